Background: an optimization exercise with open tools, aiming at small area and a short achievable clock period. Do not read the settings as production practice. At most, simulation tests tie the RTL to the original design; equivalence was not proved. Runs are listed by start time; runs that overlapped did not see each other's results, and the first one shown may already differ from the original design. The series may have gaps, and a smaller design here may also do less where the tests do not look. Function not checked in run 2: the RTL went through the layout flow alone. Power is estimated from default activity; no workload was simulated.

$ cat design/flow/design.v
`timescale 1ns/1ps
package eqPkg;
    localparam int numBands     = 13;    
    localparam int sampleWidth  = 16;    
    localparam int axiAddrWidth = 6;
    localparam int axiDataWidth = 32;
    localparam int gainBaseAddr = 4;     
    localparam int gainLastAddr = gainBaseAddr + 4 * (numBands - 1);   
    localparam logic [sampleWidth-1:0] gainReset = 16'h7fff;    
    localparam logic signed [2*sampleWidth-1:0] roundConst = 32'h00004000;
    localparam logic [1:0] axiRespOkay = 2'b00;
    localparam logic wrIdle = 1'b0;      
    localparam logic wrResp = 1'b1;      
    localparam logic rdIdle = 1'b0;
    localparam logic rdData = 1'b1;      
endpackage
`timescale 1ns/1ps
import eqPkg::*;
module axiLiteGainRegs (
    input  logic                                          S_AXI_ACLK,
    input  logic                                          S_AXI_ARESETN,
    input  logic [axiAddrWidth-1:0]                S_AXI_AWADDR,
    input  logic                                          S_AXI_AWVALID,
    output logic                                          S_AXI_AWREADY,
    input  logic [axiDataWidth-1:0]                S_AXI_WDATA,
    input  logic                                          S_AXI_WVALID,
    output logic                                          S_AXI_WREADY,
    output logic [1:0]                                    S_AXI_BRESP,
    output logic                                          S_AXI_BVALID,
    input  logic                                          S_AXI_BREADY,
    input  logic [axiAddrWidth-1:0]                S_AXI_ARADDR,
    input  logic                                          S_AXI_ARVALID,
    output logic                                          S_AXI_ARREADY,
    output logic [axiDataWidth-1:0]                S_AXI_RDATA,
    output logic [1:0]                                    S_AXI_RRESP,
    output logic                                          S_AXI_RVALID,
    input  logic                                          S_AXI_RREADY,
    output logic [numBands*sampleWidth-1:0] gains      
);
    logic                    wrState;
    logic                    rdState;
    logic                    wrAccept;
    logic                    rdAccept;
    logic [axiDataWidth-1:0] rdWord;     
    logic                    wrHit;
    logic                    rdHit;
    logic [axiAddrWidth-1:0] wrOffset;
    logic [axiAddrWidth-1:0] rdOffset;
    logic [sampleWidth-1:0]  rdGain;
    assign wrHit = (S_AXI_AWADDR[1:0] == 2'b00) && (S_AXI_AWADDR >= gainBaseAddr) && (S_AXI_AWADDR <= gainLastAddr);
    assign rdHit = (S_AXI_ARADDR[1:0] == 2'b00) && (S_AXI_ARADDR >= gainBaseAddr) && (S_AXI_ARADDR <= gainLastAddr);
    assign wrOffset = S_AXI_AWADDR - axiAddrWidth'(gainBaseAddr);
    assign rdOffset = S_AXI_ARADDR - axiAddrWidth'(gainBaseAddr);
    assign S_AXI_AWREADY = (wrState == wrIdle);
    assign S_AXI_WREADY  = (wrState == wrIdle);      
    assign S_AXI_BVALID  = (wrState == wrResp);
    assign S_AXI_BRESP   = axiRespOkay;              
    assign S_AXI_ARREADY = (rdState == rdIdle);
    assign S_AXI_RVALID  = (rdState == rdData);
    assign S_AXI_RRESP   = axiRespOkay;
    assign S_AXI_RDATA   = rdWord;
    assign wrAccept = S_AXI_AWVALID && S_AXI_WVALID && S_AXI_AWREADY && S_AXI_WREADY;
    assign rdAccept = S_AXI_ARVALID && S_AXI_ARREADY;
    always_ff @(posedge S_AXI_ACLK) begin
        if (!S_AXI_ARESETN) begin
            wrState <= wrIdle;
            gains   <= {numBands{gainReset}};
        end else begin
            case (wrState)
                wrIdle: begin
                    if (wrAccept) begin
                        wrState <= wrResp;
                        for (int k = 0; k < numBands; k++) begin
                            if (wrHit && wrOffset[axiAddrWidth-1:2] == k) begin
                                gains[k*sampleWidth +: sampleWidth] <= S_AXI_WDATA[sampleWidth-1:0];
                            end
                        end
                    end
                end
                default: begin
                    if (S_AXI_BREADY) begin
                        wrState <= wrIdle;
                    end
                end
            endcase
        end
    end
    always_ff @(posedge S_AXI_ACLK) begin
        if (!S_AXI_ARESETN) begin
            rdState <= rdIdle;
        end else begin
            case (rdState)
                rdIdle: begin
                    if (rdAccept) begin
                        rdState <= rdData;
                    end
                end
                default: begin
                    if (S_AXI_RREADY) begin
                        rdState <= rdIdle;
                    end
                end
            endcase
        end
    end
    always_comb begin
        rdGain = '0;
        for (int k = 0; k < numBands; k++) begin
            if (rdOffset[axiAddrWidth-1:2] == k) begin
                rdGain = gains[k*sampleWidth +: sampleWidth];
            end
        end
    end
    always_ff @(posedge S_AXI_ACLK) begin
        if (rdAccept) begin
            if (rdHit) begin
                rdWord <= {{(axiDataWidth-sampleWidth){rdGain[sampleWidth-1]}}, rdGain};     
            end else begin
                rdWord <= '0;
            end
        end
    end
endmodule
`timescale 1ns/1ps
import eqPkg::*;
module bandMixer (
    input  logic                                          S_AXI_ACLK,
    input  logic                                          S_AXI_ARESETN,
    input  logic [numBands*sampleWidth-1:0] bandIn,
    input  logic                                          bandValid,
    input  logic [numBands*sampleWidth-1:0] gains,
    output logic [sampleWidth-1:0]                 mixSum,
    output logic                                          mixValid
);
    logic [numBands*sampleWidth-1:0] termD;
    logic [numBands*sampleWidth-1:0] termQ;      
    logic                            termValid;
    logic [sampleWidth-1:0]          sumD;
    for (genvar k = 0; k < numBands; k++) begin : gTerm
        logic signed [2*sampleWidth-1:0] product;
        assign product = $signed(gains[k*sampleWidth +: sampleWidth]) * $signed(bandIn[k*sampleWidth +: sampleWidth])
                       + roundConst;
        assign termD[k*sampleWidth +: sampleWidth] = product[2*sampleWidth-2:sampleWidth-1];
    end
    always_comb begin
        sumD = '0;
        for (int k = 0; k < numBands; k++) begin
            sumD = sumD + termQ[k*sampleWidth +: sampleWidth];
        end
    end
    always_ff @(posedge S_AXI_ACLK) begin
        if (!S_AXI_ARESETN) begin
            termValid <= 1'b0;
            mixValid  <= 1'b0;
        end else begin
            termValid <= bandValid;
            mixValid  <= termValid;
        end
    end
    always_ff @(posedge S_AXI_ACLK) begin
        termQ  <= termD;     
        mixSum <= sumD;
    end
endmodule
`timescale 1ns/1ps
import eqPkg::*;
module dacSampleFormatter (
    input  logic                          S_AXI_ACLK,
    input  logic                          S_AXI_ARESETN,
    input  logic [sampleWidth-1:0] mixSum,
    input  logic                          mixValid,
    output logic [sampleWidth-1:0] dacWord,
    output logic                          dacChannel,
    output logic                          dacValid
);
    logic nextChannel;   
    always_ff @(posedge S_AXI_ACLK) begin
        if (!S_AXI_ARESETN) begin
            dacValid    <= 1'b0;
            dacChannel  <= 1'b0;
            nextChannel <= 1'b0;
        end else begin
            dacValid <= mixValid;
            if (mixValid) begin
                dacChannel  <= nextChannel;
                nextChannel <= ~nextChannel;     
            end
        end
    end
    always_ff @(posedge S_AXI_ACLK) begin
        if (mixValid) begin
            dacWord <= {~mixSum[sampleWidth-1], mixSum[sampleWidth-2:0]};
        end
    end
endmodule
`timescale 1ns/1ps
import eqPkg::*;
module equalizerTop (
    input  logic S_AXI_ACLK,
    input  logic S_AXI_ARESETN,
    input  logic [5:0] S_AXI_AWADDR,
    input  logic S_AXI_AWVALID,
    output logic S_AXI_AWREADY,
    input  logic [31:0] S_AXI_WDATA,
    input  logic S_AXI_WVALID,
    output logic S_AXI_WREADY,
    output logic [1:0] S_AXI_BRESP,
    output logic S_AXI_BVALID,
    input  logic S_AXI_BREADY,
    input  logic [5:0] S_AXI_ARADDR,
    input  logic S_AXI_ARVALID,
    output logic S_AXI_ARREADY,
    output logic [31:0] S_AXI_RDATA,
    output logic [1:0] S_AXI_RRESP,
    output logic S_AXI_RVALID,
    input  logic S_AXI_RREADY,
    input  logic [207:0] bandIn,       
    input  logic bandValid,
    output logic [15:0] dacWord,
    output logic dacChannel,
    output logic dacValid
);
    logic [numBands*sampleWidth-1:0] gains;      
    logic [sampleWidth-1:0]          mixSum;
    logic                            mixValid;
    axiLiteGainRegs gainRegs (
        .S_AXI_ACLK    (S_AXI_ACLK),
        .S_AXI_ARESETN (S_AXI_ARESETN),
        .S_AXI_AWADDR  (S_AXI_AWADDR),
        .S_AXI_AWVALID (S_AXI_AWVALID),
        .S_AXI_AWREADY (S_AXI_AWREADY),
        .S_AXI_WDATA   (S_AXI_WDATA),
        .S_AXI_WVALID  (S_AXI_WVALID),
        .S_AXI_WREADY  (S_AXI_WREADY),
        .S_AXI_BRESP   (S_AXI_BRESP),
        .S_AXI_BVALID  (S_AXI_BVALID),
        .S_AXI_BREADY  (S_AXI_BREADY),
        .S_AXI_ARADDR  (S_AXI_ARADDR),
        .S_AXI_ARVALID (S_AXI_ARVALID),
        .S_AXI_ARREADY (S_AXI_ARREADY),
        .S_AXI_RDATA   (S_AXI_RDATA),
        .S_AXI_RRESP   (S_AXI_RRESP),
        .S_AXI_RVALID  (S_AXI_RVALID),
        .S_AXI_RREADY  (S_AXI_RREADY),
        .gains         (gains)
    );
    bandMixer mixer (
        .S_AXI_ACLK    (S_AXI_ACLK),
        .S_AXI_ARESETN (S_AXI_ARESETN),
        .bandIn        (bandIn),
        .bandValid     (bandValid),
        .gains         (gains),
        .mixSum        (mixSum),
        .mixValid      (mixValid)
    );
    dacSampleFormatter formatter (
        .S_AXI_ACLK    (S_AXI_ACLK),
        .S_AXI_ARESETN (S_AXI_ARESETN),
        .mixSum        (mixSum),
        .mixValid      (mixValid),
        .dacWord       (dacWord),
        .dacChannel    (dacChannel),
        .dacValid      (dacValid)
    );
endmodule
$ cat design/flow/run.sh
#!/bin/bash
# synth_recipe.tcl (not shown) runs the flow's synth.tcl, then flattens the netlist and writes it again
# the make line also repeats each setting of config.mk as NAME=value (left out here)
make -C /OpenROAD-flow-scripts/flow DESIGN_CONFIG=/design/flow/config.mk WORK_HOME=/design/flow/orfs CLKGATE_MAP_FILE= SYNTH_SCRIPT=/design/flow/synth_recipe.tcl finish
$ cat design/flow/config.mk
export PLATFORM = sky130hd
export DESIGN_NAME = equalizerTop
export DESIGN_NICKNAME = equalizerTop
export VERILOG_FILES = /design/flow/design.v
export SDC_FILE = /design/flow/constraint.sdc
export NUM_CORES = 4
export LEC_CHECK = 0
export CAP_MARGIN = 20
export CORE_MARGIN = 2
export CORE_UTILIZATION = 40
export SLEW_MARGIN = 20
$ cat design/flow/constraint.sdc
create_clock -name core_clock -period 10.0 [get_ports {S_AXI_ACLK}]
set_input_delay 2.0000 -clock core_clock [delete_from_list [all_inputs] [get_ports {S_AXI_ACLK}]]
set_output_delay 2.0000 -clock core_clock [all_outputs]
set_load 0.01 [all_outputs]
==> results of run 1 <==
sequential cells by signal (all words and copies together), names as in the netlist:
register	count
gainRegs.gains	208
mixer.termQ	208
formatter.dacWord	16
gainRegs.rdWord	16
mixer.mixSum	16
formatter.dacChannel	1
formatter.dacValid	1
formatter.nextChannel	1
gainRegs.rdState	1
gainRegs.wrState	1
mixer.mixValid	1
mixer.termValid	1
kinds of logic after synthesis:
| family | count (synthesis) | synth area share |
|---|---|---|
| buffers and inverters | 4362 | 0.119 |
| other | 1 | 0.0000272 |
| DFF | 471 | 0.0707 |
| adders and majority gates | 4479 | 0.596 |
| AOI/OAI and AO/OA | 673 | 0.0342 |
| xor gates and xnor gates | 376 | 0.0239 |
| and+or+nand+nor | 4438 | 0.155 |
| muxes | 19 | 0.00142 |
cell usage after synthesis, drive strengths merged (10+ instances only):
master,instances,share of area
nand3,244,0.0088
a22oi,33,0.0019
a31oi,43,0.0021
a211o,17,0.0011
buf,23,0.0012
clkbuf,555,0.015
inv,3783,0.10
o21bai,17,0.00092
nand4,24,0.0011
a211oi,19,0.0011
o21ai,120,0.0044
a221oi,10,0.00063
edfxtp,32,0.0070
and4,13,0.00083
a22o,13,0.00083
xnor2,297,0.019
and3,38,0.0017
fa,3485,0.51
xor2,79,0.0050
nor2b,32,0.0015
o21a,43,0.0023
dfxtp,439,0.064
nand2,2166,0.059
a21oi,127,0.0047
and2,1468,0.067
ha,994,0.090
o311ai,12,0.00076
mux2i,14,0.0010
nor3,52,0.0019
a21boi,18,0.00098
a2111oi,13,0.0010
or3,15,0.00068
a21o,90,0.0049
o211ai,17,0.00096
nand2b,91,0.0041
nor2,266,0.0072
layout make-up:
type	count	share of cell area
clock buffers	72	0.0108
well taps	4557	0.0385
repair buffers	490	0.0294
inverters	3784	0.0960
diodes	24	0.000406
flip-flops and latches	471	0.0659
clock inverters	34	0.00293
multi-input cells	9989	0.756
worst max-delay path: cells and delay by family:
family,cells,cell delay (ns)
AO/OA/AOI/OAI,7,1.85
buffers and inverters,4,1.05
AND/OR/NAND/NOR,3,0.71
adder cells (fa/ha/maj),7,3.56
path summary, 6_finish.rpt:
kind	from	to	slack, ns
worst min register to register	mixer.mixSum[10]	formatter.dacWord[10]	0.40
worst min-delay path	mixer.mixSum[10]	formatter.dacWord[10]	0.40
worst max register to register	gainRegs.gains[86]	mixer.termQ[95]	2.68
worst max-delay path	bandIn[129]	mixer.termQ[143]	1.46
metal layers:
layer	vias to the layer above	GRT usage	part of all wire
li1	42800	-	-
met1	50500	0.305	0.41
met2	2974	0.374	0.47
met3	609	0.0378	0.072
met4	32	0.0870	0.044
met5	-	0	0.00061
per-stage QoR:
stage	worst slack (ns)	utilization
3_5_place_dp	0.699	0.425
2_1_floorplan	2.15	-
6_report	1.46	0.431
4_1_cts	1.45	0.431
3_3_place_gp	0.735	0.425
5_1_grt	1.11	0.431
==> reports/metrics.cfg, run 1 <==
[timing]
grt_setup_unrepaired=false
maxSlewViolCount=0
whs_ns=0.397
finalCritPeriodShare=0.854
maxSlewHeadroom=0.180
fmax_mhz=117
finalCriticalPeriod_ns=8.54
tightest_slew_ns=1.23
fin_worst_skew_ns=0.0356
fin_tns_setup_ns=0
hold_viol=0
setup_viol=0

[clocking]
postCtsHoldBufs=0
insertion_delay_ns=0.73
cts.clk_slew.worst_paths_ns=0.06
cts_tree=built
clock_sinks=471
cts_resized=0
cts_buffers=58
clockBufferDepth=3
htree_levels=2
post-cts-setup-buffers=0
clockRootBuffer=clkbuf_16

[logic_synthesis]
syn_inst=14800
seq_area_frac_synth=0.0707
synth_edf_count=32
yosys_warnings=3
syn_avg_cell_area_um2=9.31
synth_ff_type=dfxtp_1
synth_area_um2=138000
synthDistinctLibCells=90
synthArstFlopShare=0
ys_seq_elements=471

[detailed_routing]
drt_first_iter_violations=6353
wl_per_cell_um=19.9
dr.pass1.iters=9
finalWirelength_um=387000
drc_errors=0
viasPerCell=4.99
ant_nets=0
vias=96900

[floorplan]
die_w_um=591
rows=215
initial_utilization=0.402
io_pins=319
core_area_um2=343000
chipHeight_um=591
die_area_um2=350000

[layout]
multi_input_area_um2=112000
drive_above_1_share=0.0238
fin_area_um2=148000
register_area_um2=9750
fin_cells=19400
nNetsFinal=19500
mostFrequentLayoutCells=inv_1 (3782), fa_1 (3485), nand2_1 (2166), and2_1 (1467), ha_1 (994)
n_fill_cell=34000
mostFrequentLayoutCell=inv_1
syn_to_final_growth_pct=7.21

[hold_path]
hold_depth=0
hp-class=flip-flop to flip-flop

[global_route]
antenna_found_initial=48
track_usage=0.229
grt_pass1_wl_um=612000
grt_max_degree=81
grt-ovfl-total=0
grt_pass1_vias=104000

[placed_design]
place_inst=19300
dp_hpwl_um=319000
io_buffers=298
place.gp.congestion=0.907
placed_cell_area_um2=146000

[worst_setup_path]
crit_fanout=15
crit_type=input port to flip-flop
crit_chain=clkdlybuf4s50_1 -> nand2_1 -> inv_1 -> fa_1 -> fa_1 -> fa_1 -> fa_1 -> fa_1 -> inv_1 -> fa_1 -> inv_1 -> ha_1 -> a21o_1 -> a221o_1 -> a21o_1 -> a21o_1 -> a41oi_2 -> o21ai_1 -> o41a_1 -> and4_1 -> nor3_1
cp-start-kind=input port
endpoint_kind=flip-flop
r2r_cells=21
slowest_delay_ns=0.84
arrival_ns=9.18
required_ns=10.64
crit_slowest_cell=clkdlybuf4s50_1
crit_path_frequent_cell=fa_1

[run_status]
outcome=timing/DRC/antenna clean

[flow_run]
maxCapViolCount=0

Power of run 1 is not shown: default switching activity piles up to over one toggle a cycle in this logic, so the estimate is an artifact.
## Run 2: large edit since run 1, in outline
design/flow/design.v: 265 -> 11273 lines; modules unchanged: 0
  axiLiteGainRegs: edited, 105 -> 91 lines
  bandMixer: edited, 39 -> 11076 lines, shown in part
  dacSampleFormatter: edited, 29 -> 17 lines
  equalizerTop: edited, 68 -> 65 lines
==> module axiLiteGainRegs as of run 2 <==
module axiLiteGainRegs (
    input  logic                            S_AXI_ACLK,
    input  logic                            S_AXI_ARESETN,
    input  logic [axiAddrWidth-1:0]         S_AXI_AWADDR,
    input  logic                            S_AXI_AWVALID,
    output logic                            S_AXI_AWREADY,
    input  logic [axiDataWidth-1:0]         S_AXI_WDATA,
    input  logic                            S_AXI_WVALID,
    output logic                            S_AXI_WREADY,
    output logic [1:0]                      S_AXI_BRESP,
    output logic                            S_AXI_BVALID,
    input  logic                            S_AXI_BREADY,
    input  logic [axiAddrWidth-1:0]         S_AXI_ARADDR,
    input  logic                            S_AXI_ARVALID,
    output logic                            S_AXI_ARREADY,
    output logic [axiDataWidth-1:0]         S_AXI_RDATA,
    output logic [1:0]                      S_AXI_RRESP,
    output logic                            S_AXI_RVALID,
    input  logic                            S_AXI_RREADY,
    output logic [numBands*sampleWidth-1:0] gains      
);
    logic                   bvalid;
    logic                   rvalid;
    logic                   wrAccept;
    logic                   rdAccept;
    logic                   wrHit;
    logic                   rdHit;
    logic [3:0]             wrSlot;      
    logic [3:0]             rdSlot;
    logic                   pendValid;   
    logic [3:0]             pendSlot;
    logic [sampleWidth-1:0] pendData;
    logic [sampleWidth-1:0] rdGain;
    logic [sampleWidth-1:0] rdWord;      
    assign wrSlot = S_AXI_AWADDR[5:2];
    assign rdSlot = S_AXI_ARADDR[5:2];
    assign wrHit  = (S_AXI_AWADDR[1:0] == 2'b00) && (wrSlot >= 4'd1) && (wrSlot <= 4'(numBands));
    assign rdHit  = (S_AXI_ARADDR[1:0] == 2'b00) && (rdSlot >= 4'd1) && (rdSlot <= 4'(numBands));
    assign S_AXI_AWREADY = !bvalid;
    assign S_AXI_WREADY  = !bvalid;
    assign S_AXI_BVALID  = bvalid;
    assign S_AXI_BRESP   = axiRespOkay;
    assign S_AXI_ARREADY = !rvalid;
    assign S_AXI_RVALID  = rvalid;
    assign S_AXI_RRESP   = axiRespOkay;
    assign S_AXI_RDATA   = {{(axiDataWidth-sampleWidth){rdWord[sampleWidth-1]}}, rdWord};
    assign wrAccept = S_AXI_AWVALID && S_AXI_WVALID && !bvalid;
    assign rdAccept = S_AXI_ARVALID && !rvalid;
    always_ff @(posedge S_AXI_ACLK) begin
        if (!S_AXI_ARESETN) begin
            bvalid    <= 1'b0;
            rvalid    <= 1'b0;
            pendValid <= 1'b0;
        end else begin
            if (!bvalid) bvalid <= wrAccept;
            else if (S_AXI_BREADY) bvalid <= 1'b0;
            if (!rvalid) rvalid <= rdAccept;
            else if (S_AXI_RREADY) rvalid <= 1'b0;
            pendValid <= wrAccept && wrHit;
        end
    end
    always_ff @(posedge S_AXI_ACLK) begin
        pendSlot <= wrSlot;
        pendData <= S_AXI_WDATA[sampleWidth-1:0];
    end
    for (genvar k = 0; k < numBands; k++) begin : gGain
        always_ff @(posedge S_AXI_ACLK) begin
            if (!S_AXI_ARESETN) begin
                gains[k*sampleWidth +: sampleWidth] <= gainReset;
            end else if (pendValid && pendSlot == 4'(k + 1)) begin
                gains[k*sampleWidth +: sampleWidth] <= pendData;
            end
        end
    end
    always_comb begin
        rdGain = '0;
        for (int k = 0; k < numBands; k++) begin
            if (rdSlot == 4'(k + 1)) begin
                rdGain = gains[k*sampleWidth +: sampleWidth];
            end
        end
        if (pendValid && pendSlot == rdSlot) begin
            rdGain = pendData;
        end
    end
    always_ff @(posedge S_AXI_ACLK) begin
        if (rdAccept) begin
            rdWord <= rdHit ? rdGain : '0;
        end
    end
endmodule
==> module bandMixer, changes in run 2, first 36 of 11104 lines <==
@@ -1,24 +1,27 @@
 module bandMixer (
-    input  logic                                          S_AXI_ACLK,
-    input  logic                                          S_AXI_ARESETN,
+    input  logic                            S_AXI_ACLK,
+    input  logic                            S_AXI_ARESETN,
     input  logic [numBands*sampleWidth-1:0] bandIn,
-    input  logic                                          bandValid,
+    input  logic                            bandValid,
     input  logic [numBands*sampleWidth-1:0] gains,
-    output logic [sampleWidth-1:0]                 mixSum,
-    output logic                                          mixValid
+    output logic [sampleWidth-1:0]          dacWord,
+    output logic                            mixValid,
+    output logic                            dacValid
 );
-    logic [numBands*sampleWidth-1:0] termD;
-    logic [numBands*sampleWidth-1:0] termQ;      
-    logic                            termValid;
-    logic [sampleWidth-1:0]          sumD;
-    for (genvar k = 0; k < numBands; k++) begin : gTerm
-        logic signed [2*sampleWidth-1:0] product;
-        assign product = $signed(gains[k*sampleWidth +: sampleWidth]) * $signed(bandIn[k*sampleWidth +: sampleWidth])
-                       + roundConst;
-        assign termD[k*sampleWidth +: sampleWidth] = product[2*sampleWidth-2:sampleWidth-1];
-    end
-    always_comb begin
-        sumD = '0;
-        for (int k = 0; k < numBands; k++) begin
-            sumD = sumD + termQ[k*sampleWidth +: sampleWidth];
+    logic v1;
+    logic [numBands*8-1:0] sOne, sTwo, sNeg;    
+    logic [numBands*8-1:0] eOne, eTwo, eNeg;
+    for (genvar k = 0; k < numBands; k++) begin : gEnc
+        for (genvar i = 0; i < 8; i++) begin : gDig
+            logic b2, b1, b0;
==> module dacSampleFormatter as of run 2 <==
module dacSampleFormatter (
    input  logic S_AXI_ACLK,
    input  logic S_AXI_ARESETN,
    input  logic mixValid,       
    output logic dacChannel
);
    logic nextChannel;   
    always_ff @(posedge S_AXI_ACLK) begin
        if (!S_AXI_ARESETN) begin
            dacChannel  <= 1'b0;
            nextChannel <= 1'b0;
        end else if (mixValid) begin
            dacChannel  <= nextChannel;
            nextChannel <= ~nextChannel;     
        end
    end
endmodule
==> module equalizerTop, changes in run 2 <==
@@ -26,3 +26,2 @@
     logic [numBands*sampleWidth-1:0] gains;      
-    logic [sampleWidth-1:0]          mixSum;
     logic                            mixValid;
@@ -55,4 +54,5 @@
         .gains         (gains),
-        .mixSum        (mixSum),
-        .mixValid      (mixValid)
+        .dacWord       (dacWord),
+        .mixValid      (mixValid),
+        .dacValid      (dacValid)
     );
@@ -61,7 +61,4 @@
         .S_AXI_ARESETN (S_AXI_ARESETN),
-        .mixSum        (mixSum),
         .mixValid      (mixValid),
-        .dacWord       (dacWord),
-        .dacChannel    (dacChannel),
-        .dacValid      (dacValid)
+        .dacChannel    (dacChannel)
     );
==> reports/metrics.cfg, run 2 <==
[global_route]
grt_max_degree=87
use_met2=0.539
grt_pass1_wl_um=605000
antenna_found_initial=35
grt-ovfl-total=0
grt_use_met3=0.111
grt_pass1_vias=76900
met1_usage=0.460
track_usage=0.363
busiest_layer=met2

[logic_synthesis]
synth_ff_type=dfxtp_1
synthTopCellsByCount=a22oi_1 (1551), fa_1 (1520), inv_1 (1488)
synth.most_common_cell=a22oi_1
synth_edf_count=16
syn_avg_cell_area_um2=9.21
synth_area_leaders=fa_1 (33%), dfxtp_1 (14%), a22oi_1 (13%), xnor2_1 (9.7%), xor2_1 (7.9%)
syn_inst=10100
synth_area_um2=92800
yosys_warnings=3
synthDistinctLibCells=83
synth_top_cell_area_share=0.328
ys_seq_elements=674
seq_area_frac_synth=0.147
synthArstFlopShare=0
synth_top_area_cell=fa_1

[worst_setup_path]
crit_type=flip-flop to flip-flop
critPathBufInv=2
crit_path_frequent_cell=fa_1
crit_chain=a22oi_1 -> xnor2_1 -> fa_1 -> inv_1 -> fa_1 -> fa_1 -> inv_1 -> fa_1 -> fa_1 -> fa_1 -> fa_1
r2r_cells=11
rrSetupSlack_ns=3.85
r2r_end=mixer.r2[20]
endpoint_kind=flip-flop
reg2reg_from=mixer.sOne[40]
critical_path.startpoint=mixer.sOne[40]
required_ns=10.64
endpoint=mixer.r2[20]
cp-start-kind=flip-flop
crit_fanout=17
crit_slowest_cell=xnor2_1
cp_num_cells=11
crit_family=adder cells
arrival_ns=6.79
slowest_delay_ns=0.92

[detailed_routing]
ant_nets=0
wl_per_cell_um=33.7
finalWirelength_um=432000
drt_first_iter_violations=11100
drc_errors=0
viasPerCell=6.03
vias=77300
dr.pass1.iters=7

[timing]
hold_viol=0
fmax_mhz=163
finalCritPeriodShare=0.615
maxSlewViolCount=0
setup_viol=0
finalCriticalPeriod_ns=6.15
maxSlewHeadroom=0.160
tightest_slew_ns=1.26
fin_tns_setup_ns=0
grt_setup_unrepaired=false
fin_worst_skew_ns=0.0589

[layout]
syn_to_final_growth_pct=8.53
largest-register=gainRegs.gains
fin_cells=12800
nNetsFinal=11600
finish.utilization=0.437
mostFrequentLayoutCell=a22oi_1
mostFrequentLayoutCells=a22oi_1 (1551), fa_1 (1520), inv_1 (1488), xnor2_1 (1030), xor2_1 (833)
largest_reg_flops=208
drive_above_1_share=0.0531

[placed_design]
place_inst=12600
place.gp.congestion=1.09
io_buffers=298
dp_hpwl_um=338000

[hold_path]
hold_depth=1
hp-class=flip-flop to flip-flop

[clocking]
insertion_delay_ns=0.82
clock_sinks=674
cts.clk_slew.worst_paths_ns=0.06
clockRootBuffer=clkbuf_16
post-cts-setup-buffers=0
cts_resized=0
postCtsHoldBufs=0
cts_tree=built
cts_buffers=87
clockBufferDepth=3
htree_levels=3

[floorplan]
die_area_um2=236000
io_pins=319
rows=176
die_w_um=486
initial_utilization=0.403
core_area_um2=230000
chipHeight_um=486

[flow_run]
maxCapViolCount=0

[run_status]
outcome=timing/DRC/antenna clean

## run 2: changes by cell type after synthesis, sizes merged, moves of 754 or more
cell | before | now
inv | 3783 | 1495
nand2 | 2166 | 587
ha | 994 | 107
a22oi | 33 | 1553
and2 | 1468 | 9
xor2 | 79 | 833
fa | 3485 | 1520
## run 2: layer usage
layer,routed length (um),vias to the layer above
met5,270,-
met4,34100,42
met3,51100,1068
met2,185000,5231
met1,162000,39400
li1,-,31500
## run 2: worst min-delay path by stage
stage | endpoint | from | slack [ns]
6_report | mixer.mixValid | mixer.v1 | 0.44
5_1_grt | mixer.mixValid | mixer.v1 | 0.48
4_1_cts | mixer.mixValid | mixer.v1 | 0.45
3_5_place_dp | mixer.mixValid | mixer.v1 | 0.43
3_3_place_gp | mixer.mixValid | mixer.v1 | 0.42
2_1_floorplan | mixer.mixValid | mixer.v1 | 0.41
## run 2: metrics by stage
| stage | setup WS [ns] | hold slack [ns] | area, um^2 |
|---|---|---|---|
| 6_report | 3.85 | 0.440 | 101000 |
| 5_1_grt | 3.79 | 0.478 | 101000 |
| 4_1_cts | 3.97 | 0.451 | 101000 |
| 3_5_place_dp | 3.99 | 0.435 | 97600 |
| 3_3_place_gp | 3.98 | 0.423 | 97600 |
| 2_1_floorplan | 5.01 | 0.412 | 92800 |
## run 2: cell families (layout without fill, tap and decap cells)
family,Yosys count,count (layout),synth area share
and+or+nand+nor,1194,1194,0.0597
xor gates and xnor gates,1863,1863,0.176
adders and majority gates,1642,1642,0.344
other,1,35,0.0000404
DFF,674,674,0.147
AOI/OAI and AO/OA,2081,2081,0.162
muxes,48,48,0.00558
buffers and inverters,2570,2256,0.106
## run 2: layout make-up
type / instances / area, um^2
well taps: 3026 / 3790
inverters: 1498 / 5620
repair buffers: 596 / 5220
flip-flops and latches: 674 / 13700
clock buffers: 117 / 2470
clock inverters: 45 / 536
fillers: 22500 / 130000
multi-input cells: 6832 / 69400
diodes: 31 / 77.6
Power of run 2 is left out for the same reason.
## Run 3: large edit since run 2, in outline
design/flow/design.v: 11273 -> 10118 lines; modules unchanged: 2
  axiLiteGainRegs: edited, 91 -> 94 lines
  bandMixer: edited, 11076 -> 9899 lines, shown in part
  mixFullAdder: new, 10 lines
  mixHalfAdder: new, 9 lines
==> module axiLiteGainRegs, changes in run 3 <==
@@ -32,4 +32,7 @@
     logic [sampleWidth-1:0] pendData;
+    logic [numBands-1:0]    rdSel;       
+    logic                   rdHold;      
     logic [sampleWidth-1:0] rdGain;
-    logic [sampleWidth-1:0] rdWord;      
+    logic [sampleWidth-1:0] rdWord;
+    logic                   gainRst;     
     assign wrSlot = S_AXI_AWADDR[5:2];
@@ -45,3 +48,3 @@
     assign S_AXI_RRESP   = axiRespOkay;
-    assign S_AXI_RDATA   = {{(axiDataWidth-sampleWidth){rdWord[sampleWidth-1]}}, rdWord};
+    assign S_AXI_RDATA   = {{(axiDataWidth-sampleWidth){rdGain[sampleWidth-1]}}, rdGain};
     assign wrAccept = S_AXI_AWVALID && S_AXI_WVALID && !bvalid;
@@ -65,5 +68,8 @@
     end
+    always_ff @(posedge S_AXI_ACLK) begin
+        gainRst <= !S_AXI_ARESETN;
+    end
     for (genvar k = 0; k < numBands; k++) begin : gGain
         always_ff @(posedge S_AXI_ACLK) begin
-            if (!S_AXI_ARESETN) begin
+            if (gainRst) begin
                 gains[k*sampleWidth +: sampleWidth] <= gainReset;
@@ -74,16 +80,13 @@
     end
+    always_ff @(posedge S_AXI_ACLK) begin
+        for (int k = 0; k < numBands; k++) begin
+            rdSel[k] <= rdAccept && rdHit && rdSlot == 4'(k + 1);
+        end
+        rdHold <= !rdAccept;
+        rdWord <= rdGain;
+    end
     always_comb begin
-        rdGain = '0;
+        rdGain = rdHold ? rdWord : '0;
         for (int k = 0; k < numBands; k++) begin
-            if (rdSlot == 4'(k + 1)) begin
-                rdGain = gains[k*sampleWidth +: sampleWidth];
-            end
-        end
-        if (pendValid && pendSlot == rdSlot) begin
-            rdGain = pendData;
-        end
-    end
-    always_ff @(posedge S_AXI_ACLK) begin
-        if (rdAccept) begin
-            rdWord <= rdHit ? rdGain : '0;
+            rdGain = rdGain | (rdSel[k] ? gains[k*sampleWidth +: sampleWidth] : '0);
         end
==> module bandMixer, changes in run 3, first 95 of 11070 lines <==
@@ -45,3 +45,3 @@
     end
-    logic [93:0] r2d, r2;
+    logic [162:0] r2d, r2;
     logic pp0;
@@ -1844,4 +1844,4 @@
     logic c1797;
-    logic s1798;
-    logic c1799;
+    logic hs1798;
+    logic hc1799;
     logic s1800;
@@ -1852,4 +1852,4 @@
     logic c1805;
-    logic hs1806;
-    logic hc1807;
+    logic s1806;
+    logic c1807;
     logic s1808;
@@ -1862,4 +1862,4 @@
     logic c1815;
-    logic s1816;
-    logic c1817;
+    logic hs1816;
+    logic hc1817;
     logic s1818;
@@ -1884,4 +1884,4 @@
     logic c1837;
-    logic s1838;
-    logic c1839;
+    logic hs1838;
+    logic hc1839;
     logic s1840;
@@ -1898,4 +1898,4 @@
     logic c1851;
-    logic s1852;
-    logic c1853;
+    logic ks1852;
+    logic kc1853;
     logic s1854;
@@ -1942,4 +1942,4 @@
     logic c1895;
-    logic s1896;
-    logic c1897;
+    logic hs1896;
+    logic hc1897;
     logic s1898;
@@ -1950,4 +1950,4 @@
     logic c1903;
-    logic hs1904;
-    logic hc1905;
+    logic s1904;
+    logic c1905;
     logic s1906;
@@ -1960,4 +1960,4 @@
     logic c1913;
-    logic s1914;
-    logic c1915;
+    logic hs1914;
+    logic hc1915;
     logic s1916;
@@ -1982,4 +1982,4 @@
     logic c1935;
-    logic s1936;
-    logic c1937;
+    logic hs1936;
+    logic hc1937;
     logic s1938;
@@ -1996,4 +1996,4 @@
     logic c1949;
-    logic s1950;
-    logic c1951;
+    logic ks1950;
+    logic kc1951;
     logic s1952;
@@ -2040,4 +2040,4 @@
     logic c1993;
-    logic s1994;
-    logic c1995;
+    logic hs1994;
+    logic hc1995;
     logic s1996;
@@ -2048,4 +2048,4 @@
     logic c2001;
-    logic hs2002;
-    logic hc2003;
+    logic s2002;
+    logic c2003;
     logic s2004;
@@ -2058,4 +2058,4 @@
     logic c2011;
-    logic s2012;
-    logic c2013;
+    logic hs2012;
+    logic hc2013;
==> module mixFullAdder as of run 3 <==
module mixFullAdder (
    input  logic a,
    input  logic b,
    input  logic c,
    output logic s,
    output logic co
);
    assign s  = a ^ b ^ c;
    assign co = (a & (b | c)) | (b & c);
endmodule
==> module mixHalfAdder as of run 3 <==
module mixHalfAdder (
    input  logic a,
    input  logic b,
    output logic s,
    output logic co
);
    assign s  = a ^ b;
    assign co = a & b;
endmodule
--- a/design/flow/config.mk
+++ b/design/flow/config.mk
@@ -9,3 +9,6 @@
 export CORE_MARGIN = 2
-export CORE_UTILIZATION = 40
+export CORE_UTILIZATION = 60
+export SETUP_SLACK_MARGIN = 5
 export SLEW_MARGIN = 20
+export SYNTH_HIERARCHICAL = 1
+export SYNTH_MINIMUM_KEEP_SIZE = 0
==> reports/metrics.cfg, run 3 <==
[run_status]
outcome=timing/DRC/antenna clean

[layout]
largest_reg_flops=208
multi_input_area_um2=69500
reg.largest.list=gainRegs.gains (208), mixer.r2 (163)
n_fill_cell=11700
mostFrequentLayoutCells=a22oi_1 (1640), xnor2_1 (1623), fa_1 (1527), dfxtp_1 (694), clkdlybuf4s50_1 (298)
largest-register=gainRegs.gains
register_area_um2=15500
drive_above_1_share=0.0676
mostFrequentLayoutCell=a22oi_1
nNetsFinal=9944
fin_area_um2=95900
syn_to_final_growth_pct=7.52

[worst_setup_path]
critPathBufInv=1
r2r_end=mixer.r2[17]
arrival_ns=5.70
crit_family=adder cells
crit_type=flip-flop to flip-flop
crit_path_frequent_cell=fa_1
slowest_delay_ns=0.70
rrSetupSlack_ns=4.92
r2r_cells=9
endpoint_kind=flip-flop
crit_fanout=10
crit_slowest_cell=fa_1
required_ns=10.62
crit_chain=buf_4 -> nand2_1 -> xnor2_2 -> fa_1 -> fa_1 -> fa_1 -> fa_1 -> fa_1 -> fa_1
cp-start-kind=flip-flop
reg2reg_from=gainRegs.gains[0]

[logic_synthesis]
syn_avg_cell_area_um2=10.6
synth_ff_type=dfxtp_1
ys_seq_elements=771
synthMuxAreaShare=0.0233
synthTopCellsByCount=a22oi_1 (1640), xnor2_1 (1632), fa_1 (1527)
synth_top_area_cell=fa_1
synthSimpleGateAreaFrac=0.0428
synth_edf_count=0
synth_xor_area_frac=0.181
synthArstFlopShare=0
yosys_warnings=9
synth_area_um2=89200
synth_area_leaders=fa_1 (34%), dfxtp_1 (17%), xnor2_1 (16%), a22oi_1 (14%), clkbuf_1 (3.7%)
syn_inst=8399
synth.most_common_cell=a22oi_1
synth_fa_ha_area_frac=0.363
synth_compound_area_frac=0.167
synth_comb_area_leader=adder cells
synthDistinctLibCells=64
seq_area_frac_synth=0.173
synth_top_cell_area_share=0.343

[timing]
fmax_mhz=197
fin_tns_setup_ns=0
grt_setup_unrepaired=false
maxSlewHeadroom=0.200
tightest_slew_ns=1.20
setup_viol=0
hold_viol=0
fin_worst_skew_ns=0.0921
maxSlewViolCount=0
finalCriticalPeriod_ns=5.08
finalCritPeriodShare=0.508

[placed_design]
io_buffers=298
placed_cell_area_um2=92400
place.gp.congestion=1.13
dp_hpwl_um=289000

[hold_path]
hp-start=mixer.v1
hp-class=flip-flop to flip-flop
min_to=mixer.mixValid
hold_depth=1

[detailed_routing]
ant_nets=0
drc_errors=0
dr.pass1.iters=8
drt_first_iter_violations=11800
wl_per_cell_um=37.4
finalWirelength_um=376000
vias=71600
viasPerCell=7.14

[global_route]
grt_pass1_wl_um=534000
track_usage=0.495
grt_pass1_vias=71700
grt-ovfl-total=0
antenna_found_initial=22
grt_max_degree=108

[clocking]
clockRootBuffer=clkbuf_16
htree_levels=3
cts_buffers=89
insertion_delay_ns=0.79
clock_sinks=771
clockBufferDepth=3
cts.clk_slew.worst_paths_ns=0.06
cts_tree=built
postCtsHoldBufs=0

[flow_run]
maxCapViolCount=0

[floorplan]
rows=141
initial_utilization=0.604
chipHeight_um=390
io_pins=319
core_area_um2=148000
die_area_um2=152000
die_w_um=390

-- run 3: how the worst max path moves through the flow --
stage / from / to / slack [ns] / cells after the start
floorplan: mixer.sNeg[6] / mixer.r2[68] / 5.84 / 9
CTS: mixer.sOne[24] / mixer.r2[28] / 4.91 / 8
finish: gainRegs.gains[0] / mixer.r2[17] / 4.92 / 9
detailed placement: gainRegs.gains[15] / mixer.r2[28] / 4.56 / 8
global placement: gainRegs.gains[15] / mixer.r2[28] / 4.59 / 8
global route: gainRegs.gains[0] / mixer.r2[18] / 4.99 / 9
-- run 3: modules after synthesis (local to each module, per instance), a selection --
module	cell area (um^2)	copies in the design	cells inside
dacSampleFormatter	71.3	1	6
bandMixer	47200	1	5763
mixHalfAdder	12.5	97	1
mixFullAdder	20.0	1527	1
axiLiteGainRegs	10200	1	1006
-- run 3: cells by family after synthesis --
logic type / count (synthesis)
buf+inv: 1103
flops: 771
compound gates: 2037
mux: 208
other cells: 1
simple gates: 760
fa+ha+maj: 1673
xor+xnor: 1846
-- run 3: layer usage --
metal | part of all wire | vias to the layer above | track usage
li1 | - | 27900 | -
met1 | 0.34 | 36000 | 0.597
met2 | 0.41 | 6110 | 0.697
met3 | 0.17 | 1535 | 0.236
met4 | 0.093 | 24 | 0.337
met5 | 0.00037 | - | 0
-- run 3: layout make-up --
class | instances | share of cell area
Clock buffer | 122 | 0.0269
Timing Repair Buffer | 570 | 0.0525
Multi-Input combinational cell | 6528 | 0.724
Clock inverter | 42 | 0.00653
Sequential cell | 771 | 0.162
Inverter | 64 | 0.00250
Tap cell | 1930 | 0.0252
Antenna cell | 14 | 0.000365
-- run 3: stage by stage --
| step | utilization | worst slack [ns] | cells | hold slack, ns |
|---|---|---|---|---|
| floorplan | - | 5.84 | 8402 | 0.412 |
| global placement | 0.626 | 4.59 | 9856 | 0.422 |
| detailed placement | 0.626 | 4.56 | 9858 | 0.431 |
| CTS | 0.648 | 4.91 | 10000 | 0.438 |
| global route | 0.650 | 4.99 | 10000 | 0.455 |
| finish | 0.650 | 4.92 | 10000 | 0.436 |
-- run 3: what timing repair did --
item / in CTS / in global routing
pin swaps: 2 / 3
gates resized for setup: 30 / 60
setup endpoints to repair: 55 / 62
setup buffers: 2 / 2
Power of run 3 is not shown: the default activity estimate is doubtful for this run.
==> run 4: too many edits to list; what changed since run 3 <==
design/flow/design.v: 10118 -> 10219 lines; modules unchanged: 5
  bandMixer: edited, 9899 -> 10000 lines, shown in part
==> module bandMixer, changes in run 4, first 98 of 7832 lines <==
@@ -45,3 +45,3 @@
     end
-    logic [162:0] r2d, r2;
+    logic [289:0] r2d, r2;
     logic pp0;
@@ -3118,4 +3118,4 @@
     logic g3071;
-    logic p3072;
-    logic g3073;
+    logic g3072;
+    logic p3073;
     logic g3074;
@@ -3123,30 +3123,30 @@
     logic g3076;
-    logic g3077;
-    logic p3078;
-    logic g3079;
-    logic p3080;
-    logic g3081;
-    logic p3082;
-    logic g3083;
-    logic p3084;
-    logic g3085;
-    logic p3086;
-    logic g3087;
-    logic p3088;
+    logic p3077;
+    logic g3078;
+    logic p3079;
+    logic g3080;
+    logic p3081;
+    logic g3082;
+    logic p3083;
+    logic g3084;
+    logic p3085;
+    logic g3086;
+    logic p3087;
+    logic g3088;
     logic g3089;
-    logic p3090;
+    logic g3090;
     logic g3091;
-    logic p3092;
+    logic g3092;
     logic g3093;
     logic g3094;
-    logic g3095;
+    logic p3095;
     logic g3096;
     logic g3097;
-    logic g3098;
+    logic p3098;
     logic g3099;
-    logic p3100;
+    logic g3100;
     logic g3101;
-    logic g3102;
-    logic p3103;
-    logic g3104;
+    logic p3102;
+    logic g3103;
+    logic p3104;
     logic g3105;
@@ -3154,5 +3154,5 @@
     logic g3107;
-    logic g3108;
-    logic p3109;
-    logic g3110;
+    logic p3108;
+    logic g3109;
+    logic p3110;
     logic g3111;
@@ -3164,7 +3164,7 @@
     logic g3117;
-    logic p3118;
+    logic g3118;
     logic g3119;
-    logic p3120;
+    logic g3120;
     logic g3121;
-    logic p3122;
+    logic g3122;
     logic g3123;
@@ -3172,4 +3172,4 @@
     logic g3125;
-    logic p3126;
-    logic g3127;
+    logic g3126;
+    logic p3127;
     logic g3128;
@@ -3177,7 +3177,7 @@
     logic g3130;
-    logic g3131;
+    logic p3131;
     logic g3132;
-    logic g3133;
-    logic p3134;
-    logic g3135;
==> reports/metrics.cfg, run 4 <==
[run_status]
outcome=timing/DRC/antenna clean

[clocking]
clock_sinks=898
htree_levels=3
postCtsHoldBufs=0
clockRootBuffer=clkbuf_16
cts_buffers=106
cts.clk_slew.worst_paths_ns=0.07
insertion_delay_ns=0.80
cts_tree=built
clockBufferDepth=3

[logic_synthesis]
ys_seq_elements=898
synthTopCellsByCount=xnor2_1 (1630), a22oi_1 (1627), fa_1 (1527)
syn_avg_cell_area_um2=10.8
synth_area_um2=91700
synth_edf_count=0
synthDistinctLibCells=61
synth_area_leaders=fa_1 (33%), dfxtp_1 (20%), xnor2_1 (16%), a22oi_1 (13%), clkbuf_1 (3.4%)
syn_inst=8504
synth_top_area_cell=fa_1
synth_top_cell_area_share=0.333
synthArstFlopShare=0
synth_ff_type=dfxtp_1
seq_area_frac_synth=0.196
synth.most_common_cell=xnor2_1
yosys_warnings=9

[global_route]
track_usage=0.508
grt-ovfl-total=0
grt_pass1_vias=73100
grt_max_degree=83
antenna_found_initial=24
grt_pass1_wl_um=558000

[floorplan]
io_pins=319
initial_utilization=0.604
rows=143
core_area_um2=152000
chipHeight_um=395
die_w_um=395
die_area_um2=156000

[layout]
largest_reg_flops=290
syn_to_final_growth_pct=7.71
drive_above_1_share=0.0706
reg.largest.list=mixer.r2 (290), gainRegs.gains (208)
nNetsFinal=10100
largest-register=mixer.r2
mostFrequentLayoutCells=xnor2_1 (1630), a22oi_1 (1615), fa_1 (1527), dfxtp_1 (814), clkdlybuf4s50_1 (296)
mostFrequentLayoutCell=xnor2_1

[hold_path]
hold_depth=1
hp-start=mixer.v1
min_to=mixer.mixValid
hp-class=flip-flop to flip-flop

[timing]
maxSlewViolCount=0
maxSlewHeadroom=0.117
tightest_slew_ns=1.32
finalCritPeriodShare=0.528
grt_setup_unrepaired=true
setup_viol=0
finalCriticalPeriod_ns=5.28
fin_tns_setup_ns=0
hold_viol=0
fin_worst_skew_ns=0.0679
fmax_mhz=190

[worst_setup_path]
r2r_cells=7
reg2reg_from=mixer.sOne[7]
rrSetupSlack_ns=5.16
endpoint_kind=output port
crit_type=flip-flop to output port
cp-start-kind=flip-flop
crit_fanout=18
arrival_ns=3.28
required_ns=8.00
r2r_end=mixer.r2[47]

[flow_run]
maxCapViolCount=0

[placed_design]
dp_hpwl_um=299000
io_buffers=298
place.gp.congestion=1.09

[detailed_routing]
dr.pass1.iters=9
drc_errors=0
finalWirelength_um=397000
viasPerCell=7.11
wl_per_cell_um=38.6
vias=73000
drt_first_iter_violations=12200
ant_nets=0

run 4: per-module statistics from Yosys (local to each module, per instance), excerpt:
module              flip-flops and latches  area [um^2]  cells  copies in the design
dacSampleFormatter                       2         71.3      6                     1
mixFullAdder                             0         20.0      1                  1527
bandMixer                              634        49600   5868                     1
axiLiteGainRegs                        262        10200   1006                     1
mixHalfAdder                             0         12.5      1                    97
run 4: worst max path at each step:
stage | from | end | slack (ns) | cells past startpoint
after floorplan | mixer.r2[0] | mixer.r3[4] | 6.21 | 8
after global placement | gainRegs.gains[51] | S_AXI_RDATA[3] | 5.33 | 4
after detailed placement | mixer.sOne[7] | mixer.r2[47] | 5.29 | 7
after CTS | gainRegs.gains[192] | S_AXI_RDATA[0] | 5.01 | 3
after global routing | gainRegs.gains[125] | S_AXI_RDATA[13] | 4.79 | 4
final | gainRegs.gains[29] | S_AXI_RDATA[13] | 4.72 | 3
run 4: cell families (layout without fill, tap and decap cells):
family	after synthesis	in the layout	synth area share
other	1	21	0.0000409
DFF	898	898	0.196
AOI/OAI and AO/OA	2074	2074	0.163
buffers and inverters	1078	791	0.0483
adders and majority gates	1660	1660	0.352
muxes	207	207	0.0226
xor gates and xnor gates	1849	1849	0.177
and+or+nand+nor	737	737	0.0414
run 4: area by class of cell:
cell class,count,area (um^2)
inverter,61,229
tap,2030,2540
sequential,898,18100
clock inverter,63,714
fill,11900,53200
clock buffer,135,2930
multi-input combinational,6531,69500
antenna,17,42.5
timing repair buffer,532,4750
run 4: stage by stage:
step                      hold WS [ns]  utilization  cell area (um^2)  std cells  setup slack [ns]
final                            0.441        0.650             98800      10300              4.72
after global routing             0.458        0.650             98700      10300              4.79
after CTS                        0.446        0.649             98600      10200              5.01
after detailed placement         0.432        0.624             94800      10000              5.29
after global placement           0.423        0.624             94800      10000              5.33
after floorplan                  0.412            -             91700       8507              6.21
run 4: worst max-delay path: stages, from the launching register on:
cell and delay [ns]:
dfxtp_1 1.09, a22oi_1 0.25, nand4_1 0.50, clkdlybuf4s50_1 0.65
run 4: what timing repair did:
| item | 4_1_cts | 5_1_grt |
|---|---|---|
| endpoints found under the hold margin | 0 | 0 |
| setup endpoints to repair | 36 | 34 |
| setup buffers | 5 | 1 |
| pin swaps | 4 | 3 |
| resized for setup | 61 | 30 |
run 4: layer usage:
metal	track usage	routed length (um)	vias to the layer above
li1	-	-	28300
met1	0.632	137000	36900
met2	0.701	159000	6320
met3	0.213	61100	1527
met4	0.382	39200	30
met5	0.00647	428	-
Power of run 4 is not shown: the default activity estimate is doubtful for this run.
--- run 5: outline of the changes from run 4 ---
design/flow/design.v: 10219 -> 14876 lines; modules unchanged: 4
  axiLiteGainRegs: edited, 94 -> 79 lines
  bandMixer: edited, 10000 -> 14658 lines, shown in part
  mixBoothDigit: new, 14 lines
==> module axiLiteGainRegs as of run 5 <==
module axiLiteGainRegs (
    input  logic                            S_AXI_ACLK,
    input  logic                            S_AXI_ARESETN,
    input  logic [axiAddrWidth-1:0]         S_AXI_AWADDR,
    input  logic                            S_AXI_AWVALID,
    output logic                            S_AXI_AWREADY,
    input  logic [axiDataWidth-1:0]         S_AXI_WDATA,
    input  logic                            S_AXI_WVALID,
    output logic                            S_AXI_WREADY,
    output logic [1:0]                      S_AXI_BRESP,
    output logic                            S_AXI_BVALID,
    input  logic                            S_AXI_BREADY,
    input  logic [axiAddrWidth-1:0]         S_AXI_ARADDR,
    input  logic                            S_AXI_ARVALID,
    output logic                            S_AXI_ARREADY,
    output logic [axiDataWidth-1:0]         S_AXI_RDATA,
    output logic [1:0]                      S_AXI_RRESP,
    output logic                            S_AXI_RVALID,
    input  logic                            S_AXI_RREADY,
    output logic [numBands*sampleWidth-1:0] gains      
);
    logic                   bvalid;
    logic                   rvalid;
    logic                   wrAccept;
    logic                   rdAccept;
    logic                   wrHit;
    logic                   rdHit;
    logic [3:0]             wrSlot;      
    logic [3:0]             rdSlot;
    logic [sampleWidth-1:0] rdGain;
    logic [sampleWidth-1:0] rdWord;      
    assign wrSlot = S_AXI_AWADDR[5:2];
    assign rdSlot = S_AXI_ARADDR[5:2];
    assign wrHit  = (S_AXI_AWADDR[1:0] == 2'b00) && (wrSlot >= 4'd1) && (wrSlot <= 4'(numBands));
    assign rdHit  = (S_AXI_ARADDR[1:0] == 2'b00) && (rdSlot >= 4'd1) && (rdSlot <= 4'(numBands));
    assign S_AXI_AWREADY = !bvalid;
    assign S_AXI_WREADY  = !bvalid;
    assign S_AXI_BVALID  = bvalid;
    assign S_AXI_BRESP   = axiRespOkay;
    assign S_AXI_ARREADY = !rvalid;
    assign S_AXI_RVALID  = rvalid;
    assign S_AXI_RRESP   = axiRespOkay;
    assign S_AXI_RDATA   = {{(axiDataWidth-sampleWidth){rdWord[sampleWidth-1]}}, rdWord};
    assign wrAccept = S_AXI_AWVALID && S_AXI_WVALID && !bvalid;
    assign rdAccept = S_AXI_ARVALID && !rvalid;
    always_ff @(posedge S_AXI_ACLK) begin
        if (!S_AXI_ARESETN) begin
            bvalid <= 1'b0;
            rvalid <= 1'b0;
        end else begin
            if (!bvalid) bvalid <= wrAccept;
            else if (S_AXI_BREADY) bvalid <= 1'b0;
            if (!rvalid) rvalid <= rdAccept;
            else if (S_AXI_RREADY) rvalid <= 1'b0;
        end
    end
    for (genvar k = 0; k < numBands; k++) begin : gGain
        always_ff @(posedge S_AXI_ACLK) begin
            if (!S_AXI_ARESETN) begin
                gains[k*sampleWidth +: sampleWidth] <= gainReset;
            end else if (wrAccept && wrHit && wrSlot == 4'(k + 1)) begin
                gains[k*sampleWidth +: sampleWidth] <= S_AXI_WDATA[sampleWidth-1:0];
            end
        end
    end
    always_comb begin
        rdGain = '0;
        for (int k = 0; k < numBands; k++) begin
            if (rdHit && rdSlot == 4'(k + 1)) begin
                rdGain = gains[k*sampleWidth +: sampleWidth];
            end
        end
    end
    always_ff @(posedge S_AXI_ACLK) begin
        if (rdAccept) begin
            rdWord <= rdGain;
        end
    end
endmodule
==> module bandMixer, changes in run 5, first 77 of 22520 lines <==
@@ -11,25 +11,2 @@
     logic v1;
-    logic [numBands*8-1:0] sOne, sTwo, sNeg;    
-    logic [numBands*8-1:0] eOne, eTwo, eNeg;
-    for (genvar k = 0; k < numBands; k++) begin : gEnc
-        for (genvar i = 0; i < 8; i++) begin : gDig
-            logic b2, b1, b0;
-            assign b2 = bandIn[k*16 + 2*i + 1];
-            assign b1 = bandIn[k*16 + 2*i];
-            if (i == 0) begin : gLsb
-                assign b0 = 1'b0;
-            end else begin : gMid
-                assign b0 = bandIn[k*16 + 2*i - 1];
-            end
-            assign eNeg[k*8+i] = b2;
-            assign eOne[k*8+i] = b1 ^ b0;
-            assign eTwo[k*8+i] = (b2 & ~b1 & ~b0) | (~b2 & b1 & b0);
-        end
-    end
-    always_ff @(posedge S_AXI_ACLK) begin
-        sOne <= eOne;
-        sTwo <= eTwo;
-        sNeg <= eNeg;
-    end
-    logic v2;
     always_ff @(posedge S_AXI_ACLK) begin
@@ -45,23 +22,25 @@
     end
-    logic [289:0] r2d, r2;
-    logic pp0;
-    logic pp1;
-    logic pp2;
-    logic pp3;
-    logic pp4;
-    logic pp5;
-    logic pp6;
-    logic pp7;
-    logic pp8;
-    logic pp9;
-    logic pp10;
-    logic pp11;
-    logic pp12;
-    logic pp13;
-    logic pp14;
-    logic pp15;
-    logic pp16;
-    logic pp17;
-    logic pp18;
-    logic pp19;
+    logic [710:0] r1d, r1;
+    logic [36:0] r2d, r2;
+    logic [15:0] r3d;
+    logic bneg0;
+    logic bnegn1;
+    logic bone2;
+    logic btwo3;
+    logic bx4;
+    logic bx5;
+    logic bx6;
+    logic bx7;
+    logic bx8;
+    logic bx9;
+    logic bx10;
+    logic bx11;
+    logic bx12;
+    logic bx13;
+    logic bx14;
+    logic bx15;
+    logic bx16;
+    logic bx17;
+    logic bx18;
+    logic bx19;
     logic pp20;
@@ -83,22 +62,22 @@
     logic pp36;
-    logic pp37;
-    logic pp38;
==> module mixBoothDigit as of run 5 <==
module mixBoothDigit (
    input  logic b2,
    input  logic b1,
    input  logic b0,
    output logic neg,
    output logic negn,
    output logic one,
    output logic two
);
    assign neg = b2 & ~(b1 & b0);    
    assign negn = ~neg;
    assign one = b1 ^ b0;
    assign two = (b2 & ~b1 & ~b0) | (~b2 & b1 & b0);
endmodule
removed: design/flow/run.sh
==> design/flow/flow/run.sh (new file) <==
#!/bin/bash
set -euo pipefail
SETUP_MARGIN=6.2
bash standard.sh "SETUP_SLACK_MARGIN=${SETUP_MARGIN}" \
    "BUFFER_PORTS_ARGS=-buffer_cell sky130_fd_sc_hd__buf_2" \
    finish > standard.log 2>&1
==> design/flow/standard.sh (new file) <==
#!/bin/bash
# synth_recipe.tcl (not shown) runs the flow's synth.tcl, then flattens the netlist and writes it again
# the make line also repeats each setting of config.mk as NAME=value (left out here)
make -C /OpenROAD-flow-scripts/flow DESIGN_CONFIG=/design/flow/config.mk WORK_HOME=/design/flow/orfs CLKGATE_MAP_FILE= SYNTH_SCRIPT=/design/flow/synth_recipe.tcl "${@:-finish}"
--- a/design/flow/config.mk
+++ b/design/flow/config.mk
@@ -10,3 +10,2 @@
 export CORE_UTILIZATION = 60
-export SETUP_SLACK_MARGIN = 5
 export SLEW_MARGIN = 20
==> reports/metrics.cfg, run 5 <==
[timing]
hold_viol=0
finalCriticalPeriod_ns=4.13
maxSlewHeadroom=0.238
finalCritPeriodShare=0.413
tightest_slew_ns=1.14
grt_setup_unrepaired=true
maxSlewViolCount=0
fin_worst_skew_ns=0.0988
fin_tns_setup_ns=0
setup_viol=0
fmax_mhz=242

[layout]
reg.largest.list=mixer.r1 (711), gainRegs.gains (208), mixer.r2 (37)
nNetsFinal=11200
fin_cells=11400
drive_above_1_share=0.220
mostFrequentLayoutCell=a22oi_1
largest-register=mixer.r1
mostFrequentLayoutCells=a22oi_1 (1428), xor2_1 (1384), fa_1 (1021), dfxtp_1 (898), fa_2 (505)
largest_reg_flops=711
syn_to_final_growth_pct=11.9
n_fill_cell=12500

[logic_synthesis]
synth.most_common_cell=a22oi_1
synthArstFlopShare=0
yosys_warnings=9
synth_edf_count=16
synthDistinctLibCells=82
synth_area_um2=98700
synthTopCellsByCount=a22oi_1 (1571), xor2_1 (1565), fa_1 (1526)
seq_area_frac_synth=0.203
synth_ff_type=dfxtp_1
synth_top_cell_area_share=0.309
syn_avg_cell_area_um2=10.5
ys_seq_elements=995
syn_inst=9401
synth_area_leaders=fa_1 (31%), dfxtp_1 (20%), xor2_1 (14%), a22oi_1 (12%), ha_1 (3.1%)
synth_top_area_cell=fa_1

[detailed_routing]
viasPerCell=6.58
finalWirelength_um=387000
vias=75200
drt_first_iter_violations=9771
ant_nets=0
drc_errors=0
wl_per_cell_um=33.9
dr.pass1.iters=7

[clocking]
clockRootBuffer=clkbuf_16
insertion_delay_ns=0.86
cts.clk_slew.worst_paths_ns=0.06
htree_levels=3
clock_sinks=995
clockBufferDepth=3
cts_buffers=109
postCtsHoldBufs=0
cts_tree=built

[power]
powerDensity_nw_per_um2=163
vdd_drop_max_mv=0.635
p_leak_nw=40.7

[worst_setup_path]
crit_fanout=2
endpoint_kind=flip-flop
critical_path.startpoint=mixer.r1[23]
rrSetupSlack_ns=5.87
crit_type=flip-flop to flip-flop
reg2reg_from=mixer.r1[23]
cp-start-kind=flip-flop
required_ns=10.66
r2r_cells=9
arrival_ns=4.79
r2r_end=mixer.r2[3]

[floorplan]
core_area_um2=163000
die_w_um=410
io_pins=319
chipHeight_um=410
rows=148
initial_utilization=0.605
die_area_um2=168000

[hold_path]
hold_depth=1
min_to=mixer.mixValid
hp-class=flip-flop to flip-flop
hp-start=mixer.v1

[global_route]
grt-ovfl-total=0
grt_pass1_wl_um=546000
antenna_found_initial=15
grt_pass1_vias=75100
track_usage=0.459
grt_max_degree=112

[placed_design]
place.gp.congestion=1.12
io_buffers=298
place_inst=11000
dp_hpwl_um=324000

[flow_run]
maxCapViolCount=0

[run_status]
outcome=timing/DRC/antenna clean

run 5: changes by cell type after synthesis, moves of 126 or more:
cell	delta
inv_1	+386
o21ai_0	-195
clkbuf_1	-340
mux2i_1	-126
nand3_1	+174
xor2_1	+1346
xnor2_1	-1519
buf_1	+204
nand2_1	+319
run 5: per-module statistics from Yosys, one instance, submodules excluded, a selection:
module / cells inside / cell area, um^2
bandMixer: 6071 / 52200
mixBoothDigit: 6 / 52.6
mixHalfAdder: 1 / 12.5
mixFullAdder: 1 / 20.0
axiLiteGainRegs: 1152 / 10200
dacSampleFormatter: 6 / 71.3
run 5: routing by layer:
| metal | global-route usage | up-vias | part of all wire |
|---|---|---|---|
| li1 | - | 31200 | - |
| met1 | 0.570 | 38400 | 0.36 |
| met2 | 0.666 | 4519 | 0.42 |
| met3 | 0.150 | 1096 | 0.12 |
| met4 | 0.343 | 10 | 0.097 |
| met5 | 0.00546 | - | 0.00049 |
run 5: cell families (layout without fill, tap and decap cells):
group,after synthesis,in the layout,synth area share
buffers and inverters,1412,1211,0.0580
multiplexers,113,113,0.0136
flip-flops,995,995,0.203
other,2,49,0.0000761
adder cells (fa/ha/maj),1784,1784,0.342
XOR/XNOR,1676,1676,0.149
AND/OR/NAND/NOR,1378,1378,0.0779
AO/OA/AOI/OAI,2041,2041,0.157
run 5: final cells by class:
type	count	area, um^2	share of cell area
multi-input combinational	7035	77300	0.700
inverter	448	1680	0.0152
antenna	6	15.0	0.000136
sequential	995	20200	0.183
tap	2175	2720	0.0246
clock inverter	57	847	0.00767
timing repair buffer	564	4550	0.0412
clock buffer	142	3010	0.0273
run 5: where the power goes:
group / internal, mW / switching [mW] / leakage, nW
sequential: 4.56 / 0.347 / 8.21
combinational: 3.64 / 5.06 / 30.7
clock: 2.48 / 1.88 / 1.87
total: 10.7 / 7.28 / 40.7
run 5: how the worst max path moves through the flow:
stage | to | slack, ns | cells after the start
final | mixer.r2[3] | 5.87 | 9
after global routing | mixer.r2[3] | 5.84 | 9
after CTS | mixer.r2[3] | 5.90 | 9
after detailed placement | mixer.r1[55] | 4.53 | 6
after global placement | mixer.r1[55] | 4.58 | 6
after floorplan | mixer.r1[229] | 5.91 | 6
run 5: critical path: stages, from the launching register on:
cell	delay, ns
dfxtp_2	0.32
fa_1	0.56
fa_2	0.50
nor2_2	0.13
o211ai_1	0.19
o31a_1	0.32
maj3_4	0.48
fa_2	0.48
fa_1	0.49
fa_1	0.48
run 5: through the flow:
step | worst slack [ns] | util | hold slack (ns) | area (um^2) | total power [mW]
2_1_floorplan | 5.91 | - | 0.412 | 105000 | 9.73
3_3_place_gp | 4.58 | 0.628 | 0.416 | 102000 | 12.8
3_5_place_dp | 4.53 | 0.628 | 0.435 | 102000 | 13.0
4_1_cts | 5.90 | 0.661 | 0.447 | 108000 | 17.6
5_1_grt | 5.84 | 0.677 | 0.455 | 110000 | 18.7
6_report | 5.87 | 0.677 | 0.443 | 110000 | 18.0
run 5: what timing repair did:
action / in CTS / in global routing
setup endpoints to repair: 205 / 122
gates cloned: 0 / 0
setup buffers: 64 / 170
pin swaps: 54 / 81
resized for setup: 294 / 225
==> run 6, diff against run 5 <==
==> design/flow/flow/run.sh (replaced) <==
#!/bin/bash
set -euo pipefail
SETUP_MARGIN=6.2
bash standard.sh "SETUP_SLACK_MARGIN=${SETUP_MARGIN}" \
    finish > standard.log 2>&1
==> reports/metrics.cfg, run 6 <==
[run_status]
outcome=timing/DRC/antenna clean

[detailed_routing]
finalWirelength_um=398000
drc_errors=0
wl_per_cell_um=34.7
ant_nets=0
drt_first_iter_violations=10200
viasPerCell=6.67
vias=76500
dr.pass1.iters=9

[worst_setup_path]
r2r_cells=7
crit_slowest_cell=nor2_1
arrival_ns=4.88
crit_fanout=8
critPathBufInv=1
slowest_delay_ns=0.80
endpoint_kind=flip-flop
reg2reg_from=gainRegs.gains[117]
required_ns=10.66
rrSetupSlack_ns=5.80
crit_chain=buf_4 -> xnor2_2 -> nor2_1 -> fa_1 -> fa_2 -> fa_2
crit_family=adder cells
crit_type=input port to flip-flop
r2r_end=mixer.r1[251]
cp-start-kind=input port
crit_path_frequent_cell=fa_2

[layout]
largest-register=mixer.r1
n_fill_cell=12100
nNetsFinal=11200
drive_above_1_share=0.231
reg.largest.list=mixer.r1 (711), gainRegs.gains (208), mixer.r2 (37)
syn_to_final_growth_pct=13.5
largest_reg_flops=711
mostFrequentLayoutCell=xor2_1
mostFrequentLayoutCells=xor2_1 (1364), a22oi_1 (1361), fa_1 (989), dfxtp_1 (910), fa_2 (537)

[hold_path]
min_to=mixer.mixValid
hold_depth=1
hp-class=flip-flop to flip-flop
hp-start=mixer.v1

[timing]
grt_setup_unrepaired=true
maxSlewHeadroom=0.188
hold_viol=0
fin_worst_skew_ns=0.0777
fmax_mhz=237
maxSlewViolCount=0
tightest_slew_ns=1.21
whs_ns=0.440
finalCritPeriodShare=0.422
setup_ws_ns=5.78
setup_viol=0
fin_tns_setup_ns=0
finalCriticalPeriod_ns=4.22

[clocking]
htree_levels=3
clockRootBuffer=clkbuf_16
insertion_delay_ns=0.82
cts.clk_slew.worst_paths_ns=0.06
cts_tree=built
clock_sinks=995
cts_buffers=109
clockBufferDepth=3

[placed_design]
dp_hpwl_um=328000
place.gp.congestion=1.13
place_ws_ns=4.17
io_buffers=298

[logic_synthesis]
synth_top_cell_area_share=0.309
synth_ff_type=dfxtp_1
synth_edf_count=16
synthArstFlopShare=0
ys_seq_elements=995
syn_inst=9401
synthDistinctLibCells=82
synth.most_common_cell=a22oi_1
synth_area_um2=98700
yosys_warnings=9
syn_avg_cell_area_um2=10.5
synth_top_area_cell=fa_1
synth_area_leaders=fa_1 (31%), dfxtp_1 (20%), xor2_1 (14%), a22oi_1 (12%), ha_1 (3.1%)
synthTopCellsByCount=a22oi_1 (1571), xor2_1 (1565), fa_1 (1526)
seq_area_frac_synth=0.203

[global_route]
grt_pass1_vias=75500
met1_usage=0.580
track_usage=0.468
antenna_found_initial=17
grt_max_degree=113
grt_use_met3=0.149
grt-ovfl-total=0
grt_pass1_wl_um=556000
use_met2=0.688
busiest_layer=met2

[floorplan]
die_area_um2=168000
initial_utilization=0.605
rows=148
die_w_um=410
io_pins=319
core_area_um2=163000
chipHeight_um=410

[power]
vdd_drop_max_mv=0.530
swShare=0.414
clkPwrFrac=0.232
seq_power_share=0.265
p_leak_nw=41.1
switchingPower_mw=7.63
combPwrFrac=0.504
power.total_mw=18.4
p_int_mw=10.8
powerDensity_nw_per_um2=165

[flow_run]
maxCapViolCount=0

==> run 6: cell types whose count changed in the layout (fill, tap and decap cells not counted), sizes merged, moves of 3 or more <==
| cell | change |
|---|---|
| clkinv | -8 |
| clkdlybuf4s18 | +4 |
| clkbuf | +11 |
| inv | +3 |
| diode | +4 |
| buf | -73 |
| clkdlybuf4s15 | +21 |
| bufinv | -5 |
| dlygate4sd2 | +23 |
| clkdlybuf4s50 | +64 |
==> run 6: logic make-up after synthesis <==
family / synth area share
flip-flops: 0.203
AND/OR/NAND/NOR: 0.0779
AO/OA/AOI/OAI: 0.157
multiplexers: 0.0136
other: 0.0000761
adder cells (fa/ha/maj): 0.342
XOR/XNOR: 0.149
buffers and inverters: 0.0580
==> run 6: power by group through the flow <==
stage	registers [mW]	logic (mW)	clock network (mW)
6_report	4.88	9.29	4.27
5_1_grt	4.89	9.92	4.44
4_1_cts	4.86	8.78	4.28
3_5_place_dp	4.95	8.46	0
3_3_place_gp	4.94	8.29	0
2_1_floorplan	4.80	4.93	0
==> run 6: final cells by class <==
class	count	area (um^2)	area share
Clock inverter	49	632	0.00564
Timing Repair Buffer	611	5420	0.0484
Inverter	448	1680	0.0150
Clock buffer	147	3080	0.0275
Multi-Input combinational cell	7036	78300	0.698
Antenna cell	10	25.0	0.000223
Tap cell	2175	2720	0.0243
Sequential cell	995	20200	0.181
==> run 6: what timing repair did <==
action                                   CTS  global route
hold buffers                               0             0
pin swaps                                112            93
setup buffers                             63           209
resized for setup                       1274           401
gates cloned                               1             0
endpoints found under the setup margin   607           253
==> run 6: modules after synthesis (local to each module, per instance), excerpt <==
module | flops+latches | copies in the design
dacSampleFormatter | 2 | 1
mixHalfAdder | 0 | 23
axiLiteGainRegs | 226 | 1
bandMixer | 767 | 1
mixBoothDigit | 0 | 104
mixFullAdder | 0 | 1525
==> run 6: worst max path at each step <==
stage	from	end	depth (start not counted)
6_report	bandIn[127]	mixer.r1[323]	6
3_3_place_gp	bandIn[14]	mixer.r1[57]	6
4_1_cts	bandIn[0]	mixer.r1[57]	6
2_1_floorplan	bandIn[154]	mixer.r1[229]	6
3_5_place_dp	bandIn[14]	mixer.r1[57]	6
5_1_grt	bandIn[127]	mixer.r1[323]	6
==> run 6: per-stage QoR <==
step,area (um^2),util,instances
floorplan,105000,-,9442
finish,112000,0.687,11500
global placement,104000,0.637,11000
detailed placement,104000,0.637,11000
global route,112000,0.687,11500
CTS,109000,0.670,11300
==> run 6: metal layers <==
| layer | vias up | routed length, um |
|---|---|---|
| met2 | 4984 | 168000 |
| met5 | - | 148 |
| met3 | 1280 | 49300 |
| met4 | 14 | 39300 |
| met1 | 39000 | 142000 |
| li1 | 31200 | - |
==> run 7, diff against run 6 <==
--- a/design/flow/design.v
+++ b/design/flow/design.v
@@ -122,3 +122,3 @@
     logic [710:0] r1d, r1;
-    logic [36:0] r2d, r2;
+    logic [34:0] r2d, r2;
     logic [15:0] r3d;
@@ -7538,4 +7538,4 @@
     logic c7413;
-    logic s7414;
-    logic c7415;
+    logic ns7414;
+    logic nc7415;
     logic s7416;
@@ -7758,4 +7758,4 @@
     logic c7633;
-    logic ns7634;
-    logic nc7635;
+    logic s7634;
+    logic c7635;
     logic s7636;
@@ -7764,4 +7764,4 @@
     logic c7639;
-    logic s7640;
-    logic c7641;
+    logic ns7640;
+    logic nc7641;
     logic s7642;
@@ -7784,4 +7784,4 @@
     logic c7659;
-    logic ns7660;
-    logic nc7661;
+    logic s7660;
+    logic c7661;
     logic s7662;
@@ -7790,4 +7790,4 @@
     logic c7665;
-    logic s7666;
-    logic c7667;
+    logic ns7666;
+    logic nc7667;
     logic s7668;
@@ -7824,4 +7824,4 @@
     logic c7699;
-    logic ns7700;
-    logic nc7701;
+    logic s7700;
+    logic c7701;
     logic s7702;
@@ -7830,4 +7830,4 @@
     logic c7705;
-    logic s7706;
-    logic c7707;
+    logic ns7706;
+    logic nc7707;
     logic s7708;
@@ -7844,4 +7844,4 @@
     logic c7719;
-    logic ns7720;
-    logic nc7721;
+    logic s7720;
+    logic c7721;
     logic s7722;
@@ -7852,4 +7852,4 @@
     logic nc7727;
-    logic s7728;
-    logic c7729;
+    logic ns7728;
+    logic nc7729;
     logic ns7730;
@@ -7858,8 +7858,8 @@
     logic c7733;
-    logic ns7734;
-    logic nc7735;
-    logic s7736;
-    logic c7737;
-    logic ns7738;
-    logic nc7739;
+    logic s7734;
+    logic c7735;
+    logic ns7736;
+    logic nc7737;
+    logic s7738;
+    logic c7739;
     logic ns7740;
@@ -7872,4 +7872,4 @@
     logic nc7747;
-    logic fp7748;
-    logic fp7749;
+    logic ns7748;
+    logic nc7749;
     logic fp7750;
@@ -7888,4 +7888,4 @@
     logic fp7763;
-    logic fg7764;
-    logic fg7765;
+    logic fp7764;
+    logic fp7765;
     logic fg7766;
@@ -7903,5 +7903,5 @@
     logic fg7778;
-    logic fG7779;
-    logic fG7780;
-    logic fP7781;
+    logic fg7779;
+    logic fg7780;
+    logic fG7781;
     logic fG7782;
@@ -7931,5 +7931,5 @@
     logic fG7806;
-    logic fG7807;
+    logic fP7807;
     logic fG7808;
-    logic fP7809;
+    logic fG7809;
     logic fG7810;
@@ -7955,3 +7955,3 @@
     logic fG7830;
-    logic fG7831;
+    logic fP7831;
     logic fG7832;
@@ -7959,3 +7959,3 @@
     logic fG7834;
-    logic fP7835;
+    logic fG7835;
     logic fG7836;
@@ -7973,3 +7973,3 @@
     logic fG7848;
-    logic fG7849;
+    logic fP7849;
     logic fG7850;
@@ -7979,4 +7979,4 @@
     logic fG7854;
-    logic fs7855;
-    logic fs7856;
+    logic fG7855;
+    logic fG7856;
     logic fs7857;
@@ -7994,2 +7994,4 @@
     logic fs7869;
+    logic fs7870;
+    logic fs7871;
     mixBoothDigit ubneg0 (.b2(gains[1]), .b1(gains[0]), .b0(1'b0), .neg(bneg0), .negn(bnegn1), .one(bone2), .two(btwo3));
@@ -14333,239 +14335,243 @@
     mixFullAdder us7248 (.a(c7185), .b(s7244), .c(s7246), .s(s7248), .co(c7249));
-    mixFullAdder us7250 (.a(r1[124]), .b(r1[125]), .c(r1[126]), .s(s7250), .co(c7251));
-    mixFullAdder us7252 (.a(r1[127]), .b(r1[128]), .c(r1[129]), .s(s7252), .co(c7253));
-    mixFullAdder us7254 (.a(r1[130]), .b(r1[131]), .c(r1[132]), .s(s7254), .co(c7255));
-    mixFullAdder us7256 (.a(r1[133]), .b(r1[134]), .c(r1[135]), .s(s7256), .co(c7257));
-    mixFullAdder us7258 (.a(r1[136]), .b(r1[137]), .c(r1[138]), .s(s7258), .co(c7259));
-    mixFullAdder us7260 (.a(r1[139]), .b(r1[140]), .c(r1[141]), .s(s7260), .co(c7261));
-    mixFullAdder us7262 (.a(r1[142]), .b(r1[143]), .c(r1[144]), .s(s7262), .co(c7263));
-    mixFullAdder us7264 (.a(r1[145]), .b(r1[146]), .c(r1[147]), .s(s7264), .co(c7265));
-    mixFullAdder us7266 (.a(r1[148]), .b(r1[149]), .c(r1[150]), .s(s7266), .co(c7267));
-    mixFullAdder us7268 (.a(r1[151]), .b(r1[152]), .c(r1[153]), .s(s7268), .co(c7269));
-    mixFullAdder us7270 (.a(r1[154]), .b(c7195), .c(c7197), .s(s7270), .co(c7271));
-    mixFullAdder us7272 (.a(c7199), .b(c7201), .c(c7203), .s(s7272), .co(c7273));
-    mixFullAdder us7274 (.a(c7205), .b(c7207), .c(c7209), .s(s7274), .co(c7275));
-    mixFullAdder us7276 (.a(c7211), .b(c7213), .c(s7250), .s(s7276), .co(c7277));
-    mixFullAdder us7278 (.a(s7252), .b(s7254), .c(s7256), .s(s7278), .co(c7279));
-    mixFullAdder us7280 (.a(s7258), .b(s7260), .c(s7262), .s(s7280), .co(c7281));
-    mixFullAdder us7282 (.a(s7264), .b(s7266), .c(s7268), .s(s7282), .co(c7283));
-    mixFullAdder us7284 (.a(c7215), .b(c7217), .c(c7219), .s(s7284), .co(c7285));
-    mixFullAdder us7286 (.a(c7221), .b(c7223), .c(c7225), .s(s7286), .co(c7287));
-    mixFullAdder us7288 (.a(c7227), .b(s7270), .c(s7272), .s(s7288), .co(c7289));
-    mixFullAdder us7290 (.a(s7274), .b(s7276), .c(s7278), .s(s7290), .co(c7291));
-    mixFullAdder us7292 (.a(s7280), .b(s7282), .c(c7229), .s(s7292), .co(c7293));
-    mixFullAdder us7294 (.a(c7231), .b(c7233), .c(s7284), .s(s7294), .co(c7295));
-    mixFullAdder us7296 (.a(c7235), .b(c7237), .c(s7286), .s(s7296), .co(c7297));
-    mixFullAdder us7298 (.a(s7288), .b(s7290), .c(c7239), .s(s7298), .co(c7299));
-    mixFullAdder us7300 (.a(s7292), .b(s7294), .c(c7241), .s(s7300), .co(c7301));
-    mixFullAdder us7302 (.a(c7243), .b(s7296), .c(c7245), .s(s7302), .co(c7303));
-    mixFullAdder us7304 (.a(s7298), .b(s7300), .c(c7247), .s(s7304), .co(c7305));
-    mixFullAdder us7306 (.a(s7302), .b(c7249), .c(s7304), .s(s7306), .co(c7307));
-    mixFullAdder us7308 (.a(r1[155]), .b(r1[156]), .c(r1[157]), .s(s7308), .co(c7309));
-    mixFullAdder us7310 (.a(r1[158]), .b(r1[159]), .c(r1[160]), .s(s7310), .co(c7311));
-    mixFullAdder us7312 (.a(r1[161]), .b(r1[162]), .c(r1[163]), .s(s7312), .co(c7313));
-    mixFullAdder us7314 (.a(r1[164]), .b(r1[165]), .c(r1[166]), .s(s7314), .co(c7315));
-    mixFullAdder us7316 (.a(r1[167]), .b(r1[168]), .c(r1[169]), .s(s7316), .co(c7317));
-    mixFullAdder us7318 (.a(r1[170]), .b(r1[171]), .c(r1[172]), .s(s7318), .co(c7319));
-    mixFullAdder us7320 (.a(r1[173]), .b(r1[174]), .c(r1[175]), .s(s7320), .co(c7321));
-    mixFullAdder us7322 (.a(r1[176]), .b(r1[177]), .c(r1[178]), .s(s7322), .co(c7323));
-    mixFullAdder us7324 (.a(r1[179]), .b(r1[180]), .c(r1[181]), .s(s7324), .co(c7325));
-    mixFullAdder us7326 (.a(c7251), .b(c7253), .c(c7255), .s(s7326), .co(c7327));
-    mixFullAdder us7328 (.a(c7257), .b(c7259), .c(c7261), .s(s7328), .co(c7329));
-    mixFullAdder us7330 (.a(c7263), .b(c7265), .c(c7267), .s(s7330), .co(c7331));
-    mixFullAdder us7332 (.a(c7269), .b(s7308), .c(s7310), .s(s7332), .co(c7333));
-    mixFullAdder us7334 (.a(s7312), .b(s7314), .c(s7316), .s(s7334), .co(c7335));
-    mixFullAdder us7336 (.a(s7318), .b(s7320), .c(s7322), .s(s7336), .co(c7337));
-    mixFullAdder us7338 (.a(s7324), .b(c7271), .c(c7273), .s(s7338), .co(c7339));
-    mixFullAdder us7340 (.a(c7275), .b(c7277), .c(c7279), .s(s7340), .co(c7341));
-    mixFullAdder us7342 (.a(c7281), .b(c7283), .c(s7326), .s(s7342), .co(c7343));
-    mixFullAdder us7344 (.a(s7328), .b(s7330), .c(s7332), .s(s7344), .co(c7345));
-    mixFullAdder us7346 (.a(s7334), .b(s7336), .c(c7285), .s(s7346), .co(c7347));
-    mixFullAdder us7348 (.a(c7287), .b(s7338), .c(c7289), .s(s7348), .co(c7349));
-    mixFullAdder us7350 (.a(c7291), .b(s7340), .c(s7342), .s(s7350), .co(c7351));
-    mixFullAdder us7352 (.a(s7344), .b(c7293), .c(c7295), .s(s7352), .co(c7353));
-    mixFullAdder us7354 (.a(s7346), .b(c7297), .c(s7348), .s(s7354), .co(c7355));
-    mixFullAdder us7356 (.a(s7350), .b(c7299), .c(c7301), .s(s7356), .co(c7357));
-    mixFullAdder us7358 (.a(s7352), .b(s7354), .c(c7303), .s(s7358), .co(c7359));
-    mixFullAdder us7360 (.a(r1[182]), .b(r1[183]), .c(r1[184]), .s(s7360), .co(c7361));
-    mixFullAdder us7362 (.a(r1[185]), .b(r1[186]), .c(r1[187]), .s(s7362), .co(c7363));
-    mixFullAdder us7364 (.a(r1[188]), .b(r1[189]), .c(r1[190]), .s(s7364), .co(c7365));
-    mixFullAdder us7366 (.a(r1[191]), .b(r1[192]), .c(r1[193]), .s(s7366), .co(c7367));
-    mixFullAdder us7368 (.a(r1[194]), .b(r1[195]), .c(r1[196]), .s(s7368), .co(c7369));
-    mixFullAdder us7370 (.a(r1[197]), .b(r1[198]), .c(r1[199]), .s(s7370), .co(c7371));
-    mixFullAdder us7372 (.a(r1[200]), .b(r1[201]), .c(r1[202]), .s(s7372), .co(c7373));
-    mixFullAdder us7374 (.a(r1[203]), .b(r1[204]), .c(r1[205]), .s(s7374), .co(c7375));
-    mixFullAdder us7376 (.a(r1[206]), .b(r1[207]), .c(c7309), .s(s7376), .co(c7377));
-    mixFullAdder us7378 (.a(c7311), .b(c7313), .c(c7315), .s(s7378), .co(c7379));
-    mixFullAdder us7380 (.a(c7317), .b(c7319), .c(c7321), .s(s7380), .co(c7381));
-    mixFullAdder us7382 (.a(c7323), .b(c7325), .c(s7360), .s(s7382), .co(c7383));
-    mixFullAdder us7384 (.a(s7362), .b(s7364), .c(s7366), .s(s7384), .co(c7385));
-    mixFullAdder us7386 (.a(s7368), .b(s7370), .c(s7372), .s(s7386), .co(c7387));
-    mixFullAdder us7388 (.a(s7374), .b(c7327), .c(c7329), .s(s7388), .co(c7389));
-    mixFullAdder us7390 (.a(c7331), .b(c7333), .c(c7335), .s(s7390), .co(c7391));
-    mixFullAdder us7392 (.a(c7337), .b(s7376), .c(s7378), .s(s7392), .co(c7393));
-    mixFullAdder us7394 (.a(s7380), .b(s7382), .c(s7384), .s(s7394), .co(c7395));
-    mixFullAdder us7396 (.a(s7386), .b(c7339), .c(c7341), .s(s7396), .co(c7397));
-    mixFullAdder us7398 (.a(s7388), .b(c7343), .c(c7345), .s(s7398), .co(c7399));
-    mixFullAdder us7400 (.a(s7390), .b(s7392), .c(s7394), .s(s7400), .co(c7401));
-    mixFullAdder us7402 (.a(c7347), .b(c7349), .c(s7396), .s(s7402), .co(c7403));
-    mixFullAdder us7404 (.a(c7351), .b(s7398), .c(s7400), .s(s7404), .co(c7405));
-    mixFullAdder us7406 (.a(c7353), .b(c7355), .c(s7402), .s(s7406), .co(c7407));
-    mixFullAdder us7408 (.a(s7404), .b(c7357), .c(s7406), .s(s7408), .co(c7409));
-    mixFullAdder us7410 (.a(r1[208]), .b(r1[209]), .c(r1[210]), .s(s7410), .co(c7411));
-    mixFullAdder us7412 (.a(r1[211]), .b(r1[212]), .c(r1[213]), .s(s7412), .co(c7413));
-    mixFullAdder us7414 (.a(r1[214]), .b(r1[215]), .c(r1[216]), .s(s7414), .co(c7415));
-    mixFullAdder us7416 (.a(r1[217]), .b(r1[218]), .c(r1[219]), .s(s7416), .co(c7417));
-    mixFullAdder us7418 (.a(r1[220]), .b(r1[221]), .c(r1[222]), .s(s7418), .co(c7419));
-    mixFullAdder us7420 (.a(r1[223]), .b(r1[224]), .c(r1[225]), .s(s7420), .co(c7421));
-    mixFullAdder us7422 (.a(r1[226]), .b(r1[227]), .c(r1[228]), .s(s7422), .co(c7423));
-    mixFullAdder us7424 (.a(r1[229]), .b(r1[230]), .c(c7361), .s(s7424), .co(c7425));
-    mixFullAdder us7426 (.a(c7363), .b(c7365), .c(c7367), .s(s7426), .co(c7427));
-    mixFullAdder us7428 (.a(c7369), .b(c7371), .c(c7373), .s(s7428), .co(c7429));
-    mixFullAdder us7430 (.a(c7375), .b(s7410), .c(s7412), .s(s7430), .co(c7431));
-    mixFullAdder us7432 (.a(s7414), .b(s7416), .c(s7418), .s(s7432), .co(c7433));
-    mixFullAdder us7434 (.a(s7420), .b(s7422), .c(c7377), .s(s7434), .co(c7435));
-    mixFullAdder us7436 (.a(c7379), .b(c7381), .c(c7383), .s(s7436), .co(c7437));
-    mixFullAdder us7438 (.a(c7385), .b(c7387), .c(s7424), .s(s7438), .co(c7439));
-    mixFullAdder us7440 (.a(s7426), .b(s7428), .c(s7430), .s(s7440), .co(c7441));
-    mixFullAdder us7442 (.a(s7432), .b(c7389), .c(c7391), .s(s7442), .co(c7443));
-    mixFullAdder us7444 (.a(s7434), .b(c7393), .c(c7395), .s(s7444), .co(c7445));
-    mixFullAdder us7446 (.a(s7436), .b(s7438), .c(s7440), .s(s7446), .co(c7447));
-    mixFullAdder us7448 (.a(c7397), .b(c7399), .c(s7442), .s(s7448), .co(c7449));
-    mixFullAdder us7450 (.a(c7401), .b(s7444), .c(s7446), .s(s7450), .co(c7451));
-    mixFullAdder us7452 (.a(c7403), .b(s7448), .c(c7405), .s(s7452), .co(c7453));
-    mixFullAdder us7454 (.a(s7450), .b(c7407), .c(s7452), .s(s7454), .co(c7455));
-    mixFullAdder us7456 (.a(r1[231]), .b(r1[232]), .c(r1[233]), .s(s7456), .co(c7457));
-    mixFullAdder us7458 (.a(r1[234]), .b(r1[235]), .c(r1[236]), .s(s7458), .co(c7459));
-    mixFullAdder us7460 (.a(r1[237]), .b(r1[238]), .c(r1[239]), .s(s7460), .co(c7461));
-    mixFullAdder us7462 (.a(r1[240]), .b(r1[241]), .c(r1[242]), .s(s7462), .co(c7463));
-    mixFullAdder us7464 (.a(r1[243]), .b(r1[244]), .c(r1[245]), .s(s7464), .co(c7465));
-    mixFullAdder us7466 (.a(r1[246]), .b(r1[247]), .c(r1[248]), .s(s7466), .co(c7467));
-    mixFullAdder us7468 (.a(r1[249]), .b(r1[250]), .c(r1[251]), .s(s7468), .co(c7469));
-    mixFullAdder us7470 (.a(r1[252]), .b(c7411), .c(c7413), .s(s7470), .co(c7471));
-    mixFullAdder us7472 (.a(c7415), .b(c7417), .c(c7419), .s(s7472), .co(c7473));
-    mixFullAdder us7474 (.a(c7421), .b(c7423), .c(s7456), .s(s7474), .co(c7475));
-    mixFullAdder us7476 (.a(s7458), .b(s7460), .c(s7462), .s(s7476), .co(c7477));
-    mixFullAdder us7478 (.a(s7464), .b(s7466), .c(s7468), .s(s7478), .co(c7479));
-    mixFullAdder us7480 (.a(c7425), .b(c7427), .c(c7429), .s(s7480), .co(c7481));
-    mixFullAdder us7482 (.a(c7431), .b(c7433), .c(s7470), .s(s7482), .co(c7483));
-    mixFullAdder us7484 (.a(s7472), .b(s7474), .c(s7476), .s(s7484), .co(c7485));
-    mixFullAdder us7486 (.a(s7478), .b(c7435), .c(c7437), .s(s7486), .co(c7487));
-    mixFullAdder us7488 (.a(s7480), .b(c7439), .c(c7441), .s(s7488), .co(c7489));
-    mixFullAdder us7490 (.a(s7482), .b(s7484), .c(c7443), .s(s7490), .co(c7491));
-    mixFullAdder us7492 (.a(c7445), .b(s7486), .c(c7447), .s(s7492), .co(c7493));
-    mixFullAdder us7494 (.a(s7488), .b(c7449), .c(s7490), .s(s7494), .co(c7495));
-    mixFullAdder us7496 (.a(c7451), .b(s7492), .c(s7494), .s(s7496), .co(c7497));
-    mixFullAdder us7498 (.a(r1[253]), .b(r1[254]), .c(r1[255]), .s(s7498), .co(c7499));
-    mixFullAdder us7500 (.a(r1[256]), .b(r1[257]), .c(r1[258]), .s(s7500), .co(c7501));
-    mixFullAdder us7502 (.a(r1[259]), .b(r1[260]), .c(r1[261]), .s(s7502), .co(c7503));
-    mixFullAdder us7504 (.a(r1[262]), .b(r1[263]), .c(r1[264]), .s(s7504), .co(c7505));
-    mixFullAdder us7506 (.a(r1[265]), .b(r1[266]), .c(r1[267]), .s(s7506), .co(c7507));
-    mixFullAdder us7508 (.a(r1[268]), .b(r1[269]), .c(r1[270]), .s(s7508), .co(c7509));
-    mixFullAdder us7510 (.a(r1[271]), .b(r1[272]), .c(r1[273]), .s(s7510), .co(c7511));
-    mixFullAdder us7512 (.a(c7457), .b(c7459), .c(c7461), .s(s7512), .co(c7513));
-    mixFullAdder us7514 (.a(c7463), .b(c7465), .c(c7467), .s(s7514), .co(c7515));
-    mixFullAdder us7516 (.a(c7469), .b(s7498), .c(s7500), .s(s7516), .co(c7517));
-    mixFullAdder us7518 (.a(s7502), .b(s7504), .c(s7506), .s(s7518), .co(c7519));
-    mixFullAdder us7520 (.a(s7508), .b(s7510), .c(c7471), .s(s7520), .co(c7521));
-    mixFullAdder us7522 (.a(c7473), .b(c7475), .c(c7477), .s(s7522), .co(c7523));
-    mixFullAdder us7524 (.a(c7479), .b(s7512), .c(s7514), .s(s7524), .co(c7525));
-    mixFullAdder us7526 (.a(s7516), .b(s7518), .c(c7481), .s(s7526), .co(c7527));
-    mixFullAdder us7528 (.a(s7520), .b(c7483), .c(c7485), .s(s7528), .co(c7529));
-    mixFullAdder us7530 (.a(s7522), .b(s7524), .c(c7487), .s(s7530), .co(c7531));
-    mixFullAdder us7532 (.a(s7526), .b(c7489), .c(s7528), .s(s7532), .co(c7533));
-    mixFullAdder us7534 (.a(c7491), .b(s7530), .c(c7493), .s(s7534), .co(c7535));
-    mixFullAdder us7536 (.a(s7532), .b(c7495), .c(s7534), .s(s7536), .co(c7537));
-    mixFullAdder us7538 (.a(r1[274]), .b(r1[275]), .c(r1[276]), .s(s7538), .co(c7539));
-    mixFullAdder us7540 (.a(r1[277]), .b(r1[278]), .c(r1[279]), .s(s7540), .co(c7541));
-    mixFullAdder us7542 (.a(r1[280]), .b(r1[281]), .c(r1[282]), .s(s7542), .co(c7543));
-    mixFullAdder us7544 (.a(r1[283]), .b(r1[284]), .c(r1[285]), .s(s7544), .co(c7545));
-    mixFullAdder us7546 (.a(r1[286]), .b(r1[287]), .c(r1[288]), .s(s7546), .co(c7547));
-    mixFullAdder us7548 (.a(r1[289]), .b(r1[290]), .c(r1[291]), .s(s7548), .co(c7549));
-    mixFullAdder us7550 (.a(r1[292]), .b(c7499), .c(c7501), .s(s7550), .co(c7551));
-    mixFullAdder us7552 (.a(c7503), .b(c7505), .c(c7507), .s(s7552), .co(c7553));
-    mixFullAdder us7554 (.a(c7509), .b(c7511), .c(s7538), .s(s7554), .co(c7555));
-    mixFullAdder us7556 (.a(s7540), .b(s7542), .c(s7544), .s(s7556), .co(c7557));
-    mixFullAdder us7558 (.a(s7546), .b(s7548), .c(c7513), .s(s7558), .co(c7559));
-    mixFullAdder us7560 (.a(c7515), .b(c7517), .c(c7519), .s(s7560), .co(c7561));
-    mixFullAdder us7562 (.a(s7550), .b(s7552), .c(s7554), .s(s7562), .co(c7563));
-    mixFullAdder us7564 (.a(s7556), .b(c7521), .c(c7523), .s(s7564), .co(c7565));
-    mixFullAdder us7566 (.a(s7558), .b(c7525), .c(s7560), .s(s7566), .co(c7567));
-    mixFullAdder us7568 (.a(s7562), .b(c7527), .c(c7529), .s(s7568), .co(c7569));
-    mixFullAdder us7570 (.a(s7564), .b(s7566), .c(c7531), .s(s7570), .co(c7571));
-    mixFullAdder us7572 (.a(s7568), .b(c7533), .c(s7570), .s(s7572), .co(c7573));
-    mixFullAdder us7574 (.a(r1[293]), .b(r1[294]), .c(r1[295]), .s(s7574), .co(c7575));
-    mixFullAdder us7576 (.a(r1[296]), .b(r1[297]), .c(r1[298]), .s(s7576), .co(c7577));
-    mixFullAdder us7578 (.a(r1[299]), .b(r1[300]), .c(r1[301]), .s(s7578), .co(c7579));
-    mixFullAdder us7580 (.a(r1[302]), .b(r1[303]), .c(r1[304]), .s(s7580), .co(c7581));
-    mixFullAdder us7582 (.a(r1[305]), .b(r1[306]), .c(r1[307]), .s(s7582), .co(c7583));
-    mixFullAdder us7584 (.a(r1[308]), .b(c7539), .c(c7541), .s(s7584), .co(c7585));
-    mixFullAdder us7586 (.a(c7543), .b(c7545), .c(c7547), .s(s7586), .co(c7587));
-    mixFullAdder us7588 (.a(c7549), .b(s7574), .c(s7576), .s(s7588), .co(c7589));
-    mixFullAdder us7590 (.a(s7578), .b(s7580), .c(s7582), .s(s7590), .co(c7591));
-    mixFullAdder us7592 (.a(c7551), .b(c7553), .c(c7555), .s(s7592), .co(c7593));
-    mixFullAdder us7594 (.a(c7557), .b(s7584), .c(s7586), .s(s7594), .co(c7595));
-    mixFullAdder us7596 (.a(s7588), .b(s7590), .c(c7559), .s(s7596), .co(c7597));
-    mixFullAdder us7598 (.a(c7561), .b(c7563), .c(s7592), .s(s7598), .co(c7599));
-    mixFullAdder us7600 (.a(s7594), .b(c7565), .c(s7596), .s(s7600), .co(c7601));
-    mixFullAdder us7602 (.a(c7567), .b(s7598), .c(c7569), .s(s7602), .co(c7603));
-    mixFullAdder us7604 (.a(s7600), .b(c7571), .c(s7602), .s(s7604), .co(c7605));
-    mixFullAdder us7606 (.a(r1[309]), .b(r1[310]), .c(r1[311]), .s(s7606), .co(c7607));
-    mixFullAdder us7608 (.a(r1[312]), .b(r1[313]), .c(r1[314]), .s(s7608), .co(c7609));
-    mixFullAdder us7610 (.a(r1[315]), .b(r1[316]), .c(r1[317]), .s(s7610), .co(c7611));
-    mixFullAdder us7612 (.a(r1[318]), .b(r1[319]), .c(r1[320]), .s(s7612), .co(c7613));
-    mixFullAdder us7614 (.a(r1[321]), .b(r1[322]), .c(r1[323]), .s(s7614), .co(c7615));
-    mixFullAdder us7616 (.a(c7575), .b(c7577), .c(c7579), .s(s7616), .co(c7617));
-    mixFullAdder us7618 (.a(c7581), .b(c7583), .c(s7606), .s(s7618), .co(c7619));
-    mixFullAdder us7620 (.a(s7608), .b(s7610), .c(s7612), .s(s7620), .co(c7621));
-    mixFullAdder us7622 (.a(s7614), .b(c7585), .c(c7587), .s(s7622), .co(c7623));
-    mixFullAdder us7624 (.a(c7589), .b(c7591), .c(s7616), .s(s7624), .co(c7625));
-    mixFullAdder us7626 (.a(s7618), .b(s7620), .c(c7593), .s(s7626), .co(c7627));
-    mixFullAdder us7628 (.a(s7622), .b(c7595), .c(s7624), .s(s7628), .co(c7629));
-    mixFullAdder us7630 (.a(c7597), .b(s7626), .c(c7599), .s(s7630), .co(c7631));
-    mixFullAdder us7632 (.a(s7628), .b(c7601), .c(s7630), .s(s7632), .co(c7633));
-    assign ns7634 = ~(c7603 ^ s7632);
-    assign nc7635 = c7603 | s7632;
-    mixFullAdder us7636 (.a(r1[324]), .b(r1[325]), .c(r1[326]), .s(s7636), .co(c7637));
-    mixFullAdder us7638 (.a(r1[327]), .b(r1[328]), .c(r1[329]), .s(s7638), .co(c7639));
-    mixFullAdder us7640 (.a(r1[330]), .b(r1[331]), .c(r1[332]), .s(s7640), .co(c7641));
-    mixFullAdder us7642 (.a(r1[333]), .b(r1[334]), .c(r1[335]), .s(s7642), .co(c7643));
-    mixFullAdder us7644 (.a(c7607), .b(c7609), .c(c7611), .s(s7644), .co(c7645));
-    mixFullAdder us7646 (.a(c7613), .b(c7615), .c(s7636), .s(s7646), .co(c7647));
-    mixFullAdder us7648 (.a(s7638), .b(s7640), .c(s7642), .s(s7648), .co(c7649));
-    mixFullAdder us7650 (.a(c7617), .b(c7619), .c(c7621), .s(s7650), .co(c7651));
-    mixFullAdder us7652 (.a(s7644), .b(s7646), .c(s7648), .s(s7652), .co(c7653));
-    mixFullAdder us7654 (.a(c7623), .b(c7625), .c(s7650), .s(s7654), .co(c7655));
-    mixFullAdder us7656 (.a(s7652), .b(c7627), .c(c7629), .s(s7656), .co(c7657));
-    mixFullAdder us7658 (.a(s7654), .b(c7631), .c(s7656), .s(s7658), .co(c7659));
-    assign ns7660 = ~(c7633 ^ s7658);
-    assign nc7661 = c7633 | s7658;
-    mixFullAdder us7662 (.a(r1[336]), .b(r1[337]), .c(r1[338]), .s(s7662), .co(c7663));
-    mixFullAdder us7664 (.a(r1[339]), .b(r1[340]), .c(r1[341]), .s(s7664), .co(c7665));
-    mixFullAdder us7666 (.a(r1[342]), .b(r1[343]), .c(r1[344]), .s(s7666), .co(c7667));
-    mixFullAdder us7668 (.a(r1[345]), .b(r1[346]), .c(c7637), .s(s7668), .co(c7669));
-    mixFullAdder us7670 (.a(c7639), .b(c7641), .c(c7643), .s(s7670), .co(c7671));
-    mixFullAdder us7672 (.a(s7662), .b(s7664), .c(s7666), .s(s7672), .co(c7673));
-    mixFullAdder us7674 (.a(c7645), .b(c7647), .c(c7649), .s(s7674), .co(c7675));
-    mixFullAdder us7676 (.a(s7668), .b(s7670), .c(s7672), .s(s7676), .co(c7677));
-    mixFullAdder us7678 (.a(c7651), .b(c7653), .c(s7674), .s(s7678), .co(c7679));
-    mixFullAdder us7680 (.a(s7676), .b(c7655), .c(s7678), .s(s7680), .co(c7681));
-    mixFullAdder us7682 (.a(c7657), .b(s7680), .c(c7659), .s(s7682), .co(c7683));
-    mixFullAdder us7684 (.a(r1[347]), .b(r1[348]), .c(r1[349]), .s(s7684), .co(c7685));
-    mixFullAdder us7686 (.a(r1[350]), .b(r1[351]), .c(r1[352]), .s(s7686), .co(c7687));
-    mixFullAdder us7688 (.a(r1[353]), .b(r1[354]), .c(c7663), .s(s7688), .co(c7689));
-    mixFullAdder us7690 (.a(c7665), .b(c7667), .c(s7684), .s(s7690), .co(c7691));
-    mixFullAdder us7692 (.a(s7686), .b(c7669), .c(c7671), .s(s7692), .co(c7693));
-    mixFullAdder us7694 (.a(c7673), .b(s7688), .c(s7690), .s(s7694), .co(c7695));
-    mixFullAdder us7696 (.a(c7675), .b(s7692), .c(c7677), .s(s7696), .co(c7697));
-    mixFullAdder us7698 (.a(s7694), .b(c7679), .c(s7696), .s(s7698), .co(c7699));
-    assign ns7700 = ~(c7681 ^ s7698);
-    assign nc7701 = c7681 | s7698;
-    mixFullAdder us7702 (.a(r1[355]), .b(r1[356]), .c(r1[357]), .s(s7702), .co(c7703));
-    mixFullAdder us7704 (.a(r1[358]), .b(r1[359]), .c(r1[360]), .s(s7704), .co(c7705));
-    mixFullAdder us7706 (.a(r1[361]), .b(r1[362]), .c(c7685), .s(s7706), .co(c7707));
-    mixFullAdder us7708 (.a(c7687), .b(s7702), .c(s7704), .s(s7708), .co(c7709));
-    mixFullAdder us7710 (.a(c7689), .b(c7691), .c(s7706), .s(s7710), .co(c7711));
-    mixFullAdder us7712 (.a(s7708), .b(c7693), .c(c7695), .s(s7712), .co(c7713));
-    mixFullAdder us7714 (.a(s7710), .b(c7697), .c(s7712), .s(s7714), .co(c7715));
-    mixFullAdder us7716 (.a(c7699), .b(s7714), .c(nc7701), .s(s7716), .co(c7717));
+    mixFullAdder us7250 (.a(c7187), .b(c7189), .c(s7248), .s(s7250), .co(c7251));
+    mixFullAdder us7252 (.a(r1[124]), .b(r1[125]), .c(r1[126]), .s(s7252), .co(c7253));
+    mixFullAdder us7254 (.a(r1[127]), .b(r1[128]), .c(r1[129]), .s(s7254), .co(c7255));
+    mixFullAdder us7256 (.a(r1[130]), .b(r1[131]), .c(r1[132]), .s(s7256), .co(c7257));
+    mixFullAdder us7258 (.a(r1[133]), .b(r1[134]), .c(r1[135]), .s(s7258), .co(c7259));
+    mixFullAdder us7260 (.a(r1[136]), .b(r1[137]), .c(r1[138]), .s(s7260), .co(c7261));
+    mixFullAdder us7262 (.a(r1[139]), .b(r1[140]), .c(r1[141]), .s(s7262), .co(c7263));
+    mixFullAdder us7264 (.a(r1[142]), .b(r1[143]), .c(r1[144]), .s(s7264), .co(c7265));
+    mixFullAdder us7266 (.a(r1[145]), .b(r1[146]), .c(r1[147]), .s(s7266), .co(c7267));
+    mixFullAdder us7268 (.a(r1[148]), .b(r1[149]), .c(r1[150]), .s(s7268), .co(c7269));
+    mixFullAdder us7270 (.a(r1[151]), .b(r1[152]), .c(r1[153]), .s(s7270), .co(c7271));
+    mixFullAdder us7272 (.a(r1[154]), .b(c7195), .c(c7197), .s(s7272), .co(c7273));
+    mixFullAdder us7274 (.a(c7199), .b(c7201), .c(c7203), .s(s7274), .co(c7275));
+    mixFullAdder us7276 (.a(c7205), .b(c7207), .c(c7209), .s(s7276), .co(c7277));
+    mixFullAdder us7278 (.a(c7211), .b(c7213), .c(s7252), .s(s7278), .co(c7279));
+    mixFullAdder us7280 (.a(s7254), .b(s7256), .c(s7258), .s(s7280), .co(c7281));
+    mixFullAdder us7282 (.a(s7260), .b(s7262), .c(s7264), .s(s7282), .co(c7283));
+    mixFullAdder us7284 (.a(s7266), .b(s7268), .c(s7270), .s(s7284), .co(c7285));
+    mixFullAdder us7286 (.a(c7215), .b(c7217), .c(c7219), .s(s7286), .co(c7287));
+    mixFullAdder us7288 (.a(c7221), .b(c7223), .c(c7225), .s(s7288), .co(c7289));
+    mixFullAdder us7290 (.a(c7227), .b(s7272), .c(s7274), .s(s7290), .co(c7291));
+    mixFullAdder us7292 (.a(s7276), .b(s7278), .c(s7280), .s(s7292), .co(c7293));
+    mixFullAdder us7294 (.a(s7282), .b(s7284), .c(c7229), .s(s7294), .co(c7295));
+    mixFullAdder us7296 (.a(c7231), .b(c7233), .c(s7286), .s(s7296), .co(c7297));
+    mixFullAdder us7298 (.a(c7235), .b(c7237), .c(s7288), .s(s7298), .co(c7299));
+    mixFullAdder us7300 (.a(s7290), .b(s7292), .c(c7239), .s(s7300), .co(c7301));
+    mixFullAdder us7302 (.a(s7294), .b(s7296), .c(c7241), .s(s7302), .co(c7303));
+    mixFullAdder us7304 (.a(c7243), .b(s7298), .c(c7245), .s(s7304), .co(c7305));
+    mixFullAdder us7306 (.a(s7300), .b(s7302), .c(c7247), .s(s7306), .co(c7307));
+    mixFullAdder us7308 (.a(s7304), .b(c7249), .c(s7306), .s(s7308), .co(c7309));
+    mixFullAdder us7310 (.a(r1[155]), .b(r1[156]), .c(r1[157]), .s(s7310), .co(c7311));
+    mixFullAdder us7312 (.a(r1[158]), .b(r1[159]), .c(r1[160]), .s(s7312), .co(c7313));
+    mixFullAdder us7314 (.a(r1[161]), .b(r1[162]), .c(r1[163]), .s(s7314), .co(c7315));
+    mixFullAdder us7316 (.a(r1[164]), .b(r1[165]), .c(r1[166]), .s(s7316), .co(c7317));
+    mixFullAdder us7318 (.a(r1[167]), .b(r1[168]), .c(r1[169]), .s(s7318), .co(c7319));
+    mixFullAdder us7320 (.a(r1[170]), .b(r1[171]), .c(r1[172]), .s(s7320), .co(c7321));
+    mixFullAdder us7322 (.a(r1[173]), .b(r1[174]), .c(r1[175]), .s(s7322), .co(c7323));
+    mixFullAdder us7324 (.a(r1[176]), .b(r1[177]), .c(r1[178]), .s(s7324), .co(c7325));
+    mixFullAdder us7326 (.a(r1[179]), .b(r1[180]), .c(r1[181]), .s(s7326), .co(c7327));
+    mixFullAdder us7328 (.a(c7253), .b(c7255), .c(c7257), .s(s7328), .co(c7329));
+    mixFullAdder us7330 (.a(c7259), .b(c7261), .c(c7263), .s(s7330), .co(c7331));
+    mixFullAdder us7332 (.a(c7265), .b(c7267), .c(c7269), .s(s7332), .co(c7333));
+    mixFullAdder us7334 (.a(c7271), .b(s7310), .c(s7312), .s(s7334), .co(c7335));
+    mixFullAdder us7336 (.a(s7314), .b(s7316), .c(s7318), .s(s7336), .co(c7337));
+    mixFullAdder us7338 (.a(s7320), .b(s7322), .c(s7324), .s(s7338), .co(c7339));
+    mixFullAdder us7340 (.a(s7326), .b(c7273), .c(c7275), .s(s7340), .co(c7341));
+    mixFullAdder us7342 (.a(c7277), .b(c7279), .c(c7281), .s(s7342), .co(c7343));
+    mixFullAdder us7344 (.a(c7283), .b(c7285), .c(s7328), .s(s7344), .co(c7345));
+    mixFullAdder us7346 (.a(s7330), .b(s7332), .c(s7334), .s(s7346), .co(c7347));
+    mixFullAdder us7348 (.a(s7336), .b(s7338), .c(c7287), .s(s7348), .co(c7349));
+    mixFullAdder us7350 (.a(c7289), .b(s7340), .c(c7291), .s(s7350), .co(c7351));
+    mixFullAdder us7352 (.a(c7293), .b(s7342), .c(s7344), .s(s7352), .co(c7353));
+    mixFullAdder us7354 (.a(s7346), .b(c7295), .c(c7297), .s(s7354), .co(c7355));
+    mixFullAdder us7356 (.a(s7348), .b(c7299), .c(s7350), .s(s7356), .co(c7357));
+    mixFullAdder us7358 (.a(s7352), .b(c7301), .c(c7303), .s(s7358), .co(c7359));
+    mixFullAdder us7360 (.a(s7354), .b(s7356), .c(c7305), .s(s7360), .co(c7361));
+    mixFullAdder us7362 (.a(s7358), .b(c7307), .c(s7360), .s(s7362), .co(c7363));
+    mixFullAdder us7364 (.a(r1[182]), .b(r1[183]), .c(r1[184]), .s(s7364), .co(c7365));
+    mixFullAdder us7366 (.a(r1[185]), .b(r1[186]), .c(r1[187]), .s(s7366), .co(c7367));
+    mixFullAdder us7368 (.a(r1[188]), .b(r1[189]), .c(r1[190]), .s(s7368), .co(c7369));
+    mixFullAdder us7370 (.a(r1[191]), .b(r1[192]), .c(r1[193]), .s(s7370), .co(c7371));
+    mixFullAdder us7372 (.a(r1[194]), .b(r1[195]), .c(r1[196]), .s(s7372), .co(c7373));
+    mixFullAdder us7374 (.a(r1[197]), .b(r1[198]), .c(r1[199]), .s(s7374), .co(c7375));
+    mixFullAdder us7376 (.a(r1[200]), .b(r1[201]), .c(r1[202]), .s(s7376), .co(c7377));
+    mixFullAdder us7378 (.a(r1[203]), .b(r1[204]), .c(r1[205]), .s(s7378), .co(c7379));
+    mixFullAdder us7380 (.a(r1[206]), .b(r1[207]), .c(c7311), .s(s7380), .co(c7381));
+    mixFullAdder us7382 (.a(c7313), .b(c7315), .c(c7317), .s(s7382), .co(c7383));
+    mixFullAdder us7384 (.a(c7319), .b(c7321), .c(c7323), .s(s7384), .co(c7385));
+    mixFullAdder us7386 (.a(c7325), .b(c7327), .c(s7364), .s(s7386), .co(c7387));
+    mixFullAdder us7388 (.a(s7366), .b(s7368), .c(s7370), .s(s7388), .co(c7389));
+    mixFullAdder us7390 (.a(s7372), .b(s7374), .c(s7376), .s(s7390), .co(c7391));
+    mixFullAdder us7392 (.a(s7378), .b(c7329), .c(c7331), .s(s7392), .co(c7393));
+    mixFullAdder us7394 (.a(c7333), .b(c7335), .c(c7337), .s(s7394), .co(c7395));
+    mixFullAdder us7396 (.a(c7339), .b(s7380), .c(s7382), .s(s7396), .co(c7397));
+    mixFullAdder us7398 (.a(s7384), .b(s7386), .c(s7388), .s(s7398), .co(c7399));
+    mixFullAdder us7400 (.a(s7390), .b(c7341), .c(c7343), .s(s7400), .co(c7401));
+    mixFullAdder us7402 (.a(s7392), .b(c7345), .c(c7347), .s(s7402), .co(c7403));
+    mixFullAdder us7404 (.a(s7394), .b(s7396), .c(s7398), .s(s7404), .co(c7405));
+    mixFullAdder us7406 (.a(c7349), .b(c7351), .c(s7400), .s(s7406), .co(c7407));
+    mixFullAdder us7408 (.a(c7353), .b(s7402), .c(s7404), .s(s7408), .co(c7409));
+    mixFullAdder us7410 (.a(c7355), .b(c7357), .c(s7406), .s(s7410), .co(c7411));
+    mixFullAdder us7412 (.a(s7408), .b(c7359), .c(s7410), .s(s7412), .co(c7413));
+    assign ns7414 = ~(c7361 ^ s7412);
+    assign nc7415 = c7361 | s7412;
+    mixFullAdder us7416 (.a(r1[208]), .b(r1[209]), .c(r1[210]), .s(s7416), .co(c7417));
+    mixFullAdder us7418 (.a(r1[211]), .b(r1[212]), .c(r1[213]), .s(s7418), .co(c7419));
+    mixFullAdder us7420 (.a(r1[214]), .b(r1[215]), .c(r1[216]), .s(s7420), .co(c7421));
+    mixFullAdder us7422 (.a(r1[217]), .b(r1[218]), .c(r1[219]), .s(s7422), .co(c7423));
+    mixFullAdder us7424 (.a(r1[220]), .b(r1[221]), .c(r1[222]), .s(s7424), .co(c7425));
+    mixFullAdder us7426 (.a(r1[223]), .b(r1[224]), .c(r1[225]), .s(s7426), .co(c7427));
+    mixFullAdder us7428 (.a(r1[226]), .b(r1[227]), .c(r1[228]), .s(s7428), .co(c7429));
+    mixFullAdder us7430 (.a(r1[229]), .b(r1[230]), .c(c7365), .s(s7430), .co(c7431));
+    mixFullAdder us7432 (.a(c7367), .b(c7369), .c(c7371), .s(s7432), .co(c7433));
+    mixFullAdder us7434 (.a(c7373), .b(c7375), .c(c7377), .s(s7434), .co(c7435));
+    mixFullAdder us7436 (.a(c7379), .b(s7416), .c(s7418), .s(s7436), .co(c7437));
+    mixFullAdder us7438 (.a(s7420), .b(s7422), .c(s7424), .s(s7438), .co(c7439));
+    mixFullAdder us7440 (.a(s7426), .b(s7428), .c(c7381), .s(s7440), .co(c7441));
+    mixFullAdder us7442 (.a(c7383), .b(c7385), .c(c7387), .s(s7442), .co(c7443));
+    mixFullAdder us7444 (.a(c7389), .b(c7391), .c(s7430), .s(s7444), .co(c7445));
+    mixFullAdder us7446 (.a(s7432), .b(s7434), .c(s7436), .s(s7446), .co(c7447));
+    mixFullAdder us7448 (.a(s7438), .b(c7393), .c(c7395), .s(s7448), .co(c7449));
+    mixFullAdder us7450 (.a(s7440), .b(c7397), .c(c7399), .s(s7450), .co(c7451));
+    mixFullAdder us7452 (.a(s7442), .b(s7444), .c(s7446), .s(s7452), .co(c7453));
+    mixFullAdder us7454 (.a(c7401), .b(c7403), .c(s7448), .s(s7454), .co(c7455));
+    mixFullAdder us7456 (.a(c7405), .b(s7450), .c(s7452), .s(s7456), .co(c7457));
+    mixFullAdder us7458 (.a(c7407), .b(s7454), .c(c7409), .s(s7458), .co(c7459));
+    mixFullAdder us7460 (.a(s7456), .b(c7411), .c(s7458), .s(s7460), .co(c7461));
+    mixFullAdder us7462 (.a(r1[231]), .b(r1[232]), .c(r1[233]), .s(s7462), .co(c7463));
+    mixFullAdder us7464 (.a(r1[234]), .b(r1[235]), .c(r1[236]), .s(s7464), .co(c7465));
+    mixFullAdder us7466 (.a(r1[237]), .b(r1[238]), .c(r1[239]), .s(s7466), .co(c7467));
+    mixFullAdder us7468 (.a(r1[240]), .b(r1[241]), .c(r1[242]), .s(s7468), .co(c7469));
+    mixFullAdder us7470 (.a(r1[243]), .b(r1[244]), .c(r1[245]), .s(s7470), .co(c7471));
+    mixFullAdder us7472 (.a(r1[246]), .b(r1[247]), .c(r1[248]), .s(s7472), .co(c7473));
+    mixFullAdder us7474 (.a(r1[249]), .b(r1[250]), .c(r1[251]), .s(s7474), .co(c7475));
+    mixFullAdder us7476 (.a(r1[252]), .b(c7417), .c(c7419), .s(s7476), .co(c7477));
+    mixFullAdder us7478 (.a(c7421), .b(c7423), .c(c7425), .s(s7478), .co(c7479));
+    mixFullAdder us7480 (.a(c7427), .b(c7429), .c(s7462), .s(s7480), .co(c7481));
+    mixFullAdder us7482 (.a(s7464), .b(s7466), .c(s7468), .s(s7482), .co(c7483));
+    mixFullAdder us7484 (.a(s7470), .b(s7472), .c(s7474), .s(s7484), .co(c7485));
+    mixFullAdder us7486 (.a(c7431), .b(c7433), .c(c7435), .s(s7486), .co(c7487));
+    mixFullAdder us7488 (.a(c7437), .b(c7439), .c(s7476), .s(s7488), .co(c7489));
+    mixFullAdder us7490 (.a(s7478), .b(s7480), .c(s7482), .s(s7490), .co(c7491));
+    mixFullAdder us7492 (.a(s7484), .b(c7441), .c(c7443), .s(s7492), .co(c7493));
+    mixFullAdder us7494 (.a(s7486), .b(c7445), .c(c7447), .s(s7494), .co(c7495));
+    mixFullAdder us7496 (.a(s7488), .b(s7490), .c(c7449), .s(s7496), .co(c7497));
+    mixFullAdder us7498 (.a(c7451), .b(s7492), .c(c7453), .s(s7498), .co(c7499));
+    mixFullAdder us7500 (.a(s7494), .b(c7455), .c(s7496), .s(s7500), .co(c7501));
+    mixFullAdder us7502 (.a(c7457), .b(s7498), .c(s7500), .s(s7502), .co(c7503));
+    mixFullAdder us7504 (.a(r1[253]), .b(r1[254]), .c(r1[255]), .s(s7504), .co(c7505));
+    mixFullAdder us7506 (.a(r1[256]), .b(r1[257]), .c(r1[258]), .s(s7506), .co(c7507));
+    mixFullAdder us7508 (.a(r1[259]), .b(r1[260]), .c(r1[261]), .s(s7508), .co(c7509));
+    mixFullAdder us7510 (.a(r1[262]), .b(r1[263]), .c(r1[264]), .s(s7510), .co(c7511));
+    mixFullAdder us7512 (.a(r1[265]), .b(r1[266]), .c(r1[267]), .s(s7512), .co(c7513));
+    mixFullAdder us7514 (.a(r1[268]), .b(r1[269]), .c(r1[270]), .s(s7514), .co(c7515));
+    mixFullAdder us7516 (.a(r1[271]), .b(r1[272]), .c(r1[273]), .s(s7516), .co(c7517));
+    mixFullAdder us7518 (.a(c7463), .b(c7465), .c(c7467), .s(s7518), .co(c7519));
+    mixFullAdder us7520 (.a(c7469), .b(c7471), .c(c7473), .s(s7520), .co(c7521));
+    mixFullAdder us7522 (.a(c7475), .b(s7504), .c(s7506), .s(s7522), .co(c7523));
+    mixFullAdder us7524 (.a(s7508), .b(s7510), .c(s7512), .s(s7524), .co(c7525));
+    mixFullAdder us7526 (.a(s7514), .b(s7516), .c(c7477), .s(s7526), .co(c7527));
+    mixFullAdder us7528 (.a(c7479), .b(c7481), .c(c7483), .s(s7528), .co(c7529));
+    mixFullAdder us7530 (.a(c7485), .b(s7518), .c(s7520), .s(s7530), .co(c7531));
+    mixFullAdder us7532 (.a(s7522), .b(s7524), .c(c7487), .s(s7532), .co(c7533));
+    mixFullAdder us7534 (.a(s7526), .b(c7489), .c(c7491), .s(s7534), .co(c7535));
+    mixFullAdder us7536 (.a(s7528), .b(s7530), .c(c7493), .s(s7536), .co(c7537));
+    mixFullAdder us7538 (.a(s7532), .b(c7495), .c(s7534), .s(s7538), .co(c7539));
+    mixFullAdder us7540 (.a(c7497), .b(s7536), .c(c7499), .s(s7540), .co(c7541));
+    mixFullAdder us7542 (.a(s7538), .b(c7501), .c(s7540), .s(s7542), .co(c7543));
+    mixFullAdder us7544 (.a(r1[274]), .b(r1[275]), .c(r1[276]), .s(s7544), .co(c7545));
+    mixFullAdder us7546 (.a(r1[277]), .b(r1[278]), .c(r1[279]), .s(s7546), .co(c7547));
+    mixFullAdder us7548 (.a(r1[280]), .b(r1[281]), .c(r1[282]), .s(s7548), .co(c7549));
+    mixFullAdder us7550 (.a(r1[283]), .b(r1[284]), .c(r1[285]), .s(s7550), .co(c7551));
+    mixFullAdder us7552 (.a(r1[286]), .b(r1[287]), .c(r1[288]), .s(s7552), .co(c7553));
+    mixFullAdder us7554 (.a(r1[289]), .b(r1[290]), .c(r1[291]), .s(s7554), .co(c7555));
+    mixFullAdder us7556 (.a(r1[292]), .b(c7505), .c(c7507), .s(s7556), .co(c7557));
+    mixFullAdder us7558 (.a(c7509), .b(c7511), .c(c7513), .s(s7558), .co(c7559));
+    mixFullAdder us7560 (.a(c7515), .b(c7517), .c(s7544), .s(s7560), .co(c7561));
+    mixFullAdder us7562 (.a(s7546), .b(s7548), .c(s7550), .s(s7562), .co(c7563));
+    mixFullAdder us7564 (.a(s7552), .b(s7554), .c(c7519), .s(s7564), .co(c7565));
+    mixFullAdder us7566 (.a(c7521), .b(c7523), .c(c7525), .s(s7566), .co(c7567));
+    mixFullAdder us7568 (.a(s7556), .b(s7558), .c(s7560), .s(s7568), .co(c7569));
+    mixFullAdder us7570 (.a(s7562), .b(c7527), .c(c7529), .s(s7570), .co(c7571));
+    mixFullAdder us7572 (.a(s7564), .b(c7531), .c(s7566), .s(s7572), .co(c7573));
+    mixFullAdder us7574 (.a(s7568), .b(c7533), .c(c7535), .s(s7574), .co(c7575));
+    mixFullAdder us7576 (.a(s7570), .b(s7572), .c(c7537), .s(s7576), .co(c7577));
+    mixFullAdder us7578 (.a(s7574), .b(c7539), .c(s7576), .s(s7578), .co(c7579));
+    mixFullAdder us7580 (.a(r1[293]), .b(r1[294]), .c(r1[295]), .s(s7580), .co(c7581));
+    mixFullAdder us7582 (.a(r1[296]), .b(r1[297]), .c(r1[298]), .s(s7582), .co(c7583));
+    mixFullAdder us7584 (.a(r1[299]), .b(r1[300]), .c(r1[301]), .s(s7584), .co(c7585));
+    mixFullAdder us7586 (.a(r1[302]), .b(r1[303]), .c(r1[304]), .s(s7586), .co(c7587));
+    mixFullAdder us7588 (.a(r1[305]), .b(r1[306]), .c(r1[307]), .s(s7588), .co(c7589));
+    mixFullAdder us7590 (.a(r1[308]), .b(c7545), .c(c7547), .s(s7590), .co(c7591));
+    mixFullAdder us7592 (.a(c7549), .b(c7551), .c(c7553), .s(s7592), .co(c7593));
+    mixFullAdder us7594 (.a(c7555), .b(s7580), .c(s7582), .s(s7594), .co(c7595));
+    mixFullAdder us7596 (.a(s7584), .b(s7586), .c(s7588), .s(s7596), .co(c7597));
+    mixFullAdder us7598 (.a(c7557), .b(c7559), .c(c7561), .s(s7598), .co(c7599));
+    mixFullAdder us7600 (.a(c7563), .b(s7590), .c(s7592), .s(s7600), .co(c7601));
+    mixFullAdder us7602 (.a(s7594), .b(s7596), .c(c7565), .s(s7602), .co(c7603));
+    mixFullAdder us7604 (.a(c7567), .b(c7569), .c(s7598), .s(s7604), .co(c7605));
+    mixFullAdder us7606 (.a(s7600), .b(c7571), .c(s7602), .s(s7606), .co(c7607));
+    mixFullAdder us7608 (.a(c7573), .b(s7604), .c(c7575), .s(s7608), .co(c7609));
+    mixFullAdder us7610 (.a(s7606), .b(c7577), .c(s7608), .s(s7610), .co(c7611));
+    mixFullAdder us7612 (.a(r1[309]), .b(r1[310]), .c(r1[311]), .s(s7612), .co(c7613));
+    mixFullAdder us7614 (.a(r1[312]), .b(r1[313]), .c(r1[314]), .s(s7614), .co(c7615));
+    mixFullAdder us7616 (.a(r1[315]), .b(r1[316]), .c(r1[317]), .s(s7616), .co(c7617));
+    mixFullAdder us7618 (.a(r1[318]), .b(r1[319]), .c(r1[320]), .s(s7618), .co(c7619));
+    mixFullAdder us7620 (.a(r1[321]), .b(r1[322]), .c(r1[323]), .s(s7620), .co(c7621));
+    mixFullAdder us7622 (.a(c7581), .b(c7583), .c(c7585), .s(s7622), .co(c7623));
+    mixFullAdder us7624 (.a(c7587), .b(c7589), .c(s7612), .s(s7624), .co(c7625));
+    mixFullAdder us7626 (.a(s7614), .b(s7616), .c(s7618), .s(s7626), .co(c7627));
+    mixFullAdder us7628 (.a(s7620), .b(c7591), .c(c7593), .s(s7628), .co(c7629));
+    mixFullAdder us7630 (.a(c7595), .b(c7597), .c(s7622), .s(s7630), .co(c7631));
+    mixFullAdder us7632 (.a(s7624), .b(s7626), .c(c7599), .s(s7632), .co(c7633));
+    mixFullAdder us7634 (.a(s7628), .b(c7601), .c(s7630), .s(s7634), .co(c7635));
+    mixFullAdder us7636 (.a(c7603), .b(s7632), .c(c7605), .s(s7636), .co(c7637));
+    mixFullAdder us7638 (.a(s7634), .b(c7607), .c(s7636), .s(s7638), .co(c7639));
+    assign ns7640 = ~(c7609 ^ s7638);
+    assign nc7641 = c7609 | s7638;
+    mixFullAdder us7642 (.a(r1[324]), .b(r1[325]), .c(r1[326]), .s(s7642), .co(c7643));
+    mixFullAdder us7644 (.a(r1[327]), .b(r1[328]), .c(r1[329]), .s(s7644), .co(c7645));
+    mixFullAdder us7646 (.a(r1[330]), .b(r1[331]), .c(r1[332]), .s(s7646), .co(c7647));
+    mixFullAdder us7648 (.a(r1[333]), .b(r1[334]), .c(r1[335]), .s(s7648), .co(c7649));
+    mixFullAdder us7650 (.a(c7613), .b(c7615), .c(c7617), .s(s7650), .co(c7651));
+    mixFullAdder us7652 (.a(c7619), .b(c7621), .c(s7642), .s(s7652), .co(c7653));
+    mixFullAdder us7654 (.a(s7644), .b(s7646), .c(s7648), .s(s7654), .co(c7655));
+    mixFullAdder us7656 (.a(c7623), .b(c7625), .c(c7627), .s(s7656), .co(c7657));
+    mixFullAdder us7658 (.a(s7650), .b(s7652), .c(s7654), .s(s7658), .co(c7659));
+    mixFullAdder us7660 (.a(c7629), .b(c7631), .c(s7656), .s(s7660), .co(c7661));
+    mixFullAdder us7662 (.a(s7658), .b(c7633), .c(c7635), .s(s7662), .co(c7663));
+    mixFullAdder us7664 (.a(s7660), .b(c7637), .c(s7662), .s(s7664), .co(c7665));
+    assign ns7666 = ~(c7639 ^ s7664);
+    assign nc7667 = c7639 | s7664;
+    mixFullAdder us7668 (.a(r1[336]), .b(r1[337]), .c(r1[338]), .s(s7668), .co(c7669));
+    mixFullAdder us7670 (.a(r1[339]), .b(r1[340]), .c(r1[341]), .s(s7670), .co(c7671));
+    mixFullAdder us7672 (.a(r1[342]), .b(r1[343]), .c(r1[344]), .s(s7672), .co(c7673));
+    mixFullAdder us7674 (.a(r1[345]), .b(r1[346]), .c(c7643), .s(s7674), .co(c7675));
+    mixFullAdder us7676 (.a(c7645), .b(c7647), .c(c7649), .s(s7676), .co(c7677));
+    mixFullAdder us7678 (.a(s7668), .b(s7670), .c(s7672), .s(s7678), .co(c7679));
+    mixFullAdder us7680 (.a(c7651), .b(c7653), .c(c7655), .s(s7680), .co(c7681));
+    mixFullAdder us7682 (.a(s7674), .b(s7676), .c(s7678), .s(s7682), .co(c7683));
+    mixFullAdder us7684 (.a(c7657), .b(c7659), .c(s7680), .s(s7684), .co(c7685));
+    mixFullAdder us7686 (.a(s7682), .b(c7661), .c(s7684), .s(s7686), .co(c7687));
+    mixFullAdder us7688 (.a(c7663), .b(s7686), .c(c7665), .s(s7688), .co(c7689));
+    mixFullAdder us7690 (.a(r1[347]), .b(r1[348]), .c(r1[349]), .s(s7690), .co(c7691));
+    mixFullAdder us7692 (.a(r1[350]), .b(r1[351]), .c(r1[352]), .s(s7692), .co(c7693));
+    mixFullAdder us7694 (.a(r1[353]), .b(r1[354]), .c(c7669), .s(s7694), .co(c7695));
+    mixFullAdder us7696 (.a(c7671), .b(c7673), .c(s7690), .s(s7696), .co(c7697));
+    mixFullAdder us7698 (.a(s7692), .b(c7675), .c(c7677), .s(s7698), .co(c7699));
+    mixFullAdder us7700 (.a(c7679), .b(s7694), .c(s7696), .s(s7700), .co(c7701));
+    mixFullAdder us7702 (.a(c7681), .b(s7698), .c(c7683), .s(s7702), .co(c7703));
+    mixFullAdder us7704 (.a(s7700), .b(c7685), .c(s7702), .s(s7704), .co(c7705));
+    assign ns7706 = ~(c7687 ^ s7704);
+    assign nc7707 = c7687 | s7704;
+    mixFullAdder us7708 (.a(r1[355]), .b(r1[356]), .c(r1[357]), .s(s7708), .co(c7709));
+    mixFullAdder us7710 (.a(r1[358]), .b(r1[359]), .c(r1[360]), .s(s7710), .co(c7711));
+    mixFullAdder us7712 (.a(r1[361]), .b(r1[362]), .c(c7691), .s(s7712), .co(c7713));
+    mixFullAdder us7714 (.a(c7693), .b(s7708), .c(s7710), .s(s7714), .co(c7715));
+    mixFullAdder us7716 (.a(c7695), .b(c7697), .c(s7712), .s(s7716), .co(c7717));
+    mixFullAdder us7718 (.a(s7714), .b(c7699), .c(c7701), .s(s7718), .co(c7719));
+    mixFullAdder us7720 (.a(s7716), .b(c7703), .c(s7718), .s(s7720), .co(c7721));
+    mixFullAdder us7722 (.a(c7705), .b(s7720), .c(nc7707), .s(s7722), .co(c7723));
     assign r2d[0] = s7132;
@@ -14574,122 +14580,116 @@
     assign r2d[3] = s7192;
-    assign r2d[4] = c7187;
-    assign r2d[5] = c7189;
-    assign r2d[6] = s7248;
-    assign r2d[7] = c7191;
-    assign r2d[8] = c7193;
-    assign r2d[9] = s7306;
-    assign r2d[10] = s7356;
-    assign r2d[11] = c7305;
-    assign r2d[12] = s7358;
-    assign r2d[13] = c7307;
-    assign r2d[14] = c7359;
-    assign r2d[15] = s7408;
-    assign r2d[16] = c7409;
-    assign r2d[17] = s7454;
-    assign r2d[18] = c7453;
-    assign r2d[19] = s7496;
-    assign r2d[20] = c7455;
-    assign r2d[21] = c7497;
-    assign r2d[22] = s7536;
-    assign r2d[23] = c7535;
-    assign r2d[24] = s7572;
-    assign r2d[25] = c7537;
-    assign r2d[26] = c7573;
-    assign r2d[27] = s7604;
-    assign r2d[28] = ns7634;
-    assign r2d[29] = c7605;
-    assign r2d[30] = nc7635;
-    assign r2d[31] = ns7660;
-    assign r2d[32] = nc7661;
-    assign r2d[33] = s7682;
-    assign r2d[34] = ns7700;
-    assign r2d[35] = c7683;
-    assign r2d[36] = s7716;
+    assign r2d[4] = c7191;
+    assign r2d[5] = c7193;
+    assign r2d[6] = s7250;
+    assign r2d[7] = c7251;
+    assign r2d[8] = s7308;
+    assign r2d[9] = c7309;
+    assign r2d[10] = s7362;
+    assign r2d[11] = ns7414;
+    assign r2d[12] = c7363;
+    assign r2d[13] = c7413;
+    assign r2d[14] = s7460;
+    assign r2d[15] = nc7415;
+    assign r2d[16] = c7459;
+    assign r2d[17] = s7502;
+    assign r2d[18] = c7461;
+    assign r2d[19] = c7503;
+    assign r2d[20] = s7542;
+    assign r2d[21] = c7541;
+    assign r2d[22] = s7578;
+    assign r2d[23] = c7543;
+    assign r2d[24] = c7579;
+    assign r2d[25] = s7610;
+    assign r2d[26] = ns7640;
+    assign r2d[27] = c7611;
+    assign r2d[28] = nc7641;
+    assign r2d[29] = ns7666;
+    assign r2d[30] = nc7667;
+    assign r2d[31] = s7688;
+    assign r2d[32] = ns7706;
+    assign r2d[33] = c7689;
+    assign r2d[34] = s7722;
     always_ff @(posedge S_AXI_ACLK) r2 <= r2d;
-    mixFullAdder us7718 (.a(r2[4]), .b(r2[5]), .c(r2[6]), .s(s7718), .co(c7719));
-    assign ns7720 = ~(r2[7] ^ r2[8]);
-    assign nc7721 = r2[7] | r2[8];
-    mixFullAdder us7722 (.a(r2[9]), .b(nc7721), .c(c7719), .s(s7722), .co(c7723));
-    mixFullAdder us7724 (.a(r2[10]), .b(r2[11]), .c(r2[12]), .s(s7724), .co(c7725));
-    assign ns7726 = ~(r2[13] ^ s7724);
-    assign nc7727 = r2[13] | s7724;
-    mixFullAdder us7728 (.a(r2[14]), .b(r2[15]), .c(c7725), .s(s7728), .co(c7729));
-    assign ns7730 = ~(r2[16] ^ r2[17]);
-    assign nc7731 = r2[16] | r2[17];
-    mixFullAdder us7732 (.a(r2[18]), .b(r2[19]), .c(r2[20]), .s(s7732), .co(c7733));
-    assign ns7734 = ~(r2[21] ^ r2[22]);
-    assign nc7735 = r2[21] | r2[22];
-    mixFullAdder us7736 (.a(r2[23]), .b(r2[24]), .c(r2[25]), .s(s7736), .co(c7737));
-    assign ns7738 = ~(r2[26] ^ r2[27]);
-    assign nc7739 = r2[26] | r2[27];
-    assign ns7740 = ~(r2[28] ^ r2[29]);
-    assign nc7741 = r2[28] | r2[29];
-    assign ns7742 = ~(r2[30] ^ r2[31]);
-    assign nc7743 = r2[30] | r2[31];
-    assign ns7744 = ~(r2[32] ^ r2[33]);
-    assign nc7745 = r2[32] | r2[33];
-    assign ns7746 = ~(r2[34] ^ r2[35]);
-    assign nc7747 = r2[34] | r2[35];
-    assign fp7748 = r2[0] ^ r2[1];
-    assign fp7749 = r2[2] ^ r2[3];
-    assign fp7750 = ns7720 ^ s7718;
-    assign fp7751 = s7722 ^ 1'b1;
-    assign fp7752 = ns7726 ^ c7723;
-    assign fp7753 = nc7727 ^ s7728;
-    assign fp7754 = ns7730 ^ c7729;
-    assign fp7755 = nc7731 ^ s7732;
-    assign fp7756 = ns7734 ^ c7733;
-    assign fp7757 = nc7735 ^ s7736;
-    assign fp7758 = ns7738 ^ c7737;
-    assign fp7759 = nc7739 ^ ns7740;
-    assign fp7760 = nc7741 ^ ns7742;
-    assign fp7761 = nc7743 ^ ns7744;
-    assign fp7762 = nc7745 ^ ns7746;
-    assign fp7763 = r2[36] ^ nc7747;
-    assign fg7764 = ~(r2[0] | r2[1]);
-    assign fg7765 = ~(r2[2] | r2[3]);
-    assign fg7766 = ~(ns7720 | s7718);
-    assign fg7767 = ~(s7722 | 1'b1);
-    assign fg7768 = ~(ns7726 | c7723);
-    assign fg7769 = ~(nc7727 | s7728);
-    assign fg7770 = ~(ns7730 | c7729);
-    assign fg7771 = ~(nc7731 | s7732);
-    assign fg7772 = ~(ns7734 | c7733);
-    assign fg7773 = ~(nc7735 | s7736);
-    assign fg7774 = ~(ns7738 | c7737);
-    assign fg7775 = ~(nc7739 | ns7740);
-    assign fg7776 = ~(nc7741 | ns7742);
-    assign fg7777 = ~(nc7743 | ns7744);
-    assign fg7778 = ~(nc7745 | ns7746);
-    assign fG7779 = fg7765 | (fp7749 & fg7764);
-    assign fG7780 = fg7766 | (fp7750 & fg7765);
-    assign fP7781 = fp7750 & fp7749;
-    assign fG7782 = fg7767 | (fp7751 & fg7766);
-    assign fP7783 = fp7751 & fp7750;
-    assign fG7784 = fg7768 | (fp7752 & fg7767);
-    assign fP7785 = fp7752 & fp7751;
-    assign fG7786 = fg7769 | (fp7753 & fg7768);
-    assign fP7787 = fp7753 & fp7752;
-    assign fG7788 = fg7770 | (fp7754 & fg7769);
-    assign fP7789 = fp7754 & fp7753;
-    assign fG7790 = fg7771 | (fp7755 & fg7770);
-    assign fP7791 = fp7755 & fp7754;
-    assign fG7792 = fg7772 | (fp7756 & fg7771);
-    assign fP7793 = fp7756 & fp7755;
-    assign fG7794 = fg7773 | (fp7757 & fg7772);
-    assign fP7795 = fp7757 & fp7756;
-    assign fG7796 = fg7774 | (fp7758 & fg7773);
-    assign fP7797 = fp7758 & fp7757;
-    assign fG7798 = fg7775 | (fp7759 & fg7774);
-    assign fP7799 = fp7759 & fp7758;
-    assign fG7800 = fg7776 | (fp7760 & fg7775);
-    assign fP7801 = fp7760 & fp7759;
-    assign fG7802 = fg7777 | (fp7761 & fg7776);
-    assign fP7803 = fp7761 & fp7760;
-    assign fG7804 = fg7778 | (fp7762 & fg7777);
-    assign fP7805 = fp7762 & fp7761;
-    assign fG7806 = fG7780 | (fP7781 & fg7764);
-    assign fG7807 = fG7782 | (fP7783 & fG7779);
-    assign fG7808 = fG7784 | (fP7785 & fG7780);
-    assign fP7809 = fP7785 & fP7781;
+    mixFullAdder us7724 (.a(r2[4]), .b(r2[5]), .c(r2[6]), .s(s7724), .co(c7725));
+    assign ns7726 = ~(r2[7] ^ r2[8]);
+    assign nc7727 = r2[7] | r2[8];
+    assign ns7728 = ~(r2[10] ^ r2[9]);
+    assign nc7729 = r2[10] | r2[9];
+    assign ns7730 = ~(r2[11] ^ r2[12]);
+    assign nc7731 = r2[11] | r2[12];
+    mixFullAdder us7732 (.a(r2[13]), .b(r2[14]), .c(r2[15]), .s(s7732), .co(c7733));
+    mixFullAdder us7734 (.a(r2[16]), .b(r2[17]), .c(r2[18]), .s(s7734), .co(c7735));
+    assign ns7736 = ~(r2[19] ^ r2[20]);
+    assign nc7737 = r2[19] | r2[20];
+    mixFullAdder us7738 (.a(r2[21]), .b(r2[22]), .c(r2[23]), .s(s7738), .co(c7739));
+    assign ns7740 = ~(r2[24] ^ r2[25]);
+    assign nc7741 = r2[24] | r2[25];
+    assign ns7742 = ~(r2[26] ^ r2[27]);
+    assign nc7743 = r2[26] | r2[27];
+    assign ns7744 = ~(r2[28] ^ r2[29]);
+    assign nc7745 = r2[28] | r2[29];
+    assign ns7746 = ~(r2[30] ^ r2[31]);
+    assign nc7747 = r2[30] | r2[31];
+    assign ns7748 = ~(r2[32] ^ r2[33]);
+    assign nc7749 = r2[32] | r2[33];
+    assign fp7750 = r2[0] ^ r2[1];
+    assign fp7751 = r2[2] ^ r2[3];
+    assign fp7752 = s7724 ^ 1'b1;
+    assign fp7753 = ns7726 ^ c7725;
+    assign fp7754 = nc7727 ^ ns7728;
+    assign fp7755 = nc7729 ^ ns7730;
+    assign fp7756 = nc7731 ^ s7732;
+    assign fp7757 = c7733 ^ s7734;
+    assign fp7758 = ns7736 ^ c7735;
+    assign fp7759 = nc7737 ^ s7738;
+    assign fp7760 = ns7740 ^ c7739;
+    assign fp7761 = nc7741 ^ ns7742;
+    assign fp7762 = nc7743 ^ ns7744;
+    assign fp7763 = nc7745 ^ ns7746;
+    assign fp7764 = nc7747 ^ ns7748;
+    assign fp7765 = r2[34] ^ nc7749;
+    assign fg7766 = ~(r2[0] | r2[1]);
+    assign fg7767 = ~(r2[2] | r2[3]);
+    assign fg7768 = ~(s7724 | 1'b1);
+    assign fg7769 = ~(ns7726 | c7725);
+    assign fg7770 = ~(nc7727 | ns7728);
+    assign fg7771 = ~(nc7729 | ns7730);
+    assign fg7772 = ~(nc7731 | s7732);
+    assign fg7773 = ~(c7733 | s7734);
+    assign fg7774 = ~(ns7736 | c7735);
+    assign fg7775 = ~(nc7737 | s7738);
+    assign fg7776 = ~(ns7740 | c7739);
+    assign fg7777 = ~(nc7741 | ns7742);
+    assign fg7778 = ~(nc7743 | ns7744);
+    assign fg7779 = ~(nc7745 | ns7746);
+    assign fg7780 = ~(nc7747 | ns7748);
+    assign fG7781 = fg7767 | (fp7751 & fg7766);
+    assign fG7782 = fg7768 | (fp7752 & fg7767);
+    assign fP7783 = fp7752 & fp7751;
+    assign fG7784 = fg7769 | (fp7753 & fg7768);
+    assign fP7785 = fp7753 & fp7752;
+    assign fG7786 = fg7770 | (fp7754 & fg7769);
+    assign fP7787 = fp7754 & fp7753;
+    assign fG7788 = fg7771 | (fp7755 & fg7770);
+    assign fP7789 = fp7755 & fp7754;
+    assign fG7790 = fg7772 | (fp7756 & fg7771);
+    assign fP7791 = fp7756 & fp7755;
+    assign fG7792 = fg7773 | (fp7757 & fg7772);
+    assign fP7793 = fp7757 & fp7756;
+    assign fG7794 = fg7774 | (fp7758 & fg7773);
+    assign fP7795 = fp7758 & fp7757;
+    assign fG7796 = fg7775 | (fp7759 & fg7774);
+    assign fP7797 = fp7759 & fp7758;
+    assign fG7798 = fg7776 | (fp7760 & fg7775);
+    assign fP7799 = fp7760 & fp7759;
+    assign fG7800 = fg7777 | (fp7761 & fg7776);
+    assign fP7801 = fp7761 & fp7760;
+    assign fG7802 = fg7778 | (fp7762 & fg7777);
+    assign fP7803 = fp7762 & fp7761;
+    assign fG7804 = fg7779 | (fp7763 & fg7778);
+    assign fP7805 = fp7763 & fp7762;
+    assign fG7806 = fg7780 | (fp7764 & fg7779);
+    assign fP7807 = fp7764 & fp7763;
+    assign fG7808 = fG7782 | (fP7783 & fg7766);
+    assign fG7809 = fG7784 | (fP7785 & fG7781);
     assign fG7810 = fG7786 | (fP7787 & fG7782);
@@ -14714,8 +14714,8 @@
     assign fP7829 = fP7805 & fP7801;
-    assign fG7830 = fG7808 | (fP7809 & fg7764);
-    assign fG7831 = fG7810 | (fP7811 & fG7779);
-    assign fG7832 = fG7812 | (fP7813 & fG7806);
-    assign fG7833 = fG7814 | (fP7815 & fG7807);
-    assign fG7834 = fG7816 | (fP7817 & fG7808);
-    assign fP7835 = fP7817 & fP7809;
+    assign fG7830 = fG7806 | (fP7807 & fG7802);
+    assign fP7831 = fP7807 & fP7803;
+    assign fG7832 = fG7810 | (fP7811 & fg7766);
+    assign fG7833 = fG7812 | (fP7813 & fG7781);
+    assign fG7834 = fG7814 | (fP7815 & fG7808);
+    assign fG7835 = fG7816 | (fP7817 & fG7809);
     assign fG7836 = fG7818 | (fP7819 & fG7810);
@@ -14732,19 +14732,19 @@
     assign fP7847 = fP7829 & fP7821;
-    assign fG7848 = fG7834 | (fP7835 & fg7764);
-    assign fG7849 = fG7836 | (fP7837 & fG7779);
-    assign fG7850 = fG7838 | (fP7839 & fG7806);
-    assign fG7851 = fG7840 | (fP7841 & fG7807);
-    assign fG7852 = fG7842 | (fP7843 & fG7830);
-    assign fG7853 = fG7844 | (fP7845 & fG7831);
-    assign fG7854 = fG7846 | (fP7847 & fG7832);
-    assign fs7855 = fp7749 ^ fg7764;
-    assign fs7856 = fp7750 ^ fG7779;
-    assign fs7857 = fp7751 ^ fG7806;
-    assign fs7858 = fp7752 ^ fG7807;
-    assign fs7859 = fp7753 ^ fG7830;
-    assign fs7860 = fp7754 ^ fG7831;
+    assign fG7848 = fG7830 | (fP7831 & fG7822);
+    assign fP7849 = fP7831 & fP7823;
+    assign fG7850 = fG7836 | (fP7837 & fg7766);
+    assign fG7851 = fG7838 | (fP7839 & fG7781);
+    assign fG7852 = fG7840 | (fP7841 & fG7808);
+    assign fG7853 = fG7842 | (fP7843 & fG7809);
+    assign fG7854 = fG7844 | (fP7845 & fG7832);
+    assign fG7855 = fG7846 | (fP7847 & fG7833);
+    assign fG7856 = fG7848 | (fP7849 & fG7834);
+    assign fs7857 = fp7751 ^ fg7766;
+    assign fs7858 = fp7752 ^ fG7781;
+    assign fs7859 = fp7753 ^ fG7808;
+    assign fs7860 = fp7754 ^ fG7809;
     assign fs7861 = fp7755 ^ fG7832;
     assign fs7862 = fp7756 ^ fG7833;
-    assign fs7863 = fp7757 ^ fG7848;
-    assign fs7864 = fp7758 ^ fG7849;
+    assign fs7863 = fp7757 ^ fG7834;
+    assign fs7864 = fp7758 ^ fG7835;
     assign fs7865 = fp7759 ^ fG7850;
@@ -14754,3 +14754,5 @@
     assign fs7869 = fp7763 ^ fG7854;
-    assign r3d = {fs7869, fs7868, fs7867, fs7866, fs7865, fs7864, fs7863, fs7862, fs7861, fs7860, fs7859, fs7858, fs7857, fs7856, fs7855, fp7748};
+    assign fs7870 = fp7764 ^ fG7855;
+    assign fs7871 = fp7765 ^ fG7856;
+    assign r3d = {fs7871, fs7870, fs7869, fs7868, fs7867, fs7866, fs7865, fs7864, fs7863, fs7862, fs7861, fs7860, fs7859, fs7858, fs7857, fp7750};
     always_ff @(posedge S_AXI_ACLK) dacWord <= r3d;
==> design/flow/flow/run.sh (replaced) <==
#!/bin/bash
set -euo pipefail
SETUP_MARGIN=6.3
bash standard.sh "SETUP_SLACK_MARGIN=${SETUP_MARGIN}" \
    "BUFFER_PORTS_ARGS=-buffer_cell sky130_fd_sc_hd__buf_2" \
    finish > standard.log 2>&1
==> reports/metrics.cfg, run 7 <==
[logic_synthesis]
seq_area_frac_synth=0.204
synth_ff_type=dfxtp_1
syn_avg_cell_area_um2=10.5
ys_seq_elements=993
synth_area_um2=98400
syn_inst=9352
synth.most_common_cell=xor2_1
synth_area_leaders=fa_1 (31%), dfxtp_1 (20%), xor2_1 (14%), a22oi_1 (12%), ha_1 (3.1%)
synthArstFlopShare=0
synth_top_area_cell=fa_1
synth_edf_count=16
synthTopCellsByCount=xor2_1 (1566), a22oi_1 (1557), fa_1 (1526)
yosys_warnings=9
synthDistinctLibCells=81
synth_top_cell_area_share=0.310

[global_route]
grt_pass1_wl_um=532000
grt-ovfl-total=0
antenna_found_initial=30
grt_pass1_vias=73400
grt_max_degree=143
track_usage=0.447

[placed_design]
placed_cell_area_um2=102000
place_inst=10900
place.gp.congestion=1.11
io_buffers=298
dp_hpwl_um=315000

[timing]
grt_setup_unrepaired=true
fin_tns_setup_ns=0
fin_worst_skew_ns=0.0381
fmax_mhz=245
finalCriticalPeriod_ns=4.09
whs_ns=0.425
tightest_slew_ns=1.15
setup_viol=0
maxSlewViolCount=0
hold_viol=0
finalCritPeriodShare=0.409
maxSlewHeadroom=0.236

[layout]
nNetsFinal=11200
syn_to_final_growth_pct=13.9
fin_area_um2=112000
largest_reg_flops=711
reg.largest.list=mixer.r1 (711), gainRegs.gains (208), mixer.r2 (35)
fin_cells=11400
mostFrequentLayoutCell=a22oi_1
largest-register=mixer.r1
drive_above_1_share=0.249
mostFrequentLayoutCells=a22oi_1 (1359), xor2_1 (1350), fa_1 (940), dfxtp_1 (890), fa_2 (586)

[clocking]
cts.clk_slew.worst_paths_ns=0.07
postCtsHoldBufs=0
cts_tree=built
clock_sinks=993
insertion_delay_ns=0.80
cts_buffers=110
clockBufferDepth=3
htree_levels=3
clockRootBuffer=clkbuf_16

[worst_setup_path]
arrival_ns=4.77
r2r_end=mixer.r2[11]
crit_chain=fa_1 -> fa_2 -> fa_2 -> fa_1 -> fa_1 -> fa_1 -> fa_1 -> inv_1 -> ha_1 -> inv_1
crit_fanout=1
crit_path_frequent_cell=fa_1
slowest_delay_ns=0.53
cp-start-kind=flip-flop
crit_slowest_cell=fa_1
cp_num_cells=10
crit_family=adder cells
required_ns=10.69
endpoint=mixer.r2[11]
crit_type=flip-flop to flip-flop
critPathBufInv=2
r2r_cells=10
reg2reg_from=mixer.r1[129]
rrSetupSlack_ns=5.91
endpoint_kind=flip-flop
critical_path.startpoint=mixer.r1[129]

[floorplan]
io_pins=319
die_area_um2=167000
core_area_um2=163000
rows=148
die_w_um=409
initial_utilization=0.605
chipHeight_um=409

[detailed_routing]
wl_per_cell_um=33.1
drc_errors=0
viasPerCell=6.57
drt_first_iter_violations=9823
ant_nets=0
vias=75000
dr.pass1.iters=6
finalWirelength_um=378000

[power]
vdd_drop_max_mv=0.474
powerDensity_nw_per_um2=156
p_leak_nw=41.0

[hold_path]
hp-class=flip-flop to flip-flop

[run_status]
outcome=timing/DRC/antenna clean

[flow_run]
maxCapViolCount=0

==> run 7: modules after synthesis (local to each module, per instance), a selection <==
module / times used / cells
axiLiteGainRegs: 1 / 1152
bandMixer: 1 / 6022
dacSampleFormatter: 1 / 6
mixBoothDigit: 104 / 6
mixFullAdder: 1525 / 1
mixHalfAdder: 23 / 1
==> run 7: worst min path at each step <==
stage	from	cells past startpoint	slack [ns]	endpoint
after floorplan	mixer.v1	1	0.41	mixer.mixValid
after global placement	mixer.v1	1	0.43	mixer.mixValid
after detailed placement	mixer.v1	1	0.43	mixer.mixValid
after CTS	mixer.v1	1	0.43	mixer.mixValid
after global routing	mixer.v1	1	0.44	mixer.mixValid
final	mixer.v1	1	0.43	mixer.mixValid
==> run 7: cells by family after synthesis <==
kind of cell,synth area share
AOI/OAI and AO/OA,0.156
and+or+nand+nor,0.0760
adders and majority gates,0.344
muxes,0.0137
other,0.0000763
DFF,0.204
xor gates and xnor gates,0.149
buffers and inverters,0.0579
==> run 7: power breakdown <==
group / internal (mW) / leakage [nW] / switching [mW] / total, mW
Combinational: 3.60 / 30.9 / 4.58 / 8.18
Sequential: 4.55 / 8.19 / 0.297 / 4.85
Clock: 2.63 / 1.94 / 1.89 / 4.52
Total: 10.8 / 41.0 / 6.76 / 17.5
==> run 7: per-layer routing <==
metal,GRT usage,part of all wire,vias to the layer above
met5,0,0.00046,-
met4,0.289,0.082,28
met3,0.143,0.12,1095
met2,0.642,0.42,4715
met1,0.583,0.37,38100
li1,-,-,31000
==> run 7: area by class of cell <==
| type | count | area [um^2] |
|---|---|---|
| flip-flops and latches | 993 | 20200 |
| repair buffers | 592 | 5310 |
| fillers | 12200 | 50700 |
| clock inverters | 66 | 896 |
| diodes | 13 | 32.5 |
| clock buffers | 136 | 3070 |
| well taps | 2175 | 2720 |
| inverters | 446 | 1670 |
| multi-input cells | 6992 | 78200 |
==> run 7: stage by stage <==
| stage | util | setup slack [ns] | power [mW] |
|---|---|---|---|
| final | 0.689 | 5.91 | 17.5 |
| after global routing | 0.689 | 5.88 | 18.5 |
| after CTS | 0.663 | 5.98 | 17.3 |
| after detailed placement | 0.627 | 4.80 | 12.7 |
| after global placement | 0.627 | 4.82 | 12.5 |
| after floorplan | - | 5.91 | 9.92 |
==> run 7: what timing repair did <==
item	4_1_cts	5_1_grt
pin swaps	83	99
setup buffers	55	216
gates resized for setup	412	392
cloned	0	0
setup endpoints to repair	243	141
==> run 8, diff against run 7 <==
--- a/design/flow/flow/run.sh
+++ b/design/flow/flow/run.sh
@@ -2,3 +2,3 @@
 set -euo pipefail
-SETUP_MARGIN=6.3
+SETUP_MARGIN=6.1
 bash standard.sh "SETUP_SLACK_MARGIN=${SETUP_MARGIN}" \
--- a/design/flow/config.mk
+++ b/design/flow/config.mk
@@ -10,2 +10,3 @@
 export CORE_UTILIZATION = 60
+export CTS_BUF_LIST = sky130_fd_sc_hd__clkbuf_8
 export SLEW_MARGIN = 20
==> reports/metrics.cfg, run 8 <==
[worst_setup_path]
cp-start-kind=flip-flop
rrSetupSlack_ns=5.89
endpoint_kind=flip-flop
required_ns=10.87
arrival_ns=4.98
r2r_cells=10
reg2reg_from=mixer.r1[129]
critical_path.startpoint=mixer.r1[129]
r2r_end=mixer.r2[11]
crit_type=flip-flop to flip-flop
crit_fanout=1

[logic_synthesis]
synth_xor_area_frac=0.149
synthTopCellsByCount=xor2_1 (1566), a22oi_1 (1557), fa_1 (1526)
synth_compound_area_frac=0.156
seq_area_frac_synth=0.204
synth_top_area_cell=fa_1
synthDistinctLibCells=81
synth_top_cell_area_share=0.310
synth_comb_area_leader=adder cells
synth_area_um2=98400
syn_avg_cell_area_um2=10.5
syn_inst=9352
synthMuxAreaShare=0.0137
ys_seq_elements=993
synthSimpleGateAreaFrac=0.0760
synthArstFlopShare=0
synth_ff_type=dfxtp_1
synth_fa_ha_area_frac=0.344
yosys_warnings=9
synth_edf_count=16
synth_area_leaders=fa_1 (31%), dfxtp_1 (20%), xor2_1 (14%), a22oi_1 (12%), ha_1 (3.1%)
synth.most_common_cell=xor2_1

[timing]
maxSlewHeadroom=0.212
finalCritPeriodShare=0.411
finalCriticalPeriod_ns=4.11
fin_tns_setup_ns=0
fin_worst_skew_ns=0.0630
hold_viol=0
setup_viol=0
fmax_mhz=243
maxSlewViolCount=0
grt_setup_unrepaired=true
tightest_slew_ns=1.18

[detailed_routing]
drt_first_iter_violations=9431
finalWirelength_um=373000
wl_per_cell_um=33.0
dr.pass1.iters=7
ant_nets=0
vias=74200
viasPerCell=6.56
drc_errors=0

[layout]
mostFrequentLayoutCells=xor2_1 (1516), a22oi_1 (1504), fa_1 (1217), dfxtp_1 (899), inv_1 (491)
fin_area_um2=105000
largest_reg_flops=711
reg.largest.list=mixer.r1 (711), gainRegs.gains (208), mixer.r2 (35)
largest-register=mixer.r1
mostFrequentLayoutCell=xor2_1
syn_to_final_growth_pct=7.19
nNetsFinal=11000
fin_cells=11300
drive_above_1_share=0.164

[power]
swShare=0.415
p_int_mw=10.5
powerDensity_nw_per_um2=170
clkPwrFrac=0.230
seq_power_share=0.275
vdd_drop_max_mv=0.524
combPwrFrac=0.496
switchingPower_mw=7.42
p_leak_nw=39.4

[global_route]
track_usage=0.446
grt_max_degree=90
antenna_found_initial=34
grt_pass1_wl_um=530000
grt-ovfl-total=0
grt_pass1_vias=73400

[flow_run]
maxCapViolCount=0

[floorplan]
initial_utilization=0.605
chipHeight_um=409
die_area_um2=167000
core_area_um2=163000
die_w_um=409
io_pins=319
rows=148

[hold_path]
hp-start=mixer.v1
hold_depth=1
hp-class=flip-flop to flip-flop
min_to=mixer.mixValid

[placed_design]
io_buffers=298
placed_cell_area_um2=101000
place.gp.congestion=1.09
place_inst=10900
dp_hpwl_um=313000

[clocking]
clock_sinks=993
clockBufferDepth=3
htree_levels=4
cts_buffers=176
insertion_delay_ns=0.99
clockRootBuffer=clkbuf_8
cts.clk_slew.worst_paths_ns=0.07
cts_tree=built

[run_status]
outcome=timing/DRC/antenna clean

-- run 8: cell count changes in the layout (fill, tap and decap cells not counted), moves of 114 or more --
cell / previous run / this run
fa_1: 940 / 1217
fa_2: 586 / 309
buf_4: 274 / 62
clkbuf_8: 13 / 215
xor2_1: 1350 / 1516
buf_2: 136 / 296
xor2_2: 198 / 50
a22oi_1: 1359 / 1504
a22oi_2: 198 / 53
clkbuf_16: 114 / 0
-- run 8: metrics by stage --
step	utilization	hold slack [ns]	power [mW]	setup slack, ns
after global routing	0.648	0.459	18.6	5.85
after floorplan	-	0.412	9.81	5.91
final	0.648	0.429	17.9	5.89
after CTS	0.643	0.434	17.4	5.90
after detailed placement	0.618	0.428	13.2	4.74
after global placement	0.618	0.420	13.0	4.76
-- run 8: per-module statistics from Yosys (local to each module, per instance), a selection --
module	flops+latches	area (um^2)
mixFullAdder	0	20.0
bandMixer	765	51800
mixHalfAdder	0	12.5
mixBoothDigit	0	52.6
axiLiteGainRegs	226	10200
dacSampleFormatter	2	71.3
-- run 8: cells by family after synthesis --
group                      after synthesis
other                                    2
and+or+nand+nor                       1362
muxes                                  114
adders and majority gates             1790
DFF                                    993
xor gates and xnor gates              1677
AOI/OAI and AO/OA                     2006
buffers and inverters                 1408
-- run 8: how the worst max path moves through the flow --
| stage | to | slack [ns] |
|---|---|---|
| 2_1_floorplan | mixer.r1[308] | 5.91 |
| 3_3_place_gp | mixer.r1[146] | 4.76 |
| 3_5_place_dp | mixer.r1[146] | 4.74 |
| 4_1_cts | mixer.r2[10] | 5.90 |
| 5_1_grt | mixer.r2[11] | 5.85 |
| 6_report | mixer.r2[11] | 5.89 |
-- run 8: metal layers --
metal | track usage | vias to the layer above | share of wire
li1 | - | 30800 | -
met1 | 0.582 | 37900 | 0.38
met2 | 0.651 | 4427 | 0.42
met3 | 0.145 | 940 | 0.12
met4 | 0.253 | 32 | 0.070
met5 | 0.00776 | - | 0.0010
-- run 8: cell type report --
cell class | instances | area (um^2)
Multi-Input combinational cell | 6992 | 74900
Fill cell | 13000 | 57300
Sequential cell | 993 | 20200
Clock buffer | 215 | 2960
Tap cell | 2175 | 2720
Timing Repair Buffer | 372 | 2210
Inverter | 446 | 1680
Clock inverter | 101 | 792
Antenna cell | 14 | 35.0
-- run 8: critical path, cell delays in order (launching register included) --
cell,delay (ns)
dfxtp_4,0.39
fa_1,0.54
fa_2,0.41
fa_2,0.36
fa_1,0.51
fa_1,0.43
fa_1,0.47
fa_1,0.55
inv_1,0.06
ha_1,0.27
inv_1,0.03
-- run 8: power by group through the flow --
stage | Sequential (mW) | Combinational [mW] | Clock, mW
after floorplan | 4.80 | 5.01 | 0
after global placement | 4.96 | 8.04 | 0
after detailed placement | 4.97 | 8.20 | 0
after CTS | 4.89 | 8.39 | 4.15
after global routing | 4.93 | 9.35 | 4.32
final | 4.91 | 8.87 | 4.11
-- run 8: timing repair --
| item | CTS | global route |
|---|---|---|
| endpoints found under the setup margin | 58 | 56 |
| resized for setup | 162 | 71 |
| hold buffers | 0 | 0 |
| setup buffers | 6 | 48 |
| pin swaps | 26 | 26 |
==> run 9, diff against run 8 <==
--- a/design/flow/flow/run.sh
+++ b/design/flow/flow/run.sh
@@ -2,3 +2,3 @@
 set -euo pipefail
-SETUP_MARGIN=6.1
+SETUP_MARGIN=5.9
 bash standard.sh "SETUP_SLACK_MARGIN=${SETUP_MARGIN}" \
==> reports/metrics.cfg, run 9 <==
[layout]
mostFrequentLayoutCells=xor2_1 (1565), a22oi_1 (1552), fa_1 (1465), dfxtp_1 (932), inv_1 (478)
drive_above_1_share=0.115
reg.largest.list=mixer.r1 (711), gainRegs.gains (208), mixer.r2 (35)
syn_to_final_growth_pct=5.34
mostFrequentLayoutCell=xor2_1
fin_cells=11300
largest-register=mixer.r1
largest_reg_flops=711
nNetsFinal=11000

[worst_setup_path]
crit_type=input port to flip-flop
endpoint_kind=flip-flop
required_ns=10.95
reg2reg_from=mixer.r1[49]
r2r_end=mixer.r2[10]
rrSetupSlack_ns=5.83
cp-start-kind=input port
endpoint=mixer.r1[79]
r2r_cells=8
arrival_ns=5.23
critical_path.startpoint=bandIn[15]
crit_fanout=8

[timing]
maxSlewViolCount=0
tightest_slew_ns=1.18
setup_viol=0
finalCritPeriodShare=0.428
fmax_mhz=234
hold_viol=0
fin_tns_setup_ns=0
finalCriticalPeriod_ns=4.28
fin_worst_skew_ns=0.0781
grt_setup_unrepaired=true
setup_ws_ns=5.72
whs_ns=0.449
maxSlewHeadroom=0.205

[run_status]
outcome=timing/DRC/antenna clean

[logic_synthesis]
synthSimpleGateAreaFrac=0.0760
ys_seq_elements=993
seq_area_frac_synth=0.204
syn_avg_cell_area_um2=10.5
synth_top_area_cell=fa_1
synth_top_cell_area_share=0.310
synth_fa_ha_area_frac=0.344
synthArstFlopShare=0
synthTopCellsByCount=xor2_1 (1566), a22oi_1 (1557), fa_1 (1526)
synth_edf_count=16
synthMuxAreaShare=0.0137
synth.most_common_cell=xor2_1
synthDistinctLibCells=81
synth_ff_type=dfxtp_1
synth_compound_area_frac=0.156
yosys_warnings=9
synth_xor_area_frac=0.149
syn_inst=9352
synth_comb_area_leader=adder cells
synth_area_um2=98400
synth_area_leaders=fa_1 (31%), dfxtp_1 (20%), xor2_1 (14%), a22oi_1 (12%), ha_1 (3.1%)

[global_route]
grt_max_degree=119
track_usage=0.448
antenna_found_initial=26
grt-ovfl-total=0
grt_pass1_wl_um=532000
grt_pass1_vias=73300

[floorplan]
chipHeight_um=409
initial_utilization=0.605
io_pins=319
core_area_um2=163000
die_w_um=409
die_area_um2=167000
rows=148

[clocking]
clock_sinks=993
postCtsHoldBufs=0
insertion_delay_ns=1.05
cts.clk_slew.worst_paths_ns=0.07
clockBufferDepth=3
cts_buffers=176
htree_levels=4
cts_tree=built
clockRootBuffer=clkbuf_8

[placed_design]
dp_hpwl_um=313000
io_buffers=298
place_ws_ns=4.76
place.gp.congestion=1.07
place_inst=10900

[detailed_routing]
viasPerCell=6.58
wl_per_cell_um=33.3
drc_errors=0
finalWirelength_um=375000
vias=74100
drt_first_iter_violations=9539
dr.pass1.iters=8
ant_nets=0

[power]
vdd_drop_max_mv=0.572
p_leak_nw=39.0
powerDensity_nw_per_um2=172

[hold_path]
hp-class=flip-flop to flip-flop
hold_depth=1

[flow_run]
maxCapViolCount=0

## run 9: cell types whose count changed in the layout (fill, tap and decap cells not counted), sizes merged
cell and delta:
buf -51, inv -7, bufinv +7, clkinv -1, clkbuf +4, diode -1
## run 9: Yosys stat by module (local to each module, per instance), excerpt
module	cells inside	copies in the design
mixFullAdder	1	1525
dacSampleFormatter	6	1
mixBoothDigit	6	104
axiLiteGainRegs	1152	1
bandMixer	6022	1
mixHalfAdder	1	23
## run 9: worst min-delay path by stage
stage / start / end / slack (ns)
CTS: mixer.v1 / mixer.mixValid / 0.45
global route: mixer.v1 / mixer.mixValid / 0.46
global placement: mixer.v1 / mixer.mixValid / 0.44
floorplan: mixer.v1 / mixer.mixValid / 0.41
finish: mixer.v1 / mixer.mixValid / 0.45
detailed placement: mixer.v1 / mixer.mixValid / 0.43
## run 9: kinds of logic after synthesis
family                     Yosys count
AOI/OAI and AO/OA                 2006
adders and majority gates         1790
xor gates and xnor gates          1677
buffers and inverters             1408
and+or+nand+nor                   1362
DFF                                993
muxes                              114
other                                2
## run 9: stage by stage
stage          total power [mW]  utilization  cell area (um^2)
2_1_floorplan              9.70            -             99700
3_3_place_gp               13.1        0.610             99200
3_5_place_dp               13.2        0.610             99200
4_1_cts                    17.7        0.636            104000
5_1_grt                    18.7        0.637            104000
6_report                   17.9        0.637            104000
## run 9: routing by layer
metal | global-route usage | part of all wire | vias to the layer above
li1 | - | - | 30800
met4 | 0.278 | 0.077 | 12
met5 | 0 | 0.00033 | -
met2 | 0.658 | 0.43 | 4477
met3 | 0.115 | 0.11 | 909
met1 | 0.593 | 0.38 | 37900
## run 9: repair_timing
action                     in CTS  in global routing
pin swaps                      14                 10
gates cloned                    0                  0
gates resized for setup        90                 46
setup buffers                   2                  0
setup endpoints to repair      18                 26
## run 9: cell type report
type | count | area [um^2]
Fill cell | 13200 | 59100
Clock inverter | 100 | 1030
Antenna cell | 13 | 32.5
Inverter | 446 | 1680
Tap cell | 2175 | 2720
Clock buffer | 220 | 3030
Multi-Input combinational cell | 6992 | 73400
Sequential cell | 993 | 20100
Timing Repair Buffer | 320 | 1670
## run 9: power by group
part           internal [mW]  switching (mW)  leakage, nW  total, mW
combinational           3.56            5.00         28.6       8.56
clock                   2.42            2.01         2.21       4.42
sequential              4.55           0.341         8.20       4.89
total                   10.5            7.35         39.0       17.9
## run 9: worst max-delay path, cell delays in order
cell and delay, ns:
buf_2 0.45, xnor2_1 0.21, nor2b_1 0.07, a21oi_1 0.78, fa_1 0.58, fa_1 0.55, fa_1 0.58
==> run 10, diff against run 9 <==
--- a/design/flow/flow/run.sh
+++ b/design/flow/flow/run.sh
@@ -2,3 +2,3 @@
 set -euo pipefail
-SETUP_MARGIN=5.9
+SETUP_MARGIN=6.1
 bash standard.sh "SETUP_SLACK_MARGIN=${SETUP_MARGIN}" \
--- a/design/flow/config.mk
+++ b/design/flow/config.mk
@@ -9,3 +9,3 @@
 export CORE_MARGIN = 2
-export CORE_UTILIZATION = 60
+export CORE_UTILIZATION = 70
 export CTS_BUF_LIST = sky130_fd_sc_hd__clkbuf_8
==> reports/metrics.cfg, run 10 <==
[power]
swShare=0.415
combPwrFrac=0.496
clkPwrFrac=0.234
powerDensity_nw_per_um2=173
seq_power_share=0.270
p_leak_nw=39.3
vdd_drop_max_mv=0.503
switchingPower_mw=7.51
p_int_mw=10.6

[placed_design]
dp_hpwl_um=306000
place.gp.congestion=1.10
placed_cell_area_um2=100000
io_buffers=298

[logic_synthesis]
synth_area_um2=98400
ys_seq_elements=993
synthArstFlopShare=0
synthDistinctLibCells=81
synth_ff_type=dfxtp_1
synth_edf_count=16
synth_area_leaders=fa_1 (31%), dfxtp_1 (20%), xor2_1 (14%), a22oi_1 (12%), ha_1 (3.1%)
syn_inst=9352
syn_avg_cell_area_um2=10.5
synth_top_cell_area_share=0.310
seq_area_frac_synth=0.204
yosys_warnings=9
synthTopCellsByCount=xor2_1 (1566), a22oi_1 (1557), fa_1 (1526)
synth_top_area_cell=fa_1
synth.most_common_cell=xor2_1

[worst_setup_path]
r2r_cells=10
crit_type=flip-flop to flip-flop
cp-start-kind=flip-flop
required_ns=10.82
rrSetupSlack_ns=5.83
endpoint=mixer.r2[11]
critical_path.startpoint=mixer.r1[128]
crit_fanout=1
reg2reg_from=mixer.r1[128]
r2r_end=mixer.r2[11]
endpoint_kind=flip-flop
arrival_ns=4.99

[floorplan]
die_area_um2=144000
core_area_um2=140000
rows=137
initial_utilization=0.705
io_pins=319
die_w_um=379
chipHeight_um=379

[clocking]
clock_sinks=993
cts_buffers=169
htree_levels=4
clockBufferDepth=3
cts.clk_slew.worst_paths_ns=0.06
clockRootBuffer=clkbuf_8
insertion_delay_ns=0.96
postCtsHoldBufs=0
cts_tree=built

[timing]
setup_viol=0
hold_viol=0
fin_worst_skew_ns=0.0466
grt_setup_unrepaired=true
fin_tns_setup_ns=0
maxSlewViolCount=0
fmax_mhz=240
maxSlewHeadroom=0.211
finalCriticalPeriod_ns=4.17
finalCritPeriodShare=0.417
tightest_slew_ns=1.18

[run_status]
outcome=timing/DRC/antenna clean

[layout]
drive_above_1_share=0.161
mostFrequentLayoutCells=xor2_1 (1517), a22oi_1 (1500), fa_1 (1225), dfxtp_1 (912), inv_1 (475)
mostFrequentLayoutCell=xor2_1
largest_reg_flops=711
fin_area_um2=105000
syn_to_final_growth_pct=6.64
n_fill_cell=9318
reg.largest.list=mixer.r1 (711), gainRegs.gains (208), mixer.r2 (35)
nNetsFinal=11000
largest-register=mixer.r1

[detailed_routing]
wl_per_cell_um=34.2
dr.pass1.iters=8
vias=77100
drc_errors=0
finalWirelength_um=375000
ant_nets=0
drt_first_iter_violations=12100
viasPerCell=7.02

[global_route]
track_usage=0.521
grt_pass1_wl_um=529000
grt-ovfl-total=0
grt_max_degree=135
grt_pass1_vias=76100
antenna_found_initial=38

[hold_path]
hp-class=flip-flop to flip-flop
hold_depth=1

[flow_run]
maxCapViolCount=0

-- run 10: cell families (layout without fill, tap and decap cells) --
kind of cell	Yosys count	count (layout)	synth area share
xor+xnor	1677	1677	0.149
fa+ha+maj	1790	1790	0.344
other cells	2	65	0.0000763
simple gates	1362	1362	0.0760
buf+inv	1408	1110	0.0579
mux	114	114	0.0137
compound gates	2006	2006	0.156
flops	993	993	0.204
-- run 10: worst max-delay path, stage by stage (launching register included) --
cell and delay (ns):
dfxtp_2 0.35, fa_1 0.53, fa_2 0.42, fa_2 0.40, fa_1 0.46, fa_1 0.57, fa_1 0.46, fa_1 0.52
inv_1 0.05, ha_1 0.26, inv_1 0.04
-- run 10: how the worst min path moves through the flow --
stage | startpoint | to | slack [ns]
floorplan | mixer.v1 | mixer.mixValid | 0.41
global placement | mixer.v1 | mixer.mixValid | 0.42
detailed placement | mixer.v1 | mixer.mixValid | 0.42
CTS | mixer.v1 | mixer.mixValid | 0.43
finish | mixer.v1 | mixer.mixValid | 0.43
global route | mixer.v1 | mixer.mixValid | 0.45
-- run 10: cell type report --
| class | instances | area (um^2) | share of cell area |
|---|---|---|---|
| Inverter | 446 | 1680 | 0.0160 |
| Multi-Input combinational cell | 6992 | 74800 | 0.713 |
| Tap cell | 1876 | 2350 | 0.0224 |
| Clock inverter | 87 | 855 | 0.00814 |
| Antenna cell | 22 | 55.1 | 0.000525 |
| Sequential cell | 993 | 20200 | 0.192 |
| Clock buffer | 214 | 2950 | 0.0281 |
| Timing Repair Buffer | 363 | 2070 | 0.0198 |
-- run 10: power by group through the flow --
stage | Combinational [mW] | Sequential, mW | Clock (mW)
floorplan | 5.01 | 4.80 | 0
global placement | 8.08 | 4.94 | 0
detailed placement | 8.28 | 4.95 | 0
CTS | 8.46 | 4.87 | 4.21
global route | 9.51 | 4.90 | 4.38
finish | 8.99 | 4.89 | 4.23
-- run 10: per-layer routing --
metal	part of all wire	track usage	vias up
li1	-	-	30800
met1	0.35	0.648	38500
met2	0.41	0.748	6292
met3	0.15	0.209	1522
met4	0.089	0.346	26
met5	0.00064	0.000343	-
-- run 10: modules after synthesis, one instance, submodules excluded, a selection --
module / cell area, um^2 / cells
bandMixer: 51800 / 6022
axiLiteGainRegs: 10200 / 1152
dacSampleFormatter: 71.3 / 6
mixBoothDigit: 52.6 / 6
mixFullAdder: 20.0 / 1
mixHalfAdder: 12.5 / 1
-- run 10: timing repair --
item                       CTS  global route
pin swaps                   24            19
cloned                       0             0
resized for setup          123            82
setup buffers                4            43
setup endpoints to repair   50            54
-- run 10: metrics by stage --
step	hold slack [ns]	total power, mW	cells	setup WS (ns)	utilization
3_5_place_dp	0.425	13.2	10600	4.96	0.718
4_1_cts	0.430	17.5	10900	5.86	0.747
2_1_floorplan	0.412	9.81	9393	5.91	-
6_report	0.428	18.1	11000	5.83	0.752
5_1_grt	0.445	18.8	11000	5.80	0.752
3_3_place_gp	0.424	13.0	10600	4.73	0.718
==> run 11, diff against run 10 <==
--- a/design/flow/design.v
+++ b/design/flow/design.v
@@ -122,3 +122,3 @@
     logic [710:0] r1d, r1;
-    logic [34:0] r2d, r2;
+    logic [30:0] r2d, r2;
     logic [15:0] r3d;
@@ -7436,4 +7436,4 @@
     logic c7311;
-    logic s7312;
-    logic c7313;
+    logic ns7312;
+    logic nc7313;
     logic s7314;
@@ -7538,8 +7538,8 @@
     logic c7413;
-    logic ns7414;
-    logic nc7415;
+    logic s7414;
+    logic c7415;
     logic s7416;
     logic c7417;
-    logic s7418;
-    logic c7419;
+    logic ns7418;
+    logic nc7419;
     logic s7420;
@@ -7674,4 +7674,4 @@
     logic c7549;
-    logic s7550;
-    logic c7551;
+    logic ns7550;
+    logic nc7551;
     logic s7552;
@@ -7746,4 +7746,4 @@
     logic c7621;
-    logic s7622;
-    logic c7623;
+    logic ns7622;
+    logic nc7623;
     logic s7624;
@@ -7764,4 +7764,4 @@
     logic c7639;
-    logic ns7640;
-    logic nc7641;
+    logic s7640;
+    logic c7641;
     logic s7642;
@@ -7790,4 +7790,4 @@
     logic c7665;
-    logic ns7666;
-    logic nc7667;
+    logic s7666;
+    logic c7667;
     logic s7668;
@@ -7802,4 +7802,4 @@
     logic c7677;
-    logic s7678;
-    logic c7679;
+    logic ns7678;
+    logic nc7679;
     logic s7680;
@@ -7830,4 +7830,4 @@
     logic c7705;
-    logic ns7706;
-    logic nc7707;
+    logic s7706;
+    logic c7707;
     logic s7708;
@@ -7842,4 +7842,4 @@
     logic c7717;
-    logic s7718;
-    logic c7719;
+    logic ns7718;
+    logic nc7719;
     logic s7720;
@@ -7850,8 +7850,8 @@
     logic c7725;
-    logic ns7726;
-    logic nc7727;
-    logic ns7728;
-    logic nc7729;
-    logic ns7730;
-    logic nc7731;
+    logic s7726;
+    logic c7727;
+    logic s7728;
+    logic c7729;
+    logic s7730;
+    logic c7731;
     logic s7732;
@@ -7860,16 +7860,16 @@
     logic c7735;
-    logic ns7736;
-    logic nc7737;
-    logic s7738;
-    logic c7739;
-    logic ns7740;
-    logic nc7741;
-    logic ns7742;
-    logic nc7743;
-    logic ns7744;
-    logic nc7745;
-    logic ns7746;
-    logic nc7747;
-    logic ns7748;
-    logic nc7749;
+    logic s7736;
+    logic c7737;
+    logic ns7738;
+    logic nc7739;
+    logic s7740;
+    logic c7741;
+    logic fp7742;
+    logic fp7743;
+    logic fp7744;
+    logic fp7745;
+    logic fp7746;
+    logic fp7747;
+    logic fp7748;
+    logic fp7749;
     logic fp7750;
@@ -7882,10 +7882,10 @@
     logic fp7757;
-    logic fp7758;
-    logic fp7759;
-    logic fp7760;
-    logic fp7761;
-    logic fp7762;
-    logic fp7763;
-    logic fp7764;
-    logic fp7765;
+    logic fg7758;
+    logic fg7759;
+    logic fg7760;
+    logic fg7761;
+    logic fg7762;
+    logic fg7763;
+    logic fg7764;
+    logic fg7765;
     logic fg7766;
@@ -7897,11 +7897,11 @@
     logic fg7772;
-    logic fg7773;
-    logic fg7774;
-    logic fg7775;
-    logic fg7776;
-    logic fg7777;
-    logic fg7778;
-    logic fg7779;
-    logic fg7780;
-    logic fG7781;
+    logic fG7773;
+    logic fG7774;
+    logic fP7775;
+    logic fG7776;
+    logic fP7777;
+    logic fG7778;
+    logic fP7779;
+    logic fG7780;
+    logic fP7781;
     logic fG7782;
@@ -7925,3 +7925,3 @@
     logic fG7800;
-    logic fP7801;
+    logic fG7801;
     logic fG7802;
@@ -7933,3 +7933,3 @@
     logic fG7808;
-    logic fG7809;
+    logic fP7809;
     logic fG7810;
@@ -7949,5 +7949,5 @@
     logic fG7824;
-    logic fP7825;
+    logic fG7825;
     logic fG7826;
-    logic fP7827;
+    logic fG7827;
     logic fG7828;
@@ -7957,5 +7957,5 @@
     logic fG7832;
-    logic fG7833;
+    logic fP7833;
     logic fG7834;
-    logic fG7835;
+    logic fP7835;
     logic fG7836;
@@ -7967,16 +7967,16 @@
     logic fG7842;
-    logic fP7843;
+    logic fG7843;
     logic fG7844;
-    logic fP7845;
+    logic fG7845;
     logic fG7846;
-    logic fP7847;
+    logic fG7847;
     logic fG7848;
-    logic fP7849;
-    logic fG7850;
-    logic fG7851;
-    logic fG7852;
-    logic fG7853;
-    logic fG7854;
-    logic fG7855;
-    logic fG7856;
+    logic fs7849;
+    logic fs7850;
+    logic fs7851;
+    logic fs7852;
+    logic fs7853;
+    logic fs7854;
+    logic fs7855;
+    logic fs7856;
     logic fs7857;
@@ -7988,10 +7988,2 @@
     logic fs7863;
-    logic fs7864;
-    logic fs7865;
-    logic fs7866;
-    logic fs7867;
-    logic fs7868;
-    logic fs7869;
-    logic fs7870;
-    logic fs7871;
     mixBoothDigit ubneg0 (.b2(gains[1]), .b1(gains[0]), .b0(1'b0), .neg(bneg0), .negn(bnegn1), .one(bone2), .two(btwo3));
@@ -14336,242 +14328,250 @@
     mixFullAdder us7250 (.a(c7187), .b(c7189), .c(s7248), .s(s7250), .co(c7251));
-    mixFullAdder us7252 (.a(r1[124]), .b(r1[125]), .c(r1[126]), .s(s7252), .co(c7253));
-    mixFullAdder us7254 (.a(r1[127]), .b(r1[128]), .c(r1[129]), .s(s7254), .co(c7255));
-    mixFullAdder us7256 (.a(r1[130]), .b(r1[131]), .c(r1[132]), .s(s7256), .co(c7257));
-    mixFullAdder us7258 (.a(r1[133]), .b(r1[134]), .c(r1[135]), .s(s7258), .co(c7259));
-    mixFullAdder us7260 (.a(r1[136]), .b(r1[137]), .c(r1[138]), .s(s7260), .co(c7261));
-    mixFullAdder us7262 (.a(r1[139]), .b(r1[140]), .c(r1[141]), .s(s7262), .co(c7263));
-    mixFullAdder us7264 (.a(r1[142]), .b(r1[143]), .c(r1[144]), .s(s7264), .co(c7265));
-    mixFullAdder us7266 (.a(r1[145]), .b(r1[146]), .c(r1[147]), .s(s7266), .co(c7267));
-    mixFullAdder us7268 (.a(r1[148]), .b(r1[149]), .c(r1[150]), .s(s7268), .co(c7269));
-    mixFullAdder us7270 (.a(r1[151]), .b(r1[152]), .c(r1[153]), .s(s7270), .co(c7271));
-    mixFullAdder us7272 (.a(r1[154]), .b(c7195), .c(c7197), .s(s7272), .co(c7273));
-    mixFullAdder us7274 (.a(c7199), .b(c7201), .c(c7203), .s(s7274), .co(c7275));
-    mixFullAdder us7276 (.a(c7205), .b(c7207), .c(c7209), .s(s7276), .co(c7277));
-    mixFullAdder us7278 (.a(c7211), .b(c7213), .c(s7252), .s(s7278), .co(c7279));
-    mixFullAdder us7280 (.a(s7254), .b(s7256), .c(s7258), .s(s7280), .co(c7281));
-    mixFullAdder us7282 (.a(s7260), .b(s7262), .c(s7264), .s(s7282), .co(c7283));
-    mixFullAdder us7284 (.a(s7266), .b(s7268), .c(s7270), .s(s7284), .co(c7285));
-    mixFullAdder us7286 (.a(c7215), .b(c7217), .c(c7219), .s(s7286), .co(c7287));
-    mixFullAdder us7288 (.a(c7221), .b(c7223), .c(c7225), .s(s7288), .co(c7289));
-    mixFullAdder us7290 (.a(c7227), .b(s7272), .c(s7274), .s(s7290), .co(c7291));
-    mixFullAdder us7292 (.a(s7276), .b(s7278), .c(s7280), .s(s7292), .co(c7293));
-    mixFullAdder us7294 (.a(s7282), .b(s7284), .c(c7229), .s(s7294), .co(c7295));
-    mixFullAdder us7296 (.a(c7231), .b(c7233), .c(s7286), .s(s7296), .co(c7297));
-    mixFullAdder us7298 (.a(c7235), .b(c7237), .c(s7288), .s(s7298), .co(c7299));
-    mixFullAdder us7300 (.a(s7290), .b(s7292), .c(c7239), .s(s7300), .co(c7301));
-    mixFullAdder us7302 (.a(s7294), .b(s7296), .c(c7241), .s(s7302), .co(c7303));
-    mixFullAdder us7304 (.a(c7243), .b(s7298), .c(c7245), .s(s7304), .co(c7305));
-    mixFullAdder us7306 (.a(s7300), .b(s7302), .c(c7247), .s(s7306), .co(c7307));
-    mixFullAdder us7308 (.a(s7304), .b(c7249), .c(s7306), .s(s7308), .co(c7309));
-    mixFullAdder us7310 (.a(r1[155]), .b(r1[156]), .c(r1[157]), .s(s7310), .co(c7311));
-    mixFullAdder us7312 (.a(r1[158]), .b(r1[159]), .c(r1[160]), .s(s7312), .co(c7313));
-    mixFullAdder us7314 (.a(r1[161]), .b(r1[162]), .c(r1[163]), .s(s7314), .co(c7315));
-    mixFullAdder us7316 (.a(r1[164]), .b(r1[165]), .c(r1[166]), .s(s7316), .co(c7317));
-    mixFullAdder us7318 (.a(r1[167]), .b(r1[168]), .c(r1[169]), .s(s7318), .co(c7319));
-    mixFullAdder us7320 (.a(r1[170]), .b(r1[171]), .c(r1[172]), .s(s7320), .co(c7321));
-    mixFullAdder us7322 (.a(r1[173]), .b(r1[174]), .c(r1[175]), .s(s7322), .co(c7323));
-    mixFullAdder us7324 (.a(r1[176]), .b(r1[177]), .c(r1[178]), .s(s7324), .co(c7325));
-    mixFullAdder us7326 (.a(r1[179]), .b(r1[180]), .c(r1[181]), .s(s7326), .co(c7327));
-    mixFullAdder us7328 (.a(c7253), .b(c7255), .c(c7257), .s(s7328), .co(c7329));
-    mixFullAdder us7330 (.a(c7259), .b(c7261), .c(c7263), .s(s7330), .co(c7331));
-    mixFullAdder us7332 (.a(c7265), .b(c7267), .c(c7269), .s(s7332), .co(c7333));
-    mixFullAdder us7334 (.a(c7271), .b(s7310), .c(s7312), .s(s7334), .co(c7335));
-    mixFullAdder us7336 (.a(s7314), .b(s7316), .c(s7318), .s(s7336), .co(c7337));
-    mixFullAdder us7338 (.a(s7320), .b(s7322), .c(s7324), .s(s7338), .co(c7339));
-    mixFullAdder us7340 (.a(s7326), .b(c7273), .c(c7275), .s(s7340), .co(c7341));
-    mixFullAdder us7342 (.a(c7277), .b(c7279), .c(c7281), .s(s7342), .co(c7343));
-    mixFullAdder us7344 (.a(c7283), .b(c7285), .c(s7328), .s(s7344), .co(c7345));
-    mixFullAdder us7346 (.a(s7330), .b(s7332), .c(s7334), .s(s7346), .co(c7347));
-    mixFullAdder us7348 (.a(s7336), .b(s7338), .c(c7287), .s(s7348), .co(c7349));
-    mixFullAdder us7350 (.a(c7289), .b(s7340), .c(c7291), .s(s7350), .co(c7351));
-    mixFullAdder us7352 (.a(c7293), .b(s7342), .c(s7344), .s(s7352), .co(c7353));
-    mixFullAdder us7354 (.a(s7346), .b(c7295), .c(c7297), .s(s7354), .co(c7355));
-    mixFullAdder us7356 (.a(s7348), .b(c7299), .c(s7350), .s(s7356), .co(c7357));
-    mixFullAdder us7358 (.a(s7352), .b(c7301), .c(c7303), .s(s7358), .co(c7359));
-    mixFullAdder us7360 (.a(s7354), .b(s7356), .c(c7305), .s(s7360), .co(c7361));
-    mixFullAdder us7362 (.a(s7358), .b(c7307), .c(s7360), .s(s7362), .co(c7363));
-    mixFullAdder us7364 (.a(r1[182]), .b(r1[183]), .c(r1[184]), .s(s7364), .co(c7365));
-    mixFullAdder us7366 (.a(r1[185]), .b(r1[186]), .c(r1[187]), .s(s7366), .co(c7367));
-    mixFullAdder us7368 (.a(r1[188]), .b(r1[189]), .c(r1[190]), .s(s7368), .co(c7369));
-    mixFullAdder us7370 (.a(r1[191]), .b(r1[192]), .c(r1[193]), .s(s7370), .co(c7371));
-    mixFullAdder us7372 (.a(r1[194]), .b(r1[195]), .c(r1[196]), .s(s7372), .co(c7373));
-    mixFullAdder us7374 (.a(r1[197]), .b(r1[198]), .c(r1[199]), .s(s7374), .co(c7375));
-    mixFullAdder us7376 (.a(r1[200]), .b(r1[201]), .c(r1[202]), .s(s7376), .co(c7377));
-    mixFullAdder us7378 (.a(r1[203]), .b(r1[204]), .c(r1[205]), .s(s7378), .co(c7379));
-    mixFullAdder us7380 (.a(r1[206]), .b(r1[207]), .c(c7311), .s(s7380), .co(c7381));
-    mixFullAdder us7382 (.a(c7313), .b(c7315), .c(c7317), .s(s7382), .co(c7383));
-    mixFullAdder us7384 (.a(c7319), .b(c7321), .c(c7323), .s(s7384), .co(c7385));
-    mixFullAdder us7386 (.a(c7325), .b(c7327), .c(s7364), .s(s7386), .co(c7387));
-    mixFullAdder us7388 (.a(s7366), .b(s7368), .c(s7370), .s(s7388), .co(c7389));
-    mixFullAdder us7390 (.a(s7372), .b(s7374), .c(s7376), .s(s7390), .co(c7391));
-    mixFullAdder us7392 (.a(s7378), .b(c7329), .c(c7331), .s(s7392), .co(c7393));
-    mixFullAdder us7394 (.a(c7333), .b(c7335), .c(c7337), .s(s7394), .co(c7395));
-    mixFullAdder us7396 (.a(c7339), .b(s7380), .c(s7382), .s(s7396), .co(c7397));
-    mixFullAdder us7398 (.a(s7384), .b(s7386), .c(s7388), .s(s7398), .co(c7399));
-    mixFullAdder us7400 (.a(s7390), .b(c7341), .c(c7343), .s(s7400), .co(c7401));
-    mixFullAdder us7402 (.a(s7392), .b(c7345), .c(c7347), .s(s7402), .co(c7403));
-    mixFullAdder us7404 (.a(s7394), .b(s7396), .c(s7398), .s(s7404), .co(c7405));
-    mixFullAdder us7406 (.a(c7349), .b(c7351), .c(s7400), .s(s7406), .co(c7407));
-    mixFullAdder us7408 (.a(c7353), .b(s7402), .c(s7404), .s(s7408), .co(c7409));
-    mixFullAdder us7410 (.a(c7355), .b(c7357), .c(s7406), .s(s7410), .co(c7411));
-    mixFullAdder us7412 (.a(s7408), .b(c7359), .c(s7410), .s(s7412), .co(c7413));
-    assign ns7414 = ~(c7361 ^ s7412);
-    assign nc7415 = c7361 | s7412;
-    mixFullAdder us7416 (.a(r1[208]), .b(r1[209]), .c(r1[210]), .s(s7416), .co(c7417));
-    mixFullAdder us7418 (.a(r1[211]), .b(r1[212]), .c(r1[213]), .s(s7418), .co(c7419));
-    mixFullAdder us7420 (.a(r1[214]), .b(r1[215]), .c(r1[216]), .s(s7420), .co(c7421));
-    mixFullAdder us7422 (.a(r1[217]), .b(r1[218]), .c(r1[219]), .s(s7422), .co(c7423));
-    mixFullAdder us7424 (.a(r1[220]), .b(r1[221]), .c(r1[222]), .s(s7424), .co(c7425));
-    mixFullAdder us7426 (.a(r1[223]), .b(r1[224]), .c(r1[225]), .s(s7426), .co(c7427));
-    mixFullAdder us7428 (.a(r1[226]), .b(r1[227]), .c(r1[228]), .s(s7428), .co(c7429));
-    mixFullAdder us7430 (.a(r1[229]), .b(r1[230]), .c(c7365), .s(s7430), .co(c7431));
-    mixFullAdder us7432 (.a(c7367), .b(c7369), .c(c7371), .s(s7432), .co(c7433));
-    mixFullAdder us7434 (.a(c7373), .b(c7375), .c(c7377), .s(s7434), .co(c7435));
-    mixFullAdder us7436 (.a(c7379), .b(s7416), .c(s7418), .s(s7436), .co(c7437));
-    mixFullAdder us7438 (.a(s7420), .b(s7422), .c(s7424), .s(s7438), .co(c7439));
-    mixFullAdder us7440 (.a(s7426), .b(s7428), .c(c7381), .s(s7440), .co(c7441));
-    mixFullAdder us7442 (.a(c7383), .b(c7385), .c(c7387), .s(s7442), .co(c7443));
-    mixFullAdder us7444 (.a(c7389), .b(c7391), .c(s7430), .s(s7444), .co(c7445));
-    mixFullAdder us7446 (.a(s7432), .b(s7434), .c(s7436), .s(s7446), .co(c7447));
-    mixFullAdder us7448 (.a(s7438), .b(c7393), .c(c7395), .s(s7448), .co(c7449));
-    mixFullAdder us7450 (.a(s7440), .b(c7397), .c(c7399), .s(s7450), .co(c7451));
-    mixFullAdder us7452 (.a(s7442), .b(s7444), .c(s7446), .s(s7452), .co(c7453));
-    mixFullAdder us7454 (.a(c7401), .b(c7403), .c(s7448), .s(s7454), .co(c7455));
-    mixFullAdder us7456 (.a(c7405), .b(s7450), .c(s7452), .s(s7456), .co(c7457));
-    mixFullAdder us7458 (.a(c7407), .b(s7454), .c(c7409), .s(s7458), .co(c7459));
-    mixFullAdder us7460 (.a(s7456), .b(c7411), .c(s7458), .s(s7460), .co(c7461));
-    mixFullAdder us7462 (.a(r1[231]), .b(r1[232]), .c(r1[233]), .s(s7462), .co(c7463));
-    mixFullAdder us7464 (.a(r1[234]), .b(r1[235]), .c(r1[236]), .s(s7464), .co(c7465));
-    mixFullAdder us7466 (.a(r1[237]), .b(r1[238]), .c(r1[239]), .s(s7466), .co(c7467));
-    mixFullAdder us7468 (.a(r1[240]), .b(r1[241]), .c(r1[242]), .s(s7468), .co(c7469));
-    mixFullAdder us7470 (.a(r1[243]), .b(r1[244]), .c(r1[245]), .s(s7470), .co(c7471));
-    mixFullAdder us7472 (.a(r1[246]), .b(r1[247]), .c(r1[248]), .s(s7472), .co(c7473));
-    mixFullAdder us7474 (.a(r1[249]), .b(r1[250]), .c(r1[251]), .s(s7474), .co(c7475));
-    mixFullAdder us7476 (.a(r1[252]), .b(c7417), .c(c7419), .s(s7476), .co(c7477));
-    mixFullAdder us7478 (.a(c7421), .b(c7423), .c(c7425), .s(s7478), .co(c7479));
-    mixFullAdder us7480 (.a(c7427), .b(c7429), .c(s7462), .s(s7480), .co(c7481));
-    mixFullAdder us7482 (.a(s7464), .b(s7466), .c(s7468), .s(s7482), .co(c7483));
-    mixFullAdder us7484 (.a(s7470), .b(s7472), .c(s7474), .s(s7484), .co(c7485));
-    mixFullAdder us7486 (.a(c7431), .b(c7433), .c(c7435), .s(s7486), .co(c7487));
-    mixFullAdder us7488 (.a(c7437), .b(c7439), .c(s7476), .s(s7488), .co(c7489));
-    mixFullAdder us7490 (.a(s7478), .b(s7480), .c(s7482), .s(s7490), .co(c7491));
-    mixFullAdder us7492 (.a(s7484), .b(c7441), .c(c7443), .s(s7492), .co(c7493));
-    mixFullAdder us7494 (.a(s7486), .b(c7445), .c(c7447), .s(s7494), .co(c7495));
-    mixFullAdder us7496 (.a(s7488), .b(s7490), .c(c7449), .s(s7496), .co(c7497));
-    mixFullAdder us7498 (.a(c7451), .b(s7492), .c(c7453), .s(s7498), .co(c7499));
-    mixFullAdder us7500 (.a(s7494), .b(c7455), .c(s7496), .s(s7500), .co(c7501));
-    mixFullAdder us7502 (.a(c7457), .b(s7498), .c(s7500), .s(s7502), .co(c7503));
-    mixFullAdder us7504 (.a(r1[253]), .b(r1[254]), .c(r1[255]), .s(s7504), .co(c7505));
-    mixFullAdder us7506 (.a(r1[256]), .b(r1[257]), .c(r1[258]), .s(s7506), .co(c7507));
-    mixFullAdder us7508 (.a(r1[259]), .b(r1[260]), .c(r1[261]), .s(s7508), .co(c7509));
-    mixFullAdder us7510 (.a(r1[262]), .b(r1[263]), .c(r1[264]), .s(s7510), .co(c7511));
-    mixFullAdder us7512 (.a(r1[265]), .b(r1[266]), .c(r1[267]), .s(s7512), .co(c7513));
-    mixFullAdder us7514 (.a(r1[268]), .b(r1[269]), .c(r1[270]), .s(s7514), .co(c7515));
-    mixFullAdder us7516 (.a(r1[271]), .b(r1[272]), .c(r1[273]), .s(s7516), .co(c7517));
-    mixFullAdder us7518 (.a(c7463), .b(c7465), .c(c7467), .s(s7518), .co(c7519));
-    mixFullAdder us7520 (.a(c7469), .b(c7471), .c(c7473), .s(s7520), .co(c7521));
-    mixFullAdder us7522 (.a(c7475), .b(s7504), .c(s7506), .s(s7522), .co(c7523));
-    mixFullAdder us7524 (.a(s7508), .b(s7510), .c(s7512), .s(s7524), .co(c7525));
-    mixFullAdder us7526 (.a(s7514), .b(s7516), .c(c7477), .s(s7526), .co(c7527));
-    mixFullAdder us7528 (.a(c7479), .b(c7481), .c(c7483), .s(s7528), .co(c7529));
-    mixFullAdder us7530 (.a(c7485), .b(s7518), .c(s7520), .s(s7530), .co(c7531));
-    mixFullAdder us7532 (.a(s7522), .b(s7524), .c(c7487), .s(s7532), .co(c7533));
-    mixFullAdder us7534 (.a(s7526), .b(c7489), .c(c7491), .s(s7534), .co(c7535));
-    mixFullAdder us7536 (.a(s7528), .b(s7530), .c(c7493), .s(s7536), .co(c7537));
-    mixFullAdder us7538 (.a(s7532), .b(c7495), .c(s7534), .s(s7538), .co(c7539));
-    mixFullAdder us7540 (.a(c7497), .b(s7536), .c(c7499), .s(s7540), .co(c7541));
-    mixFullAdder us7542 (.a(s7538), .b(c7501), .c(s7540), .s(s7542), .co(c7543));
-    mixFullAdder us7544 (.a(r1[274]), .b(r1[275]), .c(r1[276]), .s(s7544), .co(c7545));
-    mixFullAdder us7546 (.a(r1[277]), .b(r1[278]), .c(r1[279]), .s(s7546), .co(c7547));
-    mixFullAdder us7548 (.a(r1[280]), .b(r1[281]), .c(r1[282]), .s(s7548), .co(c7549));
-    mixFullAdder us7550 (.a(r1[283]), .b(r1[284]), .c(r1[285]), .s(s7550), .co(c7551));
-    mixFullAdder us7552 (.a(r1[286]), .b(r1[287]), .c(r1[288]), .s(s7552), .co(c7553));
-    mixFullAdder us7554 (.a(r1[289]), .b(r1[290]), .c(r1[291]), .s(s7554), .co(c7555));
-    mixFullAdder us7556 (.a(r1[292]), .b(c7505), .c(c7507), .s(s7556), .co(c7557));
-    mixFullAdder us7558 (.a(c7509), .b(c7511), .c(c7513), .s(s7558), .co(c7559));
-    mixFullAdder us7560 (.a(c7515), .b(c7517), .c(s7544), .s(s7560), .co(c7561));
-    mixFullAdder us7562 (.a(s7546), .b(s7548), .c(s7550), .s(s7562), .co(c7563));
-    mixFullAdder us7564 (.a(s7552), .b(s7554), .c(c7519), .s(s7564), .co(c7565));
-    mixFullAdder us7566 (.a(c7521), .b(c7523), .c(c7525), .s(s7566), .co(c7567));
-    mixFullAdder us7568 (.a(s7556), .b(s7558), .c(s7560), .s(s7568), .co(c7569));
-    mixFullAdder us7570 (.a(s7562), .b(c7527), .c(c7529), .s(s7570), .co(c7571));
-    mixFullAdder us7572 (.a(s7564), .b(c7531), .c(s7566), .s(s7572), .co(c7573));
-    mixFullAdder us7574 (.a(s7568), .b(c7533), .c(c7535), .s(s7574), .co(c7575));
-    mixFullAdder us7576 (.a(s7570), .b(s7572), .c(c7537), .s(s7576), .co(c7577));
-    mixFullAdder us7578 (.a(s7574), .b(c7539), .c(s7576), .s(s7578), .co(c7579));
-    mixFullAdder us7580 (.a(r1[293]), .b(r1[294]), .c(r1[295]), .s(s7580), .co(c7581));
-    mixFullAdder us7582 (.a(r1[296]), .b(r1[297]), .c(r1[298]), .s(s7582), .co(c7583));
-    mixFullAdder us7584 (.a(r1[299]), .b(r1[300]), .c(r1[301]), .s(s7584), .co(c7585));
-    mixFullAdder us7586 (.a(r1[302]), .b(r1[303]), .c(r1[304]), .s(s7586), .co(c7587));
-    mixFullAdder us7588 (.a(r1[305]), .b(r1[306]), .c(r1[307]), .s(s7588), .co(c7589));
-    mixFullAdder us7590 (.a(r1[308]), .b(c7545), .c(c7547), .s(s7590), .co(c7591));
-    mixFullAdder us7592 (.a(c7549), .b(c7551), .c(c7553), .s(s7592), .co(c7593));
-    mixFullAdder us7594 (.a(c7555), .b(s7580), .c(s7582), .s(s7594), .co(c7595));
-    mixFullAdder us7596 (.a(s7584), .b(s7586), .c(s7588), .s(s7596), .co(c7597));
-    mixFullAdder us7598 (.a(c7557), .b(c7559), .c(c7561), .s(s7598), .co(c7599));
-    mixFullAdder us7600 (.a(c7563), .b(s7590), .c(s7592), .s(s7600), .co(c7601));
-    mixFullAdder us7602 (.a(s7594), .b(s7596), .c(c7565), .s(s7602), .co(c7603));
-    mixFullAdder us7604 (.a(c7567), .b(c7569), .c(s7598), .s(s7604), .co(c7605));
-    mixFullAdder us7606 (.a(s7600), .b(c7571), .c(s7602), .s(s7606), .co(c7607));
-    mixFullAdder us7608 (.a(c7573), .b(s7604), .c(c7575), .s(s7608), .co(c7609));
-    mixFullAdder us7610 (.a(s7606), .b(c7577), .c(s7608), .s(s7610), .co(c7611));
-    mixFullAdder us7612 (.a(r1[309]), .b(r1[310]), .c(r1[311]), .s(s7612), .co(c7613));
-    mixFullAdder us7614 (.a(r1[312]), .b(r1[313]), .c(r1[314]), .s(s7614), .co(c7615));
-    mixFullAdder us7616 (.a(r1[315]), .b(r1[316]), .c(r1[317]), .s(s7616), .co(c7617));
-    mixFullAdder us7618 (.a(r1[318]), .b(r1[319]), .c(r1[320]), .s(s7618), .co(c7619));
-    mixFullAdder us7620 (.a(r1[321]), .b(r1[322]), .c(r1[323]), .s(s7620), .co(c7621));
-    mixFullAdder us7622 (.a(c7581), .b(c7583), .c(c7585), .s(s7622), .co(c7623));
-    mixFullAdder us7624 (.a(c7587), .b(c7589), .c(s7612), .s(s7624), .co(c7625));
-    mixFullAdder us7626 (.a(s7614), .b(s7616), .c(s7618), .s(s7626), .co(c7627));
-    mixFullAdder us7628 (.a(s7620), .b(c7591), .c(c7593), .s(s7628), .co(c7629));
-    mixFullAdder us7630 (.a(c7595), .b(c7597), .c(s7622), .s(s7630), .co(c7631));
-    mixFullAdder us7632 (.a(s7624), .b(s7626), .c(c7599), .s(s7632), .co(c7633));
-    mixFullAdder us7634 (.a(s7628), .b(c7601), .c(s7630), .s(s7634), .co(c7635));
-    mixFullAdder us7636 (.a(c7603), .b(s7632), .c(c7605), .s(s7636), .co(c7637));
-    mixFullAdder us7638 (.a(s7634), .b(c7607), .c(s7636), .s(s7638), .co(c7639));
-    assign ns7640 = ~(c7609 ^ s7638);
-    assign nc7641 = c7609 | s7638;
-    mixFullAdder us7642 (.a(r1[324]), .b(r1[325]), .c(r1[326]), .s(s7642), .co(c7643));
-    mixFullAdder us7644 (.a(r1[327]), .b(r1[328]), .c(r1[329]), .s(s7644), .co(c7645));
-    mixFullAdder us7646 (.a(r1[330]), .b(r1[331]), .c(r1[332]), .s(s7646), .co(c7647));
-    mixFullAdder us7648 (.a(r1[333]), .b(r1[334]), .c(r1[335]), .s(s7648), .co(c7649));
-    mixFullAdder us7650 (.a(c7613), .b(c7615), .c(c7617), .s(s7650), .co(c7651));
-    mixFullAdder us7652 (.a(c7619), .b(c7621), .c(s7642), .s(s7652), .co(c7653));
-    mixFullAdder us7654 (.a(s7644), .b(s7646), .c(s7648), .s(s7654), .co(c7655));
-    mixFullAdder us7656 (.a(c7623), .b(c7625), .c(c7627), .s(s7656), .co(c7657));
-    mixFullAdder us7658 (.a(s7650), .b(s7652), .c(s7654), .s(s7658), .co(c7659));
-    mixFullAdder us7660 (.a(c7629), .b(c7631), .c(s7656), .s(s7660), .co(c7661));
-    mixFullAdder us7662 (.a(s7658), .b(c7633), .c(c7635), .s(s7662), .co(c7663));
-    mixFullAdder us7664 (.a(s7660), .b(c7637), .c(s7662), .s(s7664), .co(c7665));
-    assign ns7666 = ~(c7639 ^ s7664);
-    assign nc7667 = c7639 | s7664;
-    mixFullAdder us7668 (.a(r1[336]), .b(r1[337]), .c(r1[338]), .s(s7668), .co(c7669));
-    mixFullAdder us7670 (.a(r1[339]), .b(r1[340]), .c(r1[341]), .s(s7670), .co(c7671));
-    mixFullAdder us7672 (.a(r1[342]), .b(r1[343]), .c(r1[344]), .s(s7672), .co(c7673));
-    mixFullAdder us7674 (.a(r1[345]), .b(r1[346]), .c(c7643), .s(s7674), .co(c7675));
-    mixFullAdder us7676 (.a(c7645), .b(c7647), .c(c7649), .s(s7676), .co(c7677));
-    mixFullAdder us7678 (.a(s7668), .b(s7670), .c(s7672), .s(s7678), .co(c7679));
-    mixFullAdder us7680 (.a(c7651), .b(c7653), .c(c7655), .s(s7680), .co(c7681));
-    mixFullAdder us7682 (.a(s7674), .b(s7676), .c(s7678), .s(s7682), .co(c7683));
-    mixFullAdder us7684 (.a(c7657), .b(c7659), .c(s7680), .s(s7684), .co(c7685));
-    mixFullAdder us7686 (.a(s7682), .b(c7661), .c(s7684), .s(s7686), .co(c7687));
-    mixFullAdder us7688 (.a(c7663), .b(s7686), .c(c7665), .s(s7688), .co(c7689));
-    mixFullAdder us7690 (.a(r1[347]), .b(r1[348]), .c(r1[349]), .s(s7690), .co(c7691));
-    mixFullAdder us7692 (.a(r1[350]), .b(r1[351]), .c(r1[352]), .s(s7692), .co(c7693));
-    mixFullAdder us7694 (.a(r1[353]), .b(r1[354]), .c(c7669), .s(s7694), .co(c7695));
-    mixFullAdder us7696 (.a(c7671), .b(c7673), .c(s7690), .s(s7696), .co(c7697));
-    mixFullAdder us7698 (.a(s7692), .b(c7675), .c(c7677), .s(s7698), .co(c7699));
-    mixFullAdder us7700 (.a(c7679), .b(s7694), .c(s7696), .s(s7700), .co(c7701));
-    mixFullAdder us7702 (.a(c7681), .b(s7698), .c(c7683), .s(s7702), .co(c7703));
-    mixFullAdder us7704 (.a(s7700), .b(c7685), .c(s7702), .s(s7704), .co(c7705));
-    assign ns7706 = ~(c7687 ^ s7704);
-    assign nc7707 = c7687 | s7704;
-    mixFullAdder us7708 (.a(r1[355]), .b(r1[356]), .c(r1[357]), .s(s7708), .co(c7709));
-    mixFullAdder us7710 (.a(r1[358]), .b(r1[359]), .c(r1[360]), .s(s7710), .co(c7711));
-    mixFullAdder us7712 (.a(r1[361]), .b(r1[362]), .c(c7691), .s(s7712), .co(c7713));
-    mixFullAdder us7714 (.a(c7693), .b(s7708), .c(s7710), .s(s7714), .co(c7715));
-    mixFullAdder us7716 (.a(c7695), .b(c7697), .c(s7712), .s(s7716), .co(c7717));
-    mixFullAdder us7718 (.a(s7714), .b(c7699), .c(c7701), .s(s7718), .co(c7719));
-    mixFullAdder us7720 (.a(s7716), .b(c7703), .c(s7718), .s(s7720), .co(c7721));
-    mixFullAdder us7722 (.a(c7705), .b(s7720), .c(nc7707), .s(s7722), .co(c7723));
+    mixFullAdder us7252 (.a(c7191), .b(c7193), .c(s7250), .s(s7252), .co(c7253));
+    mixFullAdder us7254 (.a(r1[124]), .b(r1[125]), .c(r1[126]), .s(s7254), .co(c7255));
+    mixFullAdder us7256 (.a(r1[127]), .b(r1[128]), .c(r1[129]), .s(s7256), .co(c7257));
+    mixFullAdder us7258 (.a(r1[130]), .b(r1[131]), .c(r1[132]), .s(s7258), .co(c7259));
+    mixFullAdder us7260 (.a(r1[133]), .b(r1[134]), .c(r1[135]), .s(s7260), .co(c7261));
+    mixFullAdder us7262 (.a(r1[136]), .b(r1[137]), .c(r1[138]), .s(s7262), .co(c7263));
+    mixFullAdder us7264 (.a(r1[139]), .b(r1[140]), .c(r1[141]), .s(s7264), .co(c7265));
+    mixFullAdder us7266 (.a(r1[142]), .b(r1[143]), .c(r1[144]), .s(s7266), .co(c7267));
+    mixFullAdder us7268 (.a(r1[145]), .b(r1[146]), .c(r1[147]), .s(s7268), .co(c7269));
+    mixFullAdder us7270 (.a(r1[148]), .b(r1[149]), .c(r1[150]), .s(s7270), .co(c7271));
+    mixFullAdder us7272 (.a(r1[151]), .b(r1[152]), .c(r1[153]), .s(s7272), .co(c7273));
+    mixFullAdder us7274 (.a(r1[154]), .b(c7195), .c(c7197), .s(s7274), .co(c7275));
+    mixFullAdder us7276 (.a(c7199), .b(c7201), .c(c7203), .s(s7276), .co(c7277));
+    mixFullAdder us7278 (.a(c7205), .b(c7207), .c(c7209), .s(s7278), .co(c7279));
+    mixFullAdder us7280 (.a(c7211), .b(c7213), .c(s7254), .s(s7280), .co(c7281));
+    mixFullAdder us7282 (.a(s7256), .b(s7258), .c(s7260), .s(s7282), .co(c7283));
+    mixFullAdder us7284 (.a(s7262), .b(s7264), .c(s7266), .s(s7284), .co(c7285));
+    mixFullAdder us7286 (.a(s7268), .b(s7270), .c(s7272), .s(s7286), .co(c7287));
+    mixFullAdder us7288 (.a(c7215), .b(c7217), .c(c7219), .s(s7288), .co(c7289));
+    mixFullAdder us7290 (.a(c7221), .b(c7223), .c(c7225), .s(s7290), .co(c7291));
+    mixFullAdder us7292 (.a(c7227), .b(s7274), .c(s7276), .s(s7292), .co(c7293));
+    mixFullAdder us7294 (.a(s7278), .b(s7280), .c(s7282), .s(s7294), .co(c7295));
+    mixFullAdder us7296 (.a(s7284), .b(s7286), .c(c7229), .s(s7296), .co(c7297));
+    mixFullAdder us7298 (.a(c7231), .b(c7233), .c(s7288), .s(s7298), .co(c7299));
+    mixFullAdder us7300 (.a(c7235), .b(c7237), .c(s7290), .s(s7300), .co(c7301));
+    mixFullAdder us7302 (.a(s7292), .b(s7294), .c(c7239), .s(s7302), .co(c7303));
+    mixFullAdder us7304 (.a(s7296), .b(s7298), .c(c7241), .s(s7304), .co(c7305));
+    mixFullAdder us7306 (.a(c7243), .b(s7300), .c(c7245), .s(s7306), .co(c7307));
+    mixFullAdder us7308 (.a(s7302), .b(s7304), .c(c7247), .s(s7308), .co(c7309));
+    mixFullAdder us7310 (.a(s7306), .b(c7249), .c(s7308), .s(s7310), .co(c7311));
+    assign ns7312 = ~(c7251 ^ s7310);
+    assign nc7313 = c7251 | s7310;
+    mixFullAdder us7314 (.a(r1[155]), .b(r1[156]), .c(r1[157]), .s(s7314), .co(c7315));
+    mixFullAdder us7316 (.a(r1[158]), .b(r1[159]), .c(r1[160]), .s(s7316), .co(c7317));
+    mixFullAdder us7318 (.a(r1[161]), .b(r1[162]), .c(r1[163]), .s(s7318), .co(c7319));
+    mixFullAdder us7320 (.a(r1[164]), .b(r1[165]), .c(r1[166]), .s(s7320), .co(c7321));
+    mixFullAdder us7322 (.a(r1[167]), .b(r1[168]), .c(r1[169]), .s(s7322), .co(c7323));
+    mixFullAdder us7324 (.a(r1[170]), .b(r1[171]), .c(r1[172]), .s(s7324), .co(c7325));
+    mixFullAdder us7326 (.a(r1[173]), .b(r1[174]), .c(r1[175]), .s(s7326), .co(c7327));
+    mixFullAdder us7328 (.a(r1[176]), .b(r1[177]), .c(r1[178]), .s(s7328), .co(c7329));
+    mixFullAdder us7330 (.a(r1[179]), .b(r1[180]), .c(r1[181]), .s(s7330), .co(c7331));
+    mixFullAdder us7332 (.a(c7255), .b(c7257), .c(c7259), .s(s7332), .co(c7333));
+    mixFullAdder us7334 (.a(c7261), .b(c7263), .c(c7265), .s(s7334), .co(c7335));
+    mixFullAdder us7336 (.a(c7267), .b(c7269), .c(c7271), .s(s7336), .co(c7337));
+    mixFullAdder us7338 (.a(c7273), .b(s7314), .c(s7316), .s(s7338), .co(c7339));
+    mixFullAdder us7340 (.a(s7318), .b(s7320), .c(s7322), .s(s7340), .co(c7341));
+    mixFullAdder us7342 (.a(s7324), .b(s7326), .c(s7328), .s(s7342), .co(c7343));
+    mixFullAdder us7344 (.a(s7330), .b(c7275), .c(c7277), .s(s7344), .co(c7345));
+    mixFullAdder us7346 (.a(c7279), .b(c7281), .c(c7283), .s(s7346), .co(c7347));
+    mixFullAdder us7348 (.a(c7285), .b(c7287), .c(s7332), .s(s7348), .co(c7349));
+    mixFullAdder us7350 (.a(s7334), .b(s7336), .c(s7338), .s(s7350), .co(c7351));
+    mixFullAdder us7352 (.a(s7340), .b(s7342), .c(c7289), .s(s7352), .co(c7353));
+    mixFullAdder us7354 (.a(c7291), .b(s7344), .c(c7293), .s(s7354), .co(c7355));
+    mixFullAdder us7356 (.a(c7295), .b(s7346), .c(s7348), .s(s7356), .co(c7357));
+    mixFullAdder us7358 (.a(s7350), .b(c7297), .c(c7299), .s(s7358), .co(c7359));
+    mixFullAdder us7360 (.a(s7352), .b(c7301), .c(s7354), .s(s7360), .co(c7361));
+    mixFullAdder us7362 (.a(s7356), .b(c7303), .c(c7305), .s(s7362), .co(c7363));
+    mixFullAdder us7364 (.a(s7358), .b(s7360), .c(c7307), .s(s7364), .co(c7365));
+    mixFullAdder us7366 (.a(s7362), .b(c7309), .c(s7364), .s(s7366), .co(c7367));
+    mixFullAdder us7368 (.a(r1[182]), .b(r1[183]), .c(r1[184]), .s(s7368), .co(c7369));
+    mixFullAdder us7370 (.a(r1[185]), .b(r1[186]), .c(r1[187]), .s(s7370), .co(c7371));
+    mixFullAdder us7372 (.a(r1[188]), .b(r1[189]), .c(r1[190]), .s(s7372), .co(c7373));
+    mixFullAdder us7374 (.a(r1[191]), .b(r1[192]), .c(r1[193]), .s(s7374), .co(c7375));
+    mixFullAdder us7376 (.a(r1[194]), .b(r1[195]), .c(r1[196]), .s(s7376), .co(c7377));
+    mixFullAdder us7378 (.a(r1[197]), .b(r1[198]), .c(r1[199]), .s(s7378), .co(c7379));
+    mixFullAdder us7380 (.a(r1[200]), .b(r1[201]), .c(r1[202]), .s(s7380), .co(c7381));
+    mixFullAdder us7382 (.a(r1[203]), .b(r1[204]), .c(r1[205]), .s(s7382), .co(c7383));
+    mixFullAdder us7384 (.a(r1[206]), .b(r1[207]), .c(c7315), .s(s7384), .co(c7385));
+    mixFullAdder us7386 (.a(c7317), .b(c7319), .c(c7321), .s(s7386), .co(c7387));
+    mixFullAdder us7388 (.a(c7323), .b(c7325), .c(c7327), .s(s7388), .co(c7389));
+    mixFullAdder us7390 (.a(c7329), .b(c7331), .c(s7368), .s(s7390), .co(c7391));
+    mixFullAdder us7392 (.a(s7370), .b(s7372), .c(s7374), .s(s7392), .co(c7393));
+    mixFullAdder us7394 (.a(s7376), .b(s7378), .c(s7380), .s(s7394), .co(c7395));
+    mixFullAdder us7396 (.a(s7382), .b(c7333), .c(c7335), .s(s7396), .co(c7397));
+    mixFullAdder us7398 (.a(c7337), .b(c7339), .c(c7341), .s(s7398), .co(c7399));
+    mixFullAdder us7400 (.a(c7343), .b(s7384), .c(s7386), .s(s7400), .co(c7401));
+    mixFullAdder us7402 (.a(s7388), .b(s7390), .c(s7392), .s(s7402), .co(c7403));
+    mixFullAdder us7404 (.a(s7394), .b(c7345), .c(c7347), .s(s7404), .co(c7405));
+    mixFullAdder us7406 (.a(s7396), .b(c7349), .c(c7351), .s(s7406), .co(c7407));
+    mixFullAdder us7408 (.a(s7398), .b(s7400), .c(s7402), .s(s7408), .co(c7409));
+    mixFullAdder us7410 (.a(c7353), .b(c7355), .c(s7404), .s(s7410), .co(c7411));
+    mixFullAdder us7412 (.a(c7357), .b(s7406), .c(s7408), .s(s7412), .co(c7413));
+    mixFullAdder us7414 (.a(c7359), .b(c7361), .c(s7410), .s(s7414), .co(c7415));
+    mixFullAdder us7416 (.a(s7412), .b(c7363), .c(s7414), .s(s7416), .co(c7417));
+    assign ns7418 = ~(c7365 ^ s7416);
+    assign nc7419 = c7365 | s7416;
+    mixFullAdder us7420 (.a(r1[208]), .b(r1[209]), .c(r1[210]), .s(s7420), .co(c7421));
+    mixFullAdder us7422 (.a(r1[211]), .b(r1[212]), .c(r1[213]), .s(s7422), .co(c7423));
+    mixFullAdder us7424 (.a(r1[214]), .b(r1[215]), .c(r1[216]), .s(s7424), .co(c7425));
+    mixFullAdder us7426 (.a(r1[217]), .b(r1[218]), .c(r1[219]), .s(s7426), .co(c7427));
+    mixFullAdder us7428 (.a(r1[220]), .b(r1[221]), .c(r1[222]), .s(s7428), .co(c7429));
+    mixFullAdder us7430 (.a(r1[223]), .b(r1[224]), .c(r1[225]), .s(s7430), .co(c7431));
+    mixFullAdder us7432 (.a(r1[226]), .b(r1[227]), .c(r1[228]), .s(s7432), .co(c7433));
+    mixFullAdder us7434 (.a(r1[229]), .b(r1[230]), .c(c7369), .s(s7434), .co(c7435));
+    mixFullAdder us7436 (.a(c7371), .b(c7373), .c(c7375), .s(s7436), .co(c7437));
+    mixFullAdder us7438 (.a(c7377), .b(c7379), .c(c7381), .s(s7438), .co(c7439));
+    mixFullAdder us7440 (.a(c7383), .b(s7420), .c(s7422), .s(s7440), .co(c7441));
+    mixFullAdder us7442 (.a(s7424), .b(s7426), .c(s7428), .s(s7442), .co(c7443));
+    mixFullAdder us7444 (.a(s7430), .b(s7432), .c(c7385), .s(s7444), .co(c7445));
+    mixFullAdder us7446 (.a(c7387), .b(c7389), .c(c7391), .s(s7446), .co(c7447));
+    mixFullAdder us7448 (.a(c7393), .b(c7395), .c(s7434), .s(s7448), .co(c7449));
+    mixFullAdder us7450 (.a(s7436), .b(s7438), .c(s7440), .s(s7450), .co(c7451));
+    mixFullAdder us7452 (.a(s7442), .b(c7397), .c(c7399), .s(s7452), .co(c7453));
+    mixFullAdder us7454 (.a(s7444), .b(c7401), .c(c7403), .s(s7454), .co(c7455));
+    mixFullAdder us7456 (.a(s7446), .b(s7448), .c(s7450), .s(s7456), .co(c7457));
+    mixFullAdder us7458 (.a(c7405), .b(c7407), .c(s7452), .s(s7458), .co(c7459));
+    mixFullAdder us7460 (.a(c7409), .b(s7454), .c(s7456), .s(s7460), .co(c7461));
+    mixFullAdder us7462 (.a(c7411), .b(s7458), .c(c7413), .s(s7462), .co(c7463));
+    mixFullAdder us7464 (.a(s7460), .b(c7415), .c(s7462), .s(s7464), .co(c7465));
+    mixFullAdder us7466 (.a(r1[231]), .b(r1[232]), .c(r1[233]), .s(s7466), .co(c7467));
+    mixFullAdder us7468 (.a(r1[234]), .b(r1[235]), .c(r1[236]), .s(s7468), .co(c7469));
+    mixFullAdder us7470 (.a(r1[237]), .b(r1[238]), .c(r1[239]), .s(s7470), .co(c7471));
+    mixFullAdder us7472 (.a(r1[240]), .b(r1[241]), .c(r1[242]), .s(s7472), .co(c7473));
+    mixFullAdder us7474 (.a(r1[243]), .b(r1[244]), .c(r1[245]), .s(s7474), .co(c7475));
+    mixFullAdder us7476 (.a(r1[246]), .b(r1[247]), .c(r1[248]), .s(s7476), .co(c7477));
+    mixFullAdder us7478 (.a(r1[249]), .b(r1[250]), .c(r1[251]), .s(s7478), .co(c7479));
+    mixFullAdder us7480 (.a(r1[252]), .b(c7421), .c(c7423), .s(s7480), .co(c7481));
+    mixFullAdder us7482 (.a(c7425), .b(c7427), .c(c7429), .s(s7482), .co(c7483));
+    mixFullAdder us7484 (.a(c7431), .b(c7433), .c(s7466), .s(s7484), .co(c7485));
+    mixFullAdder us7486 (.a(s7468), .b(s7470), .c(s7472), .s(s7486), .co(c7487));
+    mixFullAdder us7488 (.a(s7474), .b(s7476), .c(s7478), .s(s7488), .co(c7489));
+    mixFullAdder us7490 (.a(c7435), .b(c7437), .c(c7439), .s(s7490), .co(c7491));
+    mixFullAdder us7492 (.a(c7441), .b(c7443), .c(s7480), .s(s7492), .co(c7493));
+    mixFullAdder us7494 (.a(s7482), .b(s7484), .c(s7486), .s(s7494), .co(c7495));
+    mixFullAdder us7496 (.a(s7488), .b(c7445), .c(c7447), .s(s7496), .co(c7497));
+    mixFullAdder us7498 (.a(s7490), .b(c7449), .c(c7451), .s(s7498), .co(c7499));
+    mixFullAdder us7500 (.a(s7492), .b(s7494), .c(c7453), .s(s7500), .co(c7501));
+    mixFullAdder us7502 (.a(c7455), .b(s7496), .c(c7457), .s(s7502), .co(c7503));
+    mixFullAdder us7504 (.a(s7498), .b(c7459), .c(s7500), .s(s7504), .co(c7505));
+    mixFullAdder us7506 (.a(c7461), .b(s7502), .c(s7504), .s(s7506), .co(c7507));
+    mixFullAdder us7508 (.a(c7463), .b(s7506), .c(c7465), .s(s7508), .co(c7509));
+    mixFullAdder us7510 (.a(r1[253]), .b(r1[254]), .c(r1[255]), .s(s7510), .co(c7511));
+    mixFullAdder us7512 (.a(r1[256]), .b(r1[257]), .c(r1[258]), .s(s7512), .co(c7513));
+    mixFullAdder us7514 (.a(r1[259]), .b(r1[260]), .c(r1[261]), .s(s7514), .co(c7515));
+    mixFullAdder us7516 (.a(r1[262]), .b(r1[263]), .c(r1[264]), .s(s7516), .co(c7517));
+    mixFullAdder us7518 (.a(r1[265]), .b(r1[266]), .c(r1[267]), .s(s7518), .co(c7519));
+    mixFullAdder us7520 (.a(r1[268]), .b(r1[269]), .c(r1[270]), .s(s7520), .co(c7521));
+    mixFullAdder us7522 (.a(r1[271]), .b(r1[272]), .c(r1[273]), .s(s7522), .co(c7523));
+    mixFullAdder us7524 (.a(c7467), .b(c7469), .c(c7471), .s(s7524), .co(c7525));
+    mixFullAdder us7526 (.a(c7473), .b(c7475), .c(c7477), .s(s7526), .co(c7527));
+    mixFullAdder us7528 (.a(c7479), .b(s7510), .c(s7512), .s(s7528), .co(c7529));
+    mixFullAdder us7530 (.a(s7514), .b(s7516), .c(s7518), .s(s7530), .co(c7531));
+    mixFullAdder us7532 (.a(s7520), .b(s7522), .c(c7481), .s(s7532), .co(c7533));
+    mixFullAdder us7534 (.a(c7483), .b(c7485), .c(c7487), .s(s7534), .co(c7535));
+    mixFullAdder us7536 (.a(c7489), .b(s7524), .c(s7526), .s(s7536), .co(c7537));
+    mixFullAdder us7538 (.a(s7528), .b(s7530), .c(c7491), .s(s7538), .co(c7539));
+    mixFullAdder us7540 (.a(s7532), .b(c7493), .c(c7495), .s(s7540), .co(c7541));
+    mixFullAdder us7542 (.a(s7534), .b(s7536), .c(c7497), .s(s7542), .co(c7543));
+    mixFullAdder us7544 (.a(s7538), .b(c7499), .c(s7540), .s(s7544), .co(c7545));
+    mixFullAdder us7546 (.a(c7501), .b(s7542), .c(c7503), .s(s7546), .co(c7547));
+    mixFullAdder us7548 (.a(s7544), .b(c7505), .c(s7546), .s(s7548), .co(c7549));
+    assign ns7550 = ~(c7507 ^ s7548);
+    assign nc7551 = c7507 | s7548;
+    mixFullAdder us7552 (.a(r1[274]), .b(r1[275]), .c(r1[276]), .s(s7552), .co(c7553));
+    mixFullAdder us7554 (.a(r1[277]), .b(r1[278]), .c(r1[279]), .s(s7554), .co(c7555));
+    mixFullAdder us7556 (.a(r1[280]), .b(r1[281]), .c(r1[282]), .s(s7556), .co(c7557));
+    mixFullAdder us7558 (.a(r1[283]), .b(r1[284]), .c(r1[285]), .s(s7558), .co(c7559));
+    mixFullAdder us7560 (.a(r1[286]), .b(r1[287]), .c(r1[288]), .s(s7560), .co(c7561));
+    mixFullAdder us7562 (.a(r1[289]), .b(r1[290]), .c(r1[291]), .s(s7562), .co(c7563));
+    mixFullAdder us7564 (.a(r1[292]), .b(c7511), .c(c7513), .s(s7564), .co(c7565));
+    mixFullAdder us7566 (.a(c7515), .b(c7517), .c(c7519), .s(s7566), .co(c7567));
+    mixFullAdder us7568 (.a(c7521), .b(c7523), .c(s7552), .s(s7568), .co(c7569));
+    mixFullAdder us7570 (.a(s7554), .b(s7556), .c(s7558), .s(s7570), .co(c7571));
+    mixFullAdder us7572 (.a(s7560), .b(s7562), .c(c7525), .s(s7572), .co(c7573));
+    mixFullAdder us7574 (.a(c7527), .b(c7529), .c(c7531), .s(s7574), .co(c7575));
+    mixFullAdder us7576 (.a(s7564), .b(s7566), .c(s7568), .s(s7576), .co(c7577));
+    mixFullAdder us7578 (.a(s7570), .b(c7533), .c(c7535), .s(s7578), .co(c7579));
+    mixFullAdder us7580 (.a(s7572), .b(c7537), .c(s7574), .s(s7580), .co(c7581));
+    mixFullAdder us7582 (.a(s7576), .b(c7539), .c(c7541), .s(s7582), .co(c7583));
+    mixFullAdder us7584 (.a(s7578), .b(s7580), .c(c7543), .s(s7584), .co(c7585));
+    mixFullAdder us7586 (.a(s7582), .b(c7545), .c(s7584), .s(s7586), .co(c7587));
+    mixFullAdder us7588 (.a(c7547), .b(s7586), .c(c7549), .s(s7588), .co(c7589));
+    mixFullAdder us7590 (.a(r1[293]), .b(r1[294]), .c(r1[295]), .s(s7590), .co(c7591));
+    mixFullAdder us7592 (.a(r1[296]), .b(r1[297]), .c(r1[298]), .s(s7592), .co(c7593));
+    mixFullAdder us7594 (.a(r1[299]), .b(r1[300]), .c(r1[301]), .s(s7594), .co(c7595));
+    mixFullAdder us7596 (.a(r1[302]), .b(r1[303]), .c(r1[304]), .s(s7596), .co(c7597));
+    mixFullAdder us7598 (.a(r1[305]), .b(r1[306]), .c(r1[307]), .s(s7598), .co(c7599));
+    mixFullAdder us7600 (.a(r1[308]), .b(c7553), .c(c7555), .s(s7600), .co(c7601));
+    mixFullAdder us7602 (.a(c7557), .b(c7559), .c(c7561), .s(s7602), .co(c7603));
+    mixFullAdder us7604 (.a(c7563), .b(s7590), .c(s7592), .s(s7604), .co(c7605));
+    mixFullAdder us7606 (.a(s7594), .b(s7596), .c(s7598), .s(s7606), .co(c7607));
+    mixFullAdder us7608 (.a(c7565), .b(c7567), .c(c7569), .s(s7608), .co(c7609));
+    mixFullAdder us7610 (.a(c7571), .b(s7600), .c(s7602), .s(s7610), .co(c7611));
+    mixFullAdder us7612 (.a(s7604), .b(s7606), .c(c7573), .s(s7612), .co(c7613));
+    mixFullAdder us7614 (.a(c7575), .b(c7577), .c(s7608), .s(s7614), .co(c7615));
+    mixFullAdder us7616 (.a(s7610), .b(c7579), .c(s7612), .s(s7616), .co(c7617));
+    mixFullAdder us7618 (.a(c7581), .b(s7614), .c(c7583), .s(s7618), .co(c7619));
+    mixFullAdder us7620 (.a(s7616), .b(c7585), .c(s7618), .s(s7620), .co(c7621));
+    assign ns7622 = ~(c7587 ^ s7620);
+    assign nc7623 = c7587 | s7620;
+    mixFullAdder us7624 (.a(r1[309]), .b(r1[310]), .c(r1[311]), .s(s7624), .co(c7625));
+    mixFullAdder us7626 (.a(r1[312]), .b(r1[313]), .c(r1[314]), .s(s7626), .co(c7627));
+    mixFullAdder us7628 (.a(r1[315]), .b(r1[316]), .c(r1[317]), .s(s7628), .co(c7629));
+    mixFullAdder us7630 (.a(r1[318]), .b(r1[319]), .c(r1[320]), .s(s7630), .co(c7631));
+    mixFullAdder us7632 (.a(r1[321]), .b(r1[322]), .c(r1[323]), .s(s7632), .co(c7633));
+    mixFullAdder us7634 (.a(c7591), .b(c7593), .c(c7595), .s(s7634), .co(c7635));
+    mixFullAdder us7636 (.a(c7597), .b(c7599), .c(s7624), .s(s7636), .co(c7637));
+    mixFullAdder us7638 (.a(s7626), .b(s7628), .c(s7630), .s(s7638), .co(c7639));
+    mixFullAdder us7640 (.a(s7632), .b(c7601), .c(c7603), .s(s7640), .co(c7641));
+    mixFullAdder us7642 (.a(c7605), .b(c7607), .c(s7634), .s(s7642), .co(c7643));
+    mixFullAdder us7644 (.a(s7636), .b(s7638), .c(c7609), .s(s7644), .co(c7645));
+    mixFullAdder us7646 (.a(s7640), .b(c7611), .c(s7642), .s(s7646), .co(c7647));
+    mixFullAdder us7648 (.a(c7613), .b(s7644), .c(c7615), .s(s7648), .co(c7649));
+    mixFullAdder us7650 (.a(s7646), .b(c7617), .c(s7648), .s(s7650), .co(c7651));
+    mixFullAdder us7652 (.a(c7619), .b(s7650), .c(c7621), .s(s7652), .co(c7653));
+    mixFullAdder us7654 (.a(r1[324]), .b(r1[325]), .c(r1[326]), .s(s7654), .co(c7655));
+    mixFullAdder us7656 (.a(r1[327]), .b(r1[328]), .c(r1[329]), .s(s7656), .co(c7657));
+    mixFullAdder us7658 (.a(r1[330]), .b(r1[331]), .c(r1[332]), .s(s7658), .co(c7659));
+    mixFullAdder us7660 (.a(r1[333]), .b(r1[334]), .c(r1[335]), .s(s7660), .co(c7661));
+    mixFullAdder us7662 (.a(c7625), .b(c7627), .c(c7629), .s(s7662), .co(c7663));
+    mixFullAdder us7664 (.a(c7631), .b(c7633), .c(s7654), .s(s7664), .co(c7665));
+    mixFullAdder us7666 (.a(s7656), .b(s7658), .c(s7660), .s(s7666), .co(c7667));
+    mixFullAdder us7668 (.a(c7635), .b(c7637), .c(c7639), .s(s7668), .co(c7669));
+    mixFullAdder us7670 (.a(s7662), .b(s7664), .c(s7666), .s(s7670), .co(c7671));
+    mixFullAdder us7672 (.a(c7641), .b(c7643), .c(s7668), .s(s7672), .co(c7673));
+    mixFullAdder us7674 (.a(s7670), .b(c7645), .c(c7647), .s(s7674), .co(c7675));
+    mixFullAdder us7676 (.a(s7672), .b(c7649), .c(s7674), .s(s7676), .co(c7677));
+    assign ns7678 = ~(c7651 ^ s7676);
+    assign nc7679 = c7651 | s7676;
+    mixFullAdder us7680 (.a(r1[336]), .b(r1[337]), .c(r1[338]), .s(s7680), .co(c7681));
+    mixFullAdder us7682 (.a(r1[339]), .b(r1[340]), .c(r1[341]), .s(s7682), .co(c7683));
+    mixFullAdder us7684 (.a(r1[342]), .b(r1[343]), .c(r1[344]), .s(s7684), .co(c7685));
+    mixFullAdder us7686 (.a(r1[345]), .b(r1[346]), .c(c7655), .s(s7686), .co(c7687));
+    mixFullAdder us7688 (.a(c7657), .b(c7659), .c(c7661), .s(s7688), .co(c7689));
+    mixFullAdder us7690 (.a(s7680), .b(s7682), .c(s7684), .s(s7690), .co(c7691));
+    mixFullAdder us7692 (.a(c7663), .b(c7665), .c(c7667), .s(s7692), .co(c7693));
+    mixFullAdder us7694 (.a(s7686), .b(s7688), .c(s7690), .s(s7694), .co(c7695));
+    mixFullAdder us7696 (.a(c7669), .b(c7671), .c(s7692), .s(s7696), .co(c7697));
+    mixFullAdder us7698 (.a(s7694), .b(c7673), .c(s7696), .s(s7698), .co(c7699));
+    mixFullAdder us7700 (.a(c7675), .b(s7698), .c(c7677), .s(s7700), .co(c7701));
+    mixFullAdder us7702 (.a(r1[347]), .b(r1[348]), .c(r1[349]), .s(s7702), .co(c7703));
+    mixFullAdder us7704 (.a(r1[350]), .b(r1[351]), .c(r1[352]), .s(s7704), .co(c7705));
+    mixFullAdder us7706 (.a(r1[353]), .b(r1[354]), .c(c7681), .s(s7706), .co(c7707));
+    mixFullAdder us7708 (.a(c7683), .b(c7685), .c(s7702), .s(s7708), .co(c7709));
+    mixFullAdder us7710 (.a(s7704), .b(c7687), .c(c7689), .s(s7710), .co(c7711));
+    mixFullAdder us7712 (.a(c7691), .b(s7706), .c(s7708), .s(s7712), .co(c7713));
+    mixFullAdder us7714 (.a(c7693), .b(s7710), .c(c7695), .s(s7714), .co(c7715));
+    mixFullAdder us7716 (.a(s7712), .b(c7697), .c(s7714), .s(s7716), .co(c7717));
+    assign ns7718 = ~(c7699 ^ s7716);
+    assign nc7719 = c7699 | s7716;
+    mixFullAdder us7720 (.a(r1[355]), .b(r1[356]), .c(r1[357]), .s(s7720), .co(c7721));
+    mixFullAdder us7722 (.a(r1[358]), .b(r1[359]), .c(r1[360]), .s(s7722), .co(c7723));
+    mixFullAdder us7724 (.a(r1[361]), .b(r1[362]), .c(c7703), .s(s7724), .co(c7725));
+    mixFullAdder us7726 (.a(c7705), .b(s7720), .c(s7722), .s(s7726), .co(c7727));
+    mixFullAdder us7728 (.a(c7707), .b(c7709), .c(s7724), .s(s7728), .co(c7729));
+    mixFullAdder us7730 (.a(s7726), .b(c7711), .c(c7713), .s(s7730), .co(c7731));
+    mixFullAdder us7732 (.a(s7728), .b(c7715), .c(s7730), .s(s7732), .co(c7733));
+    mixFullAdder us7734 (.a(c7717), .b(s7732), .c(nc7719), .s(s7734), .co(c7735));
     assign r2d[0] = s7132;
@@ -14580,116 +14580,102 @@
     assign r2d[3] = s7192;
-    assign r2d[4] = c7191;
-    assign r2d[5] = c7193;
-    assign r2d[6] = s7250;
-    assign r2d[7] = c7251;
-    assign r2d[8] = s7308;
-    assign r2d[9] = c7309;
-    assign r2d[10] = s7362;
-    assign r2d[11] = ns7414;
-    assign r2d[12] = c7363;
-    assign r2d[13] = c7413;
-    assign r2d[14] = s7460;
-    assign r2d[15] = nc7415;
-    assign r2d[16] = c7459;
-    assign r2d[17] = s7502;
-    assign r2d[18] = c7461;
-    assign r2d[19] = c7503;
-    assign r2d[20] = s7542;
-    assign r2d[21] = c7541;
-    assign r2d[22] = s7578;
-    assign r2d[23] = c7543;
-    assign r2d[24] = c7579;
-    assign r2d[25] = s7610;
-    assign r2d[26] = ns7640;
-    assign r2d[27] = c7611;
-    assign r2d[28] = nc7641;
-    assign r2d[29] = ns7666;
-    assign r2d[30] = nc7667;
-    assign r2d[31] = s7688;
-    assign r2d[32] = ns7706;
-    assign r2d[33] = c7689;
-    assign r2d[34] = s7722;
+    assign r2d[4] = s7252;
+    assign r2d[5] = ns7312;
+    assign r2d[6] = c7253;
+    assign r2d[7] = c7311;
+    assign r2d[8] = nc7313;
+    assign r2d[9] = s7366;
+    assign r2d[10] = ns7418;
+    assign r2d[11] = c7367;
+    assign r2d[12] = c7417;
+    assign r2d[13] = s7464;
+    assign r2d[14] = nc7419;
+    assign r2d[15] = s7508;
+    assign r2d[16] = ns7550;
+    assign r2d[17] = c7509;
+    assign r2d[18] = nc7551;
+    assign r2d[19] = s7588;
+    assign r2d[20] = ns7622;
+    assign r2d[21] = c7589;
+    assign r2d[22] = nc7623;
+    assign r2d[23] = s7652;
+    assign r2d[24] = ns7678;
+    assign r2d[25] = c7653;
+    assign r2d[26] = nc7679;
+    assign r2d[27] = s7700;
+    assign r2d[28] = ns7718;
+    assign r2d[29] = c7701;
+    assign r2d[30] = s7734;
     always_ff @(posedge S_AXI_ACLK) r2 <= r2d;
-    mixFullAdder us7724 (.a(r2[4]), .b(r2[5]), .c(r2[6]), .s(s7724), .co(c7725));
-    assign ns7726 = ~(r2[7] ^ r2[8]);
-    assign nc7727 = r2[7] | r2[8];
-    assign ns7728 = ~(r2[10] ^ r2[9]);
-    assign nc7729 = r2[10] | r2[9];
-    assign ns7730 = ~(r2[11] ^ r2[12]);
-    assign nc7731 = r2[11] | r2[12];
-    mixFullAdder us7732 (.a(r2[13]), .b(r2[14]), .c(r2[15]), .s(s7732), .co(c7733));
-    mixFullAdder us7734 (.a(r2[16]), .b(r2[17]), .c(r2[18]), .s(s7734), .co(c7735));
-    assign ns7736 = ~(r2[19] ^ r2[20]);
-    assign nc7737 = r2[19] | r2[20];
-    mixFullAdder us7738 (.a(r2[21]), .b(r2[22]), .c(r2[23]), .s(s7738), .co(c7739));
-    assign ns7740 = ~(r2[24] ^ r2[25]);
-    assign nc7741 = r2[24] | r2[25];
-    assign ns7742 = ~(r2[26] ^ r2[27]);
-    assign nc7743 = r2[26] | r2[27];
-    assign ns7744 = ~(r2[28] ^ r2[29]);
-    assign nc7745 = r2[28] | r2[29];
-    assign ns7746 = ~(r2[30] ^ r2[31]);
-    assign nc7747 = r2[30] | r2[31];
-    assign ns7748 = ~(r2[32] ^ r2[33]);
-    assign nc7749 = r2[32] | r2[33];
-    assign fp7750 = r2[0] ^ r2[1];
-    assign fp7751 = r2[2] ^ r2[3];
-    assign fp7752 = s7724 ^ 1'b1;
-    assign fp7753 = ns7726 ^ c7725;
-    assign fp7754 = nc7727 ^ ns7728;
-    assign fp7755 = nc7729 ^ ns7730;
-    assign fp7756 = nc7731 ^ s7732;
-    assign fp7757 = c7733 ^ s7734;
-    assign fp7758 = ns7736 ^ c7735;
-    assign fp7759 = nc7737 ^ s7738;
-    assign fp7760 = ns7740 ^ c7739;
-    assign fp7761 = nc7741 ^ ns7742;
-    assign fp7762 = nc7743 ^ ns7744;
-    assign fp7763 = nc7745 ^ ns7746;
-    assign fp7764 = nc7747 ^ ns7748;
-    assign fp7765 = r2[34] ^ nc7749;
-    assign fg7766 = ~(r2[0] | r2[1]);
-    assign fg7767 = ~(r2[2] | r2[3]);
-    assign fg7768 = ~(s7724 | 1'b1);
-    assign fg7769 = ~(ns7726 | c7725);
-    assign fg7770 = ~(nc7727 | ns7728);
-    assign fg7771 = ~(nc7729 | ns7730);
-    assign fg7772 = ~(nc7731 | s7732);
-    assign fg7773 = ~(c7733 | s7734);
-    assign fg7774 = ~(ns7736 | c7735);
-    assign fg7775 = ~(nc7737 | s7738);
-    assign fg7776 = ~(ns7740 | c7739);
-    assign fg7777 = ~(nc7741 | ns7742);
-    assign fg7778 = ~(nc7743 | ns7744);
-    assign fg7779 = ~(nc7745 | ns7746);
-    assign fg7780 = ~(nc7747 | ns7748);
-    assign fG7781 = fg7767 | (fp7751 & fg7766);
-    assign fG7782 = fg7768 | (fp7752 & fg7767);
-    assign fP7783 = fp7752 & fp7751;
-    assign fG7784 = fg7769 | (fp7753 & fg7768);
-    assign fP7785 = fp7753 & fp7752;
-    assign fG7786 = fg7770 | (fp7754 & fg7769);
-    assign fP7787 = fp7754 & fp7753;
-    assign fG7788 = fg7771 | (fp7755 & fg7770);
-    assign fP7789 = fp7755 & fp7754;
-    assign fG7790 = fg7772 | (fp7756 & fg7771);
-    assign fP7791 = fp7756 & fp7755;
-    assign fG7792 = fg7773 | (fp7757 & fg7772);
-    assign fP7793 = fp7757 & fp7756;
-    assign fG7794 = fg7774 | (fp7758 & fg7773);
-    assign fP7795 = fp7758 & fp7757;
-    assign fG7796 = fg7775 | (fp7759 & fg7774);
-    assign fP7797 = fp7759 & fp7758;
-    assign fG7798 = fg7776 | (fp7760 & fg7775);
-    assign fP7799 = fp7760 & fp7759;
-    assign fG7800 = fg7777 | (fp7761 & fg7776);
-    assign fP7801 = fp7761 & fp7760;
-    assign fG7802 = fg7778 | (fp7762 & fg7777);
-    assign fP7803 = fp7762 & fp7761;
-    assign fG7804 = fg7779 | (fp7763 & fg7778);
-    assign fP7805 = fp7763 & fp7762;
-    assign fG7806 = fg7780 | (fp7764 & fg7779);
-    assign fP7807 = fp7764 & fp7763;
-    assign fG7808 = fG7782 | (fP7783 & fg7766);
-    assign fG7809 = fG7784 | (fP7785 & fG7781);
+    mixFullAdder us7736 (.a(r2[7]), .b(r2[8]), .c(r2[9]), .s(s7736), .co(c7737));
+    assign ns7738 = ~(r2[10] ^ r2[11]);
+    assign nc7739 = r2[10] | r2[11];
+    mixFullAdder us7740 (.a(r2[12]), .b(r2[13]), .c(r2[14]), .s(s7740), .co(c7741));
+    assign fp7742 = r2[0] ^ r2[1];
+    assign fp7743 = r2[2] ^ r2[3];
+    assign fp7744 = r2[4] ^ 1'b1;
+    assign fp7745 = r2[5] ^ r2[6];
+    assign fp7746 = s7736 ^ 1'b1;
+    assign fp7747 = ns7738 ^ c7737;
+    assign fp7748 = nc7739 ^ s7740;
+    assign fp7749 = r2[15] ^ c7741;
+    assign fp7750 = r2[16] ^ r2[17];
+    assign fp7751 = r2[18] ^ r2[19];
+    assign fp7752 = r2[20] ^ r2[21];
+    assign fp7753 = r2[22] ^ r2[23];
+    assign fp7754 = r2[24] ^ r2[25];
+    assign fp7755 = r2[26] ^ r2[27];
+    assign fp7756 = r2[28] ^ r2[29];
+    assign fp7757 = r2[30] ^ 1'b1;
+    assign fg7758 = ~(r2[0] | r2[1]);
+    assign fg7759 = ~(r2[2] | r2[3]);
+    assign fg7760 = ~(r2[4] | 1'b1);
+    assign fg7761 = ~(r2[5] | r2[6]);
+    assign fg7762 = ~(s7736 | 1'b1);
+    assign fg7763 = ~(ns7738 | c7737);
+    assign fg7764 = ~(nc7739 | s7740);
+    assign fg7765 = ~(r2[15] | c7741);
+    assign fg7766 = ~(r2[16] | r2[17]);
+    assign fg7767 = ~(r2[18] | r2[19]);
+    assign fg7768 = ~(r2[20] | r2[21]);
+    assign fg7769 = ~(r2[22] | r2[23]);
+    assign fg7770 = ~(r2[24] | r2[25]);
+    assign fg7771 = ~(r2[26] | r2[27]);
+    assign fg7772 = ~(r2[28] | r2[29]);
+    assign fG7773 = fg7759 | (fp7743 & fg7758);
+    assign fG7774 = fg7760 | (fp7744 & fg7759);
+    assign fP7775 = fp7744 & fp7743;
+    assign fG7776 = fg7761 | (fp7745 & fg7760);
+    assign fP7777 = fp7745 & fp7744;
+    assign fG7778 = fg7762 | (fp7746 & fg7761);
+    assign fP7779 = fp7746 & fp7745;
+    assign fG7780 = fg7763 | (fp7747 & fg7762);
+    assign fP7781 = fp7747 & fp7746;
+    assign fG7782 = fg7764 | (fp7748 & fg7763);
+    assign fP7783 = fp7748 & fp7747;
+    assign fG7784 = fg7765 | (fp7749 & fg7764);
+    assign fP7785 = fp7749 & fp7748;
+    assign fG7786 = fg7766 | (fp7750 & fg7765);
+    assign fP7787 = fp7750 & fp7749;
+    assign fG7788 = fg7767 | (fp7751 & fg7766);
+    assign fP7789 = fp7751 & fp7750;
+    assign fG7790 = fg7768 | (fp7752 & fg7767);
+    assign fP7791 = fp7752 & fp7751;
+    assign fG7792 = fg7769 | (fp7753 & fg7768);
+    assign fP7793 = fp7753 & fp7752;
+    assign fG7794 = fg7770 | (fp7754 & fg7769);
+    assign fP7795 = fp7754 & fp7753;
+    assign fG7796 = fg7771 | (fp7755 & fg7770);
+    assign fP7797 = fp7755 & fp7754;
+    assign fG7798 = fg7772 | (fp7756 & fg7771);
+    assign fP7799 = fp7756 & fp7755;
+    assign fG7800 = fG7774 | (fP7775 & fg7758);
+    assign fG7801 = fG7776 | (fP7777 & fG7773);
+    assign fG7802 = fG7778 | (fP7779 & fG7774);
+    assign fP7803 = fP7779 & fP7775;
+    assign fG7804 = fG7780 | (fP7781 & fG7776);
+    assign fP7805 = fP7781 & fP7777;
+    assign fG7806 = fG7782 | (fP7783 & fG7778);
+    assign fP7807 = fP7783 & fP7779;
+    assign fG7808 = fG7784 | (fP7785 & fG7780);
+    assign fP7809 = fP7785 & fP7781;
     assign fG7810 = fG7786 | (fP7787 & fG7782);
@@ -14708,14 +14694,14 @@
     assign fP7823 = fP7799 & fP7795;
-    assign fG7824 = fG7800 | (fP7801 & fG7796);
-    assign fP7825 = fP7801 & fP7797;
-    assign fG7826 = fG7802 | (fP7803 & fG7798);
-    assign fP7827 = fP7803 & fP7799;
-    assign fG7828 = fG7804 | (fP7805 & fG7800);
-    assign fP7829 = fP7805 & fP7801;
-    assign fG7830 = fG7806 | (fP7807 & fG7802);
-    assign fP7831 = fP7807 & fP7803;
-    assign fG7832 = fG7810 | (fP7811 & fg7766);
-    assign fG7833 = fG7812 | (fP7813 & fG7781);
-    assign fG7834 = fG7814 | (fP7815 & fG7808);
-    assign fG7835 = fG7816 | (fP7817 & fG7809);
+    assign fG7824 = fG7802 | (fP7803 & fg7758);
+    assign fG7825 = fG7804 | (fP7805 & fG7773);
+    assign fG7826 = fG7806 | (fP7807 & fG7800);
+    assign fG7827 = fG7808 | (fP7809 & fG7801);
+    assign fG7828 = fG7810 | (fP7811 & fG7802);
+    assign fP7829 = fP7811 & fP7803;
+    assign fG7830 = fG7812 | (fP7813 & fG7804);
+    assign fP7831 = fP7813 & fP7805;
+    assign fG7832 = fG7814 | (fP7815 & fG7806);
+    assign fP7833 = fP7815 & fP7807;
+    assign fG7834 = fG7816 | (fP7817 & fG7808);
+    assign fP7835 = fP7817 & fP7809;
     assign fG7836 = fG7818 | (fP7819 & fG7810);
@@ -14726,33 +14712,25 @@
     assign fP7841 = fP7823 & fP7815;
-    assign fG7842 = fG7824 | (fP7825 & fG7816);
-    assign fP7843 = fP7825 & fP7817;
-    assign fG7844 = fG7826 | (fP7827 & fG7818);
-    assign fP7845 = fP7827 & fP7819;
-    assign fG7846 = fG7828 | (fP7829 & fG7820);
-    assign fP7847 = fP7829 & fP7821;
-    assign fG7848 = fG7830 | (fP7831 & fG7822);
-    assign fP7849 = fP7831 & fP7823;
-    assign fG7850 = fG7836 | (fP7837 & fg7766);
-    assign fG7851 = fG7838 | (fP7839 & fG7781);
-    assign fG7852 = fG7840 | (fP7841 & fG7808);
-    assign fG7853 = fG7842 | (fP7843 & fG7809);
-    assign fG7854 = fG7844 | (fP7845 & fG7832);
-    assign fG7855 = fG7846 | (fP7847 & fG7833);
-    assign fG7856 = fG7848 | (fP7849 & fG7834);
-    assign fs7857 = fp7751 ^ fg7766;
-    assign fs7858 = fp7752 ^ fG7781;
-    assign fs7859 = fp7753 ^ fG7808;
-    assign fs7860 = fp7754 ^ fG7809;
-    assign fs7861 = fp7755 ^ fG7832;
-    assign fs7862 = fp7756 ^ fG7833;
-    assign fs7863 = fp7757 ^ fG7834;
-    assign fs7864 = fp7758 ^ fG7835;
-    assign fs7865 = fp7759 ^ fG7850;
-    assign fs7866 = fp7760 ^ fG7851;
-    assign fs7867 = fp7761 ^ fG7852;
-    assign fs7868 = fp7762 ^ fG7853;
-    assign fs7869 = fp7763 ^ fG7854;
-    assign fs7870 = fp7764 ^ fG7855;
-    assign fs7871 = fp7765 ^ fG7856;
-    assign r3d = {fs7871, fs7870, fs7869, fs7868, fs7867, fs7866, fs7865, fs7864, fs7863, fs7862, fs7861, fs7860, fs7859, fs7858, fs7857, fp7750};
+    assign fG7842 = fG7828 | (fP7829 & fg7758);
+    assign fG7843 = fG7830 | (fP7831 & fG7773);
+    assign fG7844 = fG7832 | (fP7833 & fG7800);
+    assign fG7845 = fG7834 | (fP7835 & fG7801);
+    assign fG7846 = fG7836 | (fP7837 & fG7824);
+    assign fG7847 = fG7838 | (fP7839 & fG7825);
+    assign fG7848 = fG7840 | (fP7841 & fG7826);
+    assign fs7849 = fp7743 ^ fg7758;
+    assign fs7850 = fp7744 ^ fG7773;
+    assign fs7851 = fp7745 ^ fG7800;
+    assign fs7852 = fp7746 ^ fG7801;
+    assign fs7853 = fp7747 ^ fG7824;
+    assign fs7854 = fp7748 ^ fG7825;
+    assign fs7855 = fp7749 ^ fG7826;
+    assign fs7856 = fp7750 ^ fG7827;
+    assign fs7857 = fp7751 ^ fG7842;
+    assign fs7858 = fp7752 ^ fG7843;
+    assign fs7859 = fp7753 ^ fG7844;
+    assign fs7860 = fp7754 ^ fG7845;
+    assign fs7861 = fp7755 ^ fG7846;
+    assign fs7862 = fp7756 ^ fG7847;
+    assign fs7863 = fp7757 ^ fG7848;
+    assign r3d = {fs7863, fs7862, fs7861, fs7860, fs7859, fs7858, fs7857, fs7856, fs7855, fs7854, fs7853, fs7852, fs7851, fs7850, fs7849, fp7742};
     always_ff @(posedge S_AXI_ACLK) dacWord <= r3d;
--- a/design/flow/config.mk
+++ b/design/flow/config.mk
@@ -9,3 +9,3 @@
 export CORE_MARGIN = 2
-export CORE_UTILIZATION = 70
+export CORE_UTILIZATION = 60
 export CTS_BUF_LIST = sky130_fd_sc_hd__clkbuf_8
==> reports/metrics.cfg, run 11 <==
[timing]
fin_tns_setup_ns=0
fin_worst_skew_ns=0.0504
finalCritPeriodShare=0.442
finalCriticalPeriod_ns=4.42
maxSlewHeadroom=0.250
hold_viol=0
tightest_slew_ns=1.12
grt_setup_unrepaired=true
fmax_mhz=226
maxSlewViolCount=0
setup_viol=0

[floorplan]
core_area_um2=163000
rows=148
die_area_um2=167000
die_w_um=409
io_pins=319
chipHeight_um=409
initial_utilization=0.604

[hold_path]
hold_depth=1
hp-start=mixer.v1
min_to=mixer.mixValid
hp-class=flip-flop to flip-flop

[worst_setup_path]
reg2reg_from=mixer.r1[111]
crit_fanout=1
crit_slowest_cell=fa_2
crit_chain=fa_2 -> fa_2 -> fa_1 -> fa_1 -> fa_1 -> fa_1 -> fa_1 -> fa_1
required_ns=10.85
r2r_cells=8
rrSetupSlack_ns=5.58
r2r_end=mixer.r2[4]
endpoint_kind=flip-flop
crit_path_frequent_cell=fa_1
crit_type=flip-flop to flip-flop
slowest_delay_ns=0.56
arrival_ns=5.27
cp-start-kind=flip-flop

[placed_design]
place.gp.congestion=1.09
placed_cell_area_um2=103000
dp_hpwl_um=309000
io_buffers=298
place_inst=10900

[clocking]
cts_tree=built
postCtsHoldBufs=0
cts_buffers=175
cts.clk_slew.worst_paths_ns=0.06
insertion_delay_ns=0.99
htree_levels=4
clockRootBuffer=clkbuf_8
clock_sinks=989
clockBufferDepth=3

[logic_synthesis]
synthSimpleGateAreaFrac=0.0752
synth.most_common_cell=xor2_1
synth_top_area_cell=fa_1
synth_fa_ha_area_frac=0.345
synth_area_leaders=fa_1 (31%), dfxtp_1 (20%), xor2_1 (14%), a22oi_1 (12%), ha_1 (3.0%)
synth_comb_area_leader=adder cells
synth_top_cell_area_share=0.311
yosys_warnings=9
synthArstFlopShare=0
synth_area_um2=98500
synthDistinctLibCells=80
synthTopCellsByCount=xor2_1 (1569), a22oi_1 (1556), fa_1 (1528)
synth_xor_area_frac=0.149
ys_seq_elements=989
synth_edf_count=16
seq_area_frac_synth=0.203
synth_ff_type=dfxtp_1
syn_avg_cell_area_um2=10.6
syn_inst=9322
synthMuxAreaShare=0.0136
synth_compound_area_frac=0.156

[layout]
fin_area_um2=109000
n_fill_cell=12700
mostFrequentLayoutCells=a22oi_1 (1370), xor2_1 (1345), fa_1 (984), dfxtp_1 (878), fa_2 (544)
nNetsFinal=11000
mostFrequentLayoutCell=a22oi_1
syn_to_final_growth_pct=10.5
reg.largest.list=mixer.r1 (711), gainRegs.gains (208), mixer.r2 (31)
multi_input_area_um2=77700
register_area_um2=20100
fin_cells=11300
largest-register=mixer.r1
largest_reg_flops=711
drive_above_1_share=0.235

[global_route]
grt-ovfl-total=0
grt_max_degree=136
grt_pass1_wl_um=525000
track_usage=0.442
grt_pass1_vias=73100
antenna_found_initial=25

[power]
p_leak_nw=39.9
vdd_drop_max_mv=0.663
power.total_mw=18.8
powerDensity_nw_per_um2=173

[detailed_routing]
wl_per_cell_um=32.7
drc_errors=0
drt_first_iter_violations=9040
viasPerCell=6.53
ant_nets=0
dr.pass1.iters=7
vias=74000
finalWirelength_um=371000

[flow_run]
maxCapViolCount=0

[run_status]
outcome=timing/DRC/antenna clean

==> run 11: worst max-delay path by stage <==
stage / start / end / slack, ns / cells past startpoint
after detailed placement: bandIn[12] / mixer.r1[58] / 4.71 / 6
final: mixer.r1[111] / mixer.r2[4] / 5.58 / 8
after floorplan: mixer.r1[100] / mixer.r2[4] / 5.83 / 8
after CTS: mixer.r1[106] / mixer.r2[4] / 5.63 / 8
after global placement: bandIn[12] / mixer.r1[58] / 4.73 / 6
after global routing: mixer.r1[103] / mixer.r2[4] / 5.51 / 8
==> run 11: timing repair <==
| item | 4_1_cts | 5_1_grt |
|---|---|---|
| setup endpoints to repair | 73 | 57 |
| resized for setup | 191 | 86 |
| setup buffers | 3 | 114 |
| pin swaps | 50 | 42 |
==> run 11: routing by layer <==
layer | global-route usage | up-vias | share of wire
met5 | 0 | - | 0.00040
met4 | 0.268 | 22 | 0.076
met3 | 0.126 | 921 | 0.12
met2 | 0.633 | 4309 | 0.42
met1 | 0.596 | 38100 | 0.39
li1 | - | 30700 | -
==> run 11: where the power goes <==
part	internal, mW	leakage [nW]	switching [mW]
combinational	4.32	29.6	5.52
sequential	4.56	8.16	0.333
clock	2.21	2.11	1.88
total	11.1	39.9	7.73
==> run 11: cell type report <==
type | instances | area share
Antenna cell | 14 | 0.000322
Clock buffer | 211 | 0.0267
Clock inverter | 103 | 0.00754
Inverter | 448 | 0.0155
Multi-Input combinational cell | 6964 | 0.714
Sequential cell | 989 | 0.185
Tap cell | 2175 | 0.0250
Timing Repair Buffer | 438 | 0.0261
==> run 11: modules after synthesis (local to each module, per instance), a selection <==
module              cells  copies in the design
bandMixer            5990                     1
axiLiteGainRegs      1152                     1
mixFullAdder            1                  1527
mixHalfAdder            1                    23
dacSampleFormatter      6                     1
mixBoothDigit           6                   104
==> run 11: cell families after synthesis <==
group | Yosys count
buf+inv | 1410
xor+xnor | 1679
simple gates | 1329
fa+ha+maj | 1805
flops | 989
mux | 113
other cells | 2
compound gates | 1995
==> run 11: per-stage QoR <==
step           worst slack, ns  utilization  hold slack [ns]
2_1_floorplan             5.83            -            0.409
3_3_place_gp              4.73        0.633            0.427
3_5_place_dp              4.71        0.633            0.422
4_1_cts                   5.63        0.659            0.438
5_1_grt                   5.51        0.668            0.453
6_report                  5.58        0.668            0.433
==> run 11: worst max-delay path: cells and delay by family, from the launching register on <==
kind                     cells  cell delay [ns]
adder cells (fa/ha/maj)      8             3.87
flip-flops                   1             0.42
==> run 12, diff against run 11 <==
--- a/design/flow/flow/run.sh
+++ b/design/flow/flow/run.sh
@@ -2,3 +2,3 @@
 set -euo pipefail
-SETUP_MARGIN=6.1
+SETUP_MARGIN=6.3
 bash standard.sh "SETUP_SLACK_MARGIN=${SETUP_MARGIN}" \
==> reports/metrics.cfg, run 12 <==
[detailed_routing]
ant_nets=0
dr.pass1.iters=7
viasPerCell=6.56
finalWirelength_um=391000
vias=76400
wl_per_cell_um=33.6
drt_first_iter_violations=10500
drc_errors=0

[clocking]
cts.clk_slew.worst_paths_ns=0.07
clockBufferDepth=3
insertion_delay_ns=1.02
clock_sinks=989
postCtsHoldBufs=0
cts_tree=built
clockRootBuffer=clkbuf_8
cts_buffers=182
htree_levels=4

[logic_synthesis]
yosys_warnings=9
synth_area_um2=98500
synthArstFlopShare=0
synthTopCellsByCount=xor2_1 (1569), a22oi_1 (1556), fa_1 (1528)
syn_avg_cell_area_um2=10.6
syn_inst=9322
synth_area_leaders=fa_1 (31%), dfxtp_1 (20%), xor2_1 (14%), a22oi_1 (12%), ha_1 (3.0%)
ys_seq_elements=989
synthDistinctLibCells=80
synth_top_area_cell=fa_1
synth_ff_type=dfxtp_1
synth_top_cell_area_share=0.311
seq_area_frac_synth=0.203
synth_edf_count=16
synth.most_common_cell=xor2_1

[floorplan]
io_pins=319
rows=148
core_area_um2=163000
die_w_um=409
initial_utilization=0.604
chipHeight_um=409
die_area_um2=167000

[layout]
mostFrequentLayoutCell=a22oi_1
syn_to_final_growth_pct=17.6
multi_input_area_um2=81200
n_fill_cell=11700
drive_above_1_share=0.332
fin_cells=11600
nNetsFinal=11300
mostFrequentLayoutCells=a22oi_1 (1235), xor2_1 (1125), dfxtp_1 (887), fa_2 (852), fa_1 (676)
finish.utilization=0.711
register_area_um2=20100
reg.largest.list=mixer.r1 (711), gainRegs.gains (208), mixer.r2 (31)
largest-register=mixer.r1
largest_reg_flops=711

[placed_design]
dp_hpwl_um=317000
io_buffers=298
place_inst=10900
place.gp.congestion=1.13
place_ws_ns=4.75

[timing]
fmax_mhz=219
fin_worst_skew_ns=0.0753
tightest_slew_ns=1.29
maxSlewHeadroom=0.135
maxSlewViolCount=0
fin_tns_setup_ns=0
grt_setup_unrepaired=true
setup_ws_ns=5.43
finalCritPeriodShare=0.457
setup_viol=0
finalCriticalPeriod_ns=4.57
hold_viol=0

[power]
power.total_mw=18.8
vdd_drop_max_mv=0.673
powerDensity_nw_per_um2=163
p_leak_nw=42.0

[worst_setup_path]
crit_fanout=1
endpoint_kind=flip-flop
cp-start-kind=flip-flop
required_ns=10.86
crit_type=flip-flop to flip-flop
arrival_ns=5.43

[global_route]
busiest_layer=met2
grt_use_met3=0.143
grt_pass1_wl_um=547000
track_usage=0.464
grt_max_degree=90
met1_usage=0.611
antenna_found_initial=35
grt_pass1_vias=75200
use_met2=0.668
grt-ovfl-total=0

[run_status]
outcome=timing/DRC/antenna clean

[hold_path]
hp-class=flip-flop to flip-flop

[flow_run]
maxCapViolCount=0

run 12: cell counts after synthesis:
Identical to the previous run, type by type.
run 12: power by group:
part	switching (mW)	internal [mW]	leakage (nW)
Sequential	0.364	4.56	8.15
Clock	2.02	2.48	2.26
Combinational	5.31	4.12	31.6
Total	7.69	11.2	42.0
run 12: metrics by stage:
stage	hold slack (ns)	instance area, um^2
floorplan	0.409	109000
finish	0.439	116000
global route	0.480	116000
detailed placement	0.427	106000
global placement	0.415	106000
CTS	0.442	113000
run 12: layout make-up:
cell class / instances / share of cell area
multi-input combinational: 6964 / 0.701
sequential: 989 / 0.174
timing repair buffer: 704 / 0.0509
clock buffer: 221 / 0.0263
tap: 2175 / 0.0235
inverter: 448 / 0.0145
clock inverter: 113 / 0.00953
antenna: 26 / 0.000562
run 12: per-module statistics from Yosys, one instance, submodules excluded, excerpt:
module	copies in the design	cell area, um^2	cells	flip-flops and latches
bandMixer	1	51900	5990	761
mixHalfAdder	23	12.5	1	0
mixFullAdder	1527	20.0	1	0
dacSampleFormatter	1	71.3	6	2
mixBoothDigit	104	52.6	6	0
axiLiteGainRegs	1	10200	1152	226
run 12: final timing paths:
path                      start              to  slack (ns)  cells after the start
setup / recovery  mixer.r1[110]     mixer.r2[4]        5.43                      8
hold / removal         mixer.v1  mixer.mixValid        0.44                      1
setup reg to reg  mixer.r1[110]     mixer.r2[4]        5.43                      8
hold reg to reg        mixer.v1  mixer.mixValid        0.44                      1
run 12: kinds of logic (layout without fill, tap and decap cells):
logic type | Yosys count | count (layout) | share of synthesized area
compound gates | 1995 | 1995 | 0.156
xor+xnor | 1679 | 1679 | 0.149
fa+ha+maj | 1805 | 1805 | 0.345
buf+inv | 1410 | 1486 | 0.0580
flops | 989 | 989 | 0.203
mux | 113 | 113 | 0.0136
other cells | 2 | 69 | 0.0000763
simple gates | 1329 | 1329 | 0.0752
run 12: what timing repair did:
action	in CTS	in global routing
setup buffers	132	252
pin swaps	20	40
setup endpoints to repair	162	119
gates resized for setup	202	147
run 12: worst max-delay path, stage by stage, from the launching register on:
cell and delay (ns):
dfxtp_4 0.39, fa_1 0.58, fa_1 0.45, fa_2 0.58
fa_1 0.45, fa_1 0.52, fa_1 0.45, fa_1 0.54
fa_1 0.45
run 12: per-layer routing:
metal | up-vias | part of all wire | wire (um)
li1 | 31100 | - | -
met1 | 39200 | 0.37 | 145000
met2 | 4896 | 0.42 | 165000
met3 | 1168 | 0.12 | 48100
met4 | 30 | 0.082 | 31900
met5 | - | 0.00059 | 230

## separate check: timing with driven ports
The flow's constraints put no driver on any port. The routed layouts listed below were extracted and timed again, unchanged, in two steps.
Step 1, drivers: a clkbuf_16 drives S_AXI_ACLK and a buf_2 each remaining input, both assumed.
Step 2, shift: input delay + t, output delay - t, t = (earliest + latest rising clock arrival at the registers) / 2. This alone moves slack from input paths to output paths.
Three values: no drivers, after step 1, after step 2; two values: the first two.
run | t (ns) | slack for setup (ns) | latest minus earliest clock arrival (ns) | worst data-port slew with drivers (ns)
run 1 | 0.804 | 1.459 / 1.514 / 0.710 | 0.042 / 0.042 | 0.22
run 2 | 0.883 | 3.847 / 3.847 / 3.847 | 0.064 / 0.064 | 0.08
run 3 | 0.832 | 4.920 / 4.869 / 4.920 | 0.098 / 0.098 | 0.10
run 4 | 0.850 | 4.725 / 4.638 / 5.157 | 0.070 / 0.070 | 0.11
run 5 | 0.899 | 5.867 / 5.867 / 5.115 | 0.099 / 0.099 | 0.18
run 6 | 0.875 | 5.784 / 5.802 / 4.981 | 0.079 / 0.078 | 0.21
run 7 | 0.877 | 5.913 / 5.913 / 5.307 | 0.049 / 0.049 | 0.16
run 8 | 1.054 | 5.887 / 5.887 / 4.998 | 0.073 / 0.073 | 0.13
run 9 | 1.098 | 5.722 / 5.795 / 4.697 | 0.098 / 0.098 | 0.16
run 10 | 1.030 | 5.831 / 5.831 / 4.955 | 0.049 / 0.050 | 0.15
run 11 | 1.051 | 5.576 / 5.576 / 4.935 | 0.054 / 0.054 | 0.15
run 12 | 1.075 | 5.428 / 5.428 / 5.153 | 0.081 / 0.081 | 0.15
After both steps setup and hold are still met in every run listed. The setup slack of run 9, which loses most, moves by +0.073 ns with the drivers and by -1.025 ns with both steps.
